Context: an optimization exercise on an open-source flow, tuned for small area. The choices shown serve that exercise and are no tape-out recipe.
Where RTL was checked, it was by simulation tests only, not by an equivalence proof against the original.
Order is by start time. A run may have started before the one above it ended, and the first run may already hold edits.
Some runs may be left out. An edit can pass the tests and still lose a function that they never use.
For runs 2 to 4, 14 and 15, only the layout was checked, not whether the RTL still works.

==> design/flow/design.v <==
package dcct_pkg;
  localparam int MAX_TILE_DEF        = 1024;
  localparam int COORD_FRAC_BITS_DEF = 15;
  localparam int DIR_W        = 16;
  localparam int TILE_CFG_W   = 11;
  localparam int TILE_RESET   = 256;
  localparam int FACE_W       = 3;
  localparam int OUT_COORD_W  = 12;
  localparam int OUT_ADDR_W   = 24;
  localparam int NUM_FACES    = 6;
  localparam int BASE_W       = 3;
  typedef logic [1:0]        axis_t;
  typedef logic [BASE_W-1:0] base_t;
  localparam logic [2*NUM_FACES-1:0] MAJOR_AX = {2'd2, 2'd0, 2'd1, 2'd2, 2'd0, 2'd1};
  localparam logic [2*NUM_FACES-1:0] COL_AX = {2'd0, 2'd2, 2'd0, 2'd0, 2'd2, 2'd0};
  localparam logic [2*NUM_FACES-1:0] ROW_AX = {2'd1, 2'd1, 2'd2, 2'd1, 2'd1, 2'd2};
  localparam logic [NUM_FACES-1:0] FACE_NEG = 6'b111000;
  localparam logic [NUM_FACES-1:0] COL_NEG  = 6'b010000;
  localparam logic [NUM_FACES-1:0] ROW_NEG  = 6'b001100;
  localparam logic [BASE_W*NUM_FACES-1:0] COL_BASE = {3'd2, 3'd0, 3'd2, 3'd2, 3'd4, 3'd2};
  localparam logic [BASE_W*NUM_FACES-1:0] ROW_BASE = {3'd2, 3'd2, 3'd0, 3'd6, 3'd2, 3'd4};
  typedef struct packed {
    logic              hit;
    logic [FACE_W-1:0] face;
    base_t             col_base;
    base_t             row_base;
    logic [DIR_W-1:0]  major;
  } item_t;
endpackage
module dcct_face_sel #(
  parameter int QW = dcct_pkg::COORD_FRAC_BITS_DEF + 2
) (
  input  logic                                clk,
  input  logic                                rst,
  input  logic                                start,
  input  logic signed [dcct_pkg::DIR_W-1:0]   dir_x,
  input  logic signed [dcct_pkg::DIR_W-1:0]   dir_y,
  input  logic signed [dcct_pkg::DIR_W-1:0]   dir_z,
  output logic                                valid_out,
  output dcct_pkg::item_t                     item_out,
  output logic [dcct_pkg::DIR_W-1:0]          rem_col,
  output logic [dcct_pkg::DIR_W-1:0]          rem_row,
  output logic [QW-1:0]                       quo_col,
  output logic [QW-1:0]                       quo_row
);
  localparam int SW = dcct_pkg::DIR_W + 1;
  logic signed [SW-1:0]  comp  [3];
  logic signed [SW-1:0]  mag   [3];
  logic signed [SW-1:0]  maj_f [dcct_pkg::NUM_FACES];
  logic [dcct_pkg::NUM_FACES-1:0]  match;
  logic [dcct_pkg::FACE_W-1:0]     sel;
  logic signed [SW-1:0]  tcol_next;
  logic signed [SW-1:0]  trow_next;
  logic                  v1;
  dcct_pkg::item_t                 item1;
  logic signed [SW-1:0]  tcol1;
  logic signed [SW-1:0]  trow1;
  logic signed [SW:0]    sum_col;
  logic signed [SW:0]    sum_row;
  logic                  v2;
  dcct_pkg::item_t                 item2;
  logic [SW-1:0]         tp_col2;
  logic [SW-1:0]         tp_row2;
  logic [SW-1:0]         m1;
  logic [SW-1:0]         m2;
  logic [1:0]            qi_col;
  logic [1:0]            qi_row;
  logic [SW-1:0]         rc_full;
  logic [SW-1:0]         rr_full;
  always_comb begin
    comp[0] = SW'(dir_x);
    comp[1] = SW'(dir_y);
    comp[2] = SW'(dir_z);
    for (int k = 0; k < 3; k++) begin
      mag[k] = (comp[k] < 0) ? -comp[k] : comp[k];
    end
  end
  always_comb begin
    for (int i = 0; i < dcct_pkg::NUM_FACES; i++) begin
      maj_f[i] = dcct_pkg::FACE_NEG[i] ? -comp[dcct_pkg::MAJOR_AX[2*i +: 2]] : comp[dcct_pkg::MAJOR_AX[2*i +: 2]];
      match[i] = (maj_f[i] > 0) && (maj_f[i] >= mag[dcct_pkg::COL_AX[2*i +: 2]]) &&
                 (maj_f[i] >= mag[dcct_pkg::ROW_AX[2*i +: 2]]);
    end
    sel = '0;
    for (int i = 0; i < dcct_pkg::NUM_FACES; i++) begin
      if (match[i]) sel = dcct_pkg::FACE_W'(i);
    end
    tcol_next = dcct_pkg::COL_NEG[sel] ? -comp[dcct_pkg::COL_AX[2*sel +: 2]] : comp[dcct_pkg::COL_AX[2*sel +: 2]];
    trow_next = dcct_pkg::ROW_NEG[sel] ? -comp[dcct_pkg::ROW_AX[2*sel +: 2]] : comp[dcct_pkg::ROW_AX[2*sel +: 2]];
  end
  always_ff @(posedge clk) begin
    if (rst) begin
      v1 <= 1'b0;
    end else begin
      v1 <= start;
    end
    item1.hit      <= |match;
    item1.face     <= sel;
    item1.col_base <= dcct_pkg::COL_BASE[dcct_pkg::BASE_W*sel +: dcct_pkg::BASE_W];
    item1.row_base <= dcct_pkg::ROW_BASE[dcct_pkg::BASE_W*sel +: dcct_pkg::BASE_W];
    item1.major    <= maj_f[sel][dcct_pkg::DIR_W-1:0];
    tcol1          <= tcol_next;
    trow1          <= trow_next;
  end
  assign sum_col = (SW+1)'(tcol1) + (SW+1)'(signed'({1'b0, item1.major}));
  assign sum_row = (SW+1)'(trow1) + (SW+1)'(signed'({1'b0, item1.major}));
  always_ff @(posedge clk) begin
    if (rst) begin
      v2 <= 1'b0;
    end else begin
      v2 <= v1;
    end
    item2   <= item1;
    tp_col2 <= sum_col[SW-1:0];
    tp_row2 <= sum_row[SW-1:0];
  end
  always_comb begin
    m1 = {1'b0, item2.major};
    m2 = {item2.major, 1'b0};
    if (tp_col2 >= m2) begin
      qi_col  = 2'd2;
      rc_full = tp_col2 - m2;
    end else if (tp_col2 >= m1) begin
      qi_col  = 2'd1;
      rc_full = tp_col2 - m1;
    end else begin
      qi_col  = 2'd0;
      rc_full = tp_col2;
    end
    if (tp_row2 >= m2) begin
      qi_row  = 2'd2;
      rr_full = tp_row2 - m2;
    end else if (tp_row2 >= m1) begin
      qi_row  = 2'd1;
      rr_full = tp_row2 - m1;
    end else begin
      qi_row  = 2'd0;
      rr_full = tp_row2;
    end
  end
  always_ff @(posedge clk) begin
    if (rst) begin
      valid_out <= 1'b0;
    end else begin
      valid_out <= v2;
    end
    item_out <= item2;
    rem_col  <= rc_full[dcct_pkg::DIR_W-1:0];
    rem_row  <= rr_full[dcct_pkg::DIR_W-1:0];
    quo_col  <= QW'(qi_col);
    quo_row  <= QW'(qi_row);
  end
endmodule
module dcct_div_step #(
  parameter int QW = dcct_pkg::COORD_FRAC_BITS_DEF + 2
) (
  input  logic                        clk,
  input  logic                        rst,
  input  logic                        valid_in,
  input  dcct_pkg::item_t             item_in,
  input  logic [dcct_pkg::DIR_W-1:0]  rem_col_in,
  input  logic [dcct_pkg::DIR_W-1:0]  rem_row_in,
  input  logic [QW-1:0]               quo_col_in,
  input  logic [QW-1:0]               quo_row_in,
  output logic                        valid_out,
  output dcct_pkg::item_t             item_out,
  output logic [dcct_pkg::DIR_W-1:0]  rem_col_out,
  output logic [dcct_pkg::DIR_W-1:0]  rem_row_out,
  output logic [QW-1:0]               quo_col_out,
  output logic [QW-1:0]               quo_row_out
);
  logic [dcct_pkg::DIR_W:0]   r2_col;
  logic [dcct_pkg::DIR_W:0]   r2_row;
  logic [dcct_pkg::DIR_W:0]   dv;
  logic             ge_col;
  logic             ge_row;
  logic [dcct_pkg::DIR_W:0]   diff_col;
  logic [dcct_pkg::DIR_W:0]   diff_row;
  always_comb begin
    dv       = {1'b0, item_in.major};
    r2_col   = {rem_col_in, 1'b0};
    r2_row   = {rem_row_in, 1'b0};
    ge_col   = r2_col >= dv;
    ge_row   = r2_row >= dv;
    diff_col = r2_col - dv;
    diff_row = r2_row - dv;
  end
  always_ff @(posedge clk) begin
    if (rst) begin
      valid_out <= 1'b0;
    end else begin
      valid_out <= valid_in;
    end
    item_out    <= item_in;
    rem_col_out <= ge_col ? diff_col[dcct_pkg::DIR_W-1:0] : r2_col[dcct_pkg::DIR_W-1:0];
    rem_row_out <= ge_row ? diff_row[dcct_pkg::DIR_W-1:0] : r2_row[dcct_pkg::DIR_W-1:0];
    quo_col_out <= {quo_col_in[QW-2:0], ge_col};
    quo_row_out <= {quo_row_in[QW-2:0], ge_row};
  end
endmodule
module dcct_texel_map #(
  parameter int F  = dcct_pkg::COORD_FRAC_BITS_DEF,
  parameter int TW = 11
) (
  input  logic                              clk,
  input  logic                              rst,
  input  logic                              valid_in,
  input  dcct_pkg::item_t                   item_in,
  input  logic [F+1:0]                      quo_col,
  input  logic [F+1:0]                      quo_row,
  input  logic [TW-1:0]                     tile,
  output logic                              done,
  output logic                              hit,
  output logic [dcct_pkg::FACE_W-1:0]       face,
  output logic [dcct_pkg::OUT_COORD_W-1:0]  texel_col,
  output logic [dcct_pkg::OUT_COORD_W-1:0]  texel_row,
  output logic [dcct_pkg::OUT_ADDR_W-1:0]   texel_addr
);
  localparam int PW = F + 4;
  localparam int MW = PW + TW;
  localparam int VW = MW - F - 1;
  localparam int CW = TW + 2;
  localparam int AW = 2 * CW;
  logic [CW-1:0] tile3;
  logic [CW-1:0] lim_col;
  logic [CW-1:0] lim_row;
  logic          va;
  dcct_pkg::item_t         item_a;
  logic [PW-1:0] p_col_a;
  logic [PW-1:0] p_row_a;
  logic          vb;
  dcct_pkg::item_t         item_b;
  logic [MW-1:0] prod_col_b;
  logic [MW-1:0] prod_row_b;
  logic [VW-1:0] v_col;
  logic [VW-1:0] v_row;
  logic          vc;
  dcct_pkg::item_t         item_c;
  logic [CW-1:0] col_c;
  logic [CW-1:0] row_c;
  logic          vd;
  dcct_pkg::item_t         item_d;
  logic [CW-1:0] col_d;
  logic [CW-1:0] row_d;
  logic [AW-1:0] rowmul_d;
  always_comb begin
    tile3   = CW'({tile, 1'b0}) + CW'(tile);
    lim_col = tile3 - CW'(1);
    lim_row = {tile, 2'b00} - CW'(1);
  end
  always_ff @(posedge clk) begin
    if (rst) begin
      va <= 1'b0;
    end else begin
      va <= valid_in;
    end
    item_a  <= item_in;
    p_col_a <= {1'b0, item_in.col_base, {F{1'b0}}} + {2'b00, quo_col};
    p_row_a <= {1'b0, item_in.row_base, {F{1'b0}}} + {2'b00, quo_row};
  end
  always_ff @(posedge clk) begin
    if (rst) begin
      vb <= 1'b0;
    end else begin
      vb <= va;
    end
    item_b     <= item_a;
    prod_col_b <= MW'(p_col_a) * MW'(tile);
    prod_row_b <= MW'(p_row_a) * MW'(tile);
  end
  assign v_col = prod_col_b[MW-1:F+1];
  assign v_row = prod_row_b[MW-1:F+1];
  always_ff @(posedge clk) begin
    if (rst) begin
      vc <= 1'b0;
    end else begin
      vc <= vb;
    end
    item_c <= item_b;
    if (!item_b.hit) begin
      col_c <= '0;
      row_c <= '0;
    end else begin
      col_c <= (v_col > VW'(lim_col)) ? lim_col : CW'(v_col);
      row_c <= (v_row > VW'(lim_row)) ? lim_row : CW'(v_row);
    end
  end
  always_ff @(posedge clk) begin
    if (rst) begin
      vd <= 1'b0;
    end else begin
      vd <= vc;
    end
    item_d   <= item_c;
    col_d    <= col_c;
    row_d    <= row_c;
    rowmul_d <= AW'(row_c) * AW'(tile3);
  end
  always_ff @(posedge clk) begin
    if (rst) begin
      done <= 1'b0;
    end else begin
      done <= vd;
    end
    hit        <= item_d.hit;
    face       <= item_d.face;
    texel_col  <= dcct_pkg::OUT_COORD_W'(col_d);
    texel_row  <= dcct_pkg::OUT_COORD_W'(row_d);
    texel_addr <= dcct_pkg::OUT_ADDR_W'(rowmul_d + AW'(col_d));
  end
endmodule
module direction_to_cube_cross_texel #(
  parameter int MAX_TILE        = dcct_pkg::MAX_TILE_DEF,
  parameter int COORD_FRAC_BITS = dcct_pkg::COORD_FRAC_BITS_DEF
) (
  input  logic                              clk,
  input  logic                              rst,
  input  logic                              start,
  output logic                              busy,
  input  logic signed [dcct_pkg::DIR_W-1:0] dir_x,
  input  logic signed [dcct_pkg::DIR_W-1:0] dir_y,
  input  logic signed [dcct_pkg::DIR_W-1:0] dir_z,
  input  logic                              cfg_we,
  input  logic [dcct_pkg::TILE_CFG_W-1:0]   cfg_wdata,
  output logic                              done,
  output logic                              hit,
  output logic [dcct_pkg::FACE_W-1:0]       face,
  output logic [dcct_pkg::OUT_COORD_W-1:0]  texel_col,
  output logic [dcct_pkg::OUT_COORD_W-1:0]  texel_row,
  output logic [dcct_pkg::OUT_ADDR_W-1:0]   texel_addr
);
  localparam int F  = COORD_FRAC_BITS;
  localparam int QW = F + 2;
  localparam int TW = $clog2(MAX_TILE + 1);
  logic [dcct_pkg::TILE_CFG_W-1:0] tile_size;
  logic [TW-1:0]         tile_eff;
  localparam int IW = 1 + dcct_pkg::FACE_W + 2 * dcct_pkg::BASE_W + dcct_pkg::DIR_W;
  logic [F:0]                            v_d;
  logic [F:0][IW-1:0]                    item_d;
  logic [F:0][dcct_pkg::DIR_W-1:0]       rc_d;
  logic [F:0][dcct_pkg::DIR_W-1:0]       rr_d;
  logic [F:0][QW-1:0]                    qc_d;
  logic [F:0][QW-1:0]                    qr_d;
  assign busy = 1'b0;
  always_ff @(posedge clk) begin
    if (rst) begin
      tile_size <= dcct_pkg::TILE_CFG_W'(dcct_pkg::TILE_RESET);
    end else if (cfg_we) begin
      tile_size <= cfg_wdata;
    end
  end
  always_ff @(posedge clk) begin
    if (tile_size == '0) begin
      tile_eff <= TW'(1);
    end else if (int'(tile_size) > MAX_TILE) begin
      tile_eff <= TW'(MAX_TILE);
    end else begin
      tile_eff <= TW'(tile_size);
    end
  end
  dcct_face_sel #(
    .QW (QW)
  ) u_face_sel (
    .clk       (clk),
    .rst       (rst),
    .start     (start),
    .dir_x     (dir_x),
    .dir_y     (dir_y),
    .dir_z     (dir_z),
    .valid_out (v_d[0]),
    .item_out  (item_d[0]),
    .rem_col   (rc_d[0]),
    .rem_row   (rr_d[0]),
    .quo_col   (qc_d[0]),
    .quo_row   (qr_d[0])
  );
  for (genvar k = 0; k < F; k++) begin : g_div
    dcct_div_step #(
      .QW (QW)
    ) u_div_step (
      .clk         (clk),
      .rst         (rst),
      .valid_in    (v_d[k]),
      .item_in     (item_d[k]),
      .rem_col_in  (rc_d[k]),
      .rem_row_in  (rr_d[k]),
      .quo_col_in  (qc_d[k]),
      .quo_row_in  (qr_d[k]),
      .valid_out   (v_d[k+1]),
      .item_out    (item_d[k+1]),
      .rem_col_out (rc_d[k+1]),
      .rem_row_out (rr_d[k+1]),
      .quo_col_out (qc_d[k+1]),
      .quo_row_out (qr_d[k+1])
    );
  end
  dcct_texel_map #(
    .F  (F),
    .TW (TW)
  ) u_texel_map (
    .clk        (clk),
    .rst        (rst),
    .valid_in   (v_d[F]),
    .item_in    (item_d[F]),
    .quo_col    (qc_d[F]),
    .quo_row    (qr_d[F]),
    .tile       (tile_eff),
    .done       (done),
    .hit        (hit),
    .face       (face),
    .texel_col  (texel_col),
    .texel_row  (texel_row),
    .texel_addr (texel_addr)
  );
endmodule
==> design/flow/run.sh <==
#!/bin/bash
# synth_recipe.tcl (not shown) runs the flow's synth.tcl, then flattens the netlist and writes it again
# the make line also repeats each setting of config.mk as NAME=value (left out here)
make -C /OpenROAD-flow-scripts/flow DESIGN_CONFIG=/design/flow/config.mk WORK_HOME=/design/flow/orfs CLKGATE_MAP_FILE= SYNTH_SCRIPT=/design/flow/synth_recipe.tcl finish
==> design/flow/config.mk <==
export PLATFORM = sky130hd
export DESIGN_NAME = direction_to_cube_cross_texel
export DESIGN_NICKNAME = direction_to_cube_cross_texel
export VERILOG_FILES = /design/flow/design.v
export SDC_FILE = /design/flow/constraint.sdc
export NUM_CORES = 4
export LEC_CHECK = 0
export CAP_MARGIN = 20
export CORE_MARGIN = 2
export CORE_UTILIZATION = 40
export SLEW_MARGIN = 20
==> design/flow/constraint.sdc <==
create_clock -name core_clock -period 9.0 [get_ports {clk}]
set_input_delay 1.8000 -clock core_clock [delete_from_list [all_inputs] [get_ports {clk}]]
set_output_delay 1.8000 -clock core_clock [all_outputs]
set_load 0.01 [all_outputs]
==> results of run 1 <==
==> kinds of logic after synthesis <==
| logic type | Yosys count | share of synthesized area, % |
|---|---|---|
| AND/OR/NAND/NOR | 2714 | 14.5 |
| AO/OA/AOI/OAI | 1804 | 12.9 |
| flip-flops | 1522 | 34.3 |
| adder cells (fa/ha/maj) | 1493 | 24.9 |
| buffers and inverters | 1303 | 5.60 |
| XOR/XNOR | 556 | 5.49 |
| multiplexers | 183 | 2.25 |
| other | 1 | 0.00422 |
==> critical path, delay by kind of cell <==
| family | cells | cell delay [ns] |
|---|---|---|
| adder cells (fa/ha/maj) | 6 | 1.70 |
| XOR/XNOR | 1 | 0.16 |
| AO/OA/AOI/OAI | 9 | 1.88 |
| AND/OR/NAND/NOR | 12 | 2.57 |
| buffers and inverters | 7 | 1.18 |
==> metal layers <==
layer	part of all wire (%)	GRT usage, %
met1	46	28.5
met2	48	36.9
met3	4.1	2.48
met4	2.4	5.79
met5	0.0074	0
==> through the flow <==
| stage | TNS (ns) | util (%) | hold WS [ns] | instance area [sq um] | instances |
|---|---|---|---|---|---|
| finish | 0 | 45.7 | 0.310 | 101000 | 12900 |
| global route | 0 | 45.7 | 0.309 | 101000 | 12900 |
| CTS | 0 | 45.6 | 0.306 | 100000 | 12900 |
| detailed placement | -1.38 | 43.0 | 0.312 | 94600 | 12600 |
| global placement | -2.04 | 43.0 | 0.310 | 94600 | 12600 |
| floorplan | 0 | - | 0.310 | 88800 | 9576 |
==> cells in the mapped netlist (85+ instances only) <==
| library cell | instances |
|---|---|
| o21ai_0 | 378 |
| a21o_1 | 127 |
| mux2_2 | 118 |
| and2_1 | 242 |
| xor2_1 | 199 |
| xnor2_1 | 356 |
| o21a_1 | 96 |
| a21oi_1 | 596 |
| ha_1 | 1026 |
| dfxtp_1 | 1522 |
| nor3_1 | 163 |
| nor2b_1 | 165 |
| nand4_1 | 161 |
| nor2_1 | 725 |
| nand2b_1 | 85 |
| nand2_1 | 787 |
| inv_1 | 1039 |
| clkbuf_1 | 235 |
| a21boi_0 | 89 |
| nand3_1 | 164 |
| fa_1 | 458 |
==> cell type report <==
cell class / count / area [sq um] / area share (%)
Sequential cell: 1522 / 30500 / 30.3
Antenna cell: 4 / 10.0 / 0.00995
Tap cell: 2958 / 3700 / 3.68
Multi-Input combinational cell: 6751 / 53500 / 53.2
Inverter: 1041 / 3910 / 3.89
Timing Repair Buffer: 378 / 3130 / 3.12
Clock buffer: 203 / 4430 / 4.40
Clock inverter: 90 / 1390 / 1.38
==> state kept, by name, indices dropped and copies added, names as in the netlist, 17 cells and up <==
| signal | cells |
|---|---|
| g_div.u_div_step.item_out | 344 |
| g_div.u_div_step.quo_col_out | 150 |
| g_div.u_div_step.quo_row_out | 150 |
| g_div.u_div_step.rem_col_out | 224 |
| g_div.u_div_step.rem_row_out | 224 |
| u_face_sel.item1 | 24 |
| u_face_sel.item2 | 24 |
| u_face_sel.item_out | 24 |
| u_face_sel.tcol1 | 17 |
| u_face_sel.tp_col2 | 17 |
| u_face_sel.tp_row2 | 17 |
| u_face_sel.trow1 | 17 |
| u_texel_map.p_col_a | 19 |
| u_texel_map.p_row_a | 19 |
| u_texel_map.rowmul_d | 24 |
| u_texel_map.texel_addr | 24 |
==> layout by cell type, fill, tap and decap left out, drive strengths merged, types with 37 or more instances in the layout <==
cell type | synthesis | routed
a211oi | 60 | 60
a21boi | 90 | 90
a21o | 127 | 127
a21oi | 598 | 598
a31oi | 62 | 62
and2 | 244 | 244
and3 | 47 | 47
buf | 27 | 263
clkbuf | 235 | 203
clkdlybuf4s50 | 0 | 115
clkinv | 1 | 39
dfxtp | 1522 | 1522
fa | 458 | 458
ha | 1026 | 1026
inv | 1040 | 1059
mux2 | 126 | 126
mux2i | 57 | 57
nand2 | 787 | 787
nand2b | 85 | 85
nand3 | 164 | 164
nand4 | 161 | 161
nor2 | 726 | 726
nor2b | 165 | 165
nor3 | 165 | 165
nor4 | 43 | 43
o21a | 96 | 96
o21ai | 399 | 399
o21bai | 37 | 37
or3 | 58 | 58
xnor2 | 357 | 357
xor2 | 199 | 199
==> how the worst max path moves through the flow <==
stage             start                           end  slack [ns]  depth (start not counted)
3_3_place_gp   dir_z[3]  u_face_sel.trow1[14]$_DFF_P_       -0.29                         34
5_1_grt        dir_z[3]  u_face_sel.trow1[14]$_DFF_P_        0.04                         35
3_5_place_dp   dir_z[3]  u_face_sel.trow1[14]$_DFF_P_       -0.27                         35
4_1_cts        dir_z[3]  u_face_sel.trow1[14]$_DFF_P_        0.62                         35
2_1_floorplan  dir_z[3]  u_face_sel.trow1[14]$_DFF_P_        0.26                         30
6_report       dir_z[3]  u_face_sel.trow1[14]$_DFF_P_        0.43                         35
==> results.toml, run 1 <==
[run_status]
status = "finished clean"

[floorplanning]
die_area_sq_um = 226000
core_area_sq_um = 220000
initial_core_util_pct = 40.3
dieWidth_microns = 475
pin_count = 117
die_height_microns = 475
rows = 172

[global_routing]
grt_overflow_total = 0
grt_max_degree = 46
grt_pass1_vias = 67400
antenna_found_initial = 6
gr-usage-all-layers_pct = 21.5
grt_pass1_wl_microns = 381000

[timing]
rsz0062_at_grt = "no"
fin_crit_ns = 8.57
fmax_mhz = 117
relSlewSlack_pct = 28.9
fin_crit_sh_pct = 95.3
hold_viol_final = 0
skew_ns = 0.0499
slew_viol_final = 0
setup_ws_ns = 0.426
tightest_slew_ns = 1.06
setup_viol = 0

[yosys]
yosysTopAreaCell = "dfxtp_1"
synth-edff-count = 0
async_flop_share_pct = 0
synth_warnings = 7
syn_avg_cell_area_sq_um = 9.27
netlist_area_sq_um = 88800
ys_seq_area_share_pct = 34.3
ys_ff_latch = 1522
synth.distinct_cells = 97
synth_cells = 9576
syn_nets = 11100
synth_top_area_share_pct = 34.3
synth_ff_type = "dfxtp_1"
yosys-top-cells-area = "dfxtp_1 34%, ha_1 14%, fa_1 10%"

[placement]
gp_congestion = 0.936
dp_hpwl_microns = 196000
pre_cts_ws_ns = -0.271
io_buffer_count = 115

[clock_network]
hold_buffers = 0
post_cts_buffers = 0
cts_tree = "done"
insertion_delay_ns = 0.84
cts_inserted_buffers = 163
clkSinkCount = 1522
ctsResizeCount = 0
root_buffer = "clkbuf_16"
clockBufferDepth = 3
h-tree-depth = 4
clk_pin_slew_ns = 0.06

[setup_path]
critPathSlowestCell = "nor4_1"
cp-end-kind = "flop"
cp-start-kind = "input port"
r2r-end = "u_texel_map.rowmul_d[23]$_DFF_P_"
crit_type = "input port to flop"
critical_path_arrival_ns = 9.33
cp_max_fo = 6
reg2reg_setup_slack_ns = 0.76
cp_common_cell = "ha_1"
r2r-start = "tile_eff[2]$_SDFF_PP0_"
rr_worst_depth = 28
required_ns = 9.76
cpPeakStageDelay_ns = 0.50

[final_layout]
nFillCells = 21000
syn2layout_area_growth_pct = 13.3
nets = 11400
drive_gt1_share_pct = 7.64

[hold_path]
min_path_cells = 0
hold_path.startpoint = "g_div[8].u_div_step.item_out[20]$_DFF_P_"
hold_path_end = "g_div[9].u_div_step.item_out[20]$_DFF_P_"
hold_class = "flop to flop"

[run]
maxCapViolCount = 0

[route]
viasPerCell = 5.19
drcViolationCount = 0
drt_iter0_markers = 4189
vias = 67200
drt-pass1-iter-count = 6
wl_per_cell_microns = 18.9
drt.antenna.violating_nets = 0
wl_microns = 245000
Power of run 1 is not shown: the default activity estimate is doubtful for this run.
==> run 2, diff against run 1 <==
==> design/flow/design.v (replaced) <==
package dcct_pkg;
  localparam int TILE_RESET = 256;
endpackage
module direction_to_cube_cross_texel (
  input  logic               clk,
  input  logic               rst,
  input  logic               start,
  output logic               busy,
  input  logic signed [15:0] dir_x,
  input  logic signed [15:0] dir_y,
  input  logic signed [15:0] dir_z,
  input  logic               cfg_we,
  input  logic [10:0]        cfg_wdata,
  output logic               done,
  output logic               hit,
  output logic [2:0]         face,
  output logic [11:0]        texel_col,
  output logic [11:0]        texel_row,
  output logic [23:0]        texel_addr
);
  function automatic logic [15:0] absv(input logic [15:0] d);
    logic [15:0] r;
    logic c;
    c = d[15];
    for (int i = 0; i < 16; i++) begin
      r[i] = d[i] ^ d[15] ^ c;
      c = c & (d[i] ^ d[15]);
    end
    absv = r;
  endfunction
  function automatic logic gev(input logic [15:0] a, input logic [15:0] b);
    logic c;
    c = 1'b1;
    for (int i = 0; i < 16; i++) c = (a[i] & ~b[i]) | (c & (a[i] | ~b[i]));
    gev = c;
  endfunction
  function automatic logic [15:0] divrow(input logic [14:0] r, input logic [15:0] m);
    logic [15:0] a;
    logic [15:0] d;
    logic c;
    logic [14:0] n;
    a = {r, 1'b0};
    c = 1'b1;
    for (int i = 0; i < 16; i++) begin
      d[i] = ~m[i] ^ c;
      c = (a[i] & ~m[i]) | (c & (a[i] | ~m[i]));
    end
    for (int i = 0; i < 15; i++) n[i] = a[i] ^ (c & d[i]);
    divrow = {c, n};
  endfunction
  assign busy = 1'b0;
  logic [10:0] tile;
  always_ff @(posedge clk) begin
    if (rst) tile <= 11'd256;
    else if (cfg_we) tile <= (cfg_wdata == 11'd0) ? 11'd1 : (cfg_wdata > 11'd1024) ? 11'd1024 : cfg_wdata;
  end
  logic [11:0] tile3;
  assign tile3 = {1'b0, tile} + {tile, 1'b0};
  logic sx, sy, sz;
  assign sx = dir_x[15]; assign sy = dir_y[15]; assign sz = dir_z[15];
  logic [15:0] ax, ay, az;
  assign ax = absv(dir_x); assign ay = absv(dir_y); assign az = absv(dir_z);
  logic gxy, gyx, gxz, gzx, gyz, gzy;
  assign gxy = gev(ax, ay); assign gyx = gev(ay, ax);
  assign gxz = gev(ax, az); assign gzx = gev(az, ax);
  assign gyz = gev(ay, az); assign gzy = gev(az, ay);
  logic xmax, ymax, zmax, zvec;
  assign xmax = gxy & gxz; assign ymax = gyx & gyz; assign zmax = gzx & gzy;
  assign zvec = zmax & (dir_z == 16'd0);
  logic [2:0] fsel;
  always_comb begin
    if (zvec) fsel = 3'd7;
    else if (zmax & sz) fsel = 3'd5;
    else if (xmax & sx) fsel = 3'd4;
    else if (ymax & sy) fsel = 3'd3;
    else if (zmax) fsel = 3'd2;
    else if (xmax) fsel = 3'd1;
    else fsel = 3'd0;
  end
  logic eqxy, eqxz, eqyz;
  assign eqxy = gxy & gyx; assign eqxz = gxz & gzx; assign eqyz = gyz & gzy;
  logic [15:0] m0, ac0, ar0;
  logic eqc, eqr, ngc, ngr;
  always_comb begin
    case (fsel)
      3'd0: begin m0 = ay; ac0 = ax; ar0 = az; eqc = eqxy; eqr = eqyz; ngc = sx;  ngr = sz;  end
      3'd1: begin m0 = ax; ac0 = az; ar0 = ay; eqc = eqxz; eqr = eqxy; ngc = sz;  ngr = sy;  end
      3'd2: begin m0 = az; ac0 = ax; ar0 = ay; eqc = eqxz; eqr = eqyz; ngc = sx;  ngr = ~sy; end
      3'd3: begin m0 = ay; ac0 = ax; ar0 = az; eqc = eqxy; eqr = eqyz; ngc = sx;  ngr = ~sz; end
      3'd4: begin m0 = ax; ac0 = az; ar0 = ay; eqc = eqxz; eqr = eqxy; ngc = ~sz; ngr = sy;  end
      3'd5: begin m0 = az; ac0 = ax; ar0 = ay; eqc = eqxz; eqr = eqyz; ngc = sx;  ngr = sy;  end
      default: begin m0 = 16'd1; ac0 = 16'd0; ar0 = 16'd0; eqc = 1'b0; eqr = 1'b0; ngc = 1'b0; ngr = 1'b0; end
    endcase
  end
  logic [0:0] v_s0; assign v_s0 = start;
  logic [2:0] face_s0; assign face_s0 = fsel;
  logic [15:0] m_s0; assign m_s0 = m0;
  logic [14:0] rc_s0; assign rc_s0 = eqc ? 15'd0 : ac0[14:0];
  logic [14:0] rr_s0; assign rr_s0 = eqr ? 15'd0 : ar0[14:0];
  logic [0:0] ngc_s0; assign ngc_s0 = ngc;
  logic [0:0] ngr_s0; assign ngr_s0 = ngr;
  logic [0:0] ivc_s0; assign ivc_s0 = ngc ^ eqc;
  logic [0:0] ivr_s0; assign ivr_s0 = ngr ^ eqr;
  logic [0:0] v_s1;
  always_ff @(posedge clk) v_s1 <= rst ? 1'b0 : v_s0;
  logic [2:0] face_s1;
  always_ff @(posedge clk) face_s1 <= face_s0;
  logic [15:0] m_s1;
  always_ff @(posedge clk) m_s1 <= m_s0;
  logic [14:0] rc_s1;
  always_ff @(posedge clk) rc_s1 <= rc_s0;
  logic [14:0] rr_s1;
  always_ff @(posedge clk) rr_s1 <= rr_s0;
  logic [0:0] ngc_s1;
  always_ff @(posedge clk) ngc_s1 <= ngc_s0;
  logic [0:0] ngr_s1;
  always_ff @(posedge clk) ngr_s1 <= ngr_s0;
  logic [0:0] ivc_s1;
  always_ff @(posedge clk) ivc_s1 <= ivc_s0;
  logic [0:0] ivr_s1;
  always_ff @(posedge clk) ivr_s1 <= ivr_s0;
  logic qc1; logic [14:0] rc_x1;
  assign {qc1, rc_x1} = divrow(rc_s1, m_s1);
  logic qr1; logic [14:0] rr_x1;
  assign {qr1, rr_x1} = divrow(rr_s1, m_s1);
  logic [14:0] rc_s1_1; assign rc_s1_1 = rc_x1;
  logic [0:0] qc1_s1; assign qc1_s1 = qc1;
  logic [14:0] rr_s1_1; assign rr_s1_1 = rr_x1;
  logic [0:0] qr1_s1; assign qr1_s1 = qr1;
  logic qc2; logic [14:0] rc_x2;
  assign {qc2, rc_x2} = divrow(rc_s1_1, m_s1);
  logic qr2; logic [14:0] rr_x2;
  assign {qr2, rr_x2} = divrow(rr_s1_1, m_s1);
  logic [14:0] rc_s1_2; assign rc_s1_2 = rc_x2;
  logic [0:0] qc2_s1; assign qc2_s1 = qc2;
  logic [14:0] rr_s1_2; assign rr_s1_2 = rr_x2;
  logic [0:0] qr2_s1; assign qr2_s1 = qr2;
  logic qc3; logic [14:0] rc_x3;
  assign {qc3, rc_x3} = divrow(rc_s1_2, m_s1);
  logic qr3; logic [14:0] rr_x3;
  assign {qr3, rr_x3} = divrow(rr_s1_2, m_s1);
  logic [14:0] rc_s1_3; assign rc_s1_3 = rc_x3;
  logic [0:0] qc3_s1; assign qc3_s1 = qc3;
  logic [14:0] rr_s1_3; assign rr_s1_3 = rr_x3;
  logic [0:0] qr3_s1; assign qr3_s1 = qr3;
  logic qc4; logic [14:0] rc_x4;
  assign {qc4, rc_x4} = divrow(rc_s1_3, m_s1);
  logic qr4; logic [14:0] rr_x4;
  assign {qr4, rr_x4} = divrow(rr_s1_3, m_s1);
  logic [14:0] rc_s1_4; assign rc_s1_4 = rc_x4;
  logic [0:0] qc4_s1; assign qc4_s1 = qc4;
  logic [14:0] rr_s1_4; assign rr_s1_4 = rr_x4;
  logic [0:0] qr4_s1; assign qr4_s1 = qr4;
  logic [0:0] v_s2;
  always_ff @(posedge clk) v_s2 <= rst ? 1'b0 : v_s1;
  logic [2:0] face_s2;
  always_ff @(posedge clk) face_s2 <= face_s1;
  logic [15:0] m_s2;
  always_ff @(posedge clk) m_s2 <= m_s1;
  logic [0:0] ngc_s2;
  always_ff @(posedge clk) ngc_s2 <= ngc_s1;
  logic [0:0] ngr_s2;
  always_ff @(posedge clk) ngr_s2 <= ngr_s1;
  logic [0:0] ivc_s2;
  always_ff @(posedge clk) ivc_s2 <= ivc_s1;
  logic [0:0] ivr_s2;
  always_ff @(posedge clk) ivr_s2 <= ivr_s1;
  logic [0:0] qc1_s2;
  always_ff @(posedge clk) qc1_s2 <= qc1_s1;
  logic [0:0] qr1_s2;
  always_ff @(posedge clk) qr1_s2 <= qr1_s1;
  logic [0:0] qc2_s2;
  always_ff @(posedge clk) qc2_s2 <= qc2_s1;
  logic [0:0] qr2_s2;
  always_ff @(posedge clk) qr2_s2 <= qr2_s1;
  logic [0:0] qc3_s2;
  always_ff @(posedge clk) qc3_s2 <= qc3_s1;
  logic [0:0] qr3_s2;
  always_ff @(posedge clk) qr3_s2 <= qr3_s1;
  logic [14:0] rc_s2;
  always_ff @(posedge clk) rc_s2 <= rc_s1_4;
  logic [0:0] qc4_s2;
  always_ff @(posedge clk) qc4_s2 <= qc4_s1;
  logic [14:0] rr_s2;
  always_ff @(posedge clk) rr_s2 <= rr_s1_4;
  logic [0:0] qr4_s2;
  always_ff @(posedge clk) qr4_s2 <= qr4_s1;
  logic qc5; logic [14:0] rc_x5;
  assign {qc5, rc_x5} = divrow(rc_s2, m_s2);
  logic qr5; logic [14:0] rr_x5;
  assign {qr5, rr_x5} = divrow(rr_s2, m_s2);
  logic [14:0] rc_s2_5; assign rc_s2_5 = rc_x5;
  logic [0:0] qc5_s2; assign qc5_s2 = qc5;
  logic [14:0] rr_s2_5; assign rr_s2_5 = rr_x5;
  logic [0:0] qr5_s2; assign qr5_s2 = qr5;
  logic qc6; logic [14:0] rc_x6;
  assign {qc6, rc_x6} = divrow(rc_s2_5, m_s2);
  logic qr6; logic [14:0] rr_x6;
  assign {qr6, rr_x6} = divrow(rr_s2_5, m_s2);
  logic [14:0] rc_s2_6; assign rc_s2_6 = rc_x6;
  logic [0:0] qc6_s2; assign qc6_s2 = qc6;
  logic [14:0] rr_s2_6; assign rr_s2_6 = rr_x6;
  logic [0:0] qr6_s2; assign qr6_s2 = qr6;
  logic qc7; logic [14:0] rc_x7;
  assign {qc7, rc_x7} = divrow(rc_s2_6, m_s2);
  logic qr7; logic [14:0] rr_x7;
  assign {qr7, rr_x7} = divrow(rr_s2_6, m_s2);
  logic [14:0] rc_s2_7; assign rc_s2_7 = rc_x7;
  logic [0:0] qc7_s2; assign qc7_s2 = qc7;
  logic [14:0] rr_s2_7; assign rr_s2_7 = rr_x7;
  logic [0:0] qr7_s2; assign qr7_s2 = qr7;
  logic qc8; logic [14:0] rc_x8;
  assign {qc8, rc_x8} = divrow(rc_s2_7, m_s2);
  logic qr8; logic [14:0] rr_x8;
  assign {qr8, rr_x8} = divrow(rr_s2_7, m_s2);
  logic [14:0] rc_s2_8; assign rc_s2_8 = rc_x8;
  logic [0:0] qc8_s2; assign qc8_s2 = qc8;
  logic [14:0] rr_s2_8; assign rr_s2_8 = rr_x8;
  logic [0:0] qr8_s2; assign qr8_s2 = qr8;
  logic [0:0] v_s3;
  always_ff @(posedge clk) v_s3 <= rst ? 1'b0 : v_s2;
  logic [2:0] face_s3;
  always_ff @(posedge clk) face_s3 <= face_s2;
  logic [15:0] m_s3;
  always_ff @(posedge clk) m_s3 <= m_s2;
  logic [0:0] ngc_s3;
  always_ff @(posedge clk) ngc_s3 <= ngc_s2;
  logic [0:0] ngr_s3;
  always_ff @(posedge clk) ngr_s3 <= ngr_s2;
  logic [0:0] ivc_s3;
  always_ff @(posedge clk) ivc_s3 <= ivc_s2;
  logic [0:0] ivr_s3;
  always_ff @(posedge clk) ivr_s3 <= ivr_s2;
  logic [0:0] qc1_s3;
  always_ff @(posedge clk) qc1_s3 <= qc1_s2;
  logic [0:0] qr1_s3;
  always_ff @(posedge clk) qr1_s3 <= qr1_s2;
  logic [0:0] qc2_s3;
  always_ff @(posedge clk) qc2_s3 <= qc2_s2;
  logic [0:0] qr2_s3;
  always_ff @(posedge clk) qr2_s3 <= qr2_s2;
  logic [0:0] qc3_s3;
  always_ff @(posedge clk) qc3_s3 <= qc3_s2;
  logic [0:0] qr3_s3;
  always_ff @(posedge clk) qr3_s3 <= qr3_s2;
  logic [0:0] qc4_s3;
  always_ff @(posedge clk) qc4_s3 <= qc4_s2;
  logic [0:0] qr4_s3;
  always_ff @(posedge clk) qr4_s3 <= qr4_s2;
  logic [0:0] qc5_s3;
  always_ff @(posedge clk) qc5_s3 <= qc5_s2;
  logic [0:0] qr5_s3;
  always_ff @(posedge clk) qr5_s3 <= qr5_s2;
  logic [0:0] qc6_s3;
  always_ff @(posedge clk) qc6_s3 <= qc6_s2;
  logic [0:0] qr6_s3;
  always_ff @(posedge clk) qr6_s3 <= qr6_s2;
  logic [0:0] qc7_s3;
  always_ff @(posedge clk) qc7_s3 <= qc7_s2;
  logic [0:0] qr7_s3;
  always_ff @(posedge clk) qr7_s3 <= qr7_s2;
  logic [14:0] rc_s3;
  always_ff @(posedge clk) rc_s3 <= rc_s2_8;
  logic [0:0] qc8_s3;
  always_ff @(posedge clk) qc8_s3 <= qc8_s2;
  logic [14:0] rr_s3;
  always_ff @(posedge clk) rr_s3 <= rr_s2_8;
  logic [0:0] qr8_s3;
  always_ff @(posedge clk) qr8_s3 <= qr8_s2;
  logic qc9; logic [14:0] rc_x9;
  assign {qc9, rc_x9} = divrow(rc_s3, m_s3);
  logic qr9; logic [14:0] rr_x9;
  assign {qr9, rr_x9} = divrow(rr_s3, m_s3);
  logic [14:0] rc_s3_9; assign rc_s3_9 = rc_x9;
  logic [0:0] qc9_s3; assign qc9_s3 = qc9;
  logic [14:0] rr_s3_9; assign rr_s3_9 = rr_x9;
  logic [0:0] qr9_s3; assign qr9_s3 = qr9;
  logic qc10; logic [14:0] rc_x10;
  assign {qc10, rc_x10} = divrow(rc_s3_9, m_s3);
  logic qr10; logic [14:0] rr_x10;
  assign {qr10, rr_x10} = divrow(rr_s3_9, m_s3);
  logic [14:0] rc_s3_10; assign rc_s3_10 = rc_x10;
  logic [0:0] qc10_s3; assign qc10_s3 = qc10;
  logic [14:0] rr_s3_10; assign rr_s3_10 = rr_x10;
  logic [0:0] qr10_s3; assign qr10_s3 = qr10;
  logic qc11; logic [14:0] rc_x11;
  assign {qc11, rc_x11} = divrow(rc_s3_10, m_s3);
  logic qr11; logic [14:0] rr_x11;
  assign {qr11, rr_x11} = divrow(rr_s3_10, m_s3);
  logic [14:0] rc_s3_11; assign rc_s3_11 = rc_x11;
  logic [0:0] qc11_s3; assign qc11_s3 = qc11;
  logic [14:0] rr_s3_11; assign rr_s3_11 = rr_x11;
  logic [0:0] qr11_s3; assign qr11_s3 = qr11;
  logic qc12; logic [14:0] rc_x12;
  assign {qc12, rc_x12} = divrow(rc_s3_11, m_s3);
  logic qr12; logic [14:0] rr_x12;
  assign {qr12, rr_x12} = divrow(rr_s3_11, m_s3);
  logic [14:0] rc_s3_12; assign rc_s3_12 = rc_x12;
  logic [0:0] qc12_s3; assign qc12_s3 = qc12;
  logic [14:0] rr_s3_12; assign rr_s3_12 = rr_x12;
  logic [0:0] qr12_s3; assign qr12_s3 = qr12;
  logic [0:0] v_s4;
  always_ff @(posedge clk) v_s4 <= rst ? 1'b0 : v_s3;
  logic [2:0] face_s4;
  always_ff @(posedge clk) face_s4 <= face_s3;
  logic [15:0] m_s4;
  always_ff @(posedge clk) m_s4 <= m_s3;
  logic [0:0] ngc_s4;
  always_ff @(posedge clk) ngc_s4 <= ngc_s3;
  logic [0:0] ngr_s4;
  always_ff @(posedge clk) ngr_s4 <= ngr_s3;
  logic [0:0] ivc_s4;
  always_ff @(posedge clk) ivc_s4 <= ivc_s3;
  logic [0:0] ivr_s4;
  always_ff @(posedge clk) ivr_s4 <= ivr_s3;
  logic [0:0] qc1_s4;
  always_ff @(posedge clk) qc1_s4 <= qc1_s3;
  logic [0:0] qr1_s4;
  always_ff @(posedge clk) qr1_s4 <= qr1_s3;
  logic [0:0] qc2_s4;
  always_ff @(posedge clk) qc2_s4 <= qc2_s3;
  logic [0:0] qr2_s4;
  always_ff @(posedge clk) qr2_s4 <= qr2_s3;
  logic [0:0] qc3_s4;
  always_ff @(posedge clk) qc3_s4 <= qc3_s3;
  logic [0:0] qr3_s4;
  always_ff @(posedge clk) qr3_s4 <= qr3_s3;
  logic [0:0] qc4_s4;
  always_ff @(posedge clk) qc4_s4 <= qc4_s3;
  logic [0:0] qr4_s4;
  always_ff @(posedge clk) qr4_s4 <= qr4_s3;
  logic [0:0] qc5_s4;
  always_ff @(posedge clk) qc5_s4 <= qc5_s3;
  logic [0:0] qr5_s4;
  always_ff @(posedge clk) qr5_s4 <= qr5_s3;
  logic [0:0] qc6_s4;
  always_ff @(posedge clk) qc6_s4 <= qc6_s3;
  logic [0:0] qr6_s4;
  always_ff @(posedge clk) qr6_s4 <= qr6_s3;
  logic [0:0] qc7_s4;
  always_ff @(posedge clk) qc7_s4 <= qc7_s3;
  logic [0:0] qr7_s4;
  always_ff @(posedge clk) qr7_s4 <= qr7_s3;
  logic [0:0] qc8_s4;
  always_ff @(posedge clk) qc8_s4 <= qc8_s3;
  logic [0:0] qr8_s4;
  always_ff @(posedge clk) qr8_s4 <= qr8_s3;
  logic [0:0] qc9_s4;
  always_ff @(posedge clk) qc9_s4 <= qc9_s3;
  logic [0:0] qr9_s4;
  always_ff @(posedge clk) qr9_s4 <= qr9_s3;
  logic [0:0] qc10_s4;
  always_ff @(posedge clk) qc10_s4 <= qc10_s3;
  logic [0:0] qr10_s4;
  always_ff @(posedge clk) qr10_s4 <= qr10_s3;
  logic [0:0] qc11_s4;
  always_ff @(posedge clk) qc11_s4 <= qc11_s3;
  logic [0:0] qr11_s4;
  always_ff @(posedge clk) qr11_s4 <= qr11_s3;
  logic [14:0] rc_s4;
  always_ff @(posedge clk) rc_s4 <= rc_s3_12;
  logic [0:0] qc12_s4;
  always_ff @(posedge clk) qc12_s4 <= qc12_s3;
  logic [14:0] rr_s4;
  always_ff @(posedge clk) rr_s4 <= rr_s3_12;
  logic [0:0] qr12_s4;
  always_ff @(posedge clk) qr12_s4 <= qr12_s3;
  logic qc13; logic [14:0] rc_x13;
  assign {qc13, rc_x13} = divrow(rc_s4, m_s4);
  logic qr13; logic [14:0] rr_x13;
  assign {qr13, rr_x13} = divrow(rr_s4, m_s4);
  logic [14:0] rc_s4_13; assign rc_s4_13 = rc_x13;
  logic [0:0] qc13_s4; assign qc13_s4 = qc13;
  logic [14:0] rr_s4_13; assign rr_s4_13 = rr_x13;
  logic [0:0] qr13_s4; assign qr13_s4 = qr13;
  logic qc14; logic [14:0] rc_x14;
  assign {qc14, rc_x14} = divrow(rc_s4_13, m_s4);
  logic qr14; logic [14:0] rr_x14;
  assign {qr14, rr_x14} = divrow(rr_s4_13, m_s4);
  logic [14:0] rc_s4_14; assign rc_s4_14 = rc_x14;
  logic [0:0] qc14_s4; assign qc14_s4 = qc14;
  logic [14:0] rr_s4_14; assign rr_s4_14 = rr_x14;
  logic [0:0] qr14_s4; assign qr14_s4 = qr14;
  logic [0:0] zc_s4; assign zc_s4 = (rc_s4_14 == 15'd0) | ({rc_s4_14, 1'b0} == m_s4);
  logic [0:0] zr_s4; assign zr_s4 = (rr_s4_14 == 15'd0) | ({rr_s4_14, 1'b0} == m_s4);
  logic qc15; logic [14:0] rc_x15;
  assign {qc15, rc_x15} = divrow(rc_s4_14, m_s4);
  logic qr15; logic [14:0] rr_x15;
  assign {qr15, rr_x15} = divrow(rr_s4_14, m_s4);
  logic [14:0] rc_s4_15; assign rc_s4_15 = rc_x15;
  logic [0:0] qc15_s4; assign qc15_s4 = qc15;
  logic [14:0] rr_s4_15; assign rr_s4_15 = rr_x15;
  logic [0:0] qr15_s4; assign qr15_s4 = qr15;
  logic [0:0] v_s5;
  always_ff @(posedge clk) v_s5 <= rst ? 1'b0 : v_s4;
  logic [2:0] face_s5;
  always_ff @(posedge clk) face_s5 <= face_s4;
  logic [0:0] ngc_s5;
  always_ff @(posedge clk) ngc_s5 <= ngc_s4;
  logic [0:0] ngr_s5;
  always_ff @(posedge clk) ngr_s5 <= ngr_s4;
  logic [0:0] ivc_s5;
  always_ff @(posedge clk) ivc_s5 <= ivc_s4;
  logic [0:0] ivr_s5;
  always_ff @(posedge clk) ivr_s5 <= ivr_s4;
  logic [0:0] qc1_s5;
  always_ff @(posedge clk) qc1_s5 <= qc1_s4;
  logic [0:0] qr1_s5;
  always_ff @(posedge clk) qr1_s5 <= qr1_s4;
  logic [0:0] qc2_s5;
  always_ff @(posedge clk) qc2_s5 <= qc2_s4;
  logic [0:0] qr2_s5;
  always_ff @(posedge clk) qr2_s5 <= qr2_s4;
  logic [0:0] qc3_s5;
  always_ff @(posedge clk) qc3_s5 <= qc3_s4;
  logic [0:0] qr3_s5;
  always_ff @(posedge clk) qr3_s5 <= qr3_s4;
  logic [0:0] qc4_s5;
  always_ff @(posedge clk) qc4_s5 <= qc4_s4;
  logic [0:0] qr4_s5;
  always_ff @(posedge clk) qr4_s5 <= qr4_s4;
  logic [0:0] qc5_s5;
  always_ff @(posedge clk) qc5_s5 <= qc5_s4;
  logic [0:0] qr5_s5;
  always_ff @(posedge clk) qr5_s5 <= qr5_s4;
  logic [0:0] qc6_s5;
  always_ff @(posedge clk) qc6_s5 <= qc6_s4;
  logic [0:0] qr6_s5;
  always_ff @(posedge clk) qr6_s5 <= qr6_s4;
  logic [0:0] qc7_s5;
  always_ff @(posedge clk) qc7_s5 <= qc7_s4;
  logic [0:0] qr7_s5;
  always_ff @(posedge clk) qr7_s5 <= qr7_s4;
  logic [0:0] qc8_s5;
  always_ff @(posedge clk) qc8_s5 <= qc8_s4;
  logic [0:0] qr8_s5;
  always_ff @(posedge clk) qr8_s5 <= qr8_s4;
  logic [0:0] qc9_s5;
  always_ff @(posedge clk) qc9_s5 <= qc9_s4;
  logic [0:0] qr9_s5;
  always_ff @(posedge clk) qr9_s5 <= qr9_s4;
  logic [0:0] qc10_s5;
  always_ff @(posedge clk) qc10_s5 <= qc10_s4;
  logic [0:0] qr10_s5;
  always_ff @(posedge clk) qr10_s5 <= qr10_s4;
  logic [0:0] qc11_s5;
  always_ff @(posedge clk) qc11_s5 <= qc11_s4;
  logic [0:0] qr11_s5;
  always_ff @(posedge clk) qr11_s5 <= qr11_s4;
  logic [0:0] qc12_s5;
  always_ff @(posedge clk) qc12_s5 <= qc12_s4;
  logic [0:0] qr12_s5;
  always_ff @(posedge clk) qr12_s5 <= qr12_s4;
  logic [0:0] qc13_s5;
  always_ff @(posedge clk) qc13_s5 <= qc13_s4;
  logic [0:0] qr13_s5;
  always_ff @(posedge clk) qr13_s5 <= qr13_s4;
  logic [0:0] qc14_s5;
  always_ff @(posedge clk) qc14_s5 <= qc14_s4;
  logic [0:0] qr14_s5;
  always_ff @(posedge clk) qr14_s5 <= qr14_s4;
  logic [0:0] zc_s5;
  always_ff @(posedge clk) zc_s5 <= zc_s4;
  logic [0:0] zr_s5;
  always_ff @(posedge clk) zr_s5 <= zr_s4;
  logic [0:0] qc15_s5;
  always_ff @(posedge clk) qc15_s5 <= qc15_s4;
  logic [0:0] qr15_s5;
  always_ff @(posedge clk) qr15_s5 <= qr15_s4;
  logic [2:0] hc; logic [14:0] gc; logic ic;
  assign hc = ((face_s5 == 3'd1) ? 3'd5 : (face_s5 == 3'd4) ? 3'd1 : (face_s5 == 3'd7) ? 3'd0 : 3'd3) - 3'(ngc_s5);
  assign gc = {qc1_s5, qc2_s5, qc3_s5, qc4_s5, qc5_s5, qc6_s5, qc7_s5, qc8_s5, qc9_s5, qc10_s5, qc11_s5, qc12_s5, qc13_s5, qc14_s5, qc15_s5} ^ {15{ivc_s5}};
  assign ic = ivc_s5 & zc_s5 & ~((face_s5 == 3'd1) & ivc_s5 & ~ngc_s5);
  logic [28:0] pmc; assign pmc = 29'({hc, gc} * tile) + 29'(ic ? tile : 11'd0);
  logic [11:0] vc_s5; assign vc_s5 = pmc[27:16];
  logic [2:0] hr; logic [14:0] gr; logic ir;
  assign hr = ((face_s5 == 3'd0) ? 3'd5 : (face_s5 == 3'd2) ? 3'd7 : (face_s5 == 3'd3) ? 3'd1 : (face_s5 == 3'd7) ? 3'd0 : 3'd3) - 3'(ngr_s5);
  assign gr = {qr1_s5, qr2_s5, qr3_s5, qr4_s5, qr5_s5, qr6_s5, qr7_s5, qr8_s5, qr9_s5, qr10_s5, qr11_s5, qr12_s5, qr13_s5, qr14_s5, qr15_s5} ^ {15{ivr_s5}};
  assign ir = ivr_s5 & zr_s5 & ~((face_s5 == 3'd2) & ivr_s5 & ~ngr_s5);
  logic [28:0] pmr; assign pmr = 29'({hr, gr} * tile) + 29'(ir ? tile : 11'd0);
  logic [11:0] vr_s5; assign vr_s5 = pmr[27:16];
  logic [0:0] v_s6;
  always_ff @(posedge clk) v_s6 <= rst ? 1'b0 : v_s5;
  logic [2:0] face_s6;
  always_ff @(posedge clk) face_s6 <= face_s5;
  logic [11:0] vc_s6;
  always_ff @(posedge clk) vc_s6 <= vc_s5;
  logic [11:0] vr_s6;
  always_ff @(posedge clk) vr_s6 <= vr_s5;
  assign done = v_s6;
  assign hit = (face_s6 != 3'd7);
  assign face = (face_s6 == 3'd7) ? 3'd0 : face_s6;
  assign texel_col = vc_s6;
  assign texel_row = vr_s6;
  assign texel_addr = 24'(vr_s6 * tile3) + 24'(vc_s6);
endmodule
--- a/design/flow/config.mk
+++ b/design/flow/config.mk
@@ -5,6 +5,7 @@
 export SDC_FILE = /design/flow/constraint.sdc
 export NUM_CORES = 4
 export LEC_CHECK = 0
+export ABC_AREA = 1
 export CAP_MARGIN = 20
 export CORE_MARGIN = 2
 export CORE_UTILIZATION = 40
==> run 2 against run 1 <==
  * The layout now fails its checks (setup timing)
  * First-iteration DRC count down 41%
  * Die area shrank 44%
  * Flip-flop and latch count down 1179
  * Count of clock-buffer cells in the layout shrank 153
  * Critical path type is now flop to primary output
==> results.toml, run 2 <==
[run_status]
status = "finished with violations"
so.violations = "setup timing"

[floorplanning]
pin_count = 117
core_area_sq_um = 123000
dieWidth_microns = 356
rows = 129
initial_core_util_pct = 40.2
die_height_microns = 356
die_area_sq_um = 127000

[yosys]
syn_avg_cell_area_sq_um = 7.00
yosysTopAreaCell = "fa_1"
async_flop_share_pct = 0
netlist_area_sq_um = 49700
synth_ff_type = "dfxtp_1"
synth-edff-count = 0
synth_top_area_share_pct = 16.8
synth_warnings = 1
synth.distinct_cells = 64
ys_ff_latch = 343
synth_cells = 7096
synth_most_common_cell = "nand2_1"
ys_seq_area_share_pct = 13.8
yosys-top-cells-area = "fa_1 17%, nand2_1 16%, dfxtp_1 14%"
synth_common_cells = "2134 x nand2_1, 1244 x inv_1, 488 x xor2_1, 485 x nor2_1, 427 x nand3_1"
syn_nets = 7898

[clock_network]
h-tree-depth = 2
root_buffer = "clkbuf_16"
insertion_delay_ns = 0.64
clockBufferDepth = 3
hold_buffers = 0
cts_inserted_buffers = 43
cts_tree = "done"
clkSinkCount = 343
clk_pin_slew_ns = 0.06

[route]
vias = 42900
viasPerCell = 4.83
wl_met3_microns = 5030
drcViolationCount = 0
wl_per_cell_microns = 14.6
wl_met1_microns = 58300
wl_microns = 130000
topRoutingLayerUsed = "met5"
drt-pass1-iter-count = 7
drt_iter0_markers = 2471
drt.antenna.violating_nets = 0
met2WireLength_microns = 63200

[setup_path]
rr_worst_depth = 70
cp_max_fo = 4
cp-start-kind = "flop"
cp-startpoint = "tile[2]$_SDFFE_PP0P_"
critPathSlowestCell = "fa_1"
cp_top_family = "adder cells"
cp-end-kind = "primary output"
path_buf_inv = 13
required_ns = 7.20
r2r-end = "rr_s3[5]$_DFF_P_"
critical_path_arrival_ns = 7.60
cp_common_cell = "a21oi_2"
cpPeakStageDelay_ns = 0.54
reg2reg_setup_slack_ns = 0.91
r2r-start = "m_s2[0]$_DFF_P_"
crit_type = "flop to primary output"

[placement]
io_buffer_count = 115
gp_congestion = 0.895
pre_cts_ws_ns = -0.611
dp_hpwl_microns = 107000

[timing]
skew_ns = 0.0379
fin_crit_ns = 9.40
slew_viol_final = 0
hold_viol_final = 0
tightest_slew_ns = 1.02
rsz0062_at_grt = "yes"
fmax_mhz = 106
fin_crit_sh_pct = 104
setup_ws_ns = -0.401
relSlewSlack_pct = 32.1
setup_viol = 7

[final_layout]
final_common_cell = "nand2_1"
syn2layout_area_growth_pct = 9.23
nFillCells = 12600
drive_gt1_share_pct = 11.8
layout_common_cells = "2119 x nand2_1, 1242 x inv_1, 484 x nor2_1"
nets = 8001

[hold_path]
min_path_cells = 0
hold_path_end = "face_s3[1]$_DFF_P_"
hold_path.startpoint = "face_s2[1]$_DFF_P_"
hold_class = "flop to flop"

[global_routing]
grt_pass1_vias = 41800
grt_pass1_wl_microns = 215000
grt_max_degree = 39
grt_overflow_total = 0
antenna_found_initial = 3
gr-usage-all-layers_pct = 20.6

[run]
maxCapViolCount = 0
-- run 2: cell types whose count changed after synthesis, sizes merged, moves of 296 or more --
cell   change
a21oi    -494
dfxtp   -1179
ha       -703
nand2   +1415
nand3    +583
o21ai    -296
xor2     +296
-- run 2: kinds of logic after synthesis --
logic type,count (synthesis),share of synthesized area (%)
flops,343,13.8
buf+inv,1549,13.7
xor+xnor,588,10.5
simple gates,3552,33.0
fa+ha+maj,740,24.9
compound gates,323,3.97
other cells,1,0.00755
-- run 2: area by class of cell --
cell class,count,area [sq um],area share (%)
multi-input cells,5204,36400,67.0
clock inverters,29,277,0.510
diodes,2,5.00,0.00922
clock buffers,50,1130,2.09
inverters,1299,4910,9.04
repair buffers,308,2650,4.89
well taps,1637,2050,3.77
flip-flops and latches,343,6880,12.7
-- run 2: worst max path at each step --
stage,end,slack [ns],cells after the start
final,texel_addr[20],-0.40,44
after global routing,texel_addr[22],-0.83,44
after CTS,texel_addr[23],-0.45,44
after floorplan,texel_addr[22],0.25,43
after global placement,texel_addr[22],-0.65,44
after detailed placement,texel_addr[22],-0.61,44
-- run 2: metrics by stage --
stage	TNS, ns	utilization [%]	hold WS [ns]	cells	area [sq um]
2_1_floorplan	0	-	0.310	7096	49700
3_3_place_gp	-2.62	42.4	0.310	8779	52400
3_5_place_dp	-2.66	42.4	0.312	8779	52400
4_1_cts	-1.66	43.7	0.321	8862	54000
5_1_grt	-4.71	43.9	0.323	8870	54300
6_report	-1.59	43.9	0.320	8872	54300
-- run 2: what timing repair did --
item | CTS | global route
pin swaps | 14 | 19
resized for setup | 88 | 59
endpoints found under the setup margin | 12 | 76
setup buffers | 5 | 8
-- run 2: worst register-to-register path: cells and delay by family, from the launching register on --
family                 cells  cell delay (ns)
buffers and inverters      6             0.81
flip-flops                 1             0.37
AND/OR/NAND/NOR           61             6.08
XOR/XNOR                   3             0.72
-- run 2: layer usage --
layer	global-route usage (%)	up-vias
li1	-	21700
met5	0	-
met4	5.71	6
met2	36.5	853
met3	2.16	175
met1	26.5	20200
Power of run 2 is not shown: default switching activity piles up to over one toggle a cycle in this logic, so the estimate is an artifact.
## Run 3: large edit since run 2, in outline
design/flow/design.v: 496 -> 3075 lines; modules unchanged: 0
  direction_to_cube_cross_texel: edited, 493 -> 3072 lines, shown in part
==> module direction_to_cube_cross_texel, changes in run 3, first 52 of 2969 lines <==
@@ -52,17 +52,30 @@
     else if (cfg_we) tile <= (cfg_wdata == 11'd0) ? 11'd1 : (cfg_wdata > 11'd1024) ? 11'd1024 : cfg_wdata;
   end
   logic [11:0] tile3;
-  assign tile3 = {1'b0, tile} + {tile, 1'b0};
+  logic [13:0] tile9;
+  always_ff @(posedge clk) begin
+    tile3 <= {1'b0, tile} + {tile, 1'b0};
+    tile9 <= {3'b0, tile} + {tile, 3'b0};
+  end
   logic sx, sy, sz;
-  assign sx = dir_x[15]; assign sy = dir_y[15]; assign sz = dir_z[15];
+  assign sx = dir_x[15];
+  assign sy = dir_y[15];
+  assign sz = dir_z[15];
   logic [15:0] ax, ay, az;
-  assign ax = absv(dir_x); assign ay = absv(dir_y); assign az = absv(dir_z);
+  assign ax = absv(dir_x);
+  assign ay = absv(dir_y);
+  assign az = absv(dir_z);
   logic gxy, gyx, gxz, gzx, gyz, gzy;
-  assign gxy = gev(ax, ay); assign gyx = gev(ay, ax);
-  assign gxz = gev(ax, az); assign gzx = gev(az, ax);
-  assign gyz = gev(ay, az); assign gzy = gev(az, ay);
+  assign gxy = gev(ax, ay);
+  assign gyx = gev(ay, ax);
+  assign gxz = gev(ax, az);
+  assign gzx = gev(az, ax);
+  assign gyz = gev(ay, az);
+  assign gzy = gev(az, ay);
   logic xmax, ymax, zmax, zvec;
-  assign xmax = gxy & gxz; assign ymax = gyx & gyz; assign zmax = gzx & gzy;
+  assign xmax = gxy & gxz;
+  assign ymax = gyx & gyz;
+  assign zmax = gzx & gzy;
   assign zvec = zmax & (dir_z == 16'd0);
   logic [2:0] fsel;
   always_comb begin
@@ -75,7 +88,9 @@
     else fsel = 3'd0;
   end
   logic eqxy, eqxz, eqyz;
-  assign eqxy = gxy & gyx; assign eqxz = gxz & gzx; assign eqyz = gyz & gzy;
+  assign eqxy = gxy & gyx;
+  assign eqxz = gxz & gzx;
+  assign eqyz = gyz & gzy;
   logic [15:0] m0, ac0, ar0;
   logic eqc, eqr, ngc, ngr;
   always_comb begin
@@ -116,38 +131,30 @@
   always_ff @(posedge clk) ivc_s1 <= ivc_s0;
   logic [0:0] ivr_s1;
==> run 3 against run 2 <==
  * Core utilization shrank 0.95 points
  * Now clean on timing, DRC and antenna
  * Global-route usage grew 0.29 points
  * Clock skew is essentially flat
  * Highest routed layer is now met4
  * Count of clock-buffer cells in the layout is the same
  * Fmax grew 13%
  * Worst hold slack lost 0.0085 ns
  * Critical path type unchanged
  * Routed wire length shrank 2.2%
  * Largest cell class unchanged
  * Non-clock buffer count shrank 79
==> results.toml, run 3 <==
[floorplanning]
dieWidth_microns = 346
core_area_sq_um = 116000
die_area_sq_um = 120000
pin_count = 117
rows = 125
initial_core_util_pct = 40.3
die_height_microns = 346

[route]
viasPerCell = 5.03
drt_iter0_markers = 2937
drt-pass1-iter-count = 8
vias = 41700
drt.antenna.violating_nets = 0
drcViolationCount = 0
wl_per_cell_microns = 15.3
wl_microns = 127000

[timing]
fin_crit_sh_pct = 92.6
relSlewSlack_pct = 39.0
skew_ns = 0.0383
slew_viol_final = 0
rsz0062_at_grt = "yes"
fin_crit_ns = 8.34
tightest_slew_ns = 0.909
setup_ws_ns = 0.664
fmax_mhz = 120
hold_viol_final = 0
setup_viol = 0

[yosys]
syn_avg_cell_area_sq_um = 6.91
yosysTopAreaCell = "dfxtp_1"
synth_ff_type = "dfxtp_1"
synth_cells = 6776
synth_common_cells = "1812 x nand2_1, 1134 x inv_1, 462 x xor2_1, 406 x nand3_1, 392 x nor2_1"
synth-edff-count = 0
ys_ff_latch = 368
yosys-top-cells-area = "dfxtp_1 16%, nand2_1 15%, inv_1 9.1%"
netlist_area_sq_um = 46800
ys_seq_area_share_pct = 15.7
synth_top_area_share_pct = 15.7
syn_nets = 7276
async_flop_share_pct = 0
synth.distinct_cells = 69
synth_most_common_cell = "nand2_1"
synth_warnings = 19

[setup_path]
reg2reg_setup_slack_ns = 0.93
required_ns = 7.20
rr_worst_depth = 68
critical_path_arrival_ns = 6.54
cp-end-kind = "primary output"
cp-start-kind = "flop"
r2r-end = "rr_s4[7]$_DFF_P_"
critPathSlowestCell = "clkdlybuf4s50_1"
crit_type = "flop to primary output"
cpPeakStageDelay_ns = 0.55
cp_max_fo = 13
r2r-start = "m_s3[1]$_DFF_P_"
cp_common_cell = "nor2_1"

[run_status]
status = "finished clean"

[global_routing]
grt_pass1_wl_microns = 209000
grt_max_degree = 30
gr-usage-all-layers_pct = 20.9
grt_pass1_vias = 40000
grt_overflow_total = 0
antenna_found_initial = 0

[clock_network]
clk_pin_slew_ns = 0.06
insertion_delay_ns = 0.60
root_buffer = "clkbuf_16"
hold_buffers = 0
cts_tree = "done"
clkSinkCount = 368
cts_inserted_buffers = 45
clockBufferDepth = 3
h-tree-depth = 2

[final_layout]
final_common_cell = "nand2_1"
stdcell_count = 8285
antennaDiodeCount = 0
layout_common_cells = "1806 x nand2_1, 1133 x inv_1, 459 x xor2_1"
final_util_pct = 43.0
syn2layout_area_growth_pct = 6.63
drive_gt1_share_pct = 11.3
nets = 7228
final_area_sq_um = 49900

[placement]
dpl_cell_area_sq_um = 48200
gp_congestion = 0.937
pre_cts_ws_ns = 0.568
place_inst = 8196
io_buffer_count = 115
dp_hpwl_microns = 99000

[hold_path]
min_path_cells = 0
hold_path.startpoint = "qr10_s4$_DFF_P_"
hold_class = "flop to flop"
hold_path_end = "qr10_s5$_DFF_P_"

[run]
maxCapViolCount = 0
-- run 3: cell count changes after synthesis, sizes merged, moves of 14 or more --
cell,previous run,this run
xnor2,93,120
or2,65,23
inv,1269,1161
a22oi,18,32
a21oi,104,185
nand2,2202,1913
o22ai,31,169
nor2,485,394
o221ai,15,148
dfxtp,343,368
o21a,2,27
ha,323,245
clkbuf,161,226
fa,416,192
-- run 3: kinds of logic after synthesis --
group,Yosys count,share of synthesized area (%)
adders and majority gates,437,14.8
buffers and inverters,1522,15.1
AOI/OAI and AO/OA,709,9.97
and+or+nand+nor,3134,32.5
DFF,368,15.7
xor gates and xnor gates,605,11.9
other,1,0.00801
-- run 3: final cells by class --
| type | instances | area, sq um |
|---|---|---|
| tap | 1524 | 1910 |
| inverter | 1198 | 4580 |
| sequential | 368 | 7380 |
| multi-input combinational | 4886 | 32500 |
| fill | 12100 | 66200 |
| timing repair buffer | 229 | 2020 |
| clock inverter | 30 | 334 |
| clock buffer | 50 | 1180 |
-- run 3: layer usage --
layer | global-route usage [%] | share of wire [%]
met3 | 2.85 | 5.9
met5 | 0 | 0
met4 | 5.52 | 2.5
met1 | 27.0 | 44
met2 | 36.4 | 47
-- run 3: metrics by stage --
| step | hold slack, ns | setup TNS, ns |
|---|---|---|
| finish | 0.312 | 0 |
| detailed placement | 0.312 | 0 |
| CTS | 0.317 | 0 |
| global route | 0.326 | -0.138 |
| floorplan | 0.310 | 0 |
| global placement | 0.310 | 0 |
-- run 3: worst max-delay path by stage --
stage	from	end	cells after the start
after floorplan	dir_z[15]	rr_s1[10]$_SDFF_PP0_	35
after global routing	m_s4[0]$_DFF_P_	qc15_s5$_DFF_P_	79
after CTS	vr_s6[4]$_DFF_P_	texel_addr[23]	34
final	vr_s6[1]$_DFF_P_	texel_addr[23]	34
after detailed placement	m_s4[2]$_DFF_P_	qc15_s5$_DFF_P_	79
after global placement	m_s4[2]$_DFF_P_	qc15_s5$_DFF_P_	79
-- run 3: what timing repair did --
action	4_1_cts	5_1_grt
cloned	0	0
setup endpoints to repair	1	70
hold endpoints to repair	0	0
setup buffers	0	9
pin swaps	0	3
resized for setup	1	40
-- run 3: worst max-delay path, delay by kind of cell, from the launching register on --
kind                     cells  cell delay (ns)
AO/OA/AOI/OAI               10             1.62
XOR/XNOR                     1             0.13
adder cells (fa/ha/maj)      3             1.35
buffers and inverters        6             0.87
flip-flops                   1             0.49
AND/OR/NAND/NOR             14             1.46
Power of run 3 is left out for the same reason.
==> run 4, diff against run 3 <==
--- a/design/flow/design.v
+++ b/design/flow/design.v
@@ -152,12 +152,6 @@
   logic [0:0] qr3_s1; assign qr3_s1 = drr3[15];
   logic [14:0] rc_s1_3; assign rc_s1_3 = drc3[14:0];
   logic [14:0] rr_s1_3; assign rr_s1_3 = drr3[14:0];
-  logic [15:0] drc4; assign drc4 = divrow(rc_s1_3, m_s1);
-  logic [0:0] qc4_s1; assign qc4_s1 = drc4[15];
-  logic [15:0] drr4; assign drr4 = divrow(rr_s1_3, m_s1);
-  logic [0:0] qr4_s1; assign qr4_s1 = drr4[15];
-  logic [14:0] rc_s1_4; assign rc_s1_4 = drc4[14:0];
-  logic [14:0] rr_s1_4; assign rr_s1_4 = drr4[14:0];
   logic [0:0] v_s2;
   always_ff @(posedge clk) v_s2 <= rst ? 1'b0 : v_s1;
   logic [2:0] face_s2;
@@ -184,38 +178,28 @@
   always_ff @(posedge clk) qc3_s2 <= qc3_s1;
   logic [0:0] qr3_s2;
   always_ff @(posedge clk) qr3_s2 <= qr3_s1;
-  logic [0:0] qc4_s2;
-  always_ff @(posedge clk) qc4_s2 <= qc4_s1;
-  logic [0:0] qr4_s2;
-  always_ff @(posedge clk) qr4_s2 <= qr4_s1;
   logic [14:0] rc_s2;
-  always_ff @(posedge clk) rc_s2 <= rc_s1_4;
+  always_ff @(posedge clk) rc_s2 <= rc_s1_3;
   logic [14:0] rr_s2;
-  always_ff @(posedge clk) rr_s2 <= rr_s1_4;
-  logic [15:0] drc5; assign drc5 = divrow(rc_s2, m_s2);
+  always_ff @(posedge clk) rr_s2 <= rr_s1_3;
+  logic [15:0] drc4; assign drc4 = divrow(rc_s2, m_s2);
+  logic [0:0] qc4_s2; assign qc4_s2 = drc4[15];
+  logic [15:0] drr4; assign drr4 = divrow(rr_s2, m_s2);
+  logic [0:0] qr4_s2; assign qr4_s2 = drr4[15];
+  logic [14:0] rc_s2_1; assign rc_s2_1 = drc4[14:0];
+  logic [14:0] rr_s2_1; assign rr_s2_1 = drr4[14:0];
+  logic [15:0] drc5; assign drc5 = divrow(rc_s2_1, m_s2);
   logic [0:0] qc5_s2; assign qc5_s2 = drc5[15];
-  logic [15:0] drr5; assign drr5 = divrow(rr_s2, m_s2);
+  logic [15:0] drr5; assign drr5 = divrow(rr_s2_1, m_s2);
   logic [0:0] qr5_s2; assign qr5_s2 = drr5[15];
-  logic [14:0] rc_s2_1; assign rc_s2_1 = drc5[14:0];
-  logic [14:0] rr_s2_1; assign rr_s2_1 = drr5[14:0];
-  logic [15:0] drc6; assign drc6 = divrow(rc_s2_1, m_s2);
+  logic [14:0] rc_s2_2; assign rc_s2_2 = drc5[14:0];
+  logic [14:0] rr_s2_2; assign rr_s2_2 = drr5[14:0];
+  logic [15:0] drc6; assign drc6 = divrow(rc_s2_2, m_s2);
   logic [0:0] qc6_s2; assign qc6_s2 = drc6[15];
-  logic [15:0] drr6; assign drr6 = divrow(rr_s2_1, m_s2);
+  logic [15:0] drr6; assign drr6 = divrow(rr_s2_2, m_s2);
   logic [0:0] qr6_s2; assign qr6_s2 = drr6[15];
-  logic [14:0] rc_s2_2; assign rc_s2_2 = drc6[14:0];
-  logic [14:0] rr_s2_2; assign rr_s2_2 = drr6[14:0];
-  logic [15:0] drc7; assign drc7 = divrow(rc_s2_2, m_s2);
-  logic [0:0] qc7_s2; assign qc7_s2 = drc7[15];
-  logic [15:0] drr7; assign drr7 = divrow(rr_s2_2, m_s2);
-  logic [0:0] qr7_s2; assign qr7_s2 = drr7[15];
-  logic [14:0] rc_s2_3; assign rc_s2_3 = drc7[14:0];
-  logic [14:0] rr_s2_3; assign rr_s2_3 = drr7[14:0];
-  logic [15:0] drc8; assign drc8 = divrow(rc_s2_3, m_s2);
-  logic [0:0] qc8_s2; assign qc8_s2 = drc8[15];
-  logic [15:0] drr8; assign drr8 = divrow(rr_s2_3, m_s2);
-  logic [0:0] qr8_s2; assign qr8_s2 = drr8[15];
-  logic [14:0] rc_s2_4; assign rc_s2_4 = drc8[14:0];
-  logic [14:0] rr_s2_4; assign rr_s2_4 = drr8[14:0];
+  logic [14:0] rc_s2_3; assign rc_s2_3 = drc6[14:0];
+  logic [14:0] rr_s2_3; assign rr_s2_3 = drr6[14:0];
   logic [0:0] v_s3;
   always_ff @(posedge clk) v_s3 <= rst ? 1'b0 : v_s2;
   logic [2:0] face_s3;
@@ -254,42 +238,28 @@
   always_ff @(posedge clk) qc6_s3 <= qc6_s2;
   logic [0:0] qr6_s3;
   always_ff @(posedge clk) qr6_s3 <= qr6_s2;
-  logic [0:0] qc7_s3;
-  always_ff @(posedge clk) qc7_s3 <= qc7_s2;
-  logic [0:0] qr7_s3;
-  always_ff @(posedge clk) qr7_s3 <= qr7_s2;
-  logic [0:0] qc8_s3;
-  always_ff @(posedge clk) qc8_s3 <= qc8_s2;
-  logic [0:0] qr8_s3;
-  always_ff @(posedge clk) qr8_s3 <= qr8_s2;
   logic [14:0] rc_s3;
-  always_ff @(posedge clk) rc_s3 <= rc_s2_4;
+  always_ff @(posedge clk) rc_s3 <= rc_s2_3;
   logic [14:0] rr_s3;
-  always_ff @(posedge clk) rr_s3 <= rr_s2_4;
-  logic [15:0] drc9; assign drc9 = divrow(rc_s3, m_s3);
+  always_ff @(posedge clk) rr_s3 <= rr_s2_3;
+  logic [15:0] drc7; assign drc7 = divrow(rc_s3, m_s3);
+  logic [0:0] qc7_s3; assign qc7_s3 = drc7[15];
+  logic [15:0] drr7; assign drr7 = divrow(rr_s3, m_s3);
+  logic [0:0] qr7_s3; assign qr7_s3 = drr7[15];
+  logic [14:0] rc_s3_1; assign rc_s3_1 = drc7[14:0];
+  logic [14:0] rr_s3_1; assign rr_s3_1 = drr7[14:0];
+  logic [15:0] drc8; assign drc8 = divrow(rc_s3_1, m_s3);
+  logic [0:0] qc8_s3; assign qc8_s3 = drc8[15];
+  logic [15:0] drr8; assign drr8 = divrow(rr_s3_1, m_s3);
+  logic [0:0] qr8_s3; assign qr8_s3 = drr8[15];
+  logic [14:0] rc_s3_2; assign rc_s3_2 = drc8[14:0];
+  logic [14:0] rr_s3_2; assign rr_s3_2 = drr8[14:0];
+  logic [15:0] drc9; assign drc9 = divrow(rc_s3_2, m_s3);
   logic [0:0] qc9_s3; assign qc9_s3 = drc9[15];
-  logic [15:0] drr9; assign drr9 = divrow(rr_s3, m_s3);
+  logic [15:0] drr9; assign drr9 = divrow(rr_s3_2, m_s3);
   logic [0:0] qr9_s3; assign qr9_s3 = drr9[15];
-  logic [14:0] rc_s3_1; assign rc_s3_1 = drc9[14:0];
-  logic [14:0] rr_s3_1; assign rr_s3_1 = drr9[14:0];
-  logic [15:0] drc10; assign drc10 = divrow(rc_s3_1, m_s3);
-  logic [0:0] qc10_s3; assign qc10_s3 = drc10[15];
-  logic [15:0] drr10; assign drr10 = divrow(rr_s3_1, m_s3);
-  logic [0:0] qr10_s3; assign qr10_s3 = drr10[15];
-  logic [14:0] rc_s3_2; assign rc_s3_2 = drc10[14:0];
-  logic [14:0] rr_s3_2; assign rr_s3_2 = drr10[14:0];
-  logic [15:0] drc11; assign drc11 = divrow(rc_s3_2, m_s3);
-  logic [0:0] qc11_s3; assign qc11_s3 = drc11[15];
-  logic [15:0] drr11; assign drr11 = divrow(rr_s3_2, m_s3);
-  logic [0:0] qr11_s3; assign qr11_s3 = drr11[15];
-  logic [14:0] rc_s3_3; assign rc_s3_3 = drc11[14:0];
-  logic [14:0] rr_s3_3; assign rr_s3_3 = drr11[14:0];
-  logic [15:0] drc12; assign drc12 = divrow(rc_s3_3, m_s3);
-  logic [0:0] qc12_s3; assign qc12_s3 = drc12[15];
-  logic [15:0] drr12; assign drr12 = divrow(rr_s3_3, m_s3);
-  logic [0:0] qr12_s3; assign qr12_s3 = drr12[15];
-  logic [14:0] rc_s3_4; assign rc_s3_4 = drc12[14:0];
-  logic [14:0] rr_s3_4; assign rr_s3_4 = drr12[14:0];
+  logic [14:0] rc_s3_3; assign rc_s3_3 = drc9[14:0];
+  logic [14:0] rr_s3_3; assign rr_s3_3 = drr9[14:0];
   logic [0:0] v_s4;
   always_ff @(posedge clk) v_s4 <= rst ? 1'b0 : v_s3;
   logic [2:0] face_s4;
@@ -340,44 +310,34 @@
   always_ff @(posedge clk) qc9_s4 <= qc9_s3;
   logic [0:0] qr9_s4;
   always_ff @(posedge clk) qr9_s4 <= qr9_s3;
-  logic [0:0] qc10_s4;
-  always_ff @(posedge clk) qc10_s4 <= qc10_s3;
-  logic [0:0] qr10_s4;
-  always_ff @(posedge clk) qr10_s4 <= qr10_s3;
-  logic [0:0] qc11_s4;
-  always_ff @(posedge clk) qc11_s4 <= qc11_s3;
-  logic [0:0] qr11_s4;
-  always_ff @(posedge clk) qr11_s4 <= qr11_s3;
-  logic [0:0] qc12_s4;
-  always_ff @(posedge clk) qc12_s4 <= qc12_s3;
-  logic [0:0] qr12_s4;
-  always_ff @(posedge clk) qr12_s4 <= qr12_s3;
   logic [14:0] rc_s4;
-  always_ff @(posedge clk) rc_s4 <= rc_s3_4;
+  always_ff @(posedge clk) rc_s4 <= rc_s3_3;
   logic [14:0] rr_s4;
-  always_ff @(posedge clk) rr_s4 <= rr_s3_4;
-  logic [15:0] drc13; assign drc13 = divrow(rc_s4, m_s4);
-  logic [0:0] qc13_s4; assign qc13_s4 = drc13[15];
-  logic [15:0] drr13; assign drr13 = divrow(rr_s4, m_s4);
-  logic [0:0] qr13_s4; assign qr13_s4 = drr13[15];
-  logic [14:0] rc_s4_1; assign rc_s4_1 = drc13[14:0];
-  logic [14:0] rr_s4_1; assign rr_s4_1 = drr13[14:0];
-  logic [15:0] drc14; assign drc14 = divrow(rc_s4_1, m_s4);
-  logic [0:0] qc14_s4; assign qc14_s4 = drc14[15];
-  logic [15:0] drr14; assign drr14 = divrow(rr_s4_1, m_s4);
-  logic [0:0] qr14_s4; assign qr14_s4 = drr14[15];
-  logic [14:0] rc_s4_2; assign rc_s4_2 = drc14[14:0];
-  logic [14:0] rr_s4_2; assign rr_s4_2 = drr14[14:0];
-  logic [0:0] qc15_s4; assign qc15_s4 = gev({rc_s4_2, 1'b0}, m_s4);
-  logic [0:0] qr15_s4; assign qr15_s4 = gev({rr_s4_2, 1'b0}, m_s4);
-  logic [0:0] zc_s4; assign zc_s4 = (rc_s4_2 == 15'd0) | ({rc_s4_2, 1'b0} == m_s4);
-  logic [0:0] zr_s4; assign zr_s4 = (rr_s4_2 == 15'd0) | ({rr_s4_2, 1'b0} == m_s4);
-  logic [0:0] inc_s4; assign inc_s4 = ivc_s4 & zc_s4 & ~((face_s4 == 3'd1) & ~ngc_s4);
-  logic [0:0] inr_s4; assign inr_s4 = ivr_s4 & zr_s4 & ~((face_s4 == 3'd2) & ~ngr_s4);
+  always_ff @(posedge clk) rr_s4 <= rr_s3_3;
+  logic [15:0] drc10; assign drc10 = divrow(rc_s4, m_s4);
+  logic [0:0] qc10_s4; assign qc10_s4 = drc10[15];
+  logic [15:0] drr10; assign drr10 = divrow(rr_s4, m_s4);
+  logic [0:0] qr10_s4; assign qr10_s4 = drr10[15];
+  logic [14:0] rc_s4_1; assign rc_s4_1 = drc10[14:0];
+  logic [14:0] rr_s4_1; assign rr_s4_1 = drr10[14:0];
+  logic [15:0] drc11; assign drc11 = divrow(rc_s4_1, m_s4);
+  logic [0:0] qc11_s4; assign qc11_s4 = drc11[15];
+  logic [15:0] drr11; assign drr11 = divrow(rr_s4_1, m_s4);
+  logic [0:0] qr11_s4; assign qr11_s4 = drr11[15];
+  logic [14:0] rc_s4_2; assign rc_s4_2 = drc11[14:0];
+  logic [14:0] rr_s4_2; assign rr_s4_2 = drr11[14:0];
+  logic [15:0] drc12; assign drc12 = divrow(rc_s4_2, m_s4);
+  logic [0:0] qc12_s4; assign qc12_s4 = drc12[15];
+  logic [15:0] drr12; assign drr12 = divrow(rr_s4_2, m_s4);
+  logic [0:0] qr12_s4; assign qr12_s4 = drr12[15];
+  logic [14:0] rc_s4_3; assign rc_s4_3 = drc12[14:0];
+  logic [14:0] rr_s4_3; assign rr_s4_3 = drr12[14:0];
   logic [0:0] v_s5;
   always_ff @(posedge clk) v_s5 <= rst ? 1'b0 : v_s4;
   logic [2:0] face_s5;
   always_ff @(posedge clk) face_s5 <= face_s4;
+  logic [15:0] m_s5;
+  always_ff @(posedge clk) m_s5 <= m_s4;
   logic [0:0] ngc_s5;
   always_ff @(posedge clk) ngc_s5 <= ngc_s4;
   logic [0:0] ngr_s5;
@@ -434,25 +394,107 @@
   always_ff @(posedge clk) qc12_s5 <= qc12_s4;
   logic [0:0] qr12_s5;
   always_ff @(posedge clk) qr12_s5 <= qr12_s4;
-  logic [0:0] qc13_s5;
-  always_ff @(posedge clk) qc13_s5 <= qc13_s4;
-  logic [0:0] qr13_s5;
-  always_ff @(posedge clk) qr13_s5 <= qr13_s4;
-  logic [0:0] qc14_s5;
-  always_ff @(posedge clk) qc14_s5 <= qc14_s4;
-  logic [0:0] qr14_s5;
-  always_ff @(posedge clk) qr14_s5 <= qr14_s4;
-  logic [0:0] qc15_s5;
-  always_ff @(posedge clk) qc15_s5 <= qc15_s4;
-  logic [0:0] qr15_s5;
-  always_ff @(posedge clk) qr15_s5 <= qr15_s4;
-  logic [0:0] inc_s5;
-  always_ff @(posedge clk) inc_s5 <= inc_s4;
-  logic [0:0] inr_s5;
-  always_ff @(posedge clk) inr_s5 <= inr_s4;
+  logic [14:0] rc_s5;
+  always_ff @(posedge clk) rc_s5 <= rc_s4_3;
+  logic [14:0] rr_s5;
+  always_ff @(posedge clk) rr_s5 <= rr_s4_3;
+  logic [15:0] drc13; assign drc13 = divrow(rc_s5, m_s5);
+  logic [0:0] qc13_s5; assign qc13_s5 = drc13[15];
+  logic [15:0] drr13; assign drr13 = divrow(rr_s5, m_s5);
+  logic [0:0] qr13_s5; assign qr13_s5 = drr13[15];
+  logic [14:0] rc_s5_1; assign rc_s5_1 = drc13[14:0];
+  logic [14:0] rr_s5_1; assign rr_s5_1 = drr13[14:0];
+  logic [15:0] drc14; assign drc14 = divrow(rc_s5_1, m_s5);
+  logic [0:0] qc14_s5; assign qc14_s5 = drc14[15];
+  logic [15:0] drr14; assign drr14 = divrow(rr_s5_1, m_s5);
+  logic [0:0] qr14_s5; assign qr14_s5 = drr14[15];
+  logic [14:0] rc_s5_2; assign rc_s5_2 = drc14[14:0];
+  logic [14:0] rr_s5_2; assign rr_s5_2 = drr14[14:0];
+  logic [0:0] qc15_s5; assign qc15_s5 = gev({rc_s5_2, 1'b0}, m_s5);
+  logic [0:0] qr15_s5; assign qr15_s5 = gev({rr_s5_2, 1'b0}, m_s5);
+  logic [0:0] zc_s5; assign zc_s5 = (rc_s5_2 == 15'd0) | ({rc_s5_2, 1'b0} == m_s5);
+  logic [0:0] zr_s5; assign zr_s5 = (rr_s5_2 == 15'd0) | ({rr_s5_2, 1'b0} == m_s5);
+  logic [0:0] inc_s5; assign inc_s5 = ivc_s5 & zc_s5 & ~((face_s5 == 3'd1) & ~ngc_s5);
+  logic [0:0] inr_s5; assign inr_s5 = ivr_s5 & zr_s5 & ~((face_s5 == 3'd2) & ~ngr_s5);
+  logic [0:0] v_s6;
+  always_ff @(posedge clk) v_s6 <= rst ? 1'b0 : v_s5;
+  logic [2:0] face_s6;
+  always_ff @(posedge clk) face_s6 <= face_s5;
+  logic [0:0] ngc_s6;
+  always_ff @(posedge clk) ngc_s6 <= ngc_s5;
+  logic [0:0] ngr_s6;
+  always_ff @(posedge clk) ngr_s6 <= ngr_s5;
+  logic [0:0] ivc_s6;
+  always_ff @(posedge clk) ivc_s6 <= ivc_s5;
+  logic [0:0] ivr_s6;
+  always_ff @(posedge clk) ivr_s6 <= ivr_s5;
+  logic [0:0] qc1_s6;
+  always_ff @(posedge clk) qc1_s6 <= qc1_s5;
+  logic [0:0] qr1_s6;
+  always_ff @(posedge clk) qr1_s6 <= qr1_s5;
+  logic [0:0] qc2_s6;
+  always_ff @(posedge clk) qc2_s6 <= qc2_s5;
+  logic [0:0] qr2_s6;
+  always_ff @(posedge clk) qr2_s6 <= qr2_s5;
+  logic [0:0] qc3_s6;
+  always_ff @(posedge clk) qc3_s6 <= qc3_s5;
+  logic [0:0] qr3_s6;
+  always_ff @(posedge clk) qr3_s6 <= qr3_s5;
+  logic [0:0] qc4_s6;
+  always_ff @(posedge clk) qc4_s6 <= qc4_s5;
+  logic [0:0] qr4_s6;
+  always_ff @(posedge clk) qr4_s6 <= qr4_s5;
+  logic [0:0] qc5_s6;
+  always_ff @(posedge clk) qc5_s6 <= qc5_s5;
+  logic [0:0] qr5_s6;
+  always_ff @(posedge clk) qr5_s6 <= qr5_s5;
+  logic [0:0] qc6_s6;
+  always_ff @(posedge clk) qc6_s6 <= qc6_s5;
+  logic [0:0] qr6_s6;
+  always_ff @(posedge clk) qr6_s6 <= qr6_s5;
+  logic [0:0] qc7_s6;
+  always_ff @(posedge clk) qc7_s6 <= qc7_s5;
+  logic [0:0] qr7_s6;
+  always_ff @(posedge clk) qr7_s6 <= qr7_s5;
+  logic [0:0] qc8_s6;
+  always_ff @(posedge clk) qc8_s6 <= qc8_s5;
+  logic [0:0] qr8_s6;
+  always_ff @(posedge clk) qr8_s6 <= qr8_s5;
+  logic [0:0] qc9_s6;
+  always_ff @(posedge clk) qc9_s6 <= qc9_s5;
+  logic [0:0] qr9_s6;
+  always_ff @(posedge clk) qr9_s6 <= qr9_s5;
+  logic [0:0] qc10_s6;
+  always_ff @(posedge clk) qc10_s6 <= qc10_s5;
+  logic [0:0] qr10_s6;
+  always_ff @(posedge clk) qr10_s6 <= qr10_s5;
+  logic [0:0] qc11_s6;
+  always_ff @(posedge clk) qc11_s6 <= qc11_s5;
+  logic [0:0] qr11_s6;
+  always_ff @(posedge clk) qr11_s6 <= qr11_s5;
+  logic [0:0] qc12_s6;
+  always_ff @(posedge clk) qc12_s6 <= qc12_s5;
+  logic [0:0] qr12_s6;
+  always_ff @(posedge clk) qr12_s6 <= qr12_s5;
+  logic [0:0] qc13_s6;
+  always_ff @(posedge clk) qc13_s6 <= qc13_s5;
+  logic [0:0] qr13_s6;
+  always_ff @(posedge clk) qr13_s6 <= qr13_s5;
+  logic [0:0] qc14_s6;
+  always_ff @(posedge clk) qc14_s6 <= qc14_s5;
+  logic [0:0] qr14_s6;
+  always_ff @(posedge clk) qr14_s6 <= qr14_s5;
+  logic [0:0] qc15_s6;
+  always_ff @(posedge clk) qc15_s6 <= qc15_s5;
+  logic [0:0] qr15_s6;
+  always_ff @(posedge clk) qr15_s6 <= qr15_s5;
+  logic [0:0] inc_s6;
+  always_ff @(posedge clk) inc_s6 <= inc_s5;
+  logic [0:0] inr_s6;
+  always_ff @(posedge clk) inr_s6 <= inr_s5;
   logic [2:0] hc; logic [17:0] xc;
-  assign hc = ((face_s5 == 3'd1) ? 3'd5 : (face_s5 == 3'd4) ? 3'd1 : (face_s5 == 3'd7) ? 3'd0 : 3'd3) - 3'(ngc_s5);
-  assign xc = {hc, {qc1_s5, qc2_s5, qc3_s5, qc4_s5, qc5_s5, qc6_s5, qc7_s5, qc8_s5, qc9_s5, qc10_s5, qc11_s5, qc12_s5, qc13_s5, qc14_s5, qc15_s5} ^ {15{ivc_s5}}};
+  assign hc = ((face_s6 == 3'd1) ? 3'd5 : (face_s6 == 3'd4) ? 3'd1 : (face_s6 == 3'd7) ? 3'd0 : 3'd3) - 3'(ngc_s6);
+  assign xc = {hc, {qc1_s6, qc2_s6, qc3_s6, qc4_s6, qc5_s6, qc6_s6, qc7_s6, qc8_s6, qc9_s6, qc10_s6, qc11_s6, qc12_s6, qc13_s6, qc14_s6, qc15_s6} ^ {15{ivc_s6}}};
   logic mc_1;
   assign mc_1 = ~xc[1] & xc[0];
   logic mc_2;
@@ -742,27 +784,27 @@
   logic mc_144;
   assign mc_144 = (mc_131 & tile3[12]);
   logic mc_145;
-  assign mc_145 = inc_s5 & tile[0];
+  assign mc_145 = inc_s6 & tile[0];
   logic mc_146;
-  assign mc_146 = inc_s5 & tile[1];
+  assign mc_146 = inc_s6 & tile[1];
   logic mc_147;
-  assign mc_147 = inc_s5 & tile[2];
+  assign mc_147 = inc_s6 & tile[2];
   logic mc_148;
-  assign mc_148 = inc_s5 & tile[3];
+  assign mc_148 = inc_s6 & tile[3];
   logic mc_149;
-  assign mc_149 = inc_s5 & tile[4];
+  assign mc_149 = inc_s6 & tile[4];
   logic mc_150;
-  assign mc_150 = inc_s5 & tile[5];
+  assign mc_150 = inc_s6 & tile[5];
   logic mc_151;
-  assign mc_151 = inc_s5 & tile[6];
+  assign mc_151 = inc_s6 & tile[6];
   logic mc_152;
-  assign mc_152 = inc_s5 & tile[7];
+  assign mc_152 = inc_s6 & tile[7];
   logic mc_153;
-  assign mc_153 = inc_s5 & tile[8];
+  assign mc_153 = inc_s6 & tile[8];
   logic mc_154;
-  assign mc_154 = inc_s5 & tile[9];
+  assign mc_154 = inc_s6 & tile[9];
   logic mc_155;
-  assign mc_155 = inc_s5 & tile[10];
+  assign mc_155 = inc_s6 & tile[10];
   logic mc_156;
   assign mc_156 = mc_14 ^ mc_28;
   logic mc_157;
@@ -1358,8 +1400,8 @@
   logic mc_452;
   assign mc_452 = mc_381 ^ mc_437;
   logic [2:0] hr; logic [17:0] xr;
-  assign hr = ((face_s5 == 3'd0) ? 3'd5 : (face_s5 == 3'd2) ? 3'd7 : (face_s5 == 3'd3) ? 3'd1 : (face_s5 == 3'd7) ? 3'd0 : 3'd3) - 3'(ngr_s5);
-  assign xr = {hr, {qr1_s5, qr2_s5, qr3_s5, qr4_s5, qr5_s5, qr6_s5, qr7_s5, qr8_s5, qr9_s5, qr10_s5, qr11_s5, qr12_s5, qr13_s5, qr14_s5, qr15_s5} ^ {15{ivr_s5}}};
+  assign hr = ((face_s6 == 3'd0) ? 3'd5 : (face_s6 == 3'd2) ? 3'd7 : (face_s6 == 3'd3) ? 3'd1 : (face_s6 == 3'd7) ? 3'd0 : 3'd3) - 3'(ngr_s6);
+  assign xr = {hr, {qr1_s6, qr2_s6, qr3_s6, qr4_s6, qr5_s6, qr6_s6, qr7_s6, qr8_s6, qr9_s6, qr10_s6, qr11_s6, qr12_s6, qr13_s6, qr14_s6, qr15_s6} ^ {15{ivr_s6}}};
   logic mr_1;
   assign mr_1 = ~xr[1] & xr[0];
   logic mr_2;
@@ -1649,27 +1691,27 @@
   logic mr_144;
   assign mr_144 = (mr_131 & tile3[12]);
   logic mr_145;
-  assign mr_145 = inr_s5 & tile[0];
+  assign mr_145 = inr_s6 & tile[0];
   logic mr_146;
-  assign mr_146 = inr_s5 & tile[1];
+  assign mr_146 = inr_s6 & tile[1];
   logic mr_147;
-  assign mr_147 = inr_s5 & tile[2];
+  assign mr_147 = inr_s6 & tile[2];
   logic mr_148;
-  assign mr_148 = inr_s5 & tile[3];
+  assign mr_148 = inr_s6 & tile[3];
   logic mr_149;
-  assign mr_149 = inr_s5 & tile[4];
+  assign mr_149 = inr_s6 & tile[4];
   logic mr_150;
-  assign mr_150 = inr_s5 & tile[5];
+  assign mr_150 = inr_s6 & tile[5];
   logic mr_151;
-  assign mr_151 = inr_s5 & tile[6];
+  assign mr_151 = inr_s6 & tile[6];
   logic mr_152;
-  assign mr_152 = inr_s5 & tile[7];
+  assign mr_152 = inr_s6 & tile[7];
   logic mr_153;
-  assign mr_153 = inr_s5 & tile[8];
+  assign mr_153 = inr_s6 & tile[8];
   logic mr_154;
-  assign mr_154 = inr_s5 & tile[9];
+  assign mr_154 = inr_s6 & tile[9];
   logic mr_155;
-  assign mr_155 = inr_s5 & tile[10];
+  assign mr_155 = inr_s6 & tile[10];
   logic mr_156;
   assign mr_156 = mr_14 ^ mr_28;
   logic mr_157;
@@ -2264,27 +2306,27 @@
   assign mr_451 = mr_379 ^ mr_435;
   logic mr_452;
   assign mr_452 = mr_381 ^ mr_437;
-  logic [11:0] vc_s5; assign vc_s5 = {mc_452, mc_451, mc_450, mc_449, mc_448, mc_447, mc_446, mc_445, mc_444, mc_443, mc_442, mc_441};
-  logic [11:0] vr_s5; assign vr_s5 = {mr_452, mr_451, mr_450, mr_449, mr_448, mr_447, mr_446, mr_445, mr_444, mr_443, mr_442, mr_441};
-  logic [0:0] v_s6;
-  always_ff @(posedge clk) v_s6 <= rst ? 1'b0 : v_s5;
-  logic [2:0] face_s6;
-  always_ff @(posedge clk) face_s6 <= face_s5;
-  logic [11:0] vc_s6;
-  always_ff @(posedge clk) vc_s6 <= vc_s5;
-  logic [11:0] vr_s6;
-  always_ff @(posedge clk) vr_s6 <= vr_s5;
-  assign done = v_s6;
-  assign hit = (face_s6 != 3'd7);
-  assign face = (face_s6 == 3'd7) ? 3'd0 : face_s6;
-  assign texel_col = vc_s6;
-  assign texel_row = vr_s6;
+  logic [11:0] vc_s6; assign vc_s6 = {mc_452, mc_451, mc_450, mc_449, mc_448, mc_447, mc_446, mc_445, mc_444, mc_443, mc_442, mc_441};
+  logic [11:0] vr_s6; assign vr_s6 = {mr_452, mr_451, mr_450, mr_449, mr_448, mr_447, mr_446, mr_445, mr_444, mr_443, mr_442, mr_441};
+  logic [0:0] v_s7;
+  always_ff @(posedge clk) v_s7 <= rst ? 1'b0 : v_s6;
+  logic [2:0] face_s7;
+  always_ff @(posedge clk) face_s7 <= face_s6;
+  logic [11:0] vc_s7;
+  always_ff @(posedge clk) vc_s7 <= vc_s6;
+  logic [11:0] vr_s7;
+  always_ff @(posedge clk) vr_s7 <= vr_s6;
+  assign done = v_s7;
+  assign hit = (face_s7 != 3'd7);
+  assign face = (face_s7 == 3'd7) ? 3'd0 : face_s7;
+  assign texel_col = vc_s7;
+  assign texel_row = vr_s7;
   logic ad_1;
-  assign ad_1 = ~vr_s6[1] & vr_s6[0];
+  assign ad_1 = ~vr_s7[1] & vr_s7[0];
   logic ad_2;
-  assign ad_2 = vr_s6[1] & ~vr_s6[0];
+  assign ad_2 = vr_s7[1] & ~vr_s7[0];
   logic ad_3;
-  assign ad_3 = vr_s6[1] & vr_s6[0];
+  assign ad_3 = vr_s7[1] & vr_s7[0];
   logic ad_4;
   assign ad_4 = (ad_1 & tile3[0]) | (ad_3 & tile9[0]);
   logic ad_5;
@@ -2314,11 +2356,11 @@
   logic ad_17;
   assign ad_17 = (ad_3 & tile9[13]);
   logic ad_18;
-  assign ad_18 = ~vr_s6[3] & vr_s6[2];
+  assign ad_18 = ~vr_s7[3] & vr_s7[2];
   logic ad_19;
-  assign ad_19 = vr_s6[3] & ~vr_s6[2];
+  assign ad_19 = vr_s7[3] & ~vr_s7[2];
   logic ad_20;
-  assign ad_20 = vr_s6[3] & vr_s6[2];
+  assign ad_20 = vr_s7[3] & vr_s7[2];
   logic ad_21;
   assign ad_21 = (ad_18 & tile3[0]) | (ad_20 & tile9[0]);
   logic ad_22;
@@ -2348,11 +2390,11 @@
   logic ad_34;
   assign ad_34 = (ad_20 & tile9[13]);
   logic ad_35;
-  assign ad_35 = ~vr_s6[5] & vr_s6[4];
+  assign ad_35 = ~vr_s7[5] & vr_s7[4];
   logic ad_36;
-  assign ad_36 = vr_s6[5] & ~vr_s6[4];
+  assign ad_36 = vr_s7[5] & ~vr_s7[4];
   logic ad_37;
-  assign ad_37 = vr_s6[5] & vr_s6[4];
+  assign ad_37 = vr_s7[5] & vr_s7[4];
   logic ad_38;
   assign ad_38 = (ad_35 & tile3[0]) | (ad_37 & tile9[0]);
   logic ad_39;
@@ -2382,11 +2424,11 @@
   logic ad_51;
   assign ad_51 = (ad_37 & tile9[13]);
   logic ad_52;
-  assign ad_52 = ~vr_s6[7] & vr_s6[6];
+  assign ad_52 = ~vr_s7[7] & vr_s7[6];
   logic ad_53;
-  assign ad_53 = vr_s6[7] & ~vr_s6[6];
+  assign ad_53 = vr_s7[7] & ~vr_s7[6];
   logic ad_54;
-  assign ad_54 = vr_s6[7] & vr_s6[6];
+  assign ad_54 = vr_s7[7] & vr_s7[6];
   logic ad_55;
   assign ad_55 = (ad_52 & tile3[0]) | (ad_54 & tile9[0]);
   logic ad_56;
@@ -2416,11 +2458,11 @@
   logic ad_68;
   assign ad_68 = (ad_54 & tile9[13]);
   logic ad_69;
-  assign ad_69 = ~vr_s6[9] & vr_s6[8];
+  assign ad_69 = ~vr_s7[9] & vr_s7[8];
   logic ad_70;
-  assign ad_70 = vr_s6[9] & ~vr_s6[8];
+  assign ad_70 = vr_s7[9] & ~vr_s7[8];
   logic ad_71;
-  assign ad_71 = vr_s6[9] & vr_s6[8];
+  assign ad_71 = vr_s7[9] & vr_s7[8];
   logic ad_72;
   assign ad_72 = (ad_69 & tile3[0]) | (ad_71 & tile9[0]);
   logic ad_73;
@@ -2450,11 +2492,11 @@
   logic ad_85;
   assign ad_85 = (ad_71 & tile9[13]);
   logic ad_86;
-  assign ad_86 = ~vr_s6[11] & vr_s6[10];
+  assign ad_86 = ~vr_s7[11] & vr_s7[10];
   logic ad_87;
-  assign ad_87 = vr_s6[11] & ~vr_s6[10];
+  assign ad_87 = vr_s7[11] & ~vr_s7[10];
   logic ad_88;
-  assign ad_88 = vr_s6[11] & vr_s6[10];
+  assign ad_88 = vr_s7[11] & vr_s7[10];
   logic ad_89;
   assign ad_89 = (ad_86 & tile3[0]) | (ad_88 & tile9[0]);
   logic ad_90;
@@ -2520,25 +2562,25 @@
   logic ad_120;
   assign ad_120 = (ad_13 & ad_28) | (ad_13 & ad_43) | (ad_28 & ad_43);
   logic ad_121;
-  assign ad_121 = ad_58 ^ ad_73 ^ vc_s6[9];
+  assign ad_121 = ad_58 ^ ad_73 ^ vc_s7[9];
   logic ad_122;
-  assign ad_122 = (ad_58 & ad_73) | (ad_58 & vc_s6[9]) | (ad_73 & vc_s6[9]);
+  assign ad_122 = (ad_58 & ad_73) | (ad_58 & vc_s7[9]) | (ad_73 & vc_s7[9]);
   logic ad_123;
   assign ad_123 = ad_44 ^ ad_59 ^ ad_74;
   logic ad_124;
   assign ad_124 = (ad_44 & ad_59) | (ad_44 & ad_74) | (ad_59 & ad_74);
   logic ad_125;
-  assign ad_125 = ad_89 ^ vc_s6[10] ^ ad_103;
+  assign ad_125 = ad_89 ^ vc_s7[10] ^ ad_103;
   logic ad_126;
-  assign ad_126 = (ad_89 & vc_s6[10]) | (ad_89 & ad_103) | (vc_s6[10] & ad_103);
+  assign ad_126 = (ad_89 & vc_s7[10]) | (ad_89 & ad_103) | (vc_s7[10] & ad_103);
   logic ad_127;
   assign ad_127 = ad_60 ^ ad_75 ^ ad_90;
   logic ad_128;
   assign ad_128 = (ad_60 & ad_75) | (ad_60 & ad_90) | (ad_75 & ad_90);
   logic ad_129;
-  assign ad_129 = vc_s6[11] ^ ad_104 ^ ad_105;
+  assign ad_129 = vc_s7[11] ^ ad_104 ^ ad_105;
   logic ad_130;
-  assign ad_130 = (vc_s6[11] & ad_104) | (vc_s6[11] & ad_105) | (ad_104 & ad_105);
+  assign ad_130 = (vc_s7[11] & ad_104) | (vc_s7[11] & ad_105) | (ad_104 & ad_105);
   logic ad_131;
   assign ad_131 = ad_46 ^ ad_61 ^ ad_76;
   logic ad_132;
@@ -2588,17 +2630,17 @@
   logic ad_154;
   assign ad_154 = (ad_9 & ad_24) | (ad_9 & ad_39) | (ad_24 & ad_39);
   logic ad_155;
-  assign ad_155 = ad_40 ^ ad_55 ^ vc_s6[6];
+  assign ad_155 = ad_40 ^ ad_55 ^ vc_s7[6];
   logic ad_156;
-  assign ad_156 = (ad_40 & ad_55) | (ad_40 & vc_s6[6]) | (ad_55 & vc_s6[6]);
+  assign ad_156 = (ad_40 & ad_55) | (ad_40 & vc_s7[6]) | (ad_55 & vc_s7[6]);
   logic ad_157;
-  assign ad_157 = ad_56 ^ vc_s6[7] ^ ad_112;
+  assign ad_157 = ad_56 ^ vc_s7[7] ^ ad_112;
   logic ad_158;
-  assign ad_158 = (ad_56 & vc_s6[7]) | (ad_56 & ad_112) | (vc_s6[7] & ad_112);
+  assign ad_158 = (ad_56 & vc_s7[7]) | (ad_56 & ad_112) | (vc_s7[7] & ad_112);
   logic ad_159;
-  assign ad_159 = vc_s6[8] ^ ad_114 ^ ad_115;
+  assign ad_159 = vc_s7[8] ^ ad_114 ^ ad_115;
   logic ad_160;
-  assign ad_160 = (vc_s6[8] & ad_114) | (vc_s6[8] & ad_115) | (ad_114 & ad_115);
+  assign ad_160 = (vc_s7[8] & ad_114) | (vc_s7[8] & ad_115) | (ad_114 & ad_115);
   logic ad_161;
   assign ad_161 = ad_116 ^ ad_118 ^ ad_119;
   logic ad_162;
@@ -2648,17 +2690,17 @@
   logic ad_184;
   assign ad_184 = ad_6 & ad_21;
   logic ad_185;
-  assign ad_185 = ad_7 ^ ad_22 ^ vc_s6[3];
+  assign ad_185 = ad_7 ^ ad_22 ^ vc_s7[3];
   logic ad_186;
-  assign ad_186 = (ad_7 & ad_22) | (ad_7 & vc_s6[3]) | (ad_22 & vc_s6[3]);
+  assign ad_186 = (ad_7 & ad_22) | (ad_7 & vc_s7[3]) | (ad_22 & vc_s7[3]);
   logic ad_187;
-  assign ad_187 = ad_38 ^ vc_s6[4] ^ ad_151;
+  assign ad_187 = ad_38 ^ vc_s7[4] ^ ad_151;
   logic ad_188;
-  assign ad_188 = (ad_38 & vc_s6[4]) | (ad_38 & ad_151) | (vc_s6[4] & ad_151);
+  assign ad_188 = (ad_38 & vc_s7[4]) | (ad_38 & ad_151) | (vc_s7[4] & ad_151);
   logic ad_189;
-  assign ad_189 = vc_s6[5] ^ ad_152 ^ ad_153;
+  assign ad_189 = vc_s7[5] ^ ad_152 ^ ad_153;
   logic ad_190;
-  assign ad_190 = (vc_s6[5] & ad_152) | (vc_s6[5] & ad_153) | (ad_152 & ad_153);
+  assign ad_190 = (vc_s7[5] & ad_152) | (vc_s7[5] & ad_153) | (ad_152 & ad_153);
   logic ad_191;
   assign ad_191 = ad_111 ^ ad_154 ^ ad_155;
   logic ad_192;
@@ -2724,17 +2766,17 @@
   logic ad_222;
   assign ad_222 = ad_85 & ad_100;
   logic ad_223;
-  assign ad_223 = ad_4 & vc_s6[0];
+  assign ad_223 = ad_4 & vc_s7[0];
   logic ad_224;
-  assign ad_224 = ad_4 ^ vc_s6[0];
+  assign ad_224 = ad_4 ^ vc_s7[0];
   logic ad_225;
-  assign ad_225 = ad_5 & vc_s6[1];
+  assign ad_225 = ad_5 & vc_s7[1];
   logic ad_226;
-  assign ad_226 = ad_5 ^ vc_s6[1];
+  assign ad_226 = ad_5 ^ vc_s7[1];
   logic ad_227;
-  assign ad_227 = vc_s6[2] & ad_183;
+  assign ad_227 = vc_s7[2] & ad_183;
   logic ad_228;
-  assign ad_228 = vc_s6[2] ^ ad_183;
+  assign ad_228 = vc_s7[2] ^ ad_183;
   logic ad_229;
   assign ad_229 = ad_184 & ad_185;
   logic ad_230;
==> run 4 against run 3 <==
  * Cell count is 1.7% higher
  * Core utilization up 0.37 points
  * First-iteration DRC count shrank 2.6%
  * Non-clock buffer count shrank 55
  * Area after synthesis is 0.14% higher
  * Sequential share of layout area grew 2.4 points
  * Largest cell class unchanged
  * Die area up 0.14%
  * Critical endpoint unchanged
  * Worst hold slack got worse by 0.015 ns
  * Synthesized cell count grew 2.6%
  * Register-to-register slack better by 0.54 ns
  * Flip-flop and latch count increased by 66
==> results.toml, run 4 <==
[global_routing]
grt_pass1_vias = 41100
antenna_found_initial = 2
grt_overflow_total = 0
grt_pass1_wl_microns = 213000
gr-usage-all-layers_pct = 21.3
grt_max_degree = 31

[yosys]
synth-simple-area-share_pct = 31.0
synthAdderAreaFrac_pct = 14.8
synth_cells = 6951
synth-xor-area-share_pct = 11.9
syn_avg_cell_area_sq_um = 6.74
yosysTopAreaCell = "dfxtp_1"
synth_comb_area_leader = "simple AND/OR/NAND/NOR gates"
synth_warnings = 19
netlist_area_sq_um = 46900
syn_nets = 7452
ys_seq_area_share_pct = 18.5
synth_top_area_share_pct = 18.5
synth-edff-count = 0
yosys-top-cells-area = "dfxtp_1 19%, nand2_1 15%, xor2_1 9.9%"
async_flop_share_pct = 0
synth_compound_area_share_pct = 9.63
synth_common_cells = "1925 x nand2_1, 1233 x inv_1, 529 x xor2_1, 434 x dfxtp_1, 428 x nor2_1"
ys_ff_latch = 434
synth_most_common_cell = "nand2_1"
synth_ff_type = "dfxtp_1"
synthMuxAreaShare_pct = 0
synth.distinct_cells = 59

[timing]
relSlewSlack_pct = 31.4
setup_viol = 0
fin_crit_sh_pct = 92.5
whs_ns = 0.296
fin_crit_ns = 8.33
fmax_mhz = 120
rsz0062_at_grt = "no"
tns_ns = 0
slew_viol_final = 0
skew_ns = 0.0491
hold_viol_final = 0
tightest_slew_ns = 1.03

[floorplanning]
initial_core_util_pct = 40.3
core_area_sq_um = 116000
die_height_microns = 346
pin_count = 117
dieWidth_microns = 346
rows = 125
die_area_sq_um = 120000

[run_status]
status = "finished clean"

[setup_path]
r2r-start = "ivr_s6$_DFF_P_"
critical_path_arrival_ns = 6.53
cp_top_family = "compound AO/OA/AOI/OAI gates"
r2r-end = "vr_s7[11]$_DFF_P_"
cp_max_fo = 10
rr_worst_depth = 30
cp_common_cell = "nor2_1"
cp-end-kind = "primary output"
critPathSlowestCell = "clkdlybuf4s50_1"
reg2reg_setup_slack_ns = 1.47
cpPeakStageDelay_ns = 0.55
crit_type = "flop to primary output"
cp-start-kind = "flop"
crit_cells = 34
path_buf_inv = 6
required_ns = 7.20

[final_layout]
nets = 7365
final_common_cell = "nand2_1"
antennaDiodeCount = 0
layout_common_cells = "1921 x nand2_1, 1232 x inv_1, 529 x xor2_1"
drive_gt1_share_pct = 8.00
syn2layout_area_growth_pct = 7.54

[route]
viasPerCell = 5.06
drcViolationCount = 0
wl_per_cell_microns = 15.4
wl_microns = 129000
vias = 42600
drt_iter0_markers = 2862
drt.antenna.violating_nets = 0
drt-pass1-iter-count = 8

[hold_path]
min_path_cells = 0
hold_class = "flop to flop"
hold_path_end = "face_s5[0]$_DFF_P_"
hold_path.startpoint = "face_s4[0]$_DFF_P_"

[clock_network]
insertion_delay_ns = 0.65
clk_pin_slew_ns = 0.06
clkSinkCount = 434
cts_tree = "done"
h-tree-depth = 2
hold_buffers = 0
root_buffer = "clkbuf_16"
cts_inserted_buffers = 52
clockBufferDepth = 3

[run]
maxCapViolCount = 0

[placement]
gp_congestion = 0.927
io_buffer_count = 115
dp_hpwl_microns = 102000
run 4: how the worst max path moves through the flow:
stage	to	start
6_report	texel_addr[23]	vr_s7[4]$_DFF_P_
4_1_cts	texel_addr[23]	vr_s7[4]$_DFF_P_
5_1_grt	texel_addr[23]	vr_s7[1]$_DFF_P_
2_1_floorplan	rr_s1[10]$_SDFF_PP0_	dir_x[15]
3_5_place_dp	rr_s1[12]$_SDFF_PP0_	dir_y[15]
3_3_place_gp	rr_s1[1]$_SDFF_PP0_	dir_z[15]
run 4: logic make-up after synthesis:
logic type,Yosys count
XOR/XNOR,634
flip-flops,434
buffers and inverters,1600
adder cells (fa/ha/maj),438
AO/OA/AOI/OAI,684
AND/OR/NAND/NOR,3160
other,1
run 4: what timing repair did:
item                       CTS  global route
setup endpoints to repair    0             2
gates resized for setup      0             9
setup buffers                0             0
run 4: layout make-up:
| class | instances | area [sq um] |
|---|---|---|
| fillers | 12000 | 65800 |
| multi-input cells | 4917 | 31600 |
| flip-flops and latches | 434 | 8690 |
| inverters | 1285 | 4840 |
| well taps | 1524 | 1910 |
| repair buffers | 174 | 1590 |
| clock buffers | 63 | 1420 |
| clock inverters | 30 | 332 |
run 4: layer usage:
| metal | wire (microns) | global-route usage (%) | share of wire, % | up-vias |
|---|---|---|---|---|
| li1 | - | - | - | 21500 |
| met2 | 61000 | 37.5 | 47 | 1178 |
| met4 | 3530 | 5.76 | 2.7 | 0 |
| met1 | 57100 | 27.1 | 44 | 19700 |
| met5 | 0 | 0 | 0 | - |
| met3 | 7820 | 3.04 | 6.0 | 269 |
run 4: through the flow:
| step | setup slack (ns) | cell area (sq um) | cells | utilization, % |
|---|---|---|---|---|
| 2_1_floorplan | 1.77 | 46900 | 6951 | - |
| 3_3_place_gp | 0.533 | 48600 | 8334 | 41.8 |
| 3_5_place_dp | 0.517 | 48600 | 8334 | 41.8 |
| 4_1_cts | 0.380 | 50400 | 8427 | 43.3 |
| 5_1_grt | 0.000797 | 50400 | 8427 | 43.4 |
| 6_report | 0.674 | 50400 | 8427 | 43.4 |
Power of run 4 is left out for the same reason.
==> run 5: too many edits to list; what changed since run 4 <==
design/flow/design.v: 3117 -> 2991 lines; modules unchanged: 0
  direction_to_cube_cross_texel: edited, 3114 -> 2988 lines, shown in part
==> module direction_to_cube_cross_texel, changes in run 5, first 39 of 3137 lines <==
@@ -149,6 +149,12 @@
   logic [0:0] qr3_s1; assign qr3_s1 = drr3[15];
   logic [14:0] rc_s1_3; assign rc_s1_3 = drc3[14:0];
   logic [14:0] rr_s1_3; assign rr_s1_3 = drr3[14:0];
+  logic [15:0] drc4; assign drc4 = divrow(rc_s1_3, m_s1);
+  logic [0:0] qc4_s1; assign qc4_s1 = drc4[15];
+  logic [15:0] drr4; assign drr4 = divrow(rr_s1_3, m_s1);
+  logic [0:0] qr4_s1; assign qr4_s1 = drr4[15];
+  logic [14:0] rc_s1_4; assign rc_s1_4 = drc4[14:0];
+  logic [14:0] rr_s1_4; assign rr_s1_4 = drr4[14:0];
   logic [0:0] v_s2;
   always_ff @(posedge clk) v_s2 <= rst ? 1'b0 : v_s1;
   logic [2:0] face_s2;
@@ -175,28 +181,38 @@
   always_ff @(posedge clk) qc3_s2 <= qc3_s1;
   logic [0:0] qr3_s2;
   always_ff @(posedge clk) qr3_s2 <= qr3_s1;
+  logic [0:0] qc4_s2;
+  always_ff @(posedge clk) qc4_s2 <= qc4_s1;
+  logic [0:0] qr4_s2;
+  always_ff @(posedge clk) qr4_s2 <= qr4_s1;
   logic [14:0] rc_s2;
-  always_ff @(posedge clk) rc_s2 <= rc_s1_3;
+  always_ff @(posedge clk) rc_s2 <= rc_s1_4;
   logic [14:0] rr_s2;
-  always_ff @(posedge clk) rr_s2 <= rr_s1_3;
-  logic [15:0] drc4; assign drc4 = divrow(rc_s2, m_s2);
-  logic [0:0] qc4_s2; assign qc4_s2 = drc4[15];
-  logic [15:0] drr4; assign drr4 = divrow(rr_s2, m_s2);
-  logic [0:0] qr4_s2; assign qr4_s2 = drr4[15];
-  logic [14:0] rc_s2_1; assign rc_s2_1 = drc4[14:0];
-  logic [14:0] rr_s2_1; assign rr_s2_1 = drr4[14:0];
-  logic [15:0] drc5; assign drc5 = divrow(rc_s2_1, m_s2);
+  always_ff @(posedge clk) rr_s2 <= rr_s1_4;
+  logic [15:0] drc5; assign drc5 = divrow(rc_s2, m_s2);
   logic [0:0] qc5_s2; assign qc5_s2 = drc5[15];
-  logic [15:0] drr5; assign drr5 = divrow(rr_s2_1, m_s2);
+  logic [15:0] drr5; assign drr5 = divrow(rr_s2, m_s2);
   logic [0:0] qr5_s2; assign qr5_s2 = drr5[15];
==> run 5 against run 4 <==
  * Worst hold slack got worse by 0.00052 ns
  * Register-to-register slack lost 0.56 ns
  * First-iteration DRC count increased by 25%
  * Worst setup slack got worse by 0.056 ns
  * Global-route usage increased by 0.28 points
  * Critical path depth down 1
  * Core utilization grew 0.27 points
  * Critical path type unchanged
  * Largest cell class unchanged
  * Highest routed layer is now met5
==> results.toml, run 5 <==
[global_routing]
grt_pass1_vias = 40100
grt_max_degree = 30
met1_usage_pct = 28.0
grt_pass1_wl_microns = 209000
use_met3_pct = 2.95
met2_usage_pct = 37.4
grt_overflow_total = 0
grt.busiest_layer = "met2"
antenna_found_initial = 1
gr-usage-all-layers_pct = 21.6

[setup_path]
cp-start-kind = "flop"
critical_path_arrival_ns = 6.58
critPathSlowestCell = "dfxtp_1"
crit_type = "flop to primary output"
cp_top_family = "compound AO/OA/AOI/OAI gates"
cp_max_fo = 8
cp_common_cell = "inv_1"
path_buf_inv = 9
required_ns = 7.20
cp-end-kind = "primary output"
cpPeakStageDelay_ns = 0.68

[clock_network]
hold_buffers = 0
clockBufferDepth = 3
root_buffer = "clkbuf_16"
insertion_delay_ns = 0.62
cts_tree = "done"
clk_pin_slew_ns = 0.07
clkSinkCount = 368
h-tree-depth = 2
cts_inserted_buffers = 43

[final_layout]
nFillCells = 11600
nets = 7227
antennaDiodeCount = 0
drive_gt1_share_pct = 9.73
layout_common_cells = "1841 x nand2_1, 1133 x inv_1, 470 x xor2_1"
final_area_sq_um = 49100
final_common_cell = "nand2_1"
syn2layout_area_growth_pct = 8.05

[yosys]
async_flop_share_pct = 0
yosys-top-cells-area = "dfxtp_1 16%, nand2_1 15%, inv_1 9.4%"
synth_most_common_cell = "nand2_1"
syn_avg_cell_area_sq_um = 6.71
synth_ff_type = "dfxtp_1"
synth_cells = 6770
synth_top_area_share_pct = 16.2
synth_common_cells = "1848 x nand2_1, 1137 x inv_1, 476 x xor2_1, 436 x nand3_1, 395 x nor2_1"
synth-edff-count = 0
netlist_area_sq_um = 45400
syn_nets = 7268
synth.distinct_cells = 62
ys_seq_area_share_pct = 16.2
yosysTopAreaCell = "dfxtp_1"
ys_ff_latch = 368
synth_warnings = 1

[route]
vias = 42000
viasPerCell = 5.08
wl_per_cell_microns = 15.4
drt.antenna.violating_nets = 0
drt-pass1-iter-count = 6
wl_microns = 127000
drcViolationCount = 0
drt_iter0_markers = 3590

[floorplanning]
pin_count = 117
rows = 123
initial_core_util_pct = 40.4
core_area_sq_um = 112000
die_height_microns = 341
die_area_sq_um = 116000
dieWidth_microns = 341

[timing]
skew_ns = 0.0441
tightest_slew_ns = 0.904
slew_viol_final = 0
fin_crit_sh_pct = 93.1
rsz0062_at_grt = "yes"
fmax_mhz = 119
relSlewSlack_pct = 39.5
hold_viol_final = 0
setup_viol = 0
fin_crit_ns = 8.38

[placement]
dpl_cell_area_sq_um = 47400
gp_congestion = 0.948
dp_hpwl_microns = 99900
io_buffer_count = 115

[hold_path]
hold_class = "flop to flop"

[run]
maxCapViolCount = 0

[run_status]
status = "finished clean"
[run 5: worst register-to-register path, delay by kind of cell (launching register included)]
kind / cells / cell delay, ns
flip-flops: 1 / 0.38
AND/OR/NAND/NOR: 70 / 6.77
buffers and inverters: 2 / 0.42
XOR/XNOR: 1 / 0.32
[run 5: layer usage]
layer | vias to the layer above | wire length, microns
li1 | 21200 | -
met5 | - | 13
met4 | 2 | 3480
met3 | 266 | 7760
met2 | 1202 | 59400
met1 | 19400 | 56700
[run 5: cells by family after synthesis]
kind of cell,after synthesis,synth area share (%)
other cells,1,0.00825
flops,368,16.2
xor+xnor,609,12.1
compound gates,727,10.3
buf+inv,1511,14.0
simple gates,3119,32.2
fa+ha+maj,435,15.2
[run 5: stage by stage]
step | util (%) | setup slack [ns] | instances | hold WS (ns) | TNS [ns]
2_1_floorplan | - | 1.78 | 6770 | 0.310 | 0
3_3_place_gp | 42.1 | 0.508 | 8175 | 0.310 | 0
3_5_place_dp | 42.1 | 0.520 | 8175 | 0.312 | 0
4_1_cts | 43.4 | 0.0446 | 8252 | 0.302 | 0
5_1_grt | 43.6 | -0.0152 | 8261 | 0.307 | -0.0152
6_report | 43.6 | 0.618 | 8261 | 0.296 | 0
[run 5: cell type report]
type                            instances  area, sq um  share of cell area [%]
Clock buffer                           57         1210                    2.46
Timing Repair Buffer                  227         2000                    4.07
Inverter                             1197         4530                    9.24
Tap cell                             1500         1880                    3.82
Clock inverter                         20          256                   0.523
Sequential cell                       368         7380                    15.0
Multi-Input combinational cell       4891        31800                    64.8
Timing Repair inverter                  1         5.00                  0.0102
[run 5: repair_timing]
item / 4_1_cts / 5_1_grt
endpoints found under the hold margin: 0 / 0
setup buffers: 0 / 8
setup endpoints to repair: 0 / 81
gates resized for setup: 0 / 41
[run 5: final timing paths]
path	slack [ns]	to	start	cells past startpoint
max	0.62	texel_addr[23]	tile3[3]$_DFF_P_	33
min	0.30	qc2_s5$_DFF_P_	qc2_s4$_DFF_P_	0
max reg2reg	0.91	rc_s3[14]$_DFF_P_	m_s2[1]$_DFF_P_	73
min reg2reg	0.30	qc2_s5$_DFF_P_	qc2_s4$_DFF_P_	0
Power of run 5 is left out for the same reason.
==> run 6, diff against run 5 <==
--- a/design/flow/config.mk
+++ b/design/flow/config.mk
@@ -8,5 +8,6 @@
 export ABC_AREA = 1
 export CAP_MARGIN = 20
 export CORE_MARGIN = 2
-export CORE_UTILIZATION = 40
+export CORE_UTILIZATION = 65
+export PLACE_DENSITY = 0.75
 export SLEW_MARGIN = 20
==> run 6 against run 5 <==
  * Still clean
  * Design area down 1.6%
  * Routed wire length fell by 5.1%
  * Non-clock buffer count fell by 13
  * Count of clock-buffer cells in the layout shrank 5
  * Clock skew fell by 0.014 ns
  * Global-route usage grew 12 points
==> results.toml, run 6 <==
[clock_network]
clkSinkCount = 368
clk_pin_slew_ns = 0.07
cts_tree = "done"
cts_inserted_buffers = 43
h-tree-depth = 2
insertion_delay_ns = 0.60
root_buffer = "clkbuf_16"
clockBufferDepth = 3
hold_buffers = 0

[setup_path]
reg2reg_setup_slack_ns = 0.79
crit_type = "flop to primary output"
required_ns = 7.20
r2r-start = "m_s2[0]$_DFF_P_"
cp_common_cell = "nor2_1"
cp_max_fo = 12
critical_path_arrival_ns = 6.48
critPathSlowestCell = "clkdlybuf4s50_1"
rr_worst_depth = 71
cpPeakStageDelay_ns = 0.59
r2r-end = "rc_s3[0]$_DFF_P_"
cp-end-kind = "primary output"
cp-start-kind = "flop"

[global_routing]
grt_pass1_vias = 40300
gr-usage-all-layers_pct = 33.4
antenna_found_initial = 1
grt_max_degree = 30
grt_pass1_wl_microns = 199000
grt_overflow_total = 0

[floorplanning]
rows = 96
dieWidth_microns = 268
die_height_microns = 268
core_area_sq_um = 68900
initial_core_util_pct = 65.9
die_area_sq_um = 72000
pin_count = 117

[final_layout]
nFillCells = 6101
syn2layout_area_growth_pct = 6.35
final_common_cell = "nand2_1"
layout_common_cells = "1840 x nand2_1, 1134 x inv_1, 473 x xor2_1"
nets = 7213
drive_gt1_share_pct = 9.41

[placement]
dp_hpwl_microns = 93500
gp_congestion = 0.973
pre_cts_ws_ns = 0.512
io_buffer_count = 115

[yosys]
syn_avg_cell_area_sq_um = 6.71
netlist_area_sq_um = 45400
synth_ff_type = "dfxtp_1"
yosys-top-cells-area = "dfxtp_1 16%, nand2_1 15%, inv_1 9.4%"
synth-simple-area-share_pct = 32.2
synth-edff-count = 0
synth_warnings = 1
synth.distinct_cells = 62
yosysTopAreaCell = "dfxtp_1"
synth_cells = 6770
async_flop_share_pct = 0
synth_common_cells = "1848 x nand2_1, 1137 x inv_1, 476 x xor2_1, 436 x nand3_1, 395 x nor2_1"
synth_most_common_cell = "nand2_1"
synth_comb_area_leader = "simple AND/OR/NAND/NOR gates"
synth_top_area_share_pct = 16.2
ys_ff_latch = 368
synthMuxAreaShare_pct = 0
synth_compound_area_share_pct = 10.3
ys_seq_area_share_pct = 16.2
syn_nets = 7268
synth-xor-area-share_pct = 12.1
synthAdderAreaFrac_pct = 15.2

[hold_path]
hold_path_end = "qc2_s3$_DFF_P_"
hold_class = "flop to flop"
hold_path.startpoint = "qc2_s2$_DFF_P_"
min_path_cells = 0

[run]
maxCapViolCount = 0

[timing]
setup_ws_ns = 0.722
fin_crit_sh_pct = 92.0
fin_crit_ns = 8.28
hold_viol_final = 0
tightest_slew_ns = 0.935
skew_ns = 0.0302
slew_viol_final = 0
setup_viol = 0
fmax_mhz = 121
relSlewSlack_pct = 37.6

[route]
drt.antenna.violating_nets = 0
vias = 42800
wl_microns = 121000
drcViolationCount = 0
drt-pass1-iter-count = 10
drt_iter0_markers = 3756
wl_per_cell_microns = 15.7
viasPerCell = 5.57

[run_status]
status = "finished clean"
## run 6: cell counts after synthesis
Identical to the previous run, type by type.
## run 6: final cells by class
type	count	area, sq um	share of cell area [%]
Clock buffer	52	1140	2.36
Multi-Input combinational cell	4891	31800	65.9
Tap cell	931	1160	2.41
Timing Repair Buffer	214	1900	3.93
Inverter	1197	4530	9.37
Antenna cell	1	2.50	0.00518
Clock inverter	24	359	0.743
Sequential cell	368	7370	15.3
## run 6: worst max-delay path, delay by kind of cell, from the launching register on
kind	cells	cell delay [ns]
adder cells (fa/ha/maj)	3	1.27
flip-flops	1	0.45
AND/OR/NAND/NOR	13	1.16
XOR/XNOR	1	0.14
buffers and inverters	7	1.03
AO/OA/AOI/OAI	11	1.84
## run 6: worst max path at each step
stage               depth (start not counted)              from                    to  slack [ns]
finish                                     35  vr_s6[2]$_DFF_P_        texel_addr[23]        0.72
global route                               83   m_s4[0]$_DFF_P_       qc15_s5$_DFF_P_       -0.03
CTS                                        34  vr_s6[0]$_DFF_P_        texel_addr[23]        0.21
detailed placement                         34         dir_y[15]   rc_s1[6]$_SDFF_PP0_        0.51
global placement                           34         dir_y[15]  rc_s1[12]$_SDFF_PP0_        0.77
floorplan                                  37         dir_z[15]  rr_s1[10]$_SDFF_PP0_        1.78
## run 6: cells by family (layout without fill, tap and decap cells)
| family | after synthesis | after routing |
|---|---|---|
| compound gates | 727 | 727 |
| xor+xnor | 609 | 609 |
| fa+ha+maj | 435 | 435 |
| buf+inv | 1511 | 1487 |
| flops | 368 | 368 |
| other cells | 1 | 2 |
| simple gates | 3119 | 3119 |
## run 6: through the flow
stage	utilization [%]	instance area [sq um]	setup TNS (ns)	hold slack, ns	std cells
2_1_floorplan	-	45400	0	0.310	6770
3_5_place_dp	67.6	46600	0	0.312	7592
5_1_grt	70.1	48300	-0.0260	0.331	7677
6_report	70.1	48300	0	0.314	7678
3_3_place_gp	67.5	46600	0	0.310	7592
4_1_cts	69.7	48100	0	0.315	7668
## run 6: routing by layer
metal | track usage [%] | routed length [microns] | up-vias
li1 | - | - | 21100
met1 | 42.7 | 50700 | 19700
met2 | 57.5 | 56300 | 1616
met3 | 5.63 | 9930 | 341
met4 | 10.5 | 3920 | 2
met5 | 0 | 33 | -
## run 6: repair_timing
action	4_1_cts	5_1_grt
resized for setup	0	42
hold endpoints to repair	0	0
setup buffers	0	9
endpoints found under the setup margin	0	92
Power of run 6 is left out for the same reason.
--- run 7: outline of the changes from run 6 ---
design/flow/design.v: 2991 -> 2850 lines; modules unchanged: 0
  direction_to_cube_cross_texel: edited, 2988 -> 2847 lines, shown in part
==> module direction_to_cube_cross_texel, changes in run 7, first 55 of 2061 lines <==
@@ -31,12 +31,10 @@
     for (int i = 0; i < 16; i++) c = (a[i] & ~b[i]) | (c & (a[i] | ~b[i]));
     gev = c;
   endfunction
-  function automatic logic [15:0] divrow(input logic [14:0] r, input logic [15:0] m);
-    logic [15:0] a;
+  function automatic logic [15:0] divrow(input logic [15:0] a, input logic [15:0] m);
     logic [15:0] d;
     logic c;
     logic [14:0] n;
-    a = {r, 1'b0};
     c = 1'b1;
     for (int i = 0; i < 16; i++) begin
       d[i] = ~m[i] ^ c;
@@ -45,17 +43,38 @@
     for (int i = 0; i < 15; i++) n[i] = a[i] ^ (c & d[i]);
     divrow = {c, n};
   endfunction
+  function automatic logic [16:0] decv(input logic [15:0] v);
+    logic [16:0] r;
+    logic b;
+    b = 1'b1;
+    for (int i = 0; i < 16; i++) begin
+      r[i] = v[i] ^ b;
+      b = b & ~v[i];
+    end
+    r[16] = v[15] ^ b;
+    decv = r;
+  endfunction
+  function automatic logic [13:0] add14(input logic [13:0] a, input logic [13:0] b);
+    logic [13:0] r;
+    logic c;
+    c = 1'b0;
+    for (int i = 0; i < 14; i++) begin
+      r[i] = a[i] ^ b[i] ^ c;
+      c = (a[i] & b[i]) | (c & (a[i] | b[i]));
+    end
+    add14 = r;
+  endfunction
   assign busy = 1'b0;
   logic [10:0] tile;
   always_ff @(posedge clk) begin
     if (rst) tile <= 11'd256;
-    else if (cfg_we) tile <= (cfg_wdata == 11'd0) ? 11'd1 : (cfg_wdata > 11'd1024) ? 11'd1024 : cfg_wdata;
+    else if (cfg_we) tile <= (cfg_wdata == 11'd0) ? 11'd1 : (cfg_wdata[10] & |cfg_wdata[9:0]) ? 11'd1024 : cfg_wdata;
   end
   logic [11:0] tile3;
   logic [13:0] tile9;
   always_ff @(posedge clk) begin
-    tile3 <= {1'b0, tile} + {tile, 1'b0};
-    tile9 <= {3'b0, tile} + {tile, 3'b0};
+    tile3 <= 12'(add14({3'b0, tile}, {2'b0, tile, 1'b0}));
+    tile9 <= add14({3'b0, tile}, {tile, 3'b0});
   end
   logic sx, sy, sz;
--- a/design/flow/config.mk
+++ b/design/flow/config.mk
@@ -8,6 +8,5 @@
 export ABC_AREA = 1
 export CAP_MARGIN = 20
 export CORE_MARGIN = 2
-export CORE_UTILIZATION = 65
-export PLACE_DENSITY = 0.75
+export CORE_UTILIZATION = 40
 export SLEW_MARGIN = 20
==> run 7 against run 6 <==
  * Still clean on timing, DRC and antenna
  * Critical path depth fell by 6
  * Via count rose by 0.79%
  * Global-route usage fell by 11 points
  * Clock skew rose by 0.025 ns
  * Worst setup slack got worse by 0.18 ns
  * Sequential share of layout area fell by 0.47 points
  * Non-clock buffer count rose by 47
  * First-iteration DRC count fell by 16%
  * Flip-flop and latch count fell by 2
  * Largest cell class unchanged
==> results.toml, run 7 <==
[yosys]
synth_ff_type = "dfxtp_1"
synth_most_common_cell = "nand2_1"
synth.distinct_cells = 63
ys_ff_latch = 366
synth_warnings = 1
synth_top_area_share_pct = 16.2
netlist_area_sq_um = 45300
synth_cells = 6878
async_flop_share_pct = 0
yosysTopAreaCell = "dfxtp_1"
yosys-top-cells-area = "dfxtp_1 16%, nand2_1 16%, inv_1 9.3%"
synth-edff-count = 0
syn_avg_cell_area_sq_um = 6.58
syn_nets = 7306
ys_seq_area_share_pct = 16.2
synth_common_cells = "1918 x nand2_1, 1124 x inv_1, 591 x nand3_1, 467 x xor2_1, 366 x dfxtp_1"

[floorplanning]
dieWidth_microns = 340
initial_core_util_pct = 40.3
die_height_microns = 340
die_area_sq_um = 116000
pin_count = 117
rows = 123
core_area_sq_um = 112000

[placement]
pre_cts_ws_ns = -0.0802
gp_congestion = 0.947
place_inst = 8295
io_buffer_count = 115
dp_hpwl_microns = 104000

[final_layout]
antennaDiodeCount = 0
final_common_cell = "nand2_1"
syn2layout_area_growth_pct = 9.66
nets = 7296
drive_gt1_share_pct = 12.0
stdcell_count = 8400
layout_common_cells = "1897 x nand2_1, 1124 x inv_1, 586 x nand3_1"

[setup_path]
cp_max_fo = 10
cp-end-kind = "primary output"
cp_top_family = "adder cells"
required_ns = 7.20
crit_type = "flop to primary output"
path_buf_inv = 7
r2r-end = "rc_s2[5]$_DFF_P_"
rr_worst_depth = 76
r2r-start = "m_s1[1]$_DFF_P_"
cp_common_cell = "nor2_1"
critical_path_arrival_ns = 6.66
cpPeakStageDelay_ns = 0.64
cp-start-kind = "flop"
critPathSlowestCell = "nor2_1"
reg2reg_setup_slack_ns = 0.66

[route]
drcViolationCount = 0
wl_per_cell_microns = 16.2
drt.antenna.violating_nets = 0
wl_microns = 136000
drt-pass1-iter-count = 6
vias = 43100
drt_iter0_markers = 3153
viasPerCell = 5.13

[clock_network]
cts_inserted_buffers = 44
clk_pin_slew_ns = 0.06
h-tree-depth = 2
cts_tree = "done"
hold_buffers = 0
root_buffer = "clkbuf_16"
clkSinkCount = 366
clockBufferDepth = 3
insertion_delay_ns = 0.63

[timing]
fin_crit_ns = 8.46
slew_viol_final = 0
fin_crit_sh_pct = 94.0
skew_ns = 0.0556
tightest_slew_ns = 0.864
tns_ns = 0
setup_viol = 0
hold_viol_final = 0
setup_ws_ns = 0.541
relSlewSlack_pct = 42.4
fmax_mhz = 118

[global_routing]
gr-usage-all-layers_pct = 22.5
grt_pass1_wl_microns = 215000
grt_overflow_total = 0
grt_max_degree = 32
antenna_found_initial = 1
grt_pass1_vias = 40500

[run]
maxCapViolCount = 0

[hold_path]
hold_path.startpoint = "face_s1[2]$_DFF_P_"
hold_class = "flop to flop"
min_path_cells = 0
hold_path_end = "face_s2[2]$_DFF_P_"

[run_status]
status = "finished clean"
run 7: cell types whose count changed after synthesis, moves of 19 or more:
cell / previous run / this run
nand3_1: 436 / 591
nand2_2: 34 / 147
nand2_1: 1848 / 1918
ha_1: 243 / 177
nand3_2: 316 / 254
a21oi_1: 212 / 162
nor2_1: 395 / 346
or2_2: 11 / 46
o21a_1: 29 / 9
a31oi_1: 10 / 29
run 7: repair_timing:
item | 4_1_cts | 5_1_grt
cloned | 0 | 17
pin swaps | 0 | 21
setup buffers | 0 | 10
endpoints found under the setup margin | 17 | 101
resized for setup | 2 | 131
run 7: layout make-up:
cell class	count	area, sq um
Multi-Input combinational cell	5031	32200
Clock inverter	24	289
Sequential cell	366	7340
Tap cell	1500	1880
Inverter	1164	4400
Fill cell	11700	62700
Timing Repair Buffer	261	2310
Clock buffer	54	1220
run 7: kinds of logic (layout without fill, tap and decap cells):
| logic type | Yosys count | after routing | synth area share, % |
|---|---|---|---|
| other | 1 | 1 | 0.00828 |
| AND/OR/NAND/NOR | 3365 | 3379 | 34.7 |
| flip-flops | 366 | 366 | 16.2 |
| adder cells (fa/ha/maj) | 371 | 371 | 13.4 |
| AO/OA/AOI/OAI | 699 | 700 | 10.3 |
| buffers and inverters | 1496 | 1503 | 14.2 |
| XOR/XNOR | 580 | 580 | 11.3 |
run 7: metal layers:
metal | vias up | wire length [microns] | track usage, %
met3 | 268 | 8300 | 2.60
met4 | 0 | 3970 | 6.83
met2 | 1344 | 64400 | 38.5
li1 | 21700 | - | -
met5 | - | 0 | 0
met1 | 19800 | 59500 | 29.6
run 7: how the worst max path moves through the flow:
stage | startpoint | endpoint | slack [ns] | cells past startpoint
after detailed placement | m_s1[1]$_DFF_P_ | rr_s2[1]$_DFF_P_ | -0.08 | 83
after CTS | vr_s6[3]$_DFF_P_ | texel_addr[23] | 0.05 | 36
after global routing | m_s1[1]$_DFF_P_ | rc_s2[7]$_DFF_P_ | -0.04 | 82
final | vr_s6[8]$_DFF_P_ | texel_addr[23] | 0.54 | 29
after global placement | m_s1[1]$_DFF_P_ | rr_s2[8]$_DFF_P_ | 0.16 | 80
after floorplan | dir_x[15] | rr_s1[12]$_SDFF_PP0_ | 1.34 | 39
run 7: metrics by stage:
| stage | hold slack (ns) | instance area [sq um] | utilization [%] |
|---|---|---|---|
| after floorplan | 0.310 | 45300 | - |
| after global placement | 0.310 | 47300 | 42.1 |
| after detailed placement | 0.312 | 47300 | 42.1 |
| after CTS | 0.324 | 48800 | 43.4 |
| after global routing | 0.327 | 49600 | 44.2 |
| final | 0.323 | 49600 | 44.2 |
Power of run 7 is left out for the same reason.
==> run 8, diff against run 7 <==
==> design/flow/flow/run.sh (new file) <==
#!/bin/bash
# The standard layout, with two area settings: the port buffers use the smallest buffer cell, and
# after global routing cells on paths with positive slack are downsized (ORFS's power recovery).
set -euo pipefail
export BUFFER_PORTS_ARGS="-buffer_cell sky130_fd_sc_hd__buf_1"
export RECOVER_POWER=100
bash standard.sh finish > standard.log 2>&1
==> design/flow/standard.sh (new file) <==
#!/bin/bash
# synth_recipe.tcl (not shown) runs the flow's synth.tcl, then flattens the netlist and writes it again
# the make line also repeats each setting of config.mk as NAME=value (left out here)
make -C /OpenROAD-flow-scripts/flow DESIGN_CONFIG=/design/flow/config.mk WORK_HOME=/design/flow/orfs CLKGATE_MAP_FILE= SYNTH_SCRIPT=/design/flow/synth_recipe.tcl "${@:-finish}"
removed: design/flow/run.sh
==> run 8 against run 7 <==
  * Clock skew shrank 0.031 ns
  * Flip-flop and latch count is the same
  * Critical path depth grew 7
  * Largest cell class unchanged
  * Core utilization shrank 1.1 points
  * Worst hold slack is essentially flat
  * Now fails the layout checks on capacitance limit, slew limit
  * Worst setup slack lost 0.061 ns
  * First-iteration DRC count grew 3.9%
  * Count of clock-buffer cells in the layout shrank 6
  * Cell count shrank 0.20%
==> results.toml, run 8 <==
[floorplanning]
initial_core_util_pct = 40.3
dieWidth_microns = 340
pin_count = 117
rows = 123
die_area_sq_um = 116000
core_area_sq_um = 112000
die_height_microns = 340

[yosys]
synth.distinct_cells = 63
yosysTopAreaCell = "dfxtp_1"
ys_ff_latch = 366
yosys-top-cells-area = "dfxtp_1 16%, nand2_1 16%, inv_1 9.3%"
netlist_area_sq_um = 45300
synth_warnings = 1
synth_cells = 6878
syn_nets = 7306
ys_seq_area_share_pct = 16.2
synth-edff-count = 0
synth_common_cells = "1918 x nand2_1, 1124 x inv_1, 591 x nand3_1, 467 x xor2_1, 366 x dfxtp_1"
synth_most_common_cell = "nand2_1"
synth_ff_type = "dfxtp_1"
syn_avg_cell_area_sq_um = 6.58
async_flop_share_pct = 0
synth_top_area_share_pct = 16.2

[route]
drt_iter0_markers = 3277
vias = 43100
drt.antenna.violating_nets = 0
wl_per_cell_microns = 16.2
drcViolationCount = 0
drt-pass1-iter-count = 6
wl_microns = 135000
viasPerCell = 5.14

[run_status]
status = "finished with violations"
so.violations = "capacitance limit, slew limit"

[clock_network]
clkSinkCount = 366
h-tree-depth = 2
clockBufferDepth = 3
insertion_delay_ns = 0.60
root_buffer = "clkbuf_16"
cts_inserted_buffers = 44
clk_pin_slew_ns = 0.06
hold_buffers = 0
cts_tree = "done"

[timing]
relSlewSlack_pct = -28.4
setup_ws_ns = 0.481
tns_ns = 0
fmax_mhz = 117
fin_crit_ns = 8.52
setup_viol = 0
hold_viol_final = 0
fin_crit_sh_pct = 94.7
skew_ns = 0.0247
tightest_slew_ns = 1.93
slew_viol_final = 25

[global_routing]
grt_pass1_wl_microns = 217000
gr-usage-all-layers_pct = 22.8
grt_overflow_total = 0
grt_pass1_vias = 40800
grt_max_degree = 32
antenna_found_initial = 1

[final_layout]
antennaDiodeCount = 0
regArea_sq_um = 7340
final_common_cell = "nand2_1"
syn2layout_area_growth_pct = 6.98
layout_common_cells = "1910 x nand2_1, 1123 x inv_1, 590 x nand3_1"
nets = 7277
nFillCells = 11900
multi_input_area_sq_um = 31800
drive_gt1_share_pct = 11.0

[setup_path]
reg2reg_setup_slack_ns = 0.85
cp-start-kind = "input port"
cp_max_fo = 17
cp_top_family = "adder cells"
r2r-start = "ngr_s1$_DFF_P_"
crit_type = "input port to flop"
required_ns = 9.48
critPathSlowestCell = "clkbuf_1"
cp_common_cell = "ha_1"
cp-startpoint = "dir_y[15]"
critical_path_arrival_ns = 9.00
path_buf_inv = 8
cp-end-kind = "flop"
cpPeakStageDelay_ns = 1.00

[placement]
io_buffer_count = 115
pre_cts_ws_ns = -0.120
dp_hpwl_microns = 105000
gp_congestion = 0.926

[hold_path]
hold_class = "flop to flop"
hold_path.startpoint = "face_s4[2]$_DFF_P_"

[run]
maxCapViolCount = 1
-- run 8: cell count changes in the layout (fill, tap and decap cells not counted), moves of 12 or more --
cell	change
nand3_4	-12
clkdlybuf4s50_1	-115
nand2_1	+13
clkbuf_1	+20
buf_4	-30
nand2_4	-12
buf_1	+114
-- run 8: final cells by class --
cell class	instances	area share [%]
sequential	366	15.1
tap	1500	3.88
multi-input combinational	5022	65.8
clock inverter	32	0.832
inverter	1164	9.08
timing repair buffer	251	2.92
clock buffer	48	2.39
-- run 8: cells by family (layout without fill, tap and decap cells) --
logic type               Yosys count  count (layout)  synth area share (%)
flip-flops                       366             366                  16.2
AND/OR/NAND/NOR                 3365            3371                  34.7
buffers and inverters           1496            1495                  14.2
AO/OA/AOI/OAI                    699             699                  10.3
adder cells (fa/ha/maj)          371             371                  13.4
XOR/XNOR                         580             580                  11.3
other                              1               1               0.00828
-- run 8: timing repair --
action	in CTS	in global routing
setup buffers	0	7
setup endpoints to repair	15	99
cloned	0	7
pin swaps	0	13
gates resized for setup	1	82
-- run 8: path summary, 6_finish.rpt --
path,to,depth (start not counted)
worst max-delay path,rc_s1[4]$_SDFF_PP0_,36
worst min-delay path,face_s5[2]$_DFF_P_,0
worst max register to register,rr_s2[7]$_DFF_P_,75
worst min register to register,face_s5[2]$_DFF_P_,0
-- run 8: per-layer routing --
layer  vias to the layer above  part of all wire (%)  GRT usage (%)
met3                       290                   6.2           3.00
met1                     19900                    44           29.6
li1                      21600                     -              -
met4                         4                   3.3           7.12
met5                         -                 0.066          0.449
met2                      1308                    46           38.9
-- run 8: through the flow --
stage / util [%] / hold WS, ns / cell area [sq um] / std cells
final: 43.1 / 0.323 / 48400 / 8383
after global routing: 43.1 / 0.331 / 48400 / 8383
after CTS: 42.8 / 0.325 / 48100 / 8369
after detailed placement: 41.4 / 0.312 / 46500 / 8289
after global placement: 41.4 / 0.310 / 46500 / 8289
after floorplan: - / 0.310 / 45300 / 6878
Power of run 8 is left out for the same reason.
==> run 9, diff against run 8 <==
==> design/flow/run.sh (new file) <==
#!/bin/bash
# synth_recipe.tcl (not shown) runs the flow's synth.tcl, then flattens the netlist and writes it again
# the make line also repeats each setting of config.mk as NAME=value (left out here)
make -C /OpenROAD-flow-scripts/flow DESIGN_CONFIG=/design/flow/config.mk WORK_HOME=/design/flow/orfs CLKGATE_MAP_FILE= SYNTH_SCRIPT=/design/flow/synth_recipe.tcl finish
--- a/design/flow/config.mk
+++ b/design/flow/config.mk
@@ -9,4 +9,7 @@
 export CAP_MARGIN = 20
 export CORE_MARGIN = 2
 export CORE_UTILIZATION = 40
+export CTS_BUF_LIST = sky130_fd_sc_hd__clkbuf_16
+export CTS_CLUSTER_DIAMETER = 120
+export CTS_CLUSTER_SIZE = 24
 export SLEW_MARGIN = 20
removed: design/flow/flow/run.sh
removed: design/flow/standard.sh
==> run 9 against run 8 <==
  * Now clean on timing, DRC and antenna
  * Cell count is 0.39% lower
  * Critical path depth decreased by 7
  * Design area increased by 0.56%
  * Routed wire length is 0.99% lower
  * Clock skew up 0.0089 ns
  * Core utilization increased by 0.24 points
  * Sequential share of layout area down 0.066 points
  * Critical endpoint is now texel_addr[23]
  * Worst hold slack improved by 0.00059 ns
  * First-iteration DRC count fell by 6.0%
  * Flip-flop and latch count unchanged
  * Area after synthesis did not move
==> results.toml, run 9 <==
[final_layout]
nFillCells = 11800
syn2layout_area_growth_pct = 7.58
antennaDiodeCount = 0
regArea_sq_um = 7350
final_common_cell = "nand2_1"
multi_input_area_sq_um = 32100
nets = 7270
drive_gt1_share_pct = 11.3
layout_common_cells = "1899 x nand2_1, 1124 x inv_1, 587 x nand3_1"

[timing]
hold_viol_final = 0
slew_viol_final = 0
setup_viol = 0
setup_ws_ns = 0.542
fin_crit_sh_pct = 94.0
fmax_mhz = 118
fin_crit_ns = 8.46
skew_ns = 0.0336
relSlewSlack_pct = 42.0
tightest_slew_ns = 0.870

[clock_network]
insertion_delay_ns = 0.59
root_buffer = "clkbuf_16"
cts_inserted_buffers = 21
clkSinkCount = 366
clk_pin_slew_ns = 0.09
h-tree-depth = 1
clockBufferDepth = 3
hold_buffers = 0
cts_tree = "done"

[setup_path]
reg2reg_setup_slack_ns = 0.66
required_ns = 7.20
crit_type = "flop to primary output"
cp_top_family = "adder cells"
cp_max_fo = 10
r2r-end = "rc_s2[5]$_DFF_P_"
cpPeakStageDelay_ns = 0.64
path_buf_inv = 7
cp-start-kind = "flop"
rr_worst_depth = 74
cp_common_cell = "nor2_1"
cp-end-kind = "primary output"
crit_cells = 29
critical_path_arrival_ns = 6.66
critPathSlowestCell = "nor2_1"
r2r-start = "m_s1[1]$_DFF_P_"

[yosys]
ys_ff_latch = 366
synth-simple-area-share_pct = 34.7
synth_warnings = 1
synth_compound_area_share_pct = 10.3
synth.distinct_cells = 63
synth_ff_type = "dfxtp_1"
synthAdderAreaFrac_pct = 13.4
synth_cells = 6878
syn_nets = 7306
synthMuxAreaShare_pct = 0
synth-xor-area-share_pct = 11.3
synth_top_area_share_pct = 16.2
netlist_area_sq_um = 45300
synth-edff-count = 0
synth_common_cells = "1918 x nand2_1, 1124 x inv_1, 591 x nand3_1, 467 x xor2_1, 366 x dfxtp_1"
async_flop_share_pct = 0
ys_seq_area_share_pct = 16.2
syn_avg_cell_area_sq_um = 6.58
synth_most_common_cell = "nand2_1"
yosysTopAreaCell = "dfxtp_1"
synth_comb_area_leader = "simple AND/OR/NAND/NOR gates"
yosys-top-cells-area = "dfxtp_1 16%, nand2_1 16%, inv_1 9.3%"

[route]
viasPerCell = 5.12
drt_iter0_markers = 3082
wl_per_cell_microns = 16.1
wl_microns = 134000
vias = 42800
drcViolationCount = 0
drt-pass1-iter-count = 7
drt.antenna.violating_nets = 0

[global_routing]
grt_overflow_total = 0
grt_pass1_wl_microns = 213000
antenna_found_initial = 0
gr-usage-all-layers_pct = 22.3
grt_pass1_vias = 40200
grt_max_degree = 32

[floorplanning]
rows = 123
die_height_microns = 340
core_area_sq_um = 112000
die_area_sq_um = 116000
pin_count = 117
dieWidth_microns = 340
initial_core_util_pct = 40.3

[placement]
io_buffer_count = 115
dp_hpwl_microns = 104000
pre_cts_ws_ns = -0.0802
gp_congestion = 0.947

[hold_path]
hold_class = "flop to flop"
hold_path_end = "face_s5[1]$_DFF_P_"
min_path_cells = 0
hold_path.startpoint = "face_s4[1]$_DFF_P_"

[run_status]
status = "finished clean"

[run]
maxCapViolCount = 0
[run 9: cell count changes in the layout (fill, tap and decap cells not counted), moves of 7 or more]
cell | previous run | this run
clkdlybuf4s50_1 | 0 | 115
buf_1 | 114 | 0
buf_4 | 109 | 139
clkbuf_1 | 24 | 0
clkbuf_16 | 45 | 22
nand2_1 | 1910 | 1899
nand3_4 | 4 | 14
nand2_4 | 18 | 25
nand3_2 | 254 | 247
[run 9: worst max-delay path by stage]
stage	to	startpoint	slack, ns
2_1_floorplan	rr_s1[12]$_SDFF_PP0_	dir_x[15]	1.34
3_3_place_gp	rr_s2[8]$_DFF_P_	m_s1[1]$_DFF_P_	0.16
3_5_place_dp	rr_s2[1]$_DFF_P_	m_s1[1]$_DFF_P_	-0.08
4_1_cts	rc_s2[5]$_DFF_P_	m_s1[1]$_DFF_P_	0.06
5_1_grt	rc_s2[7]$_DFF_P_	m_s1[1]$_DFF_P_	-0.06
6_report	texel_addr[23]	vr_s6[8]$_DFF_P_	0.54
[run 9: area by class of cell]
type	instances	area share, %
repair buffers	263	4.78
inverters	1164	9.04
well taps	1500	3.85
multi-input cells	5026	66.0
flip-flops and latches	366	15.1
clock buffers	21	1.08
clock inverters	10	0.185
[run 9: metrics by stage]
| stage | cells | setup TNS [ns] | hold WS (ns) | area [sq um] | utilization [%] |
|---|---|---|---|---|---|
| 2_1_floorplan | 6878 | 0 | 0.310 | 45300 | - |
| 3_3_place_gp | 8295 | 0 | 0.310 | 47300 | 42.1 |
| 3_5_place_dp | 8295 | -0.602 | 0.312 | 47300 | 42.1 |
| 4_1_cts | 8326 | 0 | 0.324 | 47900 | 42.6 |
| 5_1_grt | 8350 | -0.579 | 0.324 | 48700 | 43.3 |
| 6_report | 8350 | 0 | 0.324 | 48700 | 43.3 |
[run 9: what timing repair did]
| action | CTS | global route |
|---|---|---|
| pin swaps | 0 | 16 |
| resized for setup | 2 | 123 |
| cloned | 0 | 12 |
| setup buffers | 0 | 12 |
| endpoints found under the setup margin | 17 | 101 |
[run 9: logic make-up after synthesis]
| kind of cell | after synthesis |
|---|---|
| XOR/XNOR | 580 |
| other | 1 |
| AND/OR/NAND/NOR | 3365 |
| adder cells (fa/ha/maj) | 371 |
| flip-flops | 366 |
| buffers and inverters | 1496 |
| AO/OA/AOI/OAI | 699 |
[run 9: routing by layer]
layer,share of wire (%),vias up,GRT usage (%)
li1,-,21600,-
met4,2.4,0,5.66
met3,5.6,230,2.07
met1,45,19700,29.7
met5,0,-,0
met2,47,1220,38.6
Power of run 9 is left out for the same reason.
==> run 10, diff against run 9 <==
==> design/flow/flow/run.sh (new file) <==
#!/bin/bash
# The standard layout, except that the input and output port buffers use the smallest buffer cell
# (sky130_fd_sc_hd__buf_1) instead of the one buffer_ports picks by default.
set -euo pipefail
export BUFFER_PORTS_ARGS="-buffer_cell sky130_fd_sc_hd__buf_1"
bash standard.sh finish > standard.log 2>&1
==> design/flow/standard.sh (new file) <==
#!/bin/bash
# synth_recipe.tcl (not shown) runs the flow's synth.tcl, then flattens the netlist and writes it again
# the make line also repeats each setting of config.mk as NAME=value (left out here)
make -C /OpenROAD-flow-scripts/flow DESIGN_CONFIG=/design/flow/config.mk WORK_HOME=/design/flow/orfs CLKGATE_MAP_FILE= SYNTH_SCRIPT=/design/flow/synth_recipe.tcl "${@:-finish}"
removed: design/flow/run.sh
==> run 10 against run 9 <==
  * Sequential share of layout area up 0.29 points
  * Synthesized cell count unchanged
  * Cell count shrank 0.11%
  * Count of clock-buffer cells in the layout grew 2
  * Worst hold slack improved by 0.0020 ns
  * First-iteration DRC count increased by 10%
  * Area after synthesis stayed put
  * Critical endpoint unchanged
==> results.toml, run 10 <==
[floorplanning]
die_height_microns = 340
pin_count = 117
initial_core_util_pct = 40.3
die_area_sq_um = 116000
core_area_sq_um = 112000
dieWidth_microns = 340
rows = 123

[global_routing]
grt_max_degree = 32
grt_overflow_total = 0
antenna_found_initial = 0
grt_pass1_vias = 40600
grt_pass1_wl_microns = 216000
gr-usage-all-layers_pct = 22.6

[clock_network]
clkSinkCount = 366
clk_pin_slew_ns = 0.10
clockBufferDepth = 3
hold_buffers = 0
h-tree-depth = 1
root_buffer = "clkbuf_16"
cts_tree = "done"
cts_inserted_buffers = 23
insertion_delay_ns = 0.58

[placement]
dp_hpwl_microns = 105000
gp_congestion = 0.926
io_buffer_count = 115

[setup_path]
cp-start-kind = "flop"
required_ns = 7.20
cpPeakStageDelay_ns = 0.52
critical_path_arrival_ns = 6.40
reg2reg_setup_slack_ns = 0.83
r2r-end = "rr_s4[4]$_DFF_P_"
crit_type = "flop to primary output"
cp_common_cell = "nor2_1"
cp_max_fo = 10
endpoint = "texel_addr[23]"
r2r-start = "m_s3[1]$_DFF_P_"
rr_worst_depth = 82
cp-startpoint = "vr_s6[3]$_DFF_P_"
critPathSlowestCell = "dfxtp_1"
cp-end-kind = "primary output"

[route]
drt.antenna.violating_nets = 0
drcViolationCount = 0
wl_per_cell_microns = 16.2
drt_iter0_markers = 3392
viasPerCell = 5.17
wl_microns = 136000
vias = 43100
drt-pass1-iter-count = 6

[timing]
skew_ns = 0.0243
fmax_mhz = 122
relSlewSlack_pct = 40.0
fin_crit_ns = 8.20
tightest_slew_ns = 0.897
setup_viol = 0
hold_viol_final = 0
fin_crit_sh_pct = 91.1
slew_viol_final = 0

[hold_path]
hold_class = "flop to flop"

[yosys]
syn_nets = 7306
async_flop_share_pct = 0
syn_avg_cell_area_sq_um = 6.58
synth_ff_type = "dfxtp_1"
yosys-top-cells-area = "dfxtp_1 16%, nand2_1 16%, inv_1 9.3%"
synth_common_cells = "1918 x nand2_1, 1124 x inv_1, 591 x nand3_1, 467 x xor2_1, 366 x dfxtp_1"
synth_cells = 6878
netlist_area_sq_um = 45300
synth_most_common_cell = "nand2_1"
ys_seq_area_share_pct = 16.2
synth.distinct_cells = 63
yosysTopAreaCell = "dfxtp_1"
ys_ff_latch = 366
synth-edff-count = 0
synth_warnings = 1
synth_top_area_share_pct = 16.2

[final_layout]
nFillCells = 12000
final_util_pct = 42.5
drive_gt1_share_pct = 10.9
layout_common_cells = "1902 x nand2_1, 1125 x inv_1, 589 x nand3_1"
final_common_cell = "nand2_1"
regArea_sq_um = 7340
multi_input_area_sq_um = 31900
syn2layout_area_growth_pct = 5.49
nets = 7260
antennaDiodeCount = 0

[run_status]
status = "finished clean"

[run]
maxCapViolCount = 0
==> run 10: worst min-delay path by stage <==
stage,start,to,cells after the start
4_1_cts,qr7_s4$_DFF_P_,qr7_s5$_DFF_P_,0
3_5_place_dp,face_s1[2]$_DFF_P_,face_s2[2]$_DFF_P_,0
3_3_place_gp,qr3_s2$_DFF_P_,qr3_s3$_DFF_P_,0
2_1_floorplan,face_s1[0]$_DFF_P_,face_s2[0]$_DFF_P_,0
6_report,qr7_s4$_DFF_P_,qr7_s5$_DFF_P_,0
5_1_grt,qr10_s4$_DFF_P_,qr10_s5$_DFF_P_,0
==> run 10: routing by layer <==
layer / vias to the layer above / global-route usage, % / part of all wire [%]
li1: 21600 / - / -
met1: 19900 / 29.7 / 44
met2: 1371 / 39.0 / 47
met3: 262 / 2.43 / 5.7
met4: 2 / 6.33 / 3.1
met5: - / 0.449 / 0.055
==> run 10: per-stage QoR <==
stage          cells  setup slack (ns)  TNS [ns]  instance area (sq um)  hold WS, ns
2_1_floorplan   6878              1.34         0                  45300        0.310
3_3_place_gp    8289            0.0889         0                  46500        0.310
3_5_place_dp    8289            -0.120     -1.10                  46500        0.312
4_1_cts         8323            0.0679         0                  47200        0.325
5_1_grt         8341           -0.0120   -0.0120                  47800        0.328
6_report        8341             0.802         0                  47800        0.326
==> run 10: area by class of cell <==
type	instances	area share, %
Timing Repair Buffer	252	3.15
Inverter	1164	9.21
Clock buffer	23	1.21
Sequential cell	366	15.4
Multi-Input combinational cell	5025	66.8
Clock inverter	11	0.293
Tap cell	1500	3.93
==> run 10: cell families (layout without fill, tap and decap cells) <==
kind of cell | Yosys count | after routing | share of synthesized area, %
other | 1 | 1 | 0.00828
AOI/OAI and AO/OA | 699 | 699 | 10.3
DFF | 366 | 366 | 16.2
and+or+nand+nor | 3365 | 3374 | 34.7
xor gates and xnor gates | 580 | 580 | 11.3
adders and majority gates | 371 | 371 | 13.4
buffers and inverters | 1496 | 1450 | 14.2
==> run 10: worst max-delay path: cells and delay by family (launching register included) <==
family                     cells  cell delay, ns
AOI/OAI and AO/OA              9            1.66
DFF                            1            0.52
adders and majority gates      4            1.72
buffers and inverters          7            0.62
and+or+nand+nor               11            1.17
xor gates and xnor gates       1            0.14
==> run 10: what timing repair did <==
item / 4_1_cts / 5_1_grt
cloned: 0 / 10
setup buffers: 0 / 8
endpoints found under the hold margin: 0 / 0
resized for setup: 1 / 85
pin swaps: 0 / 13
endpoints found under the setup margin: 15 / 100
Power of run 10 is left out for the same reason.
==> run 11, diff against run 10 <==
--- a/design/flow/config.mk
+++ b/design/flow/config.mk
@@ -6,10 +6,10 @@
 export NUM_CORES = 4
 export LEC_CHECK = 0
 export ABC_AREA = 1
-export CAP_MARGIN = 20
+export CAP_MARGIN = 0
 export CORE_MARGIN = 2
 export CORE_UTILIZATION = 40
 export CTS_BUF_LIST = sky130_fd_sc_hd__clkbuf_16
 export CTS_CLUSTER_DIAMETER = 120
 export CTS_CLUSTER_SIZE = 24
-export SLEW_MARGIN = 20
+export SLEW_MARGIN = 0
==> run 11 against run 10 <==
  * Routed wire length unchanged
  * First-iteration DRC count unchanged
  * Synthesized cell count unchanged
  * Global-route usage unchanged
  * Cell count unchanged
  * Flip-flop and latch count unchanged
  * Critical path type unchanged
  * Register-to-register slack about the same
  * Via count unchanged
  * Non-clock buffer count unchanged
==> results.toml, run 11 <==
[run_status]
status = "finished clean"

[floorplanning]
pin_count = 117
dieWidth_microns = 340
die_area_sq_um = 116000
rows = 123
core_area_sq_um = 112000
die_height_microns = 340
initial_core_util_pct = 40.3

[clock_network]
clockBufferDepth = 3
clkSinkCount = 366
insertion_delay_ns = 0.58
cts_inserted_buffers = 23
clk_pin_slew_ns = 0.10
h-tree-depth = 1
cts_tree = "done"
root_buffer = "clkbuf_16"
hold_buffers = 0

[hold_path]
hold_class = "flop to flop"

[yosys]
synth_compound_area_share_pct = 10.3
synth_cells = 6878
async_flop_share_pct = 0
synth_comb_area_leader = "simple AND/OR/NAND/NOR gates"
ys_seq_area_share_pct = 16.2
synth_most_common_cell = "nand2_1"
syn_avg_cell_area_sq_um = 6.58
synth_ff_type = "dfxtp_1"
syn_nets = 7306
synth.distinct_cells = 63
synth-xor-area-share_pct = 11.3
synthAdderAreaFrac_pct = 13.4
yosys-top-cells-area = "dfxtp_1 16%, nand2_1 16%, inv_1 9.3%"
synth-edff-count = 0
synth_common_cells = "1918 x nand2_1, 1124 x inv_1, 591 x nand3_1, 467 x xor2_1, 366 x dfxtp_1"
yosysTopAreaCell = "dfxtp_1"
netlist_area_sq_um = 45300
synthMuxAreaShare_pct = 0
synth-simple-area-share_pct = 34.7
ys_ff_latch = 366
synth_top_area_share_pct = 16.2
synth_warnings = 1

[route]
viasPerCell = 5.17
vias = 43100
drt.antenna.violating_nets = 0
drt-pass1-iter-count = 6
wl_microns = 136000
drcViolationCount = 0
wl_per_cell_microns = 16.2
drt_iter0_markers = 3392

[final_layout]
final_common_cell = "nand2_1"
nFillCells = 12000
drive_gt1_share_pct = 10.9
syn2layout_area_growth_pct = 5.49
layout_common_cells = "1902 x nand2_1, 1125 x inv_1, 589 x nand3_1"
final_area_sq_um = 47800
antennaDiodeCount = 0
stdcell_count = 8341
nets = 7260

[timing]
relSlewSlack_pct = 40.0
tns_ns = 0
setup_viol = 0
skew_ns = 0.0243
fmax_mhz = 122
tightest_slew_ns = 0.897
fin_crit_ns = 8.20
setup_ws_ns = 0.802
slew_viol_final = 0
fin_crit_sh_pct = 91.1
hold_viol_final = 0

[placement]
dp_hpwl_microns = 105000
io_buffer_count = 115
gp_congestion = 0.926
dpl_cell_area_sq_um = 46500
pre_cts_ws_ns = -0.120
place_inst = 8289

[global_routing]
grt_pass1_vias = 40600
grt_pass1_wl_microns = 216000
gr-usage-all-layers_pct = 22.6
grt_overflow_total = 0
antenna_found_initial = 0
grt_max_degree = 32

[setup_path]
cp-end-kind = "primary output"
cp_common_cell = "nor2_1"
critical_path_arrival_ns = 6.40
cpPeakStageDelay_ns = 0.52
crit_type = "flop to primary output"
cp-start-kind = "flop"
required_ns = 7.20
critPathSlowestCell = "dfxtp_1"
cp_max_fo = 10

[run]
maxCapViolCount = 0
run 11: cell counts in the layout (fill, tap and decap cells not counted):
No cell type changed its count.
run 11: layout make-up:
| cell class | instances | area (sq um) | share of cell area (%) |
|---|---|---|---|
| multi-input combinational | 5025 | 31900 | 66.8 |
| clock buffer | 23 | 576 | 1.21 |
| timing repair buffer | 252 | 1510 | 3.15 |
| tap | 1500 | 1880 | 3.93 |
| inverter | 1164 | 4400 | 9.21 |
| sequential | 366 | 7340 | 15.4 |
| clock inverter | 11 | 140 | 0.293 |
run 11: critical path: cells and delay by family (launching register included):
family	cells	cell delay, ns
adder cells (fa/ha/maj)	4	1.72
AO/OA/AOI/OAI	9	1.66
AND/OR/NAND/NOR	11	1.17
buffers and inverters	7	0.62
flip-flops	1	0.52
XOR/XNOR	1	0.14
run 11: logic make-up (layout without fill, tap and decap cells):
group / count (synthesis) / count (layout)
AND/OR/NAND/NOR: 3365 / 3374
buffers and inverters: 1496 / 1450
AO/OA/AOI/OAI: 699 / 699
XOR/XNOR: 580 / 580
adder cells (fa/ha/maj): 371 / 371
flip-flops: 366 / 366
other: 1 / 1
run 11: timing repair:
item / 4_1_cts / 5_1_grt
setup endpoints to repair: 15 / 100
setup buffers: 0 / 8
resized for setup: 1 / 85
pin swaps: 0 / 13
cloned: 0 / 10
run 11: final timing paths:
kind / startpoint / endpoint / slack [ns] / depth (start not counted)
worst max-delay path: vr_s6[3]$_DFF_P_ / texel_addr[23] / 0.80 / 32
worst min register to register: qr7_s4$_DFF_P_ / qr7_s5$_DFF_P_ / 0.33 / 0
worst min-delay path: qr7_s4$_DFF_P_ / qr7_s5$_DFF_P_ / 0.33 / 0
worst max register to register: m_s3[1]$_DFF_P_ / rr_s4[4]$_DFF_P_ / 0.83 / 82
run 11: per-stage QoR:
| stage | utilization [%] | hold WS [ns] |
|---|---|---|
| floorplan | - | 0.310 |
| global placement | 41.4 | 0.310 |
| detailed placement | 41.4 | 0.312 |
| finish | 42.5 | 0.326 |
| CTS | 42.0 | 0.325 |
| global route | 42.5 | 0.328 |
run 11: layer usage:
metal	routed length, microns	up-vias	GRT usage (%)
met4	4220	2	6.33
met5	75	-	0.449
met2	63600	1371	39.0
met3	7670	262	2.43
li1	-	21600	-
met1	59900	19900	29.7
Power of run 11 is left out for the same reason.
==> run 12, diff against run 11 <==
--- a/design/flow/config.mk
+++ b/design/flow/config.mk
@@ -6,10 +6,11 @@
 export NUM_CORES = 4
 export LEC_CHECK = 0
 export ABC_AREA = 1
-export CAP_MARGIN = 0
+export CAP_MARGIN = 20
 export CORE_MARGIN = 2
 export CORE_UTILIZATION = 40
 export CTS_BUF_LIST = sky130_fd_sc_hd__clkbuf_16
 export CTS_CLUSTER_DIAMETER = 120
 export CTS_CLUSTER_SIZE = 24
-export SLEW_MARGIN = 0
+export GPL_TIMING_DRIVEN = 0
+export SLEW_MARGIN = 20
==> run 12 against run 11 <==
  * Routed wire length is 7.8% higher
  * Highest routed layer is now met4
  * Design area is 2.5% higher
  * Flip-flop and latch count stayed put
  * Largest cell class unchanged
  * Sequential share of layout area is 0.31 points lower
  * Core utilization is 1.1 points higher
  * Die area stayed put
  * Via count is 0.88% higher
  * Clock skew is 0.00085 ns lower
  * Area after synthesis stayed put
  * Synthesized cell count stayed put
==> results.toml, run 12 <==
[timing]
fin_crit_ns = 8.62
hold_viol_final = 0
fmax_mhz = 116
whs_ns = 0.324
tns_ns = 0
relSlewSlack_pct = 19.0
skew_ns = 0.0235
slew_viol_final = 0
tightest_slew_ns = 1.21
fin_crit_sh_pct = 95.8
setup_viol = 0

[yosys]
synth_top_area_share_pct = 16.2
synth_compound_area_share_pct = 10.3
synth_most_common_cell = "nand2_1"
synth_ff_type = "dfxtp_1"
ys_seq_area_share_pct = 16.2
synth-simple-area-share_pct = 34.7
syn_nets = 7306
synth-xor-area-share_pct = 11.3
async_flop_share_pct = 0
synthMuxAreaShare_pct = 0
yosysTopAreaCell = "dfxtp_1"
synth_comb_area_leader = "simple AND/OR/NAND/NOR gates"
synth_warnings = 1
synth_cells = 6878
syn_avg_cell_area_sq_um = 6.58
netlist_area_sq_um = 45300
synth-edff-count = 0
ys_ff_latch = 366
synthAdderAreaFrac_pct = 13.4
synth_common_cells = "1918 x nand2_1, 1124 x inv_1, 591 x nand3_1, 467 x xor2_1, 366 x dfxtp_1"
synth.distinct_cells = 63
yosys-top-cells-area = "dfxtp_1 16%, nand2_1 16%, inv_1 9.3%"

[clock_network]
clk_pin_slew_ns = 0.09
clkSinkCount = 366
clockBufferDepth = 3
cts_inserted_buffers = 24
insertion_delay_ns = 0.60
h-tree-depth = 1
cts_tree = "done"
root_buffer = "clkbuf_16"

[floorplanning]
core_area_sq_um = 112000
initial_core_util_pct = 40.3
rows = 123
dieWidth_microns = 340
die_area_sq_um = 116000
die_height_microns = 340
pin_count = 117

[placement]
gp_congestion = 0.970
dp_hpwl_microns = 119000
place_inst = 8492
io_buffer_count = 114

[route]
drt-pass1-iter-count = 6
drt_iter0_markers = 3341
drcViolationCount = 0
wl_per_cell_microns = 17.1
vias = 43500
viasPerCell = 5.10
drt.antenna.violating_nets = 0
wl_microns = 146000

[global_routing]
grt_overflow_total = 0
grt_max_degree = 25
antenna_found_initial = 0
grt_pass1_vias = 40600
grt_pass1_wl_microns = 228000
gr-usage-all-layers_pct = 24.5

[setup_path]
cp-startpoint = "dir_z[15]"
required_ns = 9.49
cpPeakStageDelay_ns = 0.54
critPathSlowestCell = "nor2_1"
critical_path_arrival_ns = 9.11
cp_common_cell = "ha_1"
cp-start-kind = "input port"
r2r-start = "eqc_s2$_DFF_P_"
cp_max_fo = 10
reg2reg_setup_slack_ns = 0.69
cp-end-kind = "flop"
crit_type = "input port to flop"

[final_layout]
nFillCells = 11900
stdcell_count = 8536
final_util_pct = 43.6
final_common_cell = "nand2_1"
syn2layout_area_growth_pct = 8.17
layout_common_cells = "1901 x nand2_1, 1125 x inv_1, 585 x nand3_1"
nets = 7449
regArea_sq_um = 7370
multi_input_area_sq_um = 31800
drive_gt1_share_pct = 11.6

[run_status]
status = "finished clean"

[hold_path]
hold_class = "flop to flop"
hold_path.startpoint = "face_s4[0]$_DFF_P_"

[run]
maxCapViolCount = 0
run 12: changes by cell type in the layout (fill, tap and decap cells not counted), moves of 7 or more:
cell	change
nand2_8	-8
xor2_1	-7
dfxtp_2	+11
clkbuf_8	+33
buf_1	+9
clkbuf_1	+141
xor2_2	+7
clkbuf_2	+20
buf_2	+36
buf_4	-86
dfxtp_1	-16
buf_6	+31
run 12: logic make-up (layout without fill, tap and decap cells):
kind of cell | after synthesis | in the layout
simple gates | 3365 | 3365
buf+inv | 1496 | 1653
compound gates | 699 | 699
xor+xnor | 580 | 580
fa+ha+maj | 371 | 371
flops | 366 | 366
other cells | 1 | 2
run 12: cell type report:
class | instances | share of cell area (%)
antenna | 1 | 0.00511
buffer | 324 | 4.30
clock buffer | 25 | 1.28
clock inverter | 15 | 0.493
inverter | 1164 | 8.99
multi-input combinational | 5016 | 65.0
sequential | 366 | 15.1
tap | 1500 | 3.83
timing repair buffer | 125 | 1.08
run 12: repair_timing:
| action | CTS | global route |
|---|---|---|
| gates resized for setup | 9 | 174 |
| endpoints found under the setup margin | 34 | 134 |
| setup buffers | 0 | 10 |
| cloned | 0 | 1 |
| endpoints found under the hold margin | 0 | 0 |
| hold buffers | 0 | 0 |
| pin swaps | 0 | 9 |
run 12: worst paths after layout:
check                         endpoint  cells after the start
hold / removal      face_s5[0]$_DFF_P_                      0
setup reg to reg      rc_s3[5]$_DFF_P_                     85
setup / recovery  rc_s1[12]$_SDFF_PP0_                     37
hold reg to reg     face_s5[0]$_DFF_P_                      0
run 12: through the flow:
stage                     cell area (sq um)  worst slack [ns]
after detailed placement              47600             -1.42
after global placement                47600             -1.39
final                                 49000             0.380
after CTS                             48500            0.0221
after floorplan                       45300              1.34
after global routing                  49000           -0.0324
run 12: per-layer routing:
metal | share of wire (%) | track usage (%) | vias to the layer above
met5 | 0 | 0 | -
met4 | 3.0 | 7.15 | 0
met1 | 46 | 33.4 | 20100
li1 | - | - | 22000
met3 | 5.5 | 2.51 | 240
met2 | 46 | 41.0 | 1190
run 12: critical path, delay by kind of cell:
kind	cells	cell delay, ns
adder cells (fa/ha/maj)	13	2.57
XOR/XNOR	1	0.18
AO/OA/AOI/OAI	3	0.93
buffers and inverters	9	1.63
AND/OR/NAND/NOR	11	1.95
Power of run 12 is left out for the same reason.
==> run 13, diff against run 12 <==
==> design/flow/flow/run.sh (replaced) <==
#!/bin/bash
# The standard layout, except that the input and output port buffers use the smallest buffer cell
# (sky130_fd_sc_hd__buf_1), and after global routing ORFS's power recovery downsizes cells on
# up to 40% of the paths with positive slack.
set -euo pipefail
export BUFFER_PORTS_ARGS="-buffer_cell sky130_fd_sc_hd__buf_1"
export RECOVER_POWER=40
bash standard.sh finish > standard.log 2>&1
--- a/design/flow/config.mk
+++ b/design/flow/config.mk
@@ -12,5 +12,4 @@
 export CTS_BUF_LIST = sky130_fd_sc_hd__clkbuf_16
 export CTS_CLUSTER_DIAMETER = 120
 export CTS_CLUSTER_SIZE = 24
-export GPL_TIMING_DRIVEN = 0
 export SLEW_MARGIN = 20
==> run 13 against run 12 <==
  * Now fails the layout checks on capacitance limit, slew limit
  * Core utilization is 1.1 points lower
  * Flip-flop and latch count stayed put
  * Critical path depth is 5 lower
  * Global-route usage is 2.0 points lower
  * Via count is 1.2% lower
  * Routed wire length is 7.2% lower
  * Worst hold slack better by 0.0022 ns
  * Worst setup slack better by 0.40 ns
  * Synthesized cell count stayed put
==> results.toml, run 13 <==
[yosys]
yosysTopAreaCell = "dfxtp_1"
synth_most_common_cell = "nand2_1"
netlist_area_sq_um = 45300
ys_ff_latch = 366
synth_common_cells = "1918 x nand2_1, 1124 x inv_1, 591 x nand3_1, 467 x xor2_1, 366 x dfxtp_1"
yosys-top-cells-area = "dfxtp_1 16%, nand2_1 16%, inv_1 9.3%"
synth_ff_type = "dfxtp_1"
synth.distinct_cells = 63
ys_seq_area_share_pct = 16.2
async_flop_share_pct = 0
synth_warnings = 1
synth_top_area_share_pct = 16.2
syn_avg_cell_area_sq_um = 6.58
syn_nets = 7306
synth-edff-count = 0
synth_cells = 6878

[timing]
setup_viol = 0
skew_ns = 0.0274
hold_viol_final = 0
slew_viol_final = 25
tightest_slew_ns = 1.84
relSlewSlack_pct = -22.8
fmax_mhz = 122
fin_crit_sh_pct = 91.3
fin_crit_ns = 8.22
tns_ns = 0
whs_ns = 0.326

[global_routing]
antenna_found_initial = 0
grt_overflow_total = 0
grt_pass1_vias = 40600
gr-usage-all-layers_pct = 22.6
grt_pass1_wl_microns = 216000
grt_max_degree = 32

[final_layout]
layout_common_cells = "1902 x nand2_1, 1125 x inv_1, 589 x nand3_1"
final_common_cell = "nand2_1"
nets = 7260
syn2layout_area_growth_pct = 5.33
final_util_pct = 42.4
antennaDiodeCount = 0
drive_gt1_share_pct = 10.7

[clock_network]
cts_tree = "done"
cts_inserted_buffers = 23
hold_buffers = 0
clkSinkCount = 366
clockBufferDepth = 3
root_buffer = "clkbuf_16"
h-tree-depth = 1
insertion_delay_ns = 0.58
clk_pin_slew_ns = 0.10

[setup_path]
cp-start-kind = "flop"
critical_path_arrival_ns = 6.42
reg2reg_setup_slack_ns = 0.81
cp-end-kind = "primary output"
cpPeakStageDelay_ns = 0.52
cp_common_cell = "nor2_1"
crit_type = "flop to primary output"
critPathSlowestCell = "dfxtp_1"
required_ns = 7.20
cp_max_fo = 10

[run]
maxCapViolCount = 1

[floorplanning]
initial_core_util_pct = 40.3
dieWidth_microns = 340
rows = 123
die_height_microns = 340
pin_count = 117
die_area_sq_um = 116000
core_area_sq_um = 112000

[placement]
dp_hpwl_microns = 105000
gp_congestion = 0.926
io_buffer_count = 115

[run_status]
so.violations = "capacitance limit, slew limit"
status = "finished with violations"

[route]
viasPerCell = 5.15
wl_per_cell_microns = 16.2
vias = 43000
drt-pass1-iter-count = 6
wl_microns = 135000
drt_iter0_markers = 3444
drt.antenna.violating_nets = 0
drcViolationCount = 0

[hold_path]
hold_class = "flop to flop"
## run 13: routing by layer
layer | GRT usage (%) | share of wire [%] | vias to the layer above | wire, microns
met1 | 29.7 | 44 | 19900 | 59900
met3 | 2.43 | 5.7 | 262 | 7760
met5 | 0.449 | 0.055 | - | 75
li1 | - | - | 21600 | -
met4 | 6.33 | 3.1 | 2 | 4230
met2 | 39.0 | 47 | 1301 | 63500
## run 13: cells by family (layout without fill, tap and decap cells)
| family | count (synthesis) | after routing | synth area share (%) |
|---|---|---|---|
| XOR/XNOR | 580 | 580 | 11.3 |
| flip-flops | 366 | 366 | 16.2 |
| AO/OA/AOI/OAI | 699 | 699 | 10.3 |
| other | 1 | 1 | 0.00828 |
| adder cells (fa/ha/maj) | 371 | 371 | 13.4 |
| buffers and inverters | 1496 | 1450 | 14.2 |
| AND/OR/NAND/NOR | 3365 | 3374 | 34.7 |
## run 13: path summary, 6_finish.rpt
path                                    endpoint  cells after the start              from
worst max register to register  rr_s2[7]$_DFF_P_                     75    ngr_s1$_DFF_P_
worst max-delay path              texel_addr[23]                     32  vr_s6[3]$_DFF_P_
worst min register to register    qr7_s5$_DFF_P_                      0    qr7_s4$_DFF_P_
worst min-delay path              qr7_s5$_DFF_P_                      0    qr7_s4$_DFF_P_
## run 13: area by class of cell
cell class	count	area (sq um)
Multi-Input combinational cell	5025	31900
Inverter	1164	4400
Fill cell	12000	64700
Timing Repair Buffer	252	1440
Tap cell	1500	1880
Sequential cell	366	7340
Clock buffer	23	576
Clock inverter	11	140
## run 13: critical path: cells and delay by family (launching register included)
kind                       cells  cell delay, ns
adders and majority gates      4            1.72
xor gates and xnor gates       1            0.14
and+or+nand+nor               11            1.18
buffers and inverters          7            0.62
DFF                            1            0.52
AOI/OAI and AO/OA              9            1.67
## run 13: metrics by stage
stage	instance area, sq um	std cells	setup WS (ns)
2_1_floorplan	45300	6878	1.34
3_3_place_gp	46500	8289	0.0889
3_5_place_dp	46500	8289	-0.120
4_1_cts	47200	8323	0.0679
5_1_grt	47700	8341	-0.0154
6_report	47700	8341	0.783
## run 13: what timing repair did
item / CTS / global route
setup buffers: 0 / 8
resized for setup: 1 / 85
endpoints found under the setup margin: 15 / 100
pin swaps: 0 / 13
cloned: 0 / 10
Power of run 13 is left out for the same reason.
==> run 14, diff against run 13 <==
--- a/design/flow/design.v
+++ b/design/flow/design.v
@@ -187,14 +187,6 @@
   logic [0:0] qr3_s1; assign qr3_s1 = drr3[15];
   logic [14:0] rc_s1_3; assign rc_s1_3 = drc3[14:0];
   logic [14:0] rr_s1_3; assign rr_s1_3 = drr3[14:0];
-  logic ijc4; assign ijc4 = ngc_s1 & ~eqc_s1;
-  logic [15:0] drc4; assign drc4 = divrow({rc_s1_3, ijc4}, m_s1);
-  logic [0:0] qc4_s1; assign qc4_s1 = drc4[15];
-  logic ijr4; assign ijr4 = ngr_s1 & ~eqr_s1;
-  logic [15:0] drr4; assign drr4 = divrow({rr_s1_3, ijr4}, m_s1);
-  logic [0:0] qr4_s1; assign qr4_s1 = drr4[15];
-  logic [14:0] rc_s1_4; assign rc_s1_4 = drc4[14:0];
-  logic [14:0] rr_s1_4; assign rr_s1_4 = drr4[14:0];
   logic [0:0] v_s2;
   always_ff @(posedge clk) v_s2 <= rst ? 1'b0 : v_s1;
   logic [2:0] face_s2;
@@ -221,46 +213,42 @@
   always_ff @(posedge clk) qc3_s2 <= qc3_s1;
   logic [0:0] qr3_s2;
   always_ff @(posedge clk) qr3_s2 <= qr3_s1;
-  logic [0:0] qc4_s2;
-  always_ff @(posedge clk) qc4_s2 <= qc4_s1;
-  logic [0:0] qr4_s2;
-  always_ff @(posedge clk) qr4_s2 <= qr4_s1;
   logic [14:0] rc_s2;
-  always_ff @(posedge clk) rc_s2 <= rc_s1_4;
+  always_ff @(posedge clk) rc_s2 <= rc_s1_3;
   logic [14:0] rr_s2;
-  always_ff @(posedge clk) rr_s2 <= rr_s1_4;
+  always_ff @(posedge clk) rr_s2 <= rr_s1_3;
+  logic ijc4; assign ijc4 = ngc_s2 & ~eqc_s2;
+  logic [15:0] drc4; assign drc4 = divrow({rc_s2, ijc4}, m_s2);
+  logic [0:0] qc4_s2; assign qc4_s2 = drc4[15];
+  logic ijr4; assign ijr4 = ngr_s2 & ~eqr_s2;
+  logic [15:0] drr4; assign drr4 = divrow({rr_s2, ijr4}, m_s2);
+  logic [0:0] qr4_s2; assign qr4_s2 = drr4[15];
+  logic [14:0] rc_s2_1; assign rc_s2_1 = drc4[14:0];
+  logic [14:0] rr_s2_1; assign rr_s2_1 = drr4[14:0];
   logic ijc5; assign ijc5 = ngc_s2 & ~eqc_s2;
-  logic [15:0] drc5; assign drc5 = divrow({rc_s2, ijc5}, m_s2);
+  logic [15:0] drc5; assign drc5 = divrow({rc_s2_1, ijc5}, m_s2);
   logic [0:0] qc5_s2; assign qc5_s2 = drc5[15];
   logic ijr5; assign ijr5 = ngr_s2 & ~eqr_s2;
-  logic [15:0] drr5; assign drr5 = divrow({rr_s2, ijr5}, m_s2);
+  logic [15:0] drr5; assign drr5 = divrow({rr_s2_1, ijr5}, m_s2);
   logic [0:0] qr5_s2; assign qr5_s2 = drr5[15];
-  logic [14:0] rc_s2_1; assign rc_s2_1 = drc5[14:0];
-  logic [14:0] rr_s2_1; assign rr_s2_1 = drr5[14:0];
+  logic [14:0] rc_s2_2; assign rc_s2_2 = drc5[14:0];
+  logic [14:0] rr_s2_2; assign rr_s2_2 = drr5[14:0];
   logic ijc6; assign ijc6 = ngc_s2 & ~eqc_s2;
-  logic [15:0] drc6; assign drc6 = divrow({rc_s2_1, ijc6}, m_s2);
+  logic [15:0] drc6; assign drc6 = divrow({rc_s2_2, ijc6}, m_s2);
   logic [0:0] qc6_s2; assign qc6_s2 = drc6[15];
   logic ijr6; assign ijr6 = ngr_s2 & ~eqr_s2;
-  logic [15:0] drr6; assign drr6 = divrow({rr_s2_1, ijr6}, m_s2);
+  logic [15:0] drr6; assign drr6 = divrow({rr_s2_2, ijr6}, m_s2);
   logic [0:0] qr6_s2; assign qr6_s2 = drr6[15];
-  logic [14:0] rc_s2_2; assign rc_s2_2 = drc6[14:0];
-  logic [14:0] rr_s2_2; assign rr_s2_2 = drr6[14:0];
+  logic [14:0] rc_s2_3; assign rc_s2_3 = drc6[14:0];
+  logic [14:0] rr_s2_3; assign rr_s2_3 = drr6[14:0];
   logic ijc7; assign ijc7 = ngc_s2 & ~eqc_s2;
-  logic [15:0] drc7; assign drc7 = divrow({rc_s2_2, ijc7}, m_s2);
+  logic [15:0] drc7; assign drc7 = divrow({rc_s2_3, ijc7}, m_s2);
   logic [0:0] qc7_s2; assign qc7_s2 = drc7[15];
   logic ijr7; assign ijr7 = ngr_s2 & ~eqr_s2;
-  logic [15:0] drr7; assign drr7 = divrow({rr_s2_2, ijr7}, m_s2);
+  logic [15:0] drr7; assign drr7 = divrow({rr_s2_3, ijr7}, m_s2);
   logic [0:0] qr7_s2; assign qr7_s2 = drr7[15];
-  logic [14:0] rc_s2_3; assign rc_s2_3 = drc7[14:0];
-  logic [14:0] rr_s2_3; assign rr_s2_3 = drr7[14:0];
-  logic ijc8; assign ijc8 = ngc_s2 & ~eqc_s2;
-  logic [15:0] drc8; assign drc8 = divrow({rc_s2_3, ijc8}, m_s2);
-  logic [0:0] qc8_s2; assign qc8_s2 = drc8[15];
-  logic ijr8; assign ijr8 = ngr_s2 & ~eqr_s2;
-  logic [15:0] drr8; assign drr8 = divrow({rr_s2_3, ijr8}, m_s2);
-  logic [0:0] qr8_s2; assign qr8_s2 = drr8[15];
-  logic [14:0] rc_s2_4; assign rc_s2_4 = drc8[14:0];
-  logic [14:0] rr_s2_4; assign rr_s2_4 = drr8[14:0];
+  logic [14:0] rc_s2_4; assign rc_s2_4 = drc7[14:0];
+  logic [14:0] rr_s2_4; assign rr_s2_4 = drr7[14:0];
   logic [0:0] v_s3;
   always_ff @(posedge clk) v_s3 <= rst ? 1'b0 : v_s2;
   logic [2:0] face_s3;
@@ -303,46 +291,42 @@
   always_ff @(posedge clk) qc7_s3 <= qc7_s2;
   logic [0:0] qr7_s3;
   always_ff @(posedge clk) qr7_s3 <= qr7_s2;
-  logic [0:0] qc8_s3;
-  always_ff @(posedge clk) qc8_s3 <= qc8_s2;
-  logic [0:0] qr8_s3;
-  always_ff @(posedge clk) qr8_s3 <= qr8_s2;
   logic [14:0] rc_s3;
   always_ff @(posedge clk) rc_s3 <= rc_s2_4;
   logic [14:0] rr_s3;
   always_ff @(posedge clk) rr_s3 <= rr_s2_4;
+  logic ijc8; assign ijc8 = ngc_s3 & ~eqc_s3;
+  logic [15:0] drc8; assign drc8 = divrow({rc_s3, ijc8}, m_s3);
+  logic [0:0] qc8_s3; assign qc8_s3 = drc8[15];
+  logic ijr8; assign ijr8 = ngr_s3 & ~eqr_s3;
+  logic [15:0] drr8; assign drr8 = divrow({rr_s3, ijr8}, m_s3);
+  logic [0:0] qr8_s3; assign qr8_s3 = drr8[15];
+  logic [14:0] rc_s3_1; assign rc_s3_1 = drc8[14:0];
+  logic [14:0] rr_s3_1; assign rr_s3_1 = drr8[14:0];
   logic ijc9; assign ijc9 = ngc_s3 & ~eqc_s3;
-  logic [15:0] drc9; assign drc9 = divrow({rc_s3, ijc9}, m_s3);
+  logic [15:0] drc9; assign drc9 = divrow({rc_s3_1, ijc9}, m_s3);
   logic [0:0] qc9_s3; assign qc9_s3 = drc9[15];
   logic ijr9; assign ijr9 = ngr_s3 & ~eqr_s3;
-  logic [15:0] drr9; assign drr9 = divrow({rr_s3, ijr9}, m_s3);
+  logic [15:0] drr9; assign drr9 = divrow({rr_s3_1, ijr9}, m_s3);
   logic [0:0] qr9_s3; assign qr9_s3 = drr9[15];
-  logic [14:0] rc_s3_1; assign rc_s3_1 = drc9[14:0];
-  logic [14:0] rr_s3_1; assign rr_s3_1 = drr9[14:0];
+  logic [14:0] rc_s3_2; assign rc_s3_2 = drc9[14:0];
+  logic [14:0] rr_s3_2; assign rr_s3_2 = drr9[14:0];
   logic ijc10; assign ijc10 = ngc_s3 & ~eqc_s3;
-  logic [15:0] drc10; assign drc10 = divrow({rc_s3_1, ijc10}, m_s3);
+  logic [15:0] drc10; assign drc10 = divrow({rc_s3_2, ijc10}, m_s3);
   logic [0:0] qc10_s3; assign qc10_s3 = drc10[15];
   logic ijr10; assign ijr10 = ngr_s3 & ~eqr_s3;
-  logic [15:0] drr10; assign drr10 = divrow({rr_s3_1, ijr10}, m_s3);
+  logic [15:0] drr10; assign drr10 = divrow({rr_s3_2, ijr10}, m_s3);
   logic [0:0] qr10_s3; assign qr10_s3 = drr10[15];
-  logic [14:0] rc_s3_2; assign rc_s3_2 = drc10[14:0];
-  logic [14:0] rr_s3_2; assign rr_s3_2 = drr10[14:0];
+  logic [14:0] rc_s3_3; assign rc_s3_3 = drc10[14:0];
+  logic [14:0] rr_s3_3; assign rr_s3_3 = drr10[14:0];
   logic ijc11; assign ijc11 = ngc_s3 & ~eqc_s3;
-  logic [15:0] drc11; assign drc11 = divrow({rc_s3_2, ijc11}, m_s3);
+  logic [15:0] drc11; assign drc11 = divrow({rc_s3_3, ijc11}, m_s3);
   logic [0:0] qc11_s3; assign qc11_s3 = drc11[15];
   logic ijr11; assign ijr11 = ngr_s3 & ~eqr_s3;
-  logic [15:0] drr11; assign drr11 = divrow({rr_s3_2, ijr11}, m_s3);
+  logic [15:0] drr11; assign drr11 = divrow({rr_s3_3, ijr11}, m_s3);
   logic [0:0] qr11_s3; assign qr11_s3 = drr11[15];
-  logic [14:0] rc_s3_3; assign rc_s3_3 = drc11[14:0];
-  logic [14:0] rr_s3_3; assign rr_s3_3 = drr11[14:0];
-  logic ijc12; assign ijc12 = ngc_s3 & ~eqc_s3;
-  logic [15:0] drc12; assign drc12 = divrow({rc_s3_3, ijc12}, m_s3);
-  logic [0:0] qc12_s3; assign qc12_s3 = drc12[15];
-  logic ijr12; assign ijr12 = ngr_s3 & ~eqr_s3;
-  logic [15:0] drr12; assign drr12 = divrow({rr_s3_3, ijr12}, m_s3);
-  logic [0:0] qr12_s3; assign qr12_s3 = drr12[15];
-  logic [14:0] rc_s3_4; assign rc_s3_4 = drc12[14:0];
-  logic [14:0] rr_s3_4; assign rr_s3_4 = drr12[14:0];
+  logic [14:0] rc_s3_4; assign rc_s3_4 = drc11[14:0];
+  logic [14:0] rr_s3_4; assign rr_s3_4 = drr11[14:0];
   logic [0:0] v_s4;
   always_ff @(posedge clk) v_s4 <= rst ? 1'b0 : v_s3;
   logic [2:0] face_s4;
@@ -401,34 +385,38 @@
   always_ff @(posedge clk) qc11_s4 <= qc11_s3;
   logic [0:0] qr11_s4;
   always_ff @(posedge clk) qr11_s4 <= qr11_s3;
-  logic [0:0] qc12_s4;
-  always_ff @(posedge clk) qc12_s4 <= qc12_s3;
-  logic [0:0] qr12_s4;
-  always_ff @(posedge clk) qr12_s4 <= qr12_s3;
   logic [14:0] rc_s4;
   always_ff @(posedge clk) rc_s4 <= rc_s3_4;
   logic [14:0] rr_s4;
   always_ff @(posedge clk) rr_s4 <= rr_s3_4;
+  logic ijc12; assign ijc12 = ngc_s4 & ~eqc_s4;
+  logic [15:0] drc12; assign drc12 = divrow({rc_s4, ijc12}, m_s4);
+  logic [0:0] qc12_s4; assign qc12_s4 = drc12[15];
+  logic ijr12; assign ijr12 = ngr_s4 & ~eqr_s4;
+  logic [15:0] drr12; assign drr12 = divrow({rr_s4, ijr12}, m_s4);
+  logic [0:0] qr12_s4; assign qr12_s4 = drr12[15];
+  logic [14:0] rc_s4_1; assign rc_s4_1 = drc12[14:0];
+  logic [14:0] rr_s4_1; assign rr_s4_1 = drr12[14:0];
   logic ijc13; assign ijc13 = ngc_s4 & ~eqc_s4;
-  logic [15:0] drc13; assign drc13 = divrow({rc_s4, ijc13}, m_s4);
+  logic [15:0] drc13; assign drc13 = divrow({rc_s4_1, ijc13}, m_s4);
   logic [0:0] qc13_s4; assign qc13_s4 = drc13[15];
   logic ijr13; assign ijr13 = ngr_s4 & ~eqr_s4;
-  logic [15:0] drr13; assign drr13 = divrow({rr_s4, ijr13}, m_s4);
+  logic [15:0] drr13; assign drr13 = divrow({rr_s4_1, ijr13}, m_s4);
   logic [0:0] qr13_s4; assign qr13_s4 = drr13[15];
-  logic [14:0] rc_s4_1; assign rc_s4_1 = drc13[14:0];
-  logic [14:0] rr_s4_1; assign rr_s4_1 = drr13[14:0];
+  logic [14:0] rc_s4_2; assign rc_s4_2 = drc13[14:0];
+  logic [14:0] rr_s4_2; assign rr_s4_2 = drr13[14:0];
   logic ijc14; assign ijc14 = ngc_s4 & ~eqc_s4;
-  logic [15:0] drc14; assign drc14 = divrow({rc_s4_1, ijc14}, m_s4);
+  logic [15:0] drc14; assign drc14 = divrow({rc_s4_2, ijc14}, m_s4);
   logic [0:0] qc14_s4; assign qc14_s4 = drc14[15];
   logic ijr14; assign ijr14 = ngr_s4 & ~eqr_s4;
-  logic [15:0] drr14; assign drr14 = divrow({rr_s4_1, ijr14}, m_s4);
+  logic [15:0] drr14; assign drr14 = divrow({rr_s4_2, ijr14}, m_s4);
   logic [0:0] qr14_s4; assign qr14_s4 = drr14[15];
-  logic [14:0] rc_s4_2; assign rc_s4_2 = drc14[14:0];
-  logic [14:0] rr_s4_2; assign rr_s4_2 = drr14[14:0];
+  logic [14:0] rc_s4_3; assign rc_s4_3 = drc14[14:0];
+  logic [14:0] rr_s4_3; assign rr_s4_3 = drr14[14:0];
   logic ijc15; assign ijc15 = ngc_s4 & ~eqc_s4;
-  logic [0:0] qc15_s4; assign qc15_s4 = gev({rc_s4_2, ijc15}, m_s4);
+  logic [0:0] qc15_s4; assign qc15_s4 = gev({rc_s4_3, ijc15}, m_s4);
   logic ijr15; assign ijr15 = ngr_s4 & ~eqr_s4;
-  logic [0:0] qr15_s4; assign qr15_s4 = gev({rr_s4_2, ijr15}, m_s4);
+  logic [0:0] qr15_s4; assign qr15_s4 = gev({rr_s4_3, ijr15}, m_s4);
   logic [0:0] v_s5;
   always_ff @(posedge clk) v_s5 <= rst ? 1'b0 : v_s4;
   logic [2:0] face_s5;
==> design/flow/flow/run.sh (replaced) <==
#!/bin/bash
# The standard layout, except that the input and output port buffers use the smallest buffer cell
# (sky130_fd_sc_hd__buf_1) instead of the one buffer_ports picks by default.
set -euo pipefail
export BUFFER_PORTS_ARGS="-buffer_cell sky130_fd_sc_hd__buf_1"
bash standard.sh finish > standard.log 2>&1
==> run 14 against run 13 <==
  * The run now finishes clean
  * Clock skew fell by 0.0042 ns
  * Count of clock-buffer cells in the layout unchanged
  * Via count up 2.0%
  * Die area decreased by 1.7%
  * Routed wire length up 2.2%
  * Register-to-register slack got worse by 0.08 ns
  * Critical endpoint is now rr_s2[4]$_DFF_P_
  * Largest cell class unchanged
  * Highest routed layer is now met4
==> results.toml, run 14 <==
[route]
wl_microns = 138000
viasPerCell = 5.19
drt-pass1-iter-count = 6
drt_iter0_markers = 3495
drcViolationCount = 0
wl_per_cell_microns = 16.4
drt.antenna.violating_nets = 0
vias = 43800

[setup_path]
reg2reg_setup_slack_ns = 0.73
rr_worst_depth = 88
cp-start-kind = "flop"
cp-startpoint = "m_s1[1]$_DFF_P_"
r2r-end = "rr_s2[4]$_DFF_P_"
cp_max_fo = 13
cp_common_cell = "nand2_2"
cpPeakStageDelay_ns = 0.41
critical_path_arrival_ns = 8.73
crit_type = "flop to flop"
endpoint = "rr_s2[4]$_DFF_P_"
r2r-start = "m_s1[1]$_DFF_P_"
required_ns = 9.46
critPathSlowestCell = "dfxtp_4"
cp-end-kind = "flop"

[yosys]
synth_top_area_share_pct = 16.3
yosysTopAreaCell = "nand2_1"
synth-edff-count = 0
synth_cells = 6905
ys_seq_area_share_pct = 16.2
synth_ff_type = "dfxtp_1"
netlist_area_sq_um = 44500
synth.distinct_cells = 59
syn_nets = 7333
yosys-top-cells-area = "nand2_1 16%, dfxtp_1 16%, inv_1 9.4%"
synth_most_common_cell = "nand2_1"
syn_avg_cell_area_sq_um = 6.45
synth_warnings = 1
synth_common_cells = "1928 x nand2_1, 1113 x inv_1, 692 x nand3_1, 451 x xor2_1, 360 x dfxtp_1"
async_flop_share_pct = 0
ys_ff_latch = 360

[clock_network]
root_buffer = "clkbuf_16"
hold_buffers = 0
cts_tree = "done"
insertion_delay_ns = 0.59
clockBufferDepth = 3
clk_pin_slew_ns = 0.10
cts_inserted_buffers = 23
clkSinkCount = 360
h-tree-depth = 1

[floorplanning]
initial_core_util_pct = 40.3
pin_count = 117
core_area_sq_um = 111000
die_height_microns = 338
dieWidth_microns = 338
die_area_sq_um = 114000
rows = 122

[final_layout]
final_util_pct = 43.9
antennaDiodeCount = 0
nets = 7377
final_common_cell = "nand2_1"
layout_common_cells = "1898 x nand2_1, 1113 x inv_1, 636 x nand3_1"
syn2layout_area_growth_pct = 8.91
drive_gt1_share_pct = 11.6

[hold_path]
hold_class = "flop to flop"

[global_routing]
grt_overflow_total = 0
grt_max_degree = 32
gr-usage-all-layers_pct = 23.3
grt_pass1_wl_microns = 218000
grt_pass1_vias = 41100
antenna_found_initial = 2

[run_status]
status = "finished clean"

[timing]
fin_crit_sh_pct = 91.9
fin_crit_ns = 8.27
relSlewSlack_pct = 25.9
fmax_mhz = 121
tightest_slew_ns = 1.11
tns_ns = 0
slew_viol_final = 0
whs_ns = 0.312
rsz0062_at_grt = "yes"
hold_viol_final = 0
setup_viol = 0
skew_ns = 0.0231

[placement]
dp_hpwl_microns = 105000
io_buffer_count = 115
gp_congestion = 0.963

[run]
maxCapViolCount = 0
==> run 14: changes by cell type in the layout (fill, tap and decap cells not counted), moves of 17 or more <==
| cell | delta |
|---|---|
| a21oi_1 | +30 |
| buf_4 | +97 |
| clkbuf_1 | -19 |
| dfxtp_1 | -17 |
| nand2_2 | +21 |
| nand3_1 | +47 |
| nand3_2 | -72 |
| nand4_1 | +26 |
==> run 14: critical path: cells and delay by family (launching register included) <==
| family | cells | cell delay (ns) |
|---|---|---|
| AOI/OAI and AO/OA | 13 | 1.05 |
| and+or+nand+nor | 65 | 4.83 |
| DFF | 1 | 0.41 |
| adders and majority gates | 2 | 0.66 |
| buffers and inverters | 6 | 0.80 |
| xor gates and xnor gates | 2 | 0.38 |
==> run 14: per-layer routing <==
layer	global-route usage (%)	share of wire, %
met1	31.3	45
met2	39.7	47
met3	2.31	5.8
met4	6.31	2.7
met5	0	0
==> run 14: final cells by class <==
class	instances	area, sq um
Multi-Input combinational cell	5072	31900
Clock buffer	23	576
Tap cell	1488	1860
Sequential cell	360	7240
Inverter	1152	4370
Timing Repair Buffer	340	2280
Clock inverter	14	205
Fill cell	11600	62000
==> run 14: worst min path at each step <==
stage / end / from / depth (start not counted) / slack (ns)
floorplan: face_s2[0]$_DFF_P_ / face_s1[0]$_DFF_P_ / 0 / 0.31
global placement: qc5_s5$_DFF_P_ / qc5_s4$_DFF_P_ / 0 / 0.31
detailed placement: face_s4[2]$_DFF_P_ / face_s3[2]$_DFF_P_ / 0 / 0.31
CTS: qr11_s5$_DFF_P_ / qr11_s4$_DFF_P_ / 0 / 0.31
global route: qr11_s5$_DFF_P_ / qr11_s4$_DFF_P_ / 0 / 0.31
finish: qr11_s5$_DFF_P_ / qr11_s4$_DFF_P_ / 0 / 0.31
==> run 14: cell families after synthesis <==
group	after synthesis	synth area share [%]
xor gates and xnor gates	568	11.2
DFF	360	16.2
and+or+nand+nor	3384	34.1
adders and majority gates	369	13.5
buffers and inverters	1490	14.2
AOI/OAI and AO/OA	733	10.8
other	1	0.00843
==> run 14: per-stage QoR <==
stage / cells / setup WS [ns] / area, sq um
after floorplan: 6905 / 0.746 / 44500
after global placement: 8359 / 0.127 / 46300
after detailed placement: 8359 / 0.00499 / 46300
after CTS: 8396 / 0.0782 / 47100
after global routing: 8449 / -0.0696 / 48500
final: 8449 / 0.730 / 48500
==> run 14: repair_timing <==
| action | CTS | global route |
|---|---|---|
| endpoints found under the setup margin | 15 | 99 |
| cloned | 0 | 19 |
| setup buffers | 0 | 34 |
| pin swaps | 0 | 39 |
| resized for setup | 1 | 227 |
Power of run 14 is left out for the same reason.
==> run 15, diff against run 14 <==
--- a/design/flow/design.v
+++ b/design/flow/design.v
@@ -34,14 +34,20 @@
     for (int i = 0; i < 16; i++) c = (a[i] & ~b[i]) | (c & (a[i] | ~b[i]));
     gev = c;
   endfunction
-  function automatic logic [15:0] divrow(input logic [15:0] a, input logic [15:0] m);
+  function automatic logic gevn(input logic [15:0] a, input logic [15:0] nm);
+    logic c;
+    c = 1'b1;
+    for (int i = 0; i < 16; i++) c = (a[i] & nm[i]) | (c & (a[i] | nm[i]));
+    gevn = c;
+  endfunction
+  function automatic logic [15:0] divrow(input logic [15:0] a, input logic [15:0] nm);
     logic [15:0] d;
     logic c;
     logic [14:0] n;
     c = 1'b1;
     for (int i = 0; i < 16; i++) begin
-      d[i] = ~m[i] ^ c;
-      c = (a[i] & ~m[i]) | (c & (a[i] | ~m[i]));
+      d[i] = nm[i] ^ c;
+      c = (a[i] & nm[i]) | (c & (a[i] | nm[i]));
     end
     for (int i = 0; i < 15; i++) n[i] = a[i] ^ (c & d[i]);
     divrow = {c, n};
@@ -138,7 +144,7 @@
   end
   logic [0:0] v_s0; assign v_s0 = start;
   logic [2:0] face_s0; assign face_s0 = fsel;
-  logic [15:0] m_s0; assign m_s0 = m0;
+  logic [15:0] m_s0; assign m_s0 = ~m0;
   logic [14:0] rc_s0; assign rc_s0 = eqc ? 15'd0 : ac0[14:0];
   logic [14:0] rr_s0; assign rr_s0 = eqr ? 15'd0 : ar0[14:0];
   logic [0:0] ngc_s0; assign ngc_s0 = ngc;
@@ -187,6 +193,14 @@
   logic [0:0] qr3_s1; assign qr3_s1 = drr3[15];
   logic [14:0] rc_s1_3; assign rc_s1_3 = drc3[14:0];
   logic [14:0] rr_s1_3; assign rr_s1_3 = drr3[14:0];
+  logic ijc4; assign ijc4 = ngc_s1 & ~eqc_s1;
+  logic [15:0] drc4; assign drc4 = divrow({rc_s1_3, ijc4}, m_s1);
+  logic [0:0] qc4_s1; assign qc4_s1 = drc4[15];
+  logic ijr4; assign ijr4 = ngr_s1 & ~eqr_s1;
+  logic [15:0] drr4; assign drr4 = divrow({rr_s1_3, ijr4}, m_s1);
+  logic [0:0] qr4_s1; assign qr4_s1 = drr4[15];
+  logic [14:0] rc_s1_4; assign rc_s1_4 = drc4[14:0];
+  logic [14:0] rr_s1_4; assign rr_s1_4 = drr4[14:0];
   logic [0:0] v_s2;
   always_ff @(posedge clk) v_s2 <= rst ? 1'b0 : v_s1;
   logic [2:0] face_s2;
@@ -213,42 +227,46 @@
   always_ff @(posedge clk) qc3_s2 <= qc3_s1;
   logic [0:0] qr3_s2;
   always_ff @(posedge clk) qr3_s2 <= qr3_s1;
+  logic [0:0] qc4_s2;
+  always_ff @(posedge clk) qc4_s2 <= qc4_s1;
+  logic [0:0] qr4_s2;
+  always_ff @(posedge clk) qr4_s2 <= qr4_s1;
   logic [14:0] rc_s2;
-  always_ff @(posedge clk) rc_s2 <= rc_s1_3;
+  always_ff @(posedge clk) rc_s2 <= rc_s1_4;
   logic [14:0] rr_s2;
-  always_ff @(posedge clk) rr_s2 <= rr_s1_3;
-  logic ijc4; assign ijc4 = ngc_s2 & ~eqc_s2;
-  logic [15:0] drc4; assign drc4 = divrow({rc_s2, ijc4}, m_s2);
-  logic [0:0] qc4_s2; assign qc4_s2 = drc4[15];
-  logic ijr4; assign ijr4 = ngr_s2 & ~eqr_s2;
-  logic [15:0] drr4; assign drr4 = divrow({rr_s2, ijr4}, m_s2);
-  logic [0:0] qr4_s2; assign qr4_s2 = drr4[15];
-  logic [14:0] rc_s2_1; assign rc_s2_1 = drc4[14:0];
-  logic [14:0] rr_s2_1; assign rr_s2_1 = drr4[14:0];
+  always_ff @(posedge clk) rr_s2 <= rr_s1_4;
   logic ijc5; assign ijc5 = ngc_s2 & ~eqc_s2;
-  logic [15:0] drc5; assign drc5 = divrow({rc_s2_1, ijc5}, m_s2);
+  logic [15:0] drc5; assign drc5 = divrow({rc_s2, ijc5}, m_s2);
   logic [0:0] qc5_s2; assign qc5_s2 = drc5[15];
   logic ijr5; assign ijr5 = ngr_s2 & ~eqr_s2;
-  logic [15:0] drr5; assign drr5 = divrow({rr_s2_1, ijr5}, m_s2);
+  logic [15:0] drr5; assign drr5 = divrow({rr_s2, ijr5}, m_s2);
   logic [0:0] qr5_s2; assign qr5_s2 = drr5[15];
-  logic [14:0] rc_s2_2; assign rc_s2_2 = drc5[14:0];
-  logic [14:0] rr_s2_2; assign rr_s2_2 = drr5[14:0];
+  logic [14:0] rc_s2_1; assign rc_s2_1 = drc5[14:0];
+  logic [14:0] rr_s2_1; assign rr_s2_1 = drr5[14:0];
   logic ijc6; assign ijc6 = ngc_s2 & ~eqc_s2;
-  logic [15:0] drc6; assign drc6 = divrow({rc_s2_2, ijc6}, m_s2);
+  logic [15:0] drc6; assign drc6 = divrow({rc_s2_1, ijc6}, m_s2);
   logic [0:0] qc6_s2; assign qc6_s2 = drc6[15];
   logic ijr6; assign ijr6 = ngr_s2 & ~eqr_s2;
-  logic [15:0] drr6; assign drr6 = divrow({rr_s2_2, ijr6}, m_s2);
+  logic [15:0] drr6; assign drr6 = divrow({rr_s2_1, ijr6}, m_s2);
   logic [0:0] qr6_s2; assign qr6_s2 = drr6[15];
-  logic [14:0] rc_s2_3; assign rc_s2_3 = drc6[14:0];
-  logic [14:0] rr_s2_3; assign rr_s2_3 = drr6[14:0];
+  logic [14:0] rc_s2_2; assign rc_s2_2 = drc6[14:0];
+  logic [14:0] rr_s2_2; assign rr_s2_2 = drr6[14:0];
   logic ijc7; assign ijc7 = ngc_s2 & ~eqc_s2;
-  logic [15:0] drc7; assign drc7 = divrow({rc_s2_3, ijc7}, m_s2);
+  logic [15:0] drc7; assign drc7 = divrow({rc_s2_2, ijc7}, m_s2);
   logic [0:0] qc7_s2; assign qc7_s2 = drc7[15];
   logic ijr7; assign ijr7 = ngr_s2 & ~eqr_s2;
-  logic [15:0] drr7; assign drr7 = divrow({rr_s2_3, ijr7}, m_s2);
+  logic [15:0] drr7; assign drr7 = divrow({rr_s2_2, ijr7}, m_s2);
   logic [0:0] qr7_s2; assign qr7_s2 = drr7[15];
-  logic [14:0] rc_s2_4; assign rc_s2_4 = drc7[14:0];
-  logic [14:0] rr_s2_4; assign rr_s2_4 = drr7[14:0];
+  logic [14:0] rc_s2_3; assign rc_s2_3 = drc7[14:0];
+  logic [14:0] rr_s2_3; assign rr_s2_3 = drr7[14:0];
+  logic ijc8; assign ijc8 = ngc_s2 & ~eqc_s2;
+  logic [15:0] drc8; assign drc8 = divrow({rc_s2_3, ijc8}, m_s2);
+  logic [0:0] qc8_s2; assign qc8_s2 = drc8[15];
+  logic ijr8; assign ijr8 = ngr_s2 & ~eqr_s2;
+  logic [15:0] drr8; assign drr8 = divrow({rr_s2_3, ijr8}, m_s2);
+  logic [0:0] qr8_s2; assign qr8_s2 = drr8[15];
+  logic [14:0] rc_s2_4; assign rc_s2_4 = drc8[14:0];
+  logic [14:0] rr_s2_4; assign rr_s2_4 = drr8[14:0];
   logic [0:0] v_s3;
   always_ff @(posedge clk) v_s3 <= rst ? 1'b0 : v_s2;
   logic [2:0] face_s3;
@@ -291,42 +309,46 @@
   always_ff @(posedge clk) qc7_s3 <= qc7_s2;
   logic [0:0] qr7_s3;
   always_ff @(posedge clk) qr7_s3 <= qr7_s2;
+  logic [0:0] qc8_s3;
+  always_ff @(posedge clk) qc8_s3 <= qc8_s2;
+  logic [0:0] qr8_s3;
+  always_ff @(posedge clk) qr8_s3 <= qr8_s2;
   logic [14:0] rc_s3;
   always_ff @(posedge clk) rc_s3 <= rc_s2_4;
   logic [14:0] rr_s3;
   always_ff @(posedge clk) rr_s3 <= rr_s2_4;
-  logic ijc8; assign ijc8 = ngc_s3 & ~eqc_s3;
-  logic [15:0] drc8; assign drc8 = divrow({rc_s3, ijc8}, m_s3);
-  logic [0:0] qc8_s3; assign qc8_s3 = drc8[15];
-  logic ijr8; assign ijr8 = ngr_s3 & ~eqr_s3;
-  logic [15:0] drr8; assign drr8 = divrow({rr_s3, ijr8}, m_s3);
-  logic [0:0] qr8_s3; assign qr8_s3 = drr8[15];
-  logic [14:0] rc_s3_1; assign rc_s3_1 = drc8[14:0];
-  logic [14:0] rr_s3_1; assign rr_s3_1 = drr8[14:0];
   logic ijc9; assign ijc9 = ngc_s3 & ~eqc_s3;
-  logic [15:0] drc9; assign drc9 = divrow({rc_s3_1, ijc9}, m_s3);
+  logic [15:0] drc9; assign drc9 = divrow({rc_s3, ijc9}, m_s3);
   logic [0:0] qc9_s3; assign qc9_s3 = drc9[15];
   logic ijr9; assign ijr9 = ngr_s3 & ~eqr_s3;
-  logic [15:0] drr9; assign drr9 = divrow({rr_s3_1, ijr9}, m_s3);
+  logic [15:0] drr9; assign drr9 = divrow({rr_s3, ijr9}, m_s3);
   logic [0:0] qr9_s3; assign qr9_s3 = drr9[15];
-  logic [14:0] rc_s3_2; assign rc_s3_2 = drc9[14:0];
-  logic [14:0] rr_s3_2; assign rr_s3_2 = drr9[14:0];
+  logic [14:0] rc_s3_1; assign rc_s3_1 = drc9[14:0];
+  logic [14:0] rr_s3_1; assign rr_s3_1 = drr9[14:0];
   logic ijc10; assign ijc10 = ngc_s3 & ~eqc_s3;
-  logic [15:0] drc10; assign drc10 = divrow({rc_s3_2, ijc10}, m_s3);
+  logic [15:0] drc10; assign drc10 = divrow({rc_s3_1, ijc10}, m_s3);
   logic [0:0] qc10_s3; assign qc10_s3 = drc10[15];
   logic ijr10; assign ijr10 = ngr_s3 & ~eqr_s3;
-  logic [15:0] drr10; assign drr10 = divrow({rr_s3_2, ijr10}, m_s3);
+  logic [15:0] drr10; assign drr10 = divrow({rr_s3_1, ijr10}, m_s3);
   logic [0:0] qr10_s3; assign qr10_s3 = drr10[15];
-  logic [14:0] rc_s3_3; assign rc_s3_3 = drc10[14:0];
-  logic [14:0] rr_s3_3; assign rr_s3_3 = drr10[14:0];
+  logic [14:0] rc_s3_2; assign rc_s3_2 = drc10[14:0];
+  logic [14:0] rr_s3_2; assign rr_s3_2 = drr10[14:0];
   logic ijc11; assign ijc11 = ngc_s3 & ~eqc_s3;
-  logic [15:0] drc11; assign drc11 = divrow({rc_s3_3, ijc11}, m_s3);
+  logic [15:0] drc11; assign drc11 = divrow({rc_s3_2, ijc11}, m_s3);
   logic [0:0] qc11_s3; assign qc11_s3 = drc11[15];
   logic ijr11; assign ijr11 = ngr_s3 & ~eqr_s3;
-  logic [15:0] drr11; assign drr11 = divrow({rr_s3_3, ijr11}, m_s3);
+  logic [15:0] drr11; assign drr11 = divrow({rr_s3_2, ijr11}, m_s3);
   logic [0:0] qr11_s3; assign qr11_s3 = drr11[15];
-  logic [14:0] rc_s3_4; assign rc_s3_4 = drc11[14:0];
-  logic [14:0] rr_s3_4; assign rr_s3_4 = drr11[14:0];
+  logic [14:0] rc_s3_3; assign rc_s3_3 = drc11[14:0];
+  logic [14:0] rr_s3_3; assign rr_s3_3 = drr11[14:0];
+  logic ijc12; assign ijc12 = ngc_s3 & ~eqc_s3;
+  logic [15:0] drc12; assign drc12 = divrow({rc_s3_3, ijc12}, m_s3);
+  logic [0:0] qc12_s3; assign qc12_s3 = drc12[15];
+  logic ijr12; assign ijr12 = ngr_s3 & ~eqr_s3;
+  logic [15:0] drr12; assign drr12 = divrow({rr_s3_3, ijr12}, m_s3);
+  logic [0:0] qr12_s3; assign qr12_s3 = drr12[15];
+  logic [14:0] rc_s3_4; assign rc_s3_4 = drc12[14:0];
+  logic [14:0] rr_s3_4; assign rr_s3_4 = drr12[14:0];
   logic [0:0] v_s4;
   always_ff @(posedge clk) v_s4 <= rst ? 1'b0 : v_s3;
   logic [2:0] face_s4;
@@ -385,38 +407,34 @@
   always_ff @(posedge clk) qc11_s4 <= qc11_s3;
   logic [0:0] qr11_s4;
   always_ff @(posedge clk) qr11_s4 <= qr11_s3;
+  logic [0:0] qc12_s4;
+  always_ff @(posedge clk) qc12_s4 <= qc12_s3;
+  logic [0:0] qr12_s4;
+  always_ff @(posedge clk) qr12_s4 <= qr12_s3;
   logic [14:0] rc_s4;
   always_ff @(posedge clk) rc_s4 <= rc_s3_4;
   logic [14:0] rr_s4;
   always_ff @(posedge clk) rr_s4 <= rr_s3_4;
-  logic ijc12; assign ijc12 = ngc_s4 & ~eqc_s4;
-  logic [15:0] drc12; assign drc12 = divrow({rc_s4, ijc12}, m_s4);
-  logic [0:0] qc12_s4; assign qc12_s4 = drc12[15];
-  logic ijr12; assign ijr12 = ngr_s4 & ~eqr_s4;
-  logic [15:0] drr12; assign drr12 = divrow({rr_s4, ijr12}, m_s4);
-  logic [0:0] qr12_s4; assign qr12_s4 = drr12[15];
-  logic [14:0] rc_s4_1; assign rc_s4_1 = drc12[14:0];
-  logic [14:0] rr_s4_1; assign rr_s4_1 = drr12[14:0];
   logic ijc13; assign ijc13 = ngc_s4 & ~eqc_s4;
-  logic [15:0] drc13; assign drc13 = divrow({rc_s4_1, ijc13}, m_s4);
+  logic [15:0] drc13; assign drc13 = divrow({rc_s4, ijc13}, m_s4);
   logic [0:0] qc13_s4; assign qc13_s4 = drc13[15];
   logic ijr13; assign ijr13 = ngr_s4 & ~eqr_s4;
-  logic [15:0] drr13; assign drr13 = divrow({rr_s4_1, ijr13}, m_s4);
+  logic [15:0] drr13; assign drr13 = divrow({rr_s4, ijr13}, m_s4);
   logic [0:0] qr13_s4; assign qr13_s4 = drr13[15];
-  logic [14:0] rc_s4_2; assign rc_s4_2 = drc13[14:0];
-  logic [14:0] rr_s4_2; assign rr_s4_2 = drr13[14:0];
+  logic [14:0] rc_s4_1; assign rc_s4_1 = drc13[14:0];
+  logic [14:0] rr_s4_1; assign rr_s4_1 = drr13[14:0];
   logic ijc14; assign ijc14 = ngc_s4 & ~eqc_s4;
-  logic [15:0] drc14; assign drc14 = divrow({rc_s4_2, ijc14}, m_s4);
+  logic [15:0] drc14; assign drc14 = divrow({rc_s4_1, ijc14}, m_s4);
   logic [0:0] qc14_s4; assign qc14_s4 = drc14[15];
   logic ijr14; assign ijr14 = ngr_s4 & ~eqr_s4;
-  logic [15:0] drr14; assign drr14 = divrow({rr_s4_2, ijr14}, m_s4);
+  logic [15:0] drr14; assign drr14 = divrow({rr_s4_1, ijr14}, m_s4);
   logic [0:0] qr14_s4; assign qr14_s4 = drr14[15];
-  logic [14:0] rc_s4_3; assign rc_s4_3 = drc14[14:0];
-  logic [14:0] rr_s4_3; assign rr_s4_3 = drr14[14:0];
+  logic [14:0] rc_s4_2; assign rc_s4_2 = drc14[14:0];
+  logic [14:0] rr_s4_2; assign rr_s4_2 = drr14[14:0];
   logic ijc15; assign ijc15 = ngc_s4 & ~eqc_s4;
-  logic [0:0] qc15_s4; assign qc15_s4 = gev({rc_s4_3, ijc15}, m_s4);
+  logic [0:0] qc15_s4; assign qc15_s4 = gevn({rc_s4_2, ijc15}, m_s4);
   logic ijr15; assign ijr15 = ngr_s4 & ~eqr_s4;
-  logic [0:0] qr15_s4; assign qr15_s4 = gev({rr_s4_3, ijr15}, m_s4);
+  logic [0:0] qr15_s4; assign qr15_s4 = gevn({rr_s4_2, ijr15}, m_s4);
   logic [0:0] v_s5;
   always_ff @(posedge clk) v_s5 <= rst ? 1'b0 : v_s4;
   logic [2:0] face_s5;
==> run 15 against run 14 <==
  * Critical path depth shrank 56
  * Sequential share of layout area grew 0.38 points
  * Synthesized cell count decreased by 0.49%
==> results.toml, run 15 <==
[yosys]
async_flop_share_pct = 0
netlist_area_sq_um = 45900
synth_common_cells = "1918 x nand2_1, 1073 x inv_1, 587 x nand3_1, 450 x xor2_1, 366 x dfxtp_1"
ys_seq_area_share_pct = 16.0
yosys-top-cells-area = "dfxtp_1 16%, nand2_1 16%, inv_1 8.8%"
yosysTopAreaCell = "dfxtp_1"
synth.distinct_cells = 66
syn_avg_cell_area_sq_um = 6.67
synth_ff_type = "dfxtp_1"
synth_warnings = 1
synth_most_common_cell = "nand2_1"
ys_ff_latch = 366
syn_nets = 7299
synth_top_area_share_pct = 16.0
synth-edff-count = 0
synth_cells = 6871

[setup_path]
r2r-start = "m_s1[0]$_DFF_P_"
crit_type = "flop to primary output"
critical_path_arrival_ns = 6.45
cp-startpoint = "vr_s6[0]$_DFF_P_"
required_ns = 7.20
critPathSlowestCell = "dfxtp_1"
cp_top_family = "adder cells"
cpPeakStageDelay_ns = 0.52
cp-end-kind = "primary output"
cp_common_cell = "nor2_1"
cp-start-kind = "flop"
cp_max_fo = 12
path_buf_inv = 7

[final_layout]
syn2layout_area_growth_pct = 4.56
final_area_sq_um = 48000
nets = 7267
layout_common_cells = "1915 x nand2_1, 1074 x inv_1, 584 x nand3_1"
final_util_pct = 42.1
final_common_cell = "nand2_1"
antennaDiodeCount = 0
drive_gt1_share_pct = 11.7
stdcell_count = 8361

[placement]
place_inst = 8310
dpl_cell_area_sq_um = 46700
io_buffer_count = 115
gp_congestion = 0.932
dp_hpwl_microns = 103000

[global_routing]
grt_pass1_vias = 40400
antenna_found_initial = 0
grt_max_degree = 33
gr-usage-all-layers_pct = 22.0
grt_overflow_total = 0
grt_pass1_wl_microns = 213000

[clock_network]
clockBufferDepth = 3
cts_inserted_buffers = 22
root_buffer = "clkbuf_16"
clkSinkCount = 366
clk_pin_slew_ns = 0.10
insertion_delay_ns = 0.61
cts_tree = "done"
h-tree-depth = 1

[floorplanning]
rows = 124
pin_count = 117
die_height_microns = 343
dieWidth_microns = 343
initial_core_util_pct = 40.2
die_area_sq_um = 117000
core_area_sq_um = 114000

[timing]
hold_viol_final = 0
rsz0062_at_grt = "yes"
skew_ns = 0.0580
fin_crit_sh_pct = 91.6
tns_ns = 0
relSlewSlack_pct = 37.7
fin_crit_ns = 8.25
fmax_mhz = 121
tightest_slew_ns = 0.931
setup_viol = 0
slew_viol_final = 0

[route]
vias = 42800
drt_iter0_markers = 3197
drt-pass1-iter-count = 6
drt.antenna.violating_nets = 0
wl_microns = 133000
wl_per_cell_microns = 15.9
viasPerCell = 5.12
drcViolationCount = 0

[run]
maxCapViolCount = 0

[hold_path]
hold_path.startpoint = "qc10_s4$_DFF_P_"
hold_class = "flop to flop"

[run_status]
status = "finished clean"
## run 15: metal layers
layer	part of all wire, %	up-vias	GRT usage, %
met1	45	19600	29.4
met3	5.8	258	2.20
li1	-	21600	-
met2	46	1289	37.5
met4	2.9	0	6.14
met5	0	-	0
## run 15: worst paths after layout
kind                            to  slack (ns)  cells after the start
setup reg to reg  rc_s2[5]$_DFF_P_        0.89                     85
hold / removal     qc10_s5$_DFF_P_        0.32                      0
hold reg to reg    qc10_s5$_DFF_P_        0.32                      0
setup / recovery    texel_addr[23]        0.75                     32
## run 15: timing repair
| action | CTS | global route |
|---|---|---|
| resized for setup | 2 | 81 |
| pin swaps | 0 | 12 |
| setup endpoints to repair | 15 | 96 |
| gates cloned | 0 | 7 |
| hold buffers | 0 | 0 |
| setup buffers | 0 | 10 |
## run 15: cell type report
cell class                      count  area (sq um)
Sequential cell                   366          7340
Timing Repair Buffer              270          1640
Fill cell                       12000         66100
Inverter                         1122          4260
Clock inverter                     11           163
Clock buffer                       23           576
Tap cell                         1512          1890
Multi-Input combinational cell   5057         32100
## run 15: per-stage QoR
step | setup slack, ns | hold WS, ns
6_report | 0.755 | 0.325
3_3_place_gp | 0.102 | 0.310
5_1_grt | -0.0374 | 0.333
4_1_cts | 0.0992 | 0.324
2_1_floorplan | 1.02 | 0.310
3_5_place_dp | -0.143 | 0.312
## run 15: cell families (layout without fill, tap and decap cells)
group | after synthesis | after routing | synth area share, %
fa+ha+maj | 369 | 369 | 13.1
flops | 366 | 366 | 16.0
other cells | 1 | 1 | 0.00818
xor+xnor | 567 | 567 | 11.0
buf+inv | 1455 | 1426 | 14.9
compound gates | 728 | 728 | 10.4
simple gates | 3385 | 3392 | 34.6
Power of run 15 is left out for the same reason.
==> run 16, diff against run 15 <==
--- a/design/flow/design.v
+++ b/design/flow/design.v
@@ -34,20 +34,14 @@
     for (int i = 0; i < 16; i++) c = (a[i] & ~b[i]) | (c & (a[i] | ~b[i]));
     gev = c;
   endfunction
-  function automatic logic gevn(input logic [15:0] a, input logic [15:0] nm);
-    logic c;
-    c = 1'b1;
-    for (int i = 0; i < 16; i++) c = (a[i] & nm[i]) | (c & (a[i] | nm[i]));
-    gevn = c;
-  endfunction
-  function automatic logic [15:0] divrow(input logic [15:0] a, input logic [15:0] nm);
+  function automatic logic [15:0] divrow(input logic [15:0] a, input logic [15:0] m);
     logic [15:0] d;
     logic c;
     logic [14:0] n;
     c = 1'b1;
     for (int i = 0; i < 16; i++) begin
-      d[i] = nm[i] ^ c;
-      c = (a[i] & nm[i]) | (c & (a[i] | nm[i]));
+      d[i] = ~m[i] ^ c;
+      c = (a[i] & ~m[i]) | (c & (a[i] | ~m[i]));
     end
     for (int i = 0; i < 15; i++) n[i] = a[i] ^ (c & d[i]);
     divrow = {c, n};
@@ -144,7 +138,7 @@
   end
   logic [0:0] v_s0; assign v_s0 = start;
   logic [2:0] face_s0; assign face_s0 = fsel;
-  logic [15:0] m_s0; assign m_s0 = ~m0;
+  logic [15:0] m_s0; assign m_s0 = m0;
   logic [14:0] rc_s0; assign rc_s0 = eqc ? 15'd0 : ac0[14:0];
   logic [14:0] rr_s0; assign rr_s0 = eqr ? 15'd0 : ar0[14:0];
   logic [0:0] ngc_s0; assign ngc_s0 = ngc;
@@ -432,9 +426,9 @@
   logic [14:0] rc_s4_2; assign rc_s4_2 = drc14[14:0];
   logic [14:0] rr_s4_2; assign rr_s4_2 = drr14[14:0];
   logic ijc15; assign ijc15 = ngc_s4 & ~eqc_s4;
-  logic [0:0] qc15_s4; assign qc15_s4 = gevn({rc_s4_2, ijc15}, m_s4);
+  logic [0:0] qc15_s4; assign qc15_s4 = gev({rc_s4_2, ijc15}, m_s4);
   logic ijr15; assign ijr15 = ngr_s4 & ~eqr_s4;
-  logic [0:0] qr15_s4; assign qr15_s4 = gevn({rr_s4_2, ijr15}, m_s4);
+  logic [0:0] qr15_s4; assign qr15_s4 = gev({rr_s4_2, ijr15}, m_s4);
   logic [0:0] v_s5;
   always_ff @(posedge clk) v_s5 <= rst ? 1'b0 : v_s4;
   logic [2:0] face_s5;
--- a/design/flow/config.mk
+++ b/design/flow/config.mk
@@ -10,6 +10,6 @@
 export CORE_MARGIN = 2
 export CORE_UTILIZATION = 40
 export CTS_BUF_LIST = sky130_fd_sc_hd__clkbuf_16
-export CTS_CLUSTER_DIAMETER = 120
-export CTS_CLUSTER_SIZE = 24
+export CTS_CLUSTER_DIAMETER = 110
+export CTS_CLUSTER_SIZE = 28
 export SLEW_MARGIN = 20
==> run 16 against run 15 <==
  * Design area decreased by 0.22%
  * Critical endpoint unchanged
  * Sequential share of layout area about the same
  * Die area shrank 1.3%
  * Count of clock-buffer cells in the layout stayed put
  * Still clean on timing, DRC and antenna
  * Synthesized cell count grew 0.10%
  * Highest routed layer is now met5
  * Critical path depth is the same
  * Worst hold slack better by 0.00067 ns
  * Largest cell class unchanged
==> results.toml, run 16 <==
[run_status]
status = "finished clean"

[floorplanning]
dieWidth_microns = 340
core_area_sq_um = 112000
die_area_sq_um = 116000
die_height_microns = 340
initial_core_util_pct = 40.3
pin_count = 117
rows = 123

[yosys]
syn_nets = 7306
synth_warnings = 1
syn_avg_cell_area_sq_um = 6.58
synth-edff-count = 0
ys_ff_latch = 366
synth_cells = 6878
synth_most_common_cell = "nand2_1"
netlist_area_sq_um = 45300
synth_top_area_share_pct = 16.2
yosys-top-cells-area = "dfxtp_1 16%, nand2_1 16%, inv_1 9.3%"
synth_ff_type = "dfxtp_1"
synth.distinct_cells = 63
yosysTopAreaCell = "dfxtp_1"
async_flop_share_pct = 0
synth_common_cells = "1918 x nand2_1, 1124 x inv_1, 591 x nand3_1, 467 x xor2_1, 366 x dfxtp_1"
ys_seq_area_share_pct = 16.2

[clock_network]
clockBufferDepth = 3
cts_inserted_buffers = 23
root_buffer = "clkbuf_16"
clkSinkCount = 366
insertion_delay_ns = 0.61
h-tree-depth = 1
clk_pin_slew_ns = 0.11
cts_tree = "done"

[final_layout]
antennaDiodeCount = 0
syn2layout_area_growth_pct = 5.69
final_common_cell = "nand2_1"
layout_common_cells = "1904 x nand2_1, 1124 x inv_1, 589 x nand3_1"
nFillCells = 12000
drive_gt1_share_pct = 10.9
nets = 7258

[timing]
tns_ns = 0
fin_crit_ns = 8.22
tightest_slew_ns = 0.907
slew_viol_final = 0
relSlewSlack_pct = 39.3
setup_viol = 0
hold_viol_final = 0
fin_crit_sh_pct = 91.4
fmax_mhz = 122
skew_ns = 0.0383

[setup_path]
cp_common_cell = "nor2_1"
cp_max_fo = 10
critical_path_arrival_ns = 6.42
crit_type = "flop to primary output"
cp-startpoint = "vr_s6[3]$_DFF_P_"
path_buf_inv = 7
cp_top_family = "adder cells"
cp-start-kind = "flop"
r2r-start = "m_s3[1]$_DFF_P_"
cp-end-kind = "primary output"
required_ns = 7.20
cpPeakStageDelay_ns = 0.52
critPathSlowestCell = "dfxtp_1"

[route]
drt_iter0_markers = 3278
wl_per_cell_microns = 16.2
drcViolationCount = 0
wl_microns = 135000
drt.antenna.violating_nets = 0
viasPerCell = 5.15
drt-pass1-iter-count = 6
vias = 43000

[placement]
io_buffer_count = 115
dp_hpwl_microns = 105000
gp_congestion = 0.926

[run]
maxCapViolCount = 0

[hold_path]
hold_path.startpoint = "qr10_s4$_DFF_P_"
hold_class = "flop to flop"

[global_routing]
gr-usage-all-layers_pct = 22.5
grt_pass1_wl_microns = 216000
antenna_found_initial = 0
grt_overflow_total = 0
grt_pass1_vias = 40500
grt_max_degree = 32
run 16: metrics by stage:
| stage | area [sq um] | std cells | worst slack (ns) | hold slack, ns | utilization [%] |
|---|---|---|---|---|---|
| after global placement | 46500 | 8289 | 0.0889 | 0.310 | 41.4 |
| after floorplan | 45300 | 6878 | 1.34 | 0.310 | - |
| after detailed placement | 46500 | 8289 | -0.120 | 0.312 | 41.4 |
| final | 47800 | 8343 | 0.776 | 0.326 | 42.6 |
| after CTS | 47400 | 8327 | 0.0547 | 0.321 | 42.2 |
| after global routing | 47800 | 8343 | -0.0295 | 0.329 | 42.6 |
run 16: logic make-up after synthesis:
group,Yosys count,synth area share (%)
xor gates and xnor gates,580,11.3
buffers and inverters,1496,14.2
and+or+nand+nor,3365,34.7
AOI/OAI and AO/OA,699,10.3
DFF,366,16.2
other,1,0.00828
adders and majority gates,371,13.4
run 16: timing repair:
action                     4_1_cts  5_1_grt
setup endpoints to repair       15       99
pin swaps                        0       13
setup buffers                    0        8
cloned                           0        8
hold buffers                     0        0
gates resized for setup          1       81
run 16: final timing paths:
check                                   endpoint  slack, ns  depth (start not counted)
worst max register to register  rr_s4[8]$_DFF_P_       0.84                         84
worst min-delay path             qr10_s5$_DFF_P_       0.33                          0
worst min register to register   qr10_s5$_DFF_P_       0.33                          0
worst max-delay path              texel_addr[23]       0.78                         32
run 16: layout make-up:
class / count / area [sq um] / area share [%]
Multi-Input combinational cell: 5023 / 31900 / 66.7
Sequential cell: 366 / 7340 / 15.3
Inverter: 1164 / 4400 / 9.19
Tap cell: 1500 / 1880 / 3.92
Timing Repair Buffer: 252 / 1510 / 3.15
Clock buffer: 23 / 576 / 1.20
Clock inverter: 15 / 263 / 0.549
run 16: per-layer routing:
metal / up-vias / share of wire [%] / track usage [%]
li1: 21500 / - / -
met1: 19800 / 44 / 29.7
met2: 1348 / 47 / 38.8
met3: 267 / 5.8 / 2.39
met4: 2 / 3.2 / 6.43
met5: - / 0.056 / 0.449
Power of run 16 is left out for the same reason.
==> run 17, diff against run 16 <==
--- a/design/flow/config.mk
+++ b/design/flow/config.mk
@@ -10,6 +10,7 @@
 export CORE_MARGIN = 2
 export CORE_UTILIZATION = 40
 export CTS_BUF_LIST = sky130_fd_sc_hd__clkbuf_16
-export CTS_CLUSTER_DIAMETER = 110
-export CTS_CLUSTER_SIZE = 28
+export CTS_CLUSTER_DIAMETER = 120
+export CTS_CLUSTER_SIZE = 24
+export PLACE_DENSITY = 0.7
 export SLEW_MARGIN = 20
==> run 17 against run 16 <==
  * Design area shrank 0.53%
  * Cell count barely moved
  * First-iteration DRC count is 14% higher
  * Routed wire length fell by 0.77%
  * Die area did not move
  * Core utilization down 0.22 points
  * Clock skew shrank 0.0052 ns
  * Area after synthesis unchanged
==> results.toml, run 17 <==
[run_status]
status = "finished clean"

[yosys]
yosysTopAreaCell = "dfxtp_1"
synth-edff-count = 0
ys_ff_latch = 366
synth_warnings = 1
yosys-top-cells-area = "dfxtp_1 16%, nand2_1 16%, inv_1 9.3%"
synth.distinct_cells = 63
synth_most_common_cell = "nand2_1"
synth_top_area_share_pct = 16.2
synth_ff_type = "dfxtp_1"
ys_seq_area_share_pct = 16.2
netlist_area_sq_um = 45300
syn_nets = 7306
synth_common_cells = "1918 x nand2_1, 1124 x inv_1, 591 x nand3_1, 467 x xor2_1, 366 x dfxtp_1"
async_flop_share_pct = 0
synth_cells = 6878
syn_avg_cell_area_sq_um = 6.58

[setup_path]
required_ns = 7.20
cp-end-kind = "primary output"
reg2reg_setup_slack_ns = 0.80
critical_path_arrival_ns = 6.43
cpPeakStageDelay_ns = 0.62
critPathSlowestCell = "fa_1"
crit_type = "flop to primary output"
cp-start-kind = "flop"
cp_max_fo = 11

[global_routing]
gr-usage-all-layers_pct = 22.1
grt_pass1_vias = 40900
antenna_found_initial = 0
grt_overflow_total = 0
grt_max_degree = 32
grt_pass1_wl_microns = 212000

[clock_network]
root_buffer = "clkbuf_16"
h-tree-depth = 1
clkSinkCount = 366
cts_inserted_buffers = 22
clk_pin_slew_ns = 0.09
clockBufferDepth = 3
hold_buffers = 0
cts_tree = "done"
insertion_delay_ns = 0.59

[timing]
hold_viol_final = 0
fin_crit_ns = 8.23
setup_viol = 0
slew_viol_final = 0
tns_ns = 0
relSlewSlack_pct = 35.4
fmax_mhz = 121
skew_ns = 0.0331
tightest_slew_ns = 0.969
fin_crit_sh_pct = 91.5
rsz0062_at_grt = "no"

[final_layout]
layout_common_cells = "1908 x nand2_1, 1124 x inv_1, 589 x nand3_1"
syn2layout_area_growth_pct = 5.14
nets = 7255
final_common_cell = "nand2_1"
drive_gt1_share_pct = 10.8

[route]
wl_microns = 134000
viasPerCell = 5.26
drt-pass1-iter-count = 6
vias = 43800
wl_per_cell_microns = 16.0
drcViolationCount = 0
drt.antenna.violating_nets = 0
drt_iter0_markers = 3749

[floorplanning]
die_area_sq_um = 116000
initial_core_util_pct = 40.3
rows = 123
dieWidth_microns = 340
pin_count = 117
die_height_microns = 340
core_area_sq_um = 112000

[placement]
gp_congestion = 0.962
io_buffer_count = 115
dp_hpwl_microns = 103000

[run]
maxCapViolCount = 0

[hold_path]
hold_class = "flop to flop"
## run 17: changes by cell type in the layout (fill, tap and decap cells not counted), moves of 3 or more
cell     previous run  this run
inv_16              4         0
nand2_8             9         5
nand2_1          1904      1908
xor2_1            461       465
nand2_4            22        26
xor2_2             12         8
inv_2              15        12
dfxtp_2             5         9
dfxtp_1           360       355
buf_4             133       130
## run 17: metrics by stage
step / setup WS (ns) / area (sq um) / cells / utilization, % / hold WS, ns
2_1_floorplan: 1.34 / 45300 / 6878 / - / 0.310
6_report: 0.769 / 47600 / 8336 / 42.4 / 0.316
5_1_grt: 0.00127 / 47600 / 8335 / 42.4 / 0.322
3_5_place_dp: 0.228 / 46500 / 8287 / 41.4 / 0.312
4_1_cts: 0.193 / 47200 / 8319 / 42.0 / 0.314
3_3_place_gp: 0.362 / 46500 / 8287 / 41.4 / 0.310
## run 17: logic make-up after synthesis
| group | share of synthesized area, % |
|---|---|
| buffers and inverters | 14.2 |
| flip-flops | 16.2 |
| XOR/XNOR | 11.3 |
| adder cells (fa/ha/maj) | 13.4 |
| other | 0.00828 |
| AND/OR/NAND/NOR | 34.7 |
| AO/OA/AOI/OAI | 10.3 |
## run 17: worst paths after layout
check | endpoint | from | cells past startpoint
worst max-delay path | texel_addr[23] | vr_s6[1]$_DFF_P_ | 33
worst min-delay path | qr12_s5$_DFF_P_ | qr12_s4$_DFF_P_ | 0
worst max register to register | rc_s2[4]$_DFF_P_ | m_s1[1]$_DFF_P_ | 82
worst min register to register | qr12_s5$_DFF_P_ | qr12_s4$_DFF_P_ | 0
## run 17: critical path, delay by kind of cell, from the launching register on
| family | cells | cell delay (ns) |
|---|---|---|
| xor gates and xnor gates | 1 | 0.13 |
| AOI/OAI and AO/OA | 9 | 1.51 |
| and+or+nand+nor | 11 | 1.17 |
| DFF | 1 | 0.48 |
| adders and majority gates | 4 | 1.84 |
| buffers and inverters | 8 | 0.67 |
## run 17: timing repair
action	4_1_cts	5_1_grt
endpoints found under the hold margin	0	0
setup buffers	0	6
endpoints found under the setup margin	0	98
resized for setup	0	69
## run 17: per-layer routing
metal	global-route usage, %	wire, microns	vias up
li1	-	-	21600
met1	28.4	56200	20300
met2	37.6	62700	1651
met3	2.80	9560	333
met4	8.19	5210	0
met5	0	0	-
## run 17: layout make-up
cell class,instances,area [sq um]
Fill cell,11700,64800
Multi-Input combinational cell,5026,31800
Sequential cell,366,7350
Inverter,1164,4400
Tap cell,1500,1880
Timing Repair Buffer,247,1440
Clock buffer,23,576
Clock inverter,9,116
Antenna cell,1,2.50
Power of run 17 is left out for the same reason.
==> run 18, diff against run 17 <==
--- a/design/flow/config.mk
+++ b/design/flow/config.mk
@@ -12,5 +12,5 @@
 export CTS_BUF_LIST = sky130_fd_sc_hd__clkbuf_16
 export CTS_CLUSTER_DIAMETER = 120
 export CTS_CLUSTER_SIZE = 24
-export PLACE_DENSITY = 0.7
+export PLACE_DENSITY = 0.8
 export SLEW_MARGIN = 20
==> run 18 against run 17 <==
  * First-iteration DRC count grew 12%
  * Routed wire length fell by 1.2%
  * Core utilization is 0.059 points lower
  * Worst hold slack better by 0.016 ns
  * Global-route usage shrank 0.43 points
  * Register-to-register slack worse by 0.10 ns
  * Via count up 1.5%
  * Critical path type is now flop to flop
  * Cell count fell by 0.22%
  * Flip-flop and latch count unchanged
  * Die area did not move
  * Count of clock-buffer cells in the layout is 2 lower
  * Sequential share of layout area about the same
==> results.toml, run 18 <==
[yosys]
syn_nets = 7306
syn_avg_cell_area_sq_um = 6.58
netlist_area_sq_um = 45300
ys_ff_latch = 366
async_flop_share_pct = 0
synthMuxAreaShare_pct = 0
yosys-top-cells-area = "dfxtp_1 16%, nand2_1 16%, inv_1 9.3%"
synth_cells = 6878
synthAdderAreaFrac_pct = 13.4
synth_comb_area_leader = "simple AND/OR/NAND/NOR gates"
synth_warnings = 1
synth_common_cells = "1918 x nand2_1, 1124 x inv_1, 591 x nand3_1, 467 x xor2_1, 366 x dfxtp_1"
synth_compound_area_share_pct = 10.3
synth-simple-area-share_pct = 34.7
synth_ff_type = "dfxtp_1"
synth-xor-area-share_pct = 11.3
synth.distinct_cells = 63
ys_seq_area_share_pct = 16.2
synth_top_area_share_pct = 16.2
synth-edff-count = 0
synth_most_common_cell = "nand2_1"
yosysTopAreaCell = "dfxtp_1"

[clock_network]
h-tree-depth = 1
clockBufferDepth = 3
clk_pin_slew_ns = 0.11
cts_tree = "done"
clkSinkCount = 366
root_buffer = "clkbuf_16"
hold_buffers = 0
cts_inserted_buffers = 21
insertion_delay_ns = 0.60

[floorplanning]
die_height_microns = 340
initial_core_util_pct = 40.3
pin_count = 117
dieWidth_microns = 340
die_area_sq_um = 116000
core_area_sq_um = 112000
rows = 123

[route]
drt_iter0_markers = 4190
wl_per_cell_microns = 15.9
drt-pass1-iter-count = 7
drcViolationCount = 0
drt.antenna.violating_nets = 0
vias = 44500
wl_microns = 132000
viasPerCell = 5.35

[setup_path]
reg2reg_setup_slack_ns = 0.70
critPathSlowestCell = "dfxtp_4"
cp_top_family = "simple AND/OR/NAND/NOR gates"
cpPeakStageDelay_ns = 0.41
path_buf_inv = 5
cp_common_cell = "nand3_2"
cp-end-kind = "flop"
critical_path_arrival_ns = 8.73
required_ns = 9.43
crit_type = "flop to flop"
cp_max_fo = 8
cp-start-kind = "flop"

[placement]
pre_cts_ws_ns = 0.0797
io_buffer_count = 115
dp_hpwl_microns = 101000
gp_congestion = 0.970

[hold_path]
hold_class = "flop to flop"

[timing]
relSlewSlack_pct = 20.6
skew_ns = 0.0387
fin_crit_sh_pct = 92.2
hold_viol_final = 0
fmax_mhz = 120
whs_ns = 0.332
tightest_slew_ns = 1.19
setup_ws_ns = 0.699
tns_ns = 0
setup_viol = 0
fin_crit_ns = 8.30
slew_viol_final = 0

[global_routing]
gr-usage-all-layers_pct = 21.6
grt_overflow_total = 0
grt_max_degree = 32
grt_pass1_vias = 42100
grt_pass1_wl_microns = 210000
antenna_found_initial = 4

[final_layout]
syn2layout_area_growth_pct = 4.99
nets = 7237
layout_common_cells = "1903 x nand2_1, 1125 x inv_1, 587 x nand3_1"
drive_gt1_share_pct = 10.6
final_common_cell = "nand2_1"

[run_status]
status = "finished clean"

[run]
maxCapViolCount = 0
run 18: cell count changes in the layout (fill, tap and decap cells not counted), moves of 3 or more:
cell	delta
buf_4	-19
nand2_1	-5
nand2_2	+3
nand3_2	-5
nand3_4	+7
run 18: layout make-up:
cell class / count / area [sq um]
timing repair buffer: 233 / 1390
multi-input combinational: 5023 / 31900
fill: 11400 / 64800
clock inverter: 10 / 93.8
antenna: 1 / 2.50
inverter: 1164 / 4400
tap: 1500 / 1880
sequential: 366 / 7350
clock buffer: 21 / 526
run 18: path summary, 6_finish.rpt:
path / from / endpoint / cells past startpoint
max: m_s1[1]$_DFF_P_ / rc_s2[4]$_DFF_P_ / 81
min: qc10_s4$_DFF_P_ / qc10_s5$_DFF_P_ / 0
max reg2reg: m_s1[1]$_DFF_P_ / rc_s2[4]$_DFF_P_ / 81
min reg2reg: qc10_s4$_DFF_P_ / qc10_s5$_DFF_P_ / 0
run 18: kinds of logic after synthesis:
group | count (synthesis)
AND/OR/NAND/NOR | 3365
buffers and inverters | 1496
adder cells (fa/ha/maj) | 371
AO/OA/AOI/OAI | 699
flip-flops | 366
XOR/XNOR | 580
other | 1
run 18: timing repair:
action	4_1_cts	5_1_grt
setup buffers	0	12
gates resized for setup	0	95
setup endpoints to repair	0	99
run 18: metal layers:
metal,GRT usage [%],wire length [microns],vias up
li1,-,-,21500
met1,26.7,53300,20500
met2,37.0,61200,2009
met3,3.30,11200,425
met4,9.83,6480,0
met5,0,0,-
run 18: per-stage QoR:
stage	cell area, sq um	std cells	util (%)
2_1_floorplan	45300	6878	-
3_3_place_gp	46300	8265	41.2
3_5_place_dp	46300	8265	41.2
4_1_cts	46900	8296	41.8
5_1_grt	47500	8318	42.3
6_report	47500	8318	42.3
Power of run 18 is left out for the same reason.

-- static timing again, ports no longer ideal --
Ports are ideal in the flow. The routed layouts listed here were re-timed in OpenROAD.
Step 1 sets driving cells, clkbuf_16 on the clock port and buf_2 on the other inputs (assumed; they add their load-dependent delay and slew).
Step 2, shift: input delay + t, output delay - t, t = (earliest + latest rising clock arrival at the registers) / 2. This alone moves slack from input paths to output paths.
a / b / c = ideal / step 1 / step 2; a / b = the first two.
| run | t, ns | setup slack, ns | worst slew at a driven data input, ns | cell pins on the clock port's net |
|---|---|---|---|---|
| run 1 | 0.905 | 0.426 / 0.491 / -0.413 | 0.04 | 1 |
| run 2 | 0.705 | -0.401 / -0.480 / 0.225 | 0.05 | 1 |
| run 3 | 0.650 | 0.664 / 0.599 / 0.542 | 0.05 | 1 |
| run 4 | 0.689 | 0.674 / 0.608 / 0.396 | 0.06 | 1 |
| run 5 | 0.660 | 0.618 / 0.555 / 0.698 | 0.04 | 1 |
| run 6 | 0.657 | 0.722 / 0.652 / 0.349 | 0.05 | 1 |
| run 7 | 0.679 | 0.541 / 0.467 / 0.442 | 0.05 | 1 |
| run 8 | 0.652 | 0.481 / 0.522 / -0.130 | 0.04 | 1 |
| run 9 | 0.655 | 0.542 / 0.467 / 0.446 | 0.05 | 1 |
| run 10 | 0.636 | 0.802 / 0.736 / 0.601 | 0.04 | 1 |
| run 11 | 0.636 | 0.802 / 0.736 / 0.601 | 0.04 | 1 |
| run 12 | 0.658 | 0.380 / 0.415 / -0.243 | 0.05 | 1 |
| run 13 | 0.635 | 0.783 / 0.717 / 0.593 | 0.04 | 1 |
| run 14 | 0.649 | 0.730 / 0.707 / 0.476 | 0.05 | 1 |
| run 15 | 0.653 | 0.755 / 0.680 / 0.588 | 0.05 | 1 |
| run 16 | 0.655 | 0.776 / 0.708 / 0.632 | 0.04 | 1 |
| run 17 | 0.647 | 0.769 / 0.693 / 0.650 | 0.04 | 1 |
| run 18 | 0.651 | 0.699 / 0.683 / 0.586 | 0.04 | 1 |
The setup slack of run 1, which loses most, moves by +0.065 ns with the drivers and by -0.839 ns with both steps.
